Context: an optimization exercise on an open-source flow, tuned for small area and few clock cycles. The choices shown serve that exercise and are no tape-out recipe. RTL that was checked went through simulation tests only; none was proved equivalent to the original. The runs stand in the order in which they began. Some may have run side by side, so a run need not build on the results above it, and the first need not be the original design. The series may have gaps, and a smaller design here may also do less where the tests do not look. Only the layout flow was run in run 7; the RTL was not checked for function there. No driver is modelled on the clock port, so clocking that relies on it looks cheaper here than on a real chip. No activity file was given, so power comes from the tool's default toggle rates.

[design.v]
package conv_pkg;
  localparam int img_dim    = 32;
  localparam int img_pixels = img_dim * img_dim;
  localparam int pos_w      = $clog2(img_dim);       
  localparam int buf_len    = 2 * img_dim + 3;       
  localparam int pixel_w    = 8;
  localparam int sum_w      = 13;                    
  localparam int feat_w     = 12;                    
  localparam int iaddr_w    = 2 * pos_w;
  localparam int l1_addr_w  = iaddr_w - 2;
  localparam int pipe_depth = 3;
  localparam int kernel_w   = 3;
  localparam logic [9*kernel_w-1:0] kernel = {
    -3'sd3,  3'sd2,  3'sd1,
     3'sd2,  3'sd1,  3'sd0,
     3'sd1,  3'sd0, -3'sd2
  };
  typedef logic [pixel_w-1:0] pixel_t;
  typedef struct packed {
    pixel_t p0, p1, p2;    
    pixel_t p3, p4, p5;    
    pixel_t p6, p7, p8;
  } window_t;
  typedef struct packed {
    logic top;
    logic bottom;
    logic left;
    logic right;
  } edge_t;
  typedef struct packed {
    logic                 wen;
    logic [iaddr_w-1:0]   addr;
    logic [feat_w-1:0]    data;
  } l0_wr_t;
  typedef struct packed {
    logic                 wen;
    logic [l1_addr_w-1:0] addr;
    logic [feat_w-1:0]    data;
  } l1_wr_t;
endpackage
`timescale 1ns/1ps
module layer_ctrl (
  input  logic                          clk,
  input  logic                          reset,
  input  logic                          ready,
  output logic                          busy,
  output logic [conv_pkg::iaddr_w-1:0]  iaddr,
  output logic                          ioe,
  output logic                          shift_en,
  output logic                          flush,
  output logic                          win_valid,
  output conv_pkg::edge_t               win_edge
);
  typedef enum logic [1:0] {st_idle, st_read, st_flush, st_drain} state_t;
  state_t                        state;
  logic [conv_pkg::iaddr_w-1:0]  step_cnt;    
  logic [conv_pkg::iaddr_w-1:0]  prime_cnt;   
  logic [conv_pkg::pos_w-1:0]    cen_row;
  logic [conv_pkg::pos_w-1:0]    cen_col;
  logic                          rd_q;
  logic                          flush_q;
  logic                          start;
  logic                          win_last;
  assign start    = (state == st_idle) && ready;
  assign busy     = (state != st_idle);
  assign ioe      = (state == st_read);
  assign shift_en = rd_q | flush_q;       
  assign flush    = flush_q;
  assign win_last = win_valid && (&cen_row) && (&cen_col);
  assign win_edge.top    = (cen_row == '0);
  assign win_edge.bottom = &cen_row;
  assign win_edge.left   = (cen_col == '0);
  assign win_edge.right  = &cen_col;
  always_ff @(posedge clk or posedge reset) begin
    if (reset) begin
      state    <= st_idle;
      iaddr    <= '0;
      step_cnt <= '0;
    end else begin
      case (state)
        st_idle: begin
          if (ready) begin
            state <= st_read;
            iaddr <= '0;
          end
        end
        st_read: begin
          iaddr <= iaddr + 1'b1;
          if (iaddr == conv_pkg::img_pixels - 1) begin
            state    <= st_flush;
            step_cnt <= '0;
          end
        end
        st_flush: begin
          step_cnt <= step_cnt + 1'b1;
          if (step_cnt == conv_pkg::img_dim) begin   
            state    <= st_drain;
            step_cnt <= '0;
          end
        end
        st_drain: begin
          if (win_last || step_cnt != '0)
            step_cnt <= step_cnt + 1'b1;
          if (step_cnt == conv_pkg::pipe_depth)
            state <= st_idle;
        end
        default: state <= st_idle;
      endcase
    end
  end
  always_ff @(posedge clk or posedge reset) begin
    if (reset) begin
      rd_q      <= 1'b0;
      flush_q   <= 1'b0;
      win_valid <= 1'b0;
      prime_cnt <= '0;
      cen_row   <= '0;
      cen_col   <= '0;
    end else begin
      rd_q      <= ioe;
      flush_q   <= (state == st_flush);
      win_valid <= shift_en && (prime_cnt == conv_pkg::img_dim + 1);
      if (start) begin
        prime_cnt <= '0;
        cen_row   <= '0;
        cen_col   <= '0;
      end else begin
        if (shift_en && prime_cnt != conv_pkg::img_dim + 1)
          prime_cnt <= prime_cnt + 1'b1;
        if (win_valid) begin
          cen_col <= cen_col + 1'b1;
          if (&cen_col)
            cen_row <= cen_row + 1'b1;
        end
      end
    end
  end
endmodule
`timescale 1ns/1ps
module window_buffer (
  input  logic              clk,
  input  logic              shift_en,
  input  logic              flush,
  input  conv_pkg::pixel_t  idata,
  output conv_pkg::window_t window
);
  conv_pkg::pixel_t sr [conv_pkg::buf_len];
  always_ff @(posedge clk) begin
    if (shift_en) begin
      for (int i = 0; i < conv_pkg::buf_len - 1; i++)
        sr[i] <= sr[i+1];
      sr[conv_pkg::buf_len-1] <= flush ? '0 : idata;
    end
  end
  assign window.p0 = sr[0];
  assign window.p1 = sr[1];
  assign window.p2 = sr[2];
  assign window.p3 = sr[conv_pkg::img_dim];
  assign window.p4 = sr[conv_pkg::img_dim + 1];    
  assign window.p5 = sr[conv_pkg::img_dim + 2];
  assign window.p6 = sr[2 * conv_pkg::img_dim];
  assign window.p7 = sr[2 * conv_pkg::img_dim + 1];
  assign window.p8 = sr[2 * conv_pkg::img_dim + 2];
endmodule
`timescale 1ns/1ps
module conv_pipe (
  input  logic              clk,
  input  logic              reset,
  input  logic              win_valid,
  input  conv_pkg::window_t window,
  input  conv_pkg::edge_t   win_edge,
  output conv_pkg::l0_wr_t  l0_wr
);
  function automatic logic signed [conv_pkg::sum_w-1:0] weigh(
    input conv_pkg::pixel_t                    p,
    input logic signed [conv_pkg::kernel_w-1:0] w
  );
    logic signed [conv_pkg::sum_w-1:0] px;
    px = $signed({{(conv_pkg::sum_w - conv_pkg::pixel_w){1'b0}}, p});
    weigh = '0;
    if (w[0]) weigh = weigh + px;
    if (w[1]) weigh = weigh + (px << 1);
    if (w[2]) weigh = weigh - (px << 2);   
  endfunction
  function automatic logic outside(input int i, input conv_pkg::edge_t e);
    outside = (e.top && i < 3) || (e.bottom && i > 5) ||
              (e.left && i % 3 == 0) || (e.right && i % 3 == 2);
  endfunction
  conv_pkg::pixel_t                  tap  [9];
  logic signed [conv_pkg::sum_w-1:0] prod [9];
  logic signed [conv_pkg::sum_w-1:0] s1   [5];
  logic signed [conv_pkg::sum_w-1:0] s2   [3];
  logic signed [conv_pkg::sum_w-1:0] s3;
  logic                              v1;
  logic                              v2;
  logic                              v3;
  logic [conv_pkg::iaddr_w-1:0]      l0_addr;
  assign tap[0] = window.p0;
  assign tap[1] = window.p1;
  assign tap[2] = window.p2;
  assign tap[3] = window.p3;
  assign tap[4] = window.p4;
  assign tap[5] = window.p5;
  assign tap[6] = window.p6;
  assign tap[7] = window.p7;
  assign tap[8] = window.p8;
  always_comb begin
    for (int i = 0; i < 9; i++) begin
      if (outside(i, win_edge))
        prod[i] = '0;   
      else
        prod[i] = weigh(tap[i], conv_pkg::kernel[conv_pkg::kernel_w*i +: conv_pkg::kernel_w]);
    end
  end
  always_ff @(posedge clk) begin
    for (int k = 0; k < 4; k++)
      s1[k] <= prod[2*k] + prod[2*k+1];
    s1[4] <= prod[8];
    s2[0] <= s1[0] + s1[1];
    s2[1] <= s1[2] + s1[3];
    s2[2] <= s1[4];
    s3    <= s2[0] + s2[1] + s2[2];
  end
  always_ff @(posedge clk or posedge reset) begin
    if (reset) begin
      v1      <= 1'b0;
      v2      <= 1'b0;
      v3      <= 1'b0;
      l0_addr <= '0;
    end else begin
      v1 <= win_valid;
      v2 <= v1;
      v3 <= v2;
      if (v3)
        l0_addr <= l0_addr + 1'b1;   
    end
  end
  assign l0_wr.wen  = v3;
  assign l0_wr.addr = l0_addr;
  assign l0_wr.data = s3[conv_pkg::sum_w-1] ? '0 : s3[conv_pkg::feat_w-1:0];
endmodule
`timescale 1ns/1ps
module max_pool (
  input  logic                         clk,
  input  logic                         reset,
  input  logic                         feat_valid,
  input  logic [conv_pkg::feat_w-1:0]  feat,
  output conv_pkg::l1_wr_t             l1_wr
);
  logic [conv_pkg::pos_w-1:0]              col;
  logic [conv_pkg::pos_w-1:0]              row;
  logic [conv_pkg::pos_w-1:0]              col_cur;
  logic [conv_pkg::pos_w-1:0]              row_cur;
  logic [conv_pkg::l1_addr_w-1:0]          l1_addr;
  logic [conv_pkg::l1_addr_w-1:0]          l1_addr_cur;
  logic [$clog2(conv_pkg::pipe_depth + 2)-1:0] gap_cnt;
  logic                                    restart;
  logic [conv_pkg::feat_w-1:0]             left_q;     
  logic [conv_pkg::feat_w-1:0]             pair_max;
  logic [conv_pkg::feat_w-1:0]             above;
  logic [conv_pkg::feat_w-1:0]             row_max [conv_pkg::img_dim / 2];
  assign restart     = feat_valid && (gap_cnt > conv_pkg::pipe_depth);
  assign col_cur     = restart ? '0 : col;
  assign row_cur     = restart ? '0 : row;
  assign l1_addr_cur = restart ? '0 : l1_addr;
  assign pair_max = (left_q > feat) ? left_q : feat;
  assign above    = row_max[col_cur[conv_pkg::pos_w-1:1]];
  assign l1_wr.wen  = feat_valid && col_cur[0] && row_cur[0];
  assign l1_wr.addr = l1_addr_cur;
  assign l1_wr.data = (above > pair_max) ? above : pair_max;
  always_ff @(posedge clk or posedge reset) begin
    if (reset) begin
      col     <= '0;
      row     <= '0;
      l1_addr <= '0;
      gap_cnt <= '1;   
    end else begin
      if (feat_valid) begin
        gap_cnt <= '0;
        col     <= col_cur + 1'b1;
        row     <= (&col_cur) ? row_cur + 1'b1 : row_cur;
        l1_addr <= l1_wr.wen ? l1_addr_cur + 1'b1 : l1_addr_cur;
      end else if (gap_cnt <= conv_pkg::pipe_depth) begin
        gap_cnt <= gap_cnt + 1'b1;
      end
    end
  end
  always_ff @(posedge clk) begin
    if (feat_valid && !col_cur[0])
      left_q <= feat;
    if (feat_valid && col_cur[0] && !row_cur[0])
      row_max[col_cur[conv_pkg::pos_w-1:1]] <= pair_max;   
  end
endmodule
`timescale 1ns/1ps
module conv_top (
  input  logic        clk,
  input  logic        reset,
  input  logic        ready,
  output logic        busy,
  output logic [9:0]  iaddr,
  output logic        ioe,
  input  logic [7:0]  idata,
  output logic        l0_wen,
  output logic [9:0]  l0_addr,
  output logic [11:0] l0_data,
  output logic        l1_wen,
  output logic [7:0]  l1_addr,
  output logic [11:0] l1_data
);
  conv_pkg::l0_wr_t  l0_wr;
  conv_pkg::l1_wr_t  l1_wr;
  assign l0_wen  = l0_wr.wen;
  assign l0_addr = l0_wr.addr;
  assign l0_data = l0_wr.data;
  assign l1_wen  = l1_wr.wen;
  assign l1_addr = l1_wr.addr;
  assign l1_data = l1_wr.data;
  logic              shift_en;
  logic              flush;
  logic              win_valid;
  conv_pkg::edge_t   win_edge;
  conv_pkg::window_t window;
  layer_ctrl u_layer_ctrl (
    .clk       (clk),
    .reset     (reset),
    .ready     (ready),
    .busy      (busy),
    .iaddr     (iaddr),
    .ioe       (ioe),
    .shift_en  (shift_en),
    .flush     (flush),
    .win_valid (win_valid),
    .win_edge  (win_edge)
  );
  window_buffer u_window_buffer (
    .clk      (clk),
    .shift_en (shift_en),
    .flush    (flush),
    .idata    (idata),
    .window   (window)
  );
  conv_pipe u_conv_pipe (
    .clk       (clk),
    .reset     (reset),
    .win_valid (win_valid),
    .window    (window),
    .win_edge  (win_edge),
    .l0_wr     (l0_wr)
  );
  max_pool u_max_pool (
    .clk        (clk),
    .reset      (reset),
    .feat_valid (l0_wr.wen),
    .feat       (l0_wr.data),
    .l1_wr      (l1_wr)
  );
endmodule
[run.sh]
#!/bin/bash
# synth_recipe.tcl (not shown) runs the flow's synth.tcl, then flattens the netlist and writes it again
# the make line also repeats each setting of config.mk as NAME=value (left out here)
make -C /OpenROAD-flow-scripts/flow DESIGN_CONFIG=/design/flow/config.mk WORK_HOME=/design/flow/orfs CLKGATE_MAP_FILE= SYNTH_SCRIPT=/design/flow/synth_recipe.tcl finish
[config.mk]
export PLATFORM = sky130hd
export DESIGN_NAME = conv_top
export DESIGN_NICKNAME = conv_top
export VERILOG_FILES = /design/flow/design.v
export SDC_FILE = /design/flow/constraint.sdc
export NUM_CORES = 4
export LEC_CHECK = 0
export CAP_MARGIN = 20
export CORE_MARGIN = 2
export CORE_UTILIZATION = 40
export SLEW_MARGIN = 20
[constraint.sdc]
create_clock -name core_clock -period 10.0 [get_ports {clk}]
set_input_delay 2.0000 -clock core_clock [delete_from_list [all_inputs] [get_ports {clk}]]
set_output_delay 2.0000 -clock core_clock [all_outputs]
set_load 0.01 [all_outputs]
==> impl_metrics.env, run 1 <==
export IMPL_status="finished clean"
export IMPL_num_antenna_cells=0
export IMPL_skew_ns=0.0420
export IMPL_p_per_area_nw_per_um2=227
export IMPL_nNetsFinal=2318
export IMPL_end_kind="primary output"
export IMPL_dieArea_um2=87300
export IMPL_grt_pass1_wl_mm=95.8
export IMPL_hold_start="u_conv_pipe.s1[4][7]"
export IMPL_min_period_over_period_pct=82.6
export IMPL_die_w_um=296
export IMPL_reg2reg_depth=8
export IMPL_critPathKind="reg -> out"
export IMPL_max_stage_delay_ns=0.58
export IMPL_clock_sinks=918
export IMPL_cts_max_path_buffers=3
export IMPL_clk_latency_ns=0.64
export IMPL_synthCells=2043
export IMPL_crit_arrival_ns=6.26
export IMPL_grt_start_max_net_pins=196
export IMPL_antenna_found_initial=0
export IMPL_worstSetupStartpointType="flip-flop"
export IMPL_core_um2=84000
export IMPL_ant_nets=0
export IMPL_cts_root_buffer="clkbuf_16"
export IMPL_rrSetupSlack_ns=5.91
export IMPL_synth_edf_count=740
export IMPL_path_max_fanout=24
export IMPL_first_pass_iters=5
export IMPL_syn_to_final_growth_pct=15.3
export IMPL_cts_clk_slew_worst_paths_ns=0.06
export IMPL_routed_wl_mm=61.4
export IMPL_cts_buffers=91
export IMPL_multiInputGateArea_um2=7250
export IMPL_floorplan_initialDensity_pct=40.5
export IMPL_crit_chain="inv_1 > ha_1 > nor2b_1 > nand2_1 > nand2_1 > o211ai_1 > a311oi_1 > inv_1 > ha_1 > and3_1 > a221oi_1 > o21ai_0 > o32ai_2 > buf_4 > mux2i_1 > clkdlybuf4s50_1"
export IMPL_max_freq_ghz=0.121
export IMPL_wl_per_cell_um=18.1
export IMPL_slew_headroom_pct=25.3
export IMPL_use_met3_pct=2.99
export IMPL_grt_use_met2_pct=21.5
export IMPL_power_leakage_nw=14.5
export IMPL_hold_viol_final=0
export IMPL_cap_violations=0
export IMPL_setup_viol=0
export IMPL_yosys_cell_types_count=73
export IMPL_ys_seq_area_share_pct=77.0
export IMPL_synthFlopType="edfxtp_1"
export IMPL_htreeDepth=3
export IMPL_vias=16900
export IMPL_seqCellArea_um2=26200
export IMPL_whs_endpoint="u_conv_pipe.s2[2][7]"
export IMPL_drc_errors=0
export IMPL_dr_first_iter_drc_count=1411
export IMPL_ys_seq_elements=918
export IMPL_numPlacedInstances=3228
export IMPL_n_fill_cell=7138
export IMPL_peakVddDrop_uv=147
export IMPL_tns_ns=0
export IMPL_path_buf_inv=4
export IMPL_worst_pin_slew_ns=1.11
export IMPL_grt_pass1_vias=17100
export IMPL_dp_hpwl_mm=38.3
export IMPL_cts_hold_buf=0
export IMPL_period_minus_slack_ns=8.26
export IMPL_drive_gt1_share_pct=10.5
export IMPL_busiest_layer="met2"
export IMPL_critPathTopFamily="compound AO/OA/AOI/OAI gates"
export IMPL_yosys_warnings=9
export IMPL_async_flop_share_pct=8.17
export IMPL_cts_tree="done"
export IMPL_grt_ovfl_total=0
export IMPL_cpMaxStageDelayCell="dfstp_2"
export IMPL_holdPathStages=0
export IMPL_rsz0062_at_grt="false"
export IMPL_cts_resized=0
export IMPL_slew_viol_final=0
export IMPL_fin_cells=3398
export IMPL_rows=106
export IMPL_crit_reg2reg_launch="u_max_pool.gap_cnt[2]"
export IMPL_port_buffers=66
export IMPL_syn_area_um2=34000
export IMPL_hold_class="reg -> reg"
export IMPL_r2r_end="u_max_pool.row_max[8][6]"
export IMPL_use_met1_pct=19.9
export IMPL_vias_per_cell=4.96
export IMPL_syn_area_per_cell_um2=16.6
export IMPL_gp_congestion=0.889
export IMPL_grt_usage_pct=14.0
export IMPL_pin_count=67
export IMPL_die_y_um=296
export IMPL_post_cts_setup_buffers=0
export IMPL_worstPathRequired_ns=8.00
-- stage by stage --
| step | setup WS (ns) | hold slack, ns | util [%] | instance area [um^2] | total power [mW] |
|---|---|---|---|---|---|
| global route | 1.37 | 0.329 | 46.7 | 39200 | 9.25 |
| floorplan | 0.902 | 0.310 | - | 34000 | 5.14 |
| detailed placement | 2.43 | 0.312 | 43.1 | 36200 | 5.56 |
| global placement | 2.52 | 0.313 | 43.0 | 36100 | 5.54 |
| finish | 1.74 | 0.326 | 46.7 | 39200 | 8.88 |
| CTS | 1.68 | 0.327 | 46.7 | 39200 | 9.00 |
-- worst reg2reg max path, stage by stage, from the launching register on --
cell and delay, ns:
dfstp_2 0.58, inv_1 0.06, ha_1 0.26, nor2b_1 0.34, nand2_1 0.56, o21ai_0 0.56, nand2b_1 0.28, nor3_1 0.82
buf_4 0.32
-- how the worst max path moves through the flow --
stage               depth (start not counted)                        end                   from  slack (ns)
global route                               15                l1_data[10]  u_max_pool.gap_cnt[2]        1.37
global placement                           16                l1_data[10]  u_max_pool.gap_cnt[2]        2.52
CTS                                        16                l1_data[10]  u_max_pool.gap_cnt[2]        1.68
finish                                     16                l1_data[10]  u_max_pool.gap_cnt[2]        1.74
floorplan                                   5  u_layer_ctrl.prime_cnt[6]   u_layer_ctrl.flush_q        0.90
detailed placement                         16                l1_data[10]  u_max_pool.gap_cnt[2]        2.43
-- report_power, final --
part           internal (mW)  total [mW]  switching (mW)
combinational          0.381       0.991           0.610
sequential              4.42        4.49          0.0753
clock                   1.97        3.40            1.43
total                   6.77        8.88            2.11
-- cell usage after synthesis, types with 4 or more instances --
cell,number,area [um^2]
edfxtp_1,740,22200
nor2_1,125,469
inv_1,111,417
dfxtp_1,103,2060
ha_1,102,1280
nand2_1,78,293
dfrtp_1,72,1800
o21ai_0,52,260
a21oi_1,49,245
nor2b_1,47,294
mux2i_1,45,450
nor3_1,43,215
xnor2_1,41,359
and2_1,33,206
nand2b_1,33,206
xor2_1,29,254
mux2_2,27,304
nand4_1,24,150
clkbuf_1,23,86.3
nand3_1,21,105
fa_1,18,360
and3_1,17,106
buf_2,16,80.1
mux4_2,14,315
o21a_1,14,105
a21o_1,13,97.6
a21boi_0,10,75.1
a221oi_1,9,78.8
o211ai_1,9,67.6
o22ai_1,9,56.3
or3_1,9,56.3
a211oi_1,8,60.1
o31ai_1,8,60.1
or2_2,7,43.8
o311ai_0,6,52.6
buf_1,5,18.8
o31a_1,5,43.8
a211o_1,4,35.0
nor3b_1,4,30.0
o22a_1,4,35.0
-- state kept, by name, indices dropped and copies added, names as in the netlist, 8 cells and up --
name / cells
u_window_buffer.sr: 536
u_max_pool.row_max: 192
u_conv_pipe.s1: 53
u_conv_pipe.s2: 37
u_conv_pipe.s3: 13
u_max_pool.left_q: 12
u_conv_pipe.l0_addr: 10
u_layer_ctrl.iaddr: 10
u_layer_ctrl.prime_cnt: 10
u_layer_ctrl.step_cnt: 10
u_max_pool.l1_addr: 8
-- cells by family (layout without fill, tap and decap cells) --
kind of cell | count (synthesis) | after routing | share of synthesized area, %
buffers and inverters | 157 | 378 | 1.83
adders and majority gates | 120 | 120 | 4.81
muxes | 86 | 86 | 3.15
DFF | 918 | 918 | 77.0
and+or+nand+nor | 450 | 450 | 6.61
AOI/OAI and AO/OA | 242 | 242 | 4.83
xor gates and xnor gates | 70 | 70 | 1.80
-- cell usage in the layout, fill, tap and decap left out, types with 10 or more instances in the layout --
| master | instances |
|---|---|
| dfxtp_1 | 103 |
| nor2_1 | 124 |
| a21o_1 | 13 |
| dfrtp_1 | 70 |
| nor2b_1 | 47 |
| xor2_1 | 29 |
| edfxtp_1 | 740 |
| nand3_1 | 21 |
| clkinv_2 | 18 |
| nand2_1 | 78 |
| and3_1 | 17 |
| xnor2_1 | 41 |
| a21oi_1 | 49 |
| clkbuf_16 | 91 |
| buf_4 | 29 |
| nand4_1 | 24 |
| mux2_2 | 27 |
| clkinv_1 | 16 |
| clkbuf_1 | 15 |
| o21a_1 | 14 |
| nor3_1 | 39 |
| o21ai_0 | 52 |
| fa_1 | 18 |
| mux4_2 | 14 |
| ha_1 | 102 |
| bufinv_16 | 10 |
| and2_1 | 33 |
| a21boi_0 | 10 |
| clkdlybuf4s50_1 | 66 |
| nand2b_1 | 33 |
| mux2i_1 | 45 |
| inv_1 | 110 |
-- cell type report --
cell class	instances	area share [%]
well taps	1134	3.62
clock inverters	59	1.61
flip-flops and latches	918	66.8
clock buffers	111	6.09
repair buffers	97	2.32
multi-input cells	968	18.5
inverters	111	1.07
-- routing by layer --
layer	share of wire, %	vias up	routed length [um]
li1	-	7890	-
met1	47	8447	28800
met2	45	407	27500
met3	5.7	118	3470
met4	2.6	0	1580
met5	0	-	0
Testbench counts, summed over its fixed seeds: cycles 34,016.
==> run 2: changes to the inputs <==
==> design.v (replaced) <==
`timescale 1ns/1ps
module conv_top (
  input  logic        clk,
  input  logic        reset,
  input  logic        ready,
  output logic        busy,
  output logic [9:0]  iaddr,
  output logic        ioe,
  input  logic [7:0]  idata,
  output logic        l0_wen,
  output logic [9:0]  l0_addr,
  output logic [11:0] l0_data,
  output logic        l1_wen,
  output logic [7:0]  l1_addr,
  output logic [11:0] l1_data
);
  localparam int img_dim   = 32;
  localparam int pos_w     = $clog2(img_dim);
  localparam int pixel_w   = 8;
  localparam int sum_w     = 12;    
  localparam int feat_w    = 12;    
  localparam int relu_w    = 11;    
  localparam int band_h    = 4;
  localparam int col_len   = band_h + 2;
  localparam int n_bands   = img_dim / band_h;
  localparam int band_w    = $clog2(n_bands);
  localparam int q_w       = $clog2(col_len);
  localparam int k_w       = $clog2(band_h);
  localparam int buf_len   = 2 * col_len + 3;
  logic [band_w-1:0] b;
  logic [pos_w-1:0]  c;
  logic [q_w-1:0]    q;
  logic              prime;      
  logic              zero_q;     
  logic [pixel_w-1:0] sr [buf_len];
  logic q_last, c_last, done;
  assign q_last = (q == q_w'(col_len - 1));
  assign c_last = &c;
  assign done   = !prime && (b == band_w'(n_bands - 1)) && c_last &&
                  (q == q_w'(band_h - 1));
  always_ff @(posedge clk or posedge reset) begin
    if (reset)
      busy <= 1'b0;
    else if (!busy)
      busy <= ready;
    else if (done)
      busy <= 1'b0;
  end
  always_ff @(posedge clk) begin
    if (!busy) begin
      b     <= band_w'(n_bands - 1);
      c     <= pos_w'(img_dim - 2);
      q     <= q_w'(band_h - 2);
      prime <= 1'b1;
    end else begin
      q <= q_last ? '0 : q + 1'b1;
      if (q_last) begin
        c <= c + 1'b1;
        if (c_last) begin
          b     <= b + 1'b1;
          prime <= 1'b0;
        end
      end
    end
  end
  logic [q_w-1:0]    rd_slot;    
  logic              rd_next;    
  logic [pos_w:0]    rd_col;
  logic [band_w-1:0] rd_band;
  logic [pos_w+1:0]  rd_row;     
  always_comb begin
    if (q >= q_w'(band_h - 2)) begin
      rd_slot = q - q_w'(band_h - 2);
      rd_next = 1'b1;
    end else begin
      rd_slot = q + 3'd4;
      rd_next = 1'b0;
    end
  end
  assign rd_col  = {1'b0, c} + (rd_next ? 6'd2 : 6'd1);
  assign rd_band = b + band_w'(rd_col[pos_w]);
  assign rd_row  = {rd_band, {k_w{1'b0}}} + rd_slot - 1'b1;
  assign ioe   = busy;
  assign iaddr = {rd_row[pos_w-1:0], rd_col[pos_w-1:0]};
  always_ff @(posedge clk)
    zero_q <= rd_row[pos_w+1] || rd_row[pos_w];
  always_ff @(posedge clk) begin
    sr[0] <= zero_q ? '0 : idata;
    for (int i = 1; i < buf_len; i++)
      sr[i] <= sr[i-1];
  end
  logic [pixel_w-1:0] p_ul, p_ur, p_cc, p_cr, p_dl, p_dc, p_dr;
  assign p_dr = sr[0];
  assign p_cr = sr[1];
  assign p_ur = sr[2];
  assign p_dc = sr[col_len];
  assign p_cc = sr[col_len + 1];
  assign p_dl = sr[2 * col_len];
  assign p_ul = sr[2 * col_len + 2];
  logic signed [sum_w-1:0] part_l, part_c, part_r, sum;
  assign part_l = (c == '0) ? '0 :
                  $signed({4'b0, p_dl}) - $signed({3'b0, p_ul, 1'b0});
  assign part_c = $signed({4'b0, p_cc}) + $signed({3'b0, p_dc, 1'b0});
  assign part_r = c_last ? '0 :
                  $signed({4'b0, p_ur}) + $signed({3'b0, p_cr, 1'b0}) -
                  $signed({3'b0, p_dr, 1'b0}) - $signed({4'b0, p_dr});
  assign sum    = part_l + part_c + part_r;
  logic [relu_w-1:0] feat;
  assign feat = sum[sum_w-1] ? '0 : sum[relu_w-1:0];
  logic valid;
  assign valid = busy && !prime && (q < q_w'(band_h));
  assign l0_wen  = valid;
  assign l0_addr = {b, q[k_w-1:0], c};
  assign l0_data = {1'b0, feat};
  localparam int n_acc = band_h / 2;
  logic [relu_w-1:0] acc [n_acc];
  logic [relu_w-1:0] acc_cur, pool;
  logic              first;
  logic [k_w-1:0]    sel;
  assign sel     = q[k_w-1:0] >> 1;
  assign acc_cur = acc[sel];
  assign first   = !c[0] && !q[0];
  assign pool    = (first || feat > acc_cur) ? feat : acc_cur;
  always_ff @(posedge clk) begin
    if (valid)
      acc[sel] <= pool;
  end
  assign l1_wen  = valid && c[0] && q[0];
  assign l1_addr = {b, q[k_w-1:1], c[pos_w-1:1]};
  assign l1_data = {1'b0, pool};
endmodule
==> run 2 against run 1 <==
Still clean on timing, DRC and antenna. Register-to-register slack worse by 3.1 ns. Non-clock buffer count down 15. Global-route usage up 0.87 points. Routed wire length down 77%. Critical path depth up 22. Final cell count down 71%. Area after synthesis down 79%. Utilization up 3.6 points. Hold slack worse by 0.0026 ns.
==> impl_metrics.env, run 2 <==
export IMPL_status="finished clean"
export IMPL_synth_area_leader_cell="dfxtp_1"
export IMPL_gp_congestion=0.851
export IMPL_yosys_cell_types_count=56
export IMPL_yosys_area_top_type_share_pct=36.7
export IMPL_nNetsFinal=860
export IMPL_wl_per_cell_um=14.0
export IMPL_largest_register_ff_count=120
export IMPL_syn_to_final_growth_pct=24.2
export IMPL_synthCells=672
export IMPL_max_freq_ghz=0.104
export IMPL_synthAdderAreaFrac_pct=19.2
export IMPL_ys_seq_area_share_pct=46.2
export IMPL_grt_ovfl_total=0
export IMPL_vias_per_cell=4.70
export IMPL_post_synth_top_count_cell="dfxtp_1"
export IMPL_synthFlopType="dfxtp_1"
export IMPL_synth_commonest_cells="dfxtp_1 (133), inv_1 (99), ha_1 (71), nand2_1 (39), a21oi_1 (35)"
export IMPL_routed_wl_mm=13.9
export IMPL_crit_path_start="sr[2][2]"
export IMPL_syn_area_per_cell_um2=10.8
export IMPL_fin_cells=994
export IMPL_numPlacedInstances=948
export IMPL_dr_first_iter_drc_count=220
export IMPL_skew_ns=0.0115
export IMPL_async_flop_share_pct=0.641
export IMPL_synth_edf_count=22
export IMPL_synth_comb_area_leader="adder cells"
export IMPL_crit_arrival_ns=7.61
export IMPL_dp_slack_ns=-0.231
export IMPL_use_met3_pct=4.28
export IMPL_antenna_found_initial=0
export IMPL_cpMaxStageDelayCell="fa_1"
export IMPL_vias=4671
export IMPL_yosys_warnings=2
export IMPL_grt_usage_pct=14.9
export IMPL_rrSetupSlack_ns=2.79
export IMPL_final_cell_mix="dfxtp_1 (133), inv_1 (99), ha_1 (68), clkdlybuf4s50_1 (53), nand2_1 (39)"
export IMPL_drive_gt1_share_pct=13.1
export IMPL_htreeDepth=4
export IMPL_holdPathStages=0
export IMPL_r2r_end="acc[0][5]"
export IMPL_syn_area_um2=7250
export IMPL_dp_hpwl_mm=10.3
export IMPL_final_common_cell="dfxtp_1"
export IMPL_worstPathRequired_ns=8.00
export IMPL_clock_sinks=156
export IMPL_fin_ws_ns=0.393
export IMPL_slew_viol_final=0
export IMPL_grt_pass1_wl_mm=23.1
export IMPL_largest_register="sr"
export IMPL_clk_latency_ns=0.42
export IMPL_cts_buffers=17
export IMPL_period_minus_slack_ns=9.61
export IMPL_die_y_um=139
export IMPL_use_met1_pct=17.6
export IMPL_worst_pin_slew_ns=0.865
export IMPL_cap_violations=0
export IMPL_critPathTopFamily="adder cells"
export IMPL_first_pass_iters=4
export IMPL_cts_tree="done"
export IMPL_dieArea_um2=19200
export IMPL_worstSetupStartpointType="flip-flop"
export IMPL_synthTopCellsByArea="dfxtp_1 (37%), ha_1 (12%), edfxtp_1 (9.1%)"
export IMPL_max_stage_delay_ns=0.52
export IMPL_cts_root_buffer="clkbuf_16"
export IMPL_path_max_fanout=11
export IMPL_die_w_um=139
export IMPL_num_antenna_cells=0
export IMPL_ant_nets=0
export IMPL_cts_hold_buf=0
export IMPL_finalInstanceArea_um2=9010
export IMPL_path_buf_inv=8
export IMPL_hold_viol_final=0
export IMPL_drc_errors=0
export IMPL_placed_cell_area_um2=8060
export IMPL_port_buffers=64
export IMPL_core_um2=17900
export IMPL_cts_clk_slew_worst_paths_ns=0.06
export IMPL_floorplan_initialDensity_pct=40.5
export IMPL_cp_common_cell="inv_1"
export IMPL_synthXorXnorAreaFrac_pct=5.76
export IMPL_grt_pass1_vias=4823
export IMPL_cp_endpoint="l1_data[6]"
export IMPL_hold_class="reg -> reg"
export IMPL_ys_seq_elements=156
export IMPL_slew_headroom_pct=42.3
export IMPL_pin_count=67
export IMPL_synthSimpleGateAreaFrac_pct=8.82
export IMPL_min_period_over_period_pct=96.1
export IMPL_critPathKind="reg -> out"
export IMPL_synthMuxAreaShare_pct=2.09
export IMPL_path_depth=38
export IMPL_grt_start_max_net_pins=23
export IMPL_setup_viol=0
export IMPL_synth_compound_area_share_pct=10.6
export IMPL_grt_use_met2_pct=25.7
export IMPL_end_kind="primary output"
export IMPL_rows=49
export IMPL_crit_reg2reg_launch="sr[2][2]"
export IMPL_reg2reg_depth=36
export IMPL_busiest_layer="met2"
export IMPL_cts_max_path_buffers=2
## run 2: cell count changes in the layout (fill, tap and decap cells not counted), sizes merged, moves of 30 or more
cell / before / now
o21ai: 54 / 17
mux2i: 45 / 14
nor2: 125 / 23
clkinv: 38 / 4
and2: 33 / 3
nor2b: 47 / 14
nand2: 78 / 39
ha: 102 / 71
dfxtp: 103 / 133
edfxtp: 740 / 22
clkbuf: 111 / 32
nor3: 43 / 7
dfrtp: 72 / 1
## run 2: worst register-to-register path: cells and delay by family, from the launching register on
| family | cells | cell delay (ns) |
|---|---|---|
| buf+inv | 7 | 0.76 |
| flops | 1 | 0.32 |
| compound gates | 11 | 1.89 |
| xor+xnor | 5 | 0.91 |
| fa+ha+maj | 6 | 2.16 |
| simple gates | 7 | 0.90 |
## run 2: metal layers
layer / vias to the layer above / wire, um
met2: 74 / 6870
met5: - / 0
met1: 2193 / 6280
li1: 2375 / -
met4: 0 / 250
met3: 29 / 476
## run 2: how the worst min path moves through the flow
stage | startpoint | to | slack, ns
CTS | sr[10][7] | sr[11][7] | 0.32
detailed placement | sr[10][7] | sr[11][7] | 0.31
global placement | sr[9][5] | sr[10][5] | 0.31
finish | sr[10][7] | sr[11][7] | 0.32
global route | sr[3][0] | sr[4][0] | 0.33
floorplan | sr[9][0] | sr[10][0] | 0.31
## run 2: cell type report
cell class	count	area [um^2]
Clock buffer	22	495
Clock inverter	9	133
Inverter	100	375
Timing Repair Buffer	82	769
Fill cell	1602	8890
Sequential cell	156	3350
Multi-Input combinational cell	396	3600
Tap cell	229	287
## run 2: cells by family (layout without fill, tap and decap cells)
logic type	Yosys count	after routing
DFF	156	156
xor gates and xnor gates	46	47
muxes	15	15
other	1	2
buffers and inverters	122	213
and+or+nand+nor	128	128
AOI/OAI and AO/OA	108	108
adders and majority gates	96	96
## run 2: repair_timing
action	CTS	global route
setup buffers	7	5
resized for setup	15	60
pin swaps	3	15
gates cloned	1	2
setup endpoints to repair	11	11
## run 2: through the flow
stage	hold WS (ns)	utilization, %	setup TNS [ns]
floorplan	0.310	-	0
CTS	0.323	49.0	0
global route	0.328	50.3	-0.0204
detailed placement	0.312	45.0	-2.41
global placement	0.310	45.0	0
finish	0.324	50.3	0
Testbench counts for the RTL of run 2, summed over its fixed seeds: cycles 49,440.
Power of run 2 is left out: the tool's default activity adds up to more than one toggle a clock period on the data nets, which glitch-free logic cannot reach.
==> run 3: changes to the inputs <==
--- a/design.v
+++ b/design.v
@@ -31,7 +31,6 @@
   logic [pos_w-1:0]  c;
   logic [q_w-1:0]    q;
   logic              prime;      
-  logic              zero_q;     
   logic [pixel_w-1:0] sr [buf_len];
   logic q_last, c_last, done;
   assign q_last = (q == q_w'(col_len - 1));
@@ -67,7 +66,7 @@
   logic              rd_next;    
   logic [pos_w:0]    rd_col;
   logic [band_w-1:0] rd_band;
-  logic [pos_w+1:0]  rd_row;     
+  logic [pos_w-1:0]  rd_row;
   always_comb begin
     if (q >= q_w'(band_h - 2)) begin
       rd_slot = q - q_w'(band_h - 2);
@@ -79,13 +78,11 @@
   end
   assign rd_col  = {1'b0, c} + (rd_next ? 6'd2 : 6'd1);
   assign rd_band = b + band_w'(rd_col[pos_w]);
-  assign rd_row  = {rd_band, {k_w{1'b0}}} + rd_slot - 1'b1;
+  assign rd_row  = {rd_band, {k_w{1'b0}}} + rd_slot - 1'b1;   
   assign ioe   = busy;
   assign iaddr = {rd_row[pos_w-1:0], rd_col[pos_w-1:0]};
-  always_ff @(posedge clk)
-    zero_q <= rd_row[pos_w+1] || rd_row[pos_w];
   always_ff @(posedge clk) begin
-    sr[0] <= zero_q ? '0 : idata;
+    sr[0] <= idata;
     for (int i = 1; i < buf_len; i++)
       sr[i] <= sr[i-1];
   end
@@ -97,16 +94,25 @@
   assign p_cc = sr[col_len + 1];
   assign p_dl = sr[2 * col_len];
   assign p_ul = sr[2 * col_len + 2];
-  logic signed [sum_w-1:0] part_l, part_c, part_r, sum;
-  assign part_l = (c == '0) ? '0 :
-                  $signed({4'b0, p_dl}) - $signed({3'b0, p_ul, 1'b0});
-  assign part_c = $signed({4'b0, p_cc}) + $signed({3'b0, p_dc, 1'b0});
-  assign part_r = c_last ? '0 :
-                  $signed({4'b0, p_ur}) + $signed({3'b0, p_cr, 1'b0}) -
-                  $signed({3'b0, p_dr, 1'b0}) - $signed({4'b0, p_dr});
-  assign sum    = part_l + part_c + part_r;
+  logic pad_l, pad_r, pad_u, pad_d;
+  assign pad_l = (c == '0);
+  assign pad_r = c_last;
+  assign pad_u = (b == '0) && (q == '0);
+  assign pad_d = (b == band_w'(n_bands - 1)) && (q == q_w'(band_h - 1));
+  logic [pixel_w-1:0] m_ul, m_dl, m_ur, m_cr, m_dr, m_dc;
+  assign m_ul = (pad_l || pad_u) ? '0 : p_ul;
+  assign m_dl = (pad_l || pad_d) ? '0 : p_dl;
+  assign m_ur = (pad_r || pad_u) ? '0 : p_ur;
+  assign m_cr = pad_r ? '0 : p_cr;
+  assign m_dr = (pad_r || pad_d) ? '0 : p_dr;
+  assign m_dc = pad_d ? '0 : p_dc;
+  logic [relu_w-1:0] pos, neg;
+  logic [relu_w:0]   diff;
+  assign pos  = m_dl + p_cc + m_ur + {m_dc, 1'b0} + {m_cr, 1'b0};
+  assign neg  = {m_ul, 1'b0} + {m_dr, 1'b0} + m_dr;
+  assign diff = {1'b0, pos} - {1'b0, neg};
   logic [relu_w-1:0] feat;
-  assign feat = sum[sum_w-1] ? '0 : sum[relu_w-1:0];
+  assign feat = diff[relu_w] ? '0 : diff[relu_w-1:0];
   logic valid;
   assign valid = busy && !prime && (q < q_w'(band_h));
   assign l0_wen  = valid;
--- a/config.mk
+++ b/config.mk
@@ -8,4 +8,6 @@
 export CAP_MARGIN = 20
 export CORE_MARGIN = 2
 export CORE_UTILIZATION = 40
+export CTS_BUF_LIST = sky130_fd_sc_hd__clkbuf_4 sky130_fd_sc_hd__clkbuf_8
+export CTS_CLUSTER_SIZE = 8
 export SLEW_MARGIN = 20
==> run 3 against run 2 <==
Final cell count shrank 11%. Count of clock-buffer cells in the layout shrank 1. Still clean. Synthesized cell count shrank 15%. Design area shrank 11%. Via count shrank 15%. Critical path type unchanged. Setup slack gained 0.0094 ns. Hold slack lost 0.0014 ns. Clock skew grew 0.0034 ns. Global-route usage grew 0.47 points. Routed wire length shrank 11%. Critical path depth shrank 9. Register-to-register slack gained 0.27 ns.
==> impl_metrics.env, run 3 <==
export IMPL_status="finished clean"
export IMPL_grt_start_max_net_pins=18
export IMPL_yosys_area_top_type_share_pct=39.8
export IMPL_antenna_found_initial=0
export IMPL_path_buf_inv=8
export IMPL_period_minus_slack_ns=9.60
export IMPL_cap_violations=0
export IMPL_vias_per_cell=4.52
export IMPL_drc_errors=0
export IMPL_floorplan_initialDensity_pct=40.5
export IMPL_largest_register_ff_count=120
export IMPL_worstSetupStartpointType="flip-flop"
export IMPL_htreeDepth=4
export IMPL_clock_sinks=155
export IMPL_cts_buffers=17
export IMPL_syn_area_um2=6640
export IMPL_hold_class="reg -> reg"
export IMPL_port_buffers=64
export IMPL_cts_clk_slew_worst_paths_ns=0.09
export IMPL_grt_pass1_vias=4331
export IMPL_num_antenna_cells=0
export IMPL_max_freq_ghz=0.104
export IMPL_n_fill_cell=1467
export IMPL_grt_pass1_wl_mm=21.0
export IMPL_cp_common_cell="fa_1"
export IMPL_min_period_over_period_pct=96.0
export IMPL_critPathKind="reg -> out"
export IMPL_setup_viol=0
export IMPL_ys_seq_elements=155
export IMPL_final_cell_mix="dfxtp_1 (129), inv_1 (95), clkdlybuf4s50_1 (58), nand2_1 (54), ha_1 (48)"
export IMPL_nNetsFinal=754
export IMPL_dp_slack_ns=0.108
export IMPL_synthFlopType="dfxtp_1"
export IMPL_drive_gt1_share_pct=11.5
export IMPL_critPathTopFamily="adder cells"
export IMPL_synth_commonest_cells="dfxtp_1 (132), inv_1 (95), nand2_1 (55), ha_1 (49), fa_1 (45)"
export IMPL_slew_viol_final=0
export IMPL_fin_util_pct=48.9
export IMPL_gp_congestion=0.837
export IMPL_pin_count=67
export IMPL_cts_tree="done"
export IMPL_synthTopCellsByArea="dfxtp_1 (40%), fa_1 (14%), edfxtp_1 (10%)"
export IMPL_core_um2=16400
export IMPL_dieArea_um2=17600
export IMPL_path_max_fanout=12
export IMPL_cpMaxStageDelayCell="clkdlybuf4s50_1"
export IMPL_largest_register="sr"
export IMPL_hold_viol_final=0
export IMPL_crit_arrival_ns=7.60
export IMPL_cts_hold_buf=0
export IMPL_final_common_cell="dfxtp_1"
export IMPL_async_flop_share_pct=0.645
export IMPL_synthCells=573
export IMPL_routed_wl_mm=12.3
export IMPL_clk_latency_ns=0.45
export IMPL_ys_seq_area_share_pct=50.1
export IMPL_worstPathRequired_ns=8.00
export IMPL_dr_first_iter_drc_count=161
export IMPL_slew_headroom_pct=59.9
export IMPL_skew_ns=0.0149
export IMPL_cts_max_path_buffers=2
export IMPL_yosys_cell_types_count=50
export IMPL_ant_nets=0
export IMPL_syn_area_per_cell_um2=11.6
export IMPL_vias=3982
export IMPL_wl_per_cell_um=14.0
export IMPL_rows=47
export IMPL_synth_edf_count=22
export IMPL_fin_ws_ns=0.402
export IMPL_grt_usage_pct=15.4
export IMPL_syn_to_final_growth_pct=20.9
export IMPL_die_w_um=133
export IMPL_synth_area_leader_cell="dfxtp_1"
export IMPL_cts_root_buffer="clkbuf_8"
export IMPL_grt_ovfl_total=0
export IMPL_end_kind="primary output"
export IMPL_worst_pin_slew_ns=0.601
export IMPL_max_stage_delay_ns=0.58
export IMPL_yosys_warnings=2
export IMPL_dp_hpwl_mm=9.05
export IMPL_die_y_um=133
export IMPL_post_synth_top_count_cell="dfxtp_1"
export IMPL_first_pass_iters=4
-- run 3: cell types whose count changed in the layout (fill, tap and decap cells not counted), moves of 15 or more --
cell       previous run  this run
ha_1                 68        48
clkbuf_16            19         0
a21oi_1              29        12
clkbuf_8              3        19
nand2_1              39        54
fa_1                 24        45
-- run 3: path summary, 6_finish.rpt --
check	start	to	slack (ns)	cells past startpoint
max reg2reg	c[0]	acc[0][4]	3.06	29
max	c[0]	l1_data[5]	0.40	29
max in group asynchronous	reset	busy	8.24	2
min in group asynchronous	reset	busy	1.68	2
min	sr[4][3]	sr[5][3]	0.32	0
min reg2reg	sr[4][3]	sr[5][3]	0.32	0
-- run 3: stage by stage --
stage,instances,setup TNS [ns],hold WS (ns),cell area (um^2)
finish,881,0,0.322,8030
global route,881,-0.0691,0.327,8030
CTS,876,0,0.324,7880
detailed placement,845,0,0.312,7480
global placement,845,0,0.310,7480
floorplan,574,0,0.310,6640
-- run 3: worst reg2reg max path, delay by kind of cell (launching register included) --
family	cells	cell delay (ns)
adders and majority gates	9	3.43
buffers and inverters	8	0.97
and+or+nand+nor	6	0.79
AOI/OAI and AO/OA	4	0.78
DFF	1	0.37
muxes	1	0.29
xor gates and xnor gates	1	0.14
-- run 3: logic make-up after synthesis --
family,Yosys count,synth area share [%]
multiplexers,25,3.96
adder cells (fa/ha/maj),94,22.8
AND/OR/NAND/NOR,124,9.22
other,1,0.0565
flip-flops,155,50.1
XOR/XNOR,20,2.64
buffers and inverters,115,7.39
AO/OA/AOI/OAI,39,3.81
-- run 3: routing by layer --
metal,wire [um],up-vias,track usage (%)
met2,6110,60,25.7
met4,182,0,5.79
met1,5620,1951,19.0
met3,398,16,4.29
li1,-,1955,-
met5,0,-,0
-- run 3: area by class of cell --
type | count | area, um^2 | share of cell area [%]
flip-flops and latches | 155 | 3330 | 41.5
multi-input cells | 304 | 2930 | 36.5
repair buffers | 76 | 749 | 9.33
inverters | 95 | 357 | 4.44
clock buffers | 21 | 277 | 3.44
well taps | 220 | 275 | 3.43
clock inverters | 10 | 106 | 1.32
-- run 3: what timing repair did --
item	CTS	global route
endpoints found under the setup margin	11	11
resized for setup	5	28
setup buffers	0	5
pin swaps	0	2
Testbench counts for the RTL of run 3, summed over its fixed seeds: cycles 49,440.
Power of run 3 is left out for the same reason.
==> run 4: changes to the inputs <==
--- a/config.mk
+++ b/config.mk
@@ -8,6 +8,5 @@
 export CAP_MARGIN = 20
 export CORE_MARGIN = 2
 export CORE_UTILIZATION = 40
-export CTS_BUF_LIST = sky130_fd_sc_hd__clkbuf_4 sky130_fd_sc_hd__clkbuf_8
-export CTS_CLUSTER_SIZE = 8
+export CTS_BUF_LIST = sky130_fd_sc_hd__clkbuf_8
 export SLEW_MARGIN = 20
==> run 4 against run 3 <==
Area after synthesis is the same. Synthesized cell count did not move. Non-clock buffer count unchanged. Hold slack is essentially flat. Critical endpoint unchanged. Register-to-register slack about the same. Via count is the same. Global-route usage hardly changed. Flip-flop and latch count stayed put. Still clean on timing, DRC and antenna.
==> impl_metrics.env, run 4 <==
export IMPL_status="finished clean"
export IMPL_cts_hold_buf=0
export IMPL_drc_errors=0
export IMPL_ys_seq_elements=155
export IMPL_dieArea_um2=17600
export IMPL_post_synth_top_count_cell="dfxtp_1"
export IMPL_synthFlopType="dfxtp_1"
export IMPL_vias=3982
export IMPL_dr_first_iter_drc_count=167
export IMPL_cts_clk_slew_worst_paths_ns=0.09
export IMPL_port_buffers=64
export IMPL_cts_buffers=17
export IMPL_cp_common_cell="fa_1"
export IMPL_hold_viol_final=0
export IMPL_rows=47
export IMPL_core_um2=16400
export IMPL_grt_pass1_vias=4331
export IMPL_drive_gt1_share_pct=11.2
export IMPL_yosys_warnings=2
export IMPL_yosys_cell_types_count=50
export IMPL_end_kind="primary output"
export IMPL_synthCells=573
export IMPL_path_max_fanout=12
export IMPL_die_w_um=133
export IMPL_slew_headroom_pct=59.9
export IMPL_async_flop_share_pct=0.645
export IMPL_clock_sinks=155
export IMPL_max_stage_delay_ns=0.58
export IMPL_period_minus_slack_ns=9.60
export IMPL_routed_wl_mm=12.3
export IMPL_synth_edf_count=22
export IMPL_grt_usage_pct=15.4
export IMPL_setup_viol=0
export IMPL_gp_congestion=0.837
export IMPL_syn_area_um2=6640
export IMPL_final_common_cell="dfxtp_1"
export IMPL_skew_ns=0.0152
export IMPL_critPathKind="reg -> out"
export IMPL_dr_wl_met3_um=398
export IMPL_htreeDepth=4
export IMPL_worstSetupStartpointType="flip-flop"
export IMPL_cpMaxStageDelayCell="clkdlybuf4s50_1"
export IMPL_cap_violations=0
export IMPL_grt_pass1_wl_mm=21.0
export IMPL_grt_start_max_net_pins=18
export IMPL_largest_register_ff_count=120
export IMPL_highest_layer="met4"
export IMPL_cts_root_buffer="clkbuf_8"
export IMPL_first_pass_iters=4
export IMPL_min_period_over_period_pct=96.0
export IMPL_die_y_um=133
export IMPL_dr_wl_met2_mm=6.11
export IMPL_max_freq_ghz=0.104
export IMPL_worst_pin_slew_ns=0.601
export IMPL_num_antenna_cells=0
export IMPL_grt_ovfl_total=0
export IMPL_fin_cells=881
export IMPL_crit_arrival_ns=7.60
export IMPL_wl_per_cell_um=14.0
export IMPL_worstPathRequired_ns=8.00
export IMPL_largest_register="sr"
export IMPL_syn_to_final_growth_pct=20.8
export IMPL_syn_area_per_cell_um2=11.6
export IMPL_numPlacedInstances=845
export IMPL_synth_area_leader_cell="dfxtp_1"
export IMPL_slew_viol_final=0
export IMPL_wl_met1_mm=5.62
export IMPL_fin_util_pct=48.9
export IMPL_hold_class="reg -> reg"
export IMPL_pin_count=67
export IMPL_synthTopCellsByArea="dfxtp_1 (40%), fa_1 (14%), edfxtp_1 (10%)"
export IMPL_vias_per_cell=4.52
export IMPL_yosys_area_top_type_share_pct=39.8
export IMPL_ant_nets=0
export IMPL_final_cell_mix="dfxtp_1 (129), inv_1 (97), clkdlybuf4s50_1 (58), nand2_1 (54), ha_1 (48)"
export IMPL_floorplan_initialDensity_pct=40.5
export IMPL_cts_max_path_buffers=2
export IMPL_synth_commonest_cells="dfxtp_1 (132), inv_1 (95), nand2_1 (55), ha_1 (49), fa_1 (45)"
export IMPL_ys_seq_area_share_pct=50.1
export IMPL_antenna_found_initial=0
export IMPL_dp_hpwl_mm=9.05
export IMPL_clk_latency_ns=0.45
export IMPL_nNetsFinal=754
export IMPL_cts_tree="done"
## run 4: cell counts after synthesis
Identical to the previous run, type by type.
## run 4: cell families (layout without fill, tap and decap cells)
group | after synthesis | after routing | share of synthesized area, %
DFF | 155 | 155 | 50.1
and+or+nand+nor | 124 | 124 | 9.22
buffers and inverters | 115 | 202 | 7.39
adders and majority gates | 94 | 94 | 22.8
AOI/OAI and AO/OA | 39 | 39 | 3.81
muxes | 25 | 25 | 3.96
xor gates and xnor gates | 20 | 20 | 2.64
other | 1 | 2 | 0.0565
## run 4: final timing paths
| check | cells after the start | endpoint | from | slack, ns |
|---|---|---|---|---|
| worst max-delay path | 29 | l1_data[5] | c[0] | 0.40 |
| worst min-delay path | 0 | sr[5][3] | sr[4][3] | 0.32 |
| worst max register to register | 29 | acc[0][4] | c[0] | 3.06 |
| worst min register to register | 0 | sr[5][3] | sr[4][3] | 0.32 |
| max in group asynchronous | 2 | busy | reset | 8.24 |
| min in group asynchronous | 2 | busy | reset | 1.68 |
## run 4: final cells by class
class | instances | area (um^2)
Multi-Input combinational cell | 304 | 2930
Sequential cell | 155 | 3330
Clock buffer | 19 | 262
Tap cell | 220 | 275
Timing Repair Buffer | 76 | 749
Clock inverter | 12 | 114
Inverter | 95 | 357
Fill cell | 1471 | 8390
## run 4: critical path: cells and delay by family (launching register included)
family,cells,cell delay (ns)
AO/OA/AOI/OAI,4,0.78
AND/OR/NAND/NOR,6,0.77
flip-flops,1,0.37
adder cells (fa/ha/maj),9,3.43
XOR/XNOR,1,0.14
multiplexers,1,0.28
buffers and inverters,8,1.37
## run 4: per-layer routing
layer  vias up  track usage (%)
met5         -                0
met4         0             5.79
met3        16             4.29
met2        60             25.7
met1      1951             19.0
li1       1955                -
## run 4: through the flow
stage	setup TNS (ns)	hold slack, ns	cell area (um^2)	setup WS, ns
after global routing	-0.0691	0.327	8020	-0.0379
after CTS	0	0.324	7870	0.0920
final	0	0.322	8020	0.402
after detailed placement	0	0.312	7480	0.108
after floorplan	0	0.310	6640	1.34
after global placement	0	0.310	7480	0.420
## run 4: timing repair
item	CTS	global route
pin swaps	0	2
resized for setup	5	28
setup buffers	0	5
gates cloned	0	0
setup endpoints to repair	11	11
Power of run 4 is left out for the same reason.
==> run 5: changes to the inputs <==
==> flow/run.sh (new file) <==
#!/bin/bash
# Standard layout, but the port buffers are the smallest buffer cell.
set -euo pipefail
bash standard.sh "BUFFER_PORTS_ARGS=-buffer_cell sky130_fd_sc_hd__buf_1" finish > standard.log 2>&1
==> standard.sh (new file) <==
#!/bin/bash
# synth_recipe.tcl (not shown) runs the flow's synth.tcl, then flattens the netlist and writes it again
# the make line also repeats each setting of config.mk as NAME=value (left out here)
make -C /OpenROAD-flow-scripts/flow DESIGN_CONFIG=/design/flow/config.mk WORK_HOME=/design/flow/orfs CLKGATE_MAP_FILE= SYNTH_SCRIPT=/design/flow/synth_recipe.tcl "${@:-finish}"
removed: run.sh
==> run 5 against run 4 <==
Clock skew is 0.0045 ns higher. Synthesized cell count stayed put. Critical path depth increased by 1. Register-to-register slack got worse by 0.13 ns. Critical path type unchanged. Critical endpoint unchanged. Largest cell class unchanged.
==> impl_metrics.env, run 5 <==
export IMPL_status="finished clean"
export IMPL_num_antenna_cells=0
export IMPL_cpMaxStageDelayCell="fa_1"
export IMPL_antenna_found_initial=0
export IMPL_routed_wl_mm=11.8
export IMPL_max_stage_delay_ns=0.55
export IMPL_async_flop_share_pct=0.645
export IMPL_dp_slack_ns=0.386
export IMPL_grt_pass1_vias=4319
export IMPL_synth_area_leader_cell="dfxtp_1"
export IMPL_vias=3950
export IMPL_critPathTopFamily="adder cells"
export IMPL_tns_ns=0
export IMPL_syn_area_per_cell_um2=11.6
export IMPL_largest_register="sr"
export IMPL_slew_viol_final=0
export IMPL_drc_errors=0
export IMPL_min_period_over_period_pct=94.7
export IMPL_worstPathRequired_ns=8.00
export IMPL_use_met1_pct=17.4
export IMPL_path_max_fanout=12
export IMPL_hold_viol_final=0
export IMPL_worstSetupStartpointType="flip-flop"
export IMPL_grt_pass1_wl_mm=20.4
export IMPL_wl_per_cell_um=13.5
export IMPL_drive_gt1_share_pct=8.69
export IMPL_grt_ovfl_total=0
export IMPL_rows=47
export IMPL_synthTopCellsByArea="dfxtp_1 (40%), fa_1 (14%), edfxtp_1 (10%)"
export IMPL_period_minus_slack_ns=9.47
export IMPL_ant_nets=0
export IMPL_port_buffers=64
export IMPL_crit_arrival_ns=7.47
export IMPL_setup_viol=0
export IMPL_multiInputGateArea_um2=2850
export IMPL_cts_tree="done"
export IMPL_die_y_um=133
export IMPL_cts_buffers=17
export IMPL_clk_latency_ns=0.46
export IMPL_floorplan_initialDensity_pct=40.5
export IMPL_syn_area_um2=6640
export IMPL_use_met3_pct=5.48
export IMPL_synthCells=573
export IMPL_htreeDepth=4
export IMPL_skew_ns=0.0197
export IMPL_cp_common_cell="fa_1"
export IMPL_post_synth_top_count_cell="dfxtp_1"
export IMPL_dr_first_iter_drc_count=151
export IMPL_grt_use_met2_pct=25.6
export IMPL_end_kind="primary output"
export IMPL_nNetsFinal=748
export IMPL_grt_start_max_net_pins=19
export IMPL_fin_ws_ns=0.533
export IMPL_path_buf_inv=7
export IMPL_rsz0062_at_grt="false"
export IMPL_clock_sinks=155
export IMPL_dieArea_um2=17600
export IMPL_n_fill_cell=1495
export IMPL_yosys_warnings=2
export IMPL_hold_class="reg -> reg"
export IMPL_max_freq_ghz=0.106
export IMPL_cts_clk_slew_worst_paths_ns=0.10
export IMPL_hold_ws_ns=0.327
export IMPL_ys_seq_elements=155
export IMPL_critPathKind="reg -> out"
export IMPL_synthFlopType="dfxtp_1"
export IMPL_pin_count=67
export IMPL_yosys_area_top_type_share_pct=39.8
export IMPL_dp_hpwl_mm=8.92
export IMPL_busiest_layer="met2"
export IMPL_worst_pin_slew_ns=0.577
export IMPL_slew_headroom_pct=61.6
export IMPL_gp_congestion=0.804
export IMPL_yosys_cell_types_count=50
export IMPL_largest_register_ff_count=120
export IMPL_cap_violations=0
export IMPL_final_common_cell="dfxtp_1"
export IMPL_cts_root_buffer="clkbuf_8"
export IMPL_synth_commonest_cells="dfxtp_1 (132), inv_1 (95), nand2_1 (55), ha_1 (49), fa_1 (45)"
export IMPL_vias_per_cell=4.51
export IMPL_synth_edf_count=22
export IMPL_seqCellArea_um2=3330
export IMPL_syn_to_final_growth_pct=13.4
export IMPL_final_cell_mix="dfxtp_1 (130), inv_1 (95), buf_1 (64), nand2_1 (54), ha_1 (48)"
export IMPL_grt_usage_pct=14.8
export IMPL_cts_max_path_buffers=2
export IMPL_ys_seq_area_share_pct=50.1
export IMPL_core_um2=16400
export IMPL_first_pass_iters=4
export IMPL_die_w_um=133
run 5: cell types whose count changed in the layout (fill, tap and decap cells not counted), moves of 4 or more:
cell,previous run,this run
buf_1,0,64
clkdlybuf4s50_1,58,0
mux2i_1,13,21
dlymetal6s2s_1,6,0
mux2i_2,6,0
buf_4,11,6
inv_8,0,4
run 5: per-layer routing:
| layer | vias up | share of wire [%] |
|---|---|---|
| li1 | 1951 | - |
| met1 | 1917 | 44 |
| met2 | 69 | 50 |
| met3 | 13 | 4.8 |
| met4 | 0 | 1.2 |
| met5 | - | 0 |
run 5: worst register-to-register path, delay by kind of cell (launching register included):
family / cells / cell delay, ns
buf+inv: 6 / 0.65
xor+xnor: 1 / 0.11
mux: 1 / 0.32
flops: 1 / 0.38
simple gates: 7 / 1.01
compound gates: 5 / 0.90
fa+ha+maj: 9 / 3.45
run 5: cell families after synthesis:
| family | Yosys count | synth area share [%] |
|---|---|---|
| DFF | 155 | 50.1 |
| buffers and inverters | 115 | 7.39 |
| AOI/OAI and AO/OA | 39 | 3.81 |
| adders and majority gates | 94 | 22.8 |
| other | 1 | 0.0565 |
| and+or+nand+nor | 124 | 9.22 |
| muxes | 25 | 3.96 |
| xor gates and xnor gates | 20 | 2.64 |
run 5: cell type report:
class	instances	share of cell area [%]
Sequential cell	155	44.2
Multi-Input combinational cell	304	37.8
Inverter	95	4.74
Timing Repair Buffer	70	3.79
Tap cell	220	3.66
Clock buffer	17	3.11
Clock inverter	15	2.69
run 5: final timing paths:
path | start | to | slack, ns | cells after the start
max | c[0] | l1_data[5] | 0.53 | 30
min | sr[10][4] | sr[11][4] | 0.33 | 0
max reg2reg | c[0] | acc[0][0] | 2.93 | 29
min reg2reg | sr[10][4] | sr[11][4] | 0.33 | 0
max in group asynchronous | reset | busy | 8.57 | 2
min in group asynchronous | reset | busy | 1.34 | 2
run 5: timing repair:
action,CTS,global route
setup endpoints to repair,7,11
resized for setup,1,7
hold buffers,0,0
setup buffers,0,0
run 5: metrics by stage:
step                utilization, %  cells  area (um^2)
floorplan                        -    574         6640
global placement              43.1    844         7070
detailed placement            43.1    844         7070
CTS                           45.8    876         7510
global route                  45.9    876         7530
finish                        45.9    876         7530
Power of run 5 is left out for the same reason.
==> run 6: changes to the inputs <==
==> flow/run.sh (replaced) <==
#!/bin/bash
# Standard synthesis, then its combinational logic re-mapped for area with
# the registers untouched, then the standard layout with the smallest
# buffer cell on the ports.
set -euo pipefail
R=orfs/results/sky130hd/conv_top/base
LIB=$FLOW_HOME/platforms/sky130hd/lib/sky130_fd_sc_hd__tt_025C_1v80.lib
bash standard.sh synth > 1_standard_synth.log 2>&1
mkdir -p reopt
cp $R/1_2_yosys.v reopt/std_netlist.v
python3 flow/split_lib.py $LIB reopt > 2_split_lib.log 2>&1
yosys -s flow/reopt.ys > 3_reopt_yosys.log 2>&1
cp reopt/netlist.v $R/1_2_yosys.v
rm -f $R/1_synth.odb
bash standard.sh "BUFFER_PORTS_ARGS=-buffer_cell sky130_fd_sc_hd__buf_1" finish > 4_standard_layout.log 2>&1
==> flow/abc_area.scr (new file) <==
strash
&get -n
&deepsyn -T 5
&put
dch -f
amap
==> flow/reopt.ys (new file) <==
# Re-map the combinational logic of the standard synthesis for area. The
# flip-flops are black boxes here, so every register keeps its instance
# name and cell type.
read_liberty -lib reopt/seq.lib
read_liberty -ignore_miss_func reopt/comb.lib
read_verilog reopt/std_netlist.v
hierarchy -top conv_top
flatten
hierarchy -top conv_top
opt -purge
tee -o reopt/before.txt stat
abc -liberty reopt/map.lib -script flow/abc_area.scr
# the combinational cell models went with the flattening; give check their ports
read_liberty -lib reopt/map.lib
opt_clean -purge
hilomap -singleton -hicell sky130_fd_sc_hd__conb_1 HI -locell sky130_fd_sc_hd__conb_1 LO
insbuf -buf sky130_fd_sc_hd__buf_4 A X
splitnets
opt_clean -purge
check -assert
tee -o reopt/after.txt stat -liberty reopt/map.lib
write_verilog -noattr -nohex -nodec reopt/netlist.v
==> flow/split_lib.py (new file) <==
#!/usr/bin/env python3
# Split the platform liberty file into its sequential cells (kept as black
# boxes) and its combinational cells (read as logic, and offered to abc).
import re, sys
src, out_dir = sys.argv[1], sys.argv[2]
lib = open(src).read()
first = lib.index('cell (')
hdr = lib[:lib.rfind('\n', 0, first) + 1]
cells, pos = [], first
while True:
    j = lib.find('cell (', pos)
    if j < 0:
        break
    k = lib.index('{', j) + 1
    d = 1
    while d:
        ch = lib[k]
        if ch == '{':
            d += 1
        elif ch == '}':
            d -= 1
        k += 1
    name = re.match(r'cell \("?(\w+)', lib[j:]).group(1)
    cells.append((name, lib[j:k]))
    pos = k
seq = [c for n, c in cells if re.search(r'\b(ff|latch|statetable)\s*\(', c)]
comb = [(n, c) for n, c in cells if not re.search(r'\b(ff|latch|statetable)\s*\(', c)]
# the platform's DONT_USE_CELLS are all lpflow_* and probe* cells
usable = [c for n, c in comb if 'lpflow' not in n and 'probe' not in n]
for fn, body in (('seq.lib', seq), ('comb.lib', [c for n, c in comb]), ('map.lib', usable)):
    with open(out_dir + '/' + fn, 'w') as f:
        f.write(hdr + '\n'.join(body) + '\n}\n')
print(len(seq), 'sequential,', len(comb), 'combinational,', len(usable), 'offered to abc')
==> run 6 against run 5 <==
Setup slack better by 0.027 ns. Global-route usage rose by 0.82 points. Die area is 7.7% lower. Still clean on timing, DRC and antenna. Via count is 19% higher. Utilization barely moved. Critical path depth increased by 15. Synthesized cell count grew 23%. Area after synthesis fell by 7.9%. Hold slack got worse by 0.0071 ns. Sequential share of layout area grew 3.9 points.
==> impl_metrics.env, run 6 <==
export IMPL_clk_latency_ns=0.45
export IMPL_syn_area_um2=6110
export IMPL_end_kind="primary output"
export IMPL_seqCellArea_um2=3340
export IMPL_grt_ovfl_total=0
export IMPL_syn_to_final_growth_pct=13.3
export IMPL_ant_nets=0
export IMPL_drc_errors=0
export IMPL_crit_reg2reg_launch="c[0]"
export IMPL_grt_start_max_net_pins=21
export IMPL_first_pass_iters=7
export IMPL_path_max_fanout=8
export IMPL_hold_start="sr[13][2]"
export IMPL_final_common_cell="dfxtp_1"
export IMPL_routed_wl_mm=12.5
export IMPL_drive_gt1_share_pct=13.9
export IMPL_hold_class="reg -> reg"
export IMPL_worstPathRequired_ns=8.00
export IMPL_dr_first_iter_drc_count=255
export IMPL_slew_viol_final=0
export IMPL_cts_max_path_buffers=2
export IMPL_nNetsFinal=760
export IMPL_synthCells=702
export IMPL_antenna_found_initial=0
export IMPL_cts_clk_slew_worst_paths_ns=0.08
export IMPL_largest_register_ff_count=120
export IMPL_skew_ns=0.0102
export IMPL_cts_root_buffer="clkbuf_8"
export IMPL_critPathKind="reg -> out"
export IMPL_htreeDepth=4
export IMPL_setup_viol=0
export IMPL_vias_per_cell=4.96
export IMPL_vias=4710
export IMPL_dp_hpwl_mm=8.71
export IMPL_cap_violations=0
export IMPL_cp_common_cell="nand2_1"
export IMPL_status="finished clean"
export IMPL_grt_pass1_wl_mm=19.8
export IMPL_holdPathStages=0
export IMPL_worstSetupStartpointType="flip-flop"
export IMPL_slew_headroom_pct=29.9
export IMPL_final_cell_mix="dfxtp_1 (127), nand2_1 (91), nor2_1 (85), o21ai_0 (73), buf_1 (58)"
export IMPL_gp_congestion=0.797
export IMPL_period_minus_slack_ns=9.44
export IMPL_dieArea_um2=16300
export IMPL_path_depth=45
export IMPL_largest_register="sr"
export IMPL_critPathTopFamily="simple AND/OR/NAND/NOR gates"
export IMPL_worst_pin_slew_ns=1.05
export IMPL_yosys_warnings=2
export IMPL_path_buf_inv=4
export IMPL_r2r_end="acc[1][5]"
export IMPL_floorplan_initialDensity_pct=40.5
export IMPL_multiInputGateArea_um2=2460
export IMPL_max_freq_ghz=0.106
export IMPL_clock_sinks=155
export IMPL_die_y_um=128
export IMPL_cpMaxStageDelayCell="dfxtp_1"
export IMPL_crit_arrival_ns=7.44
export IMPL_cts_hold_buf=0
export IMPL_wl_per_cell_um=13.1
export IMPL_hold_ws_ns=0.320
export IMPL_syn_area_per_cell_um2=8.71
export IMPL_grt_usage_pct=15.7
export IMPL_cts_buffers=17
export IMPL_min_period_over_period_pct=94.4
export IMPL_core_um2=15100
export IMPL_reg2reg_depth=44
export IMPL_pin_count=67
export IMPL_max_stage_delay_ns=0.37
export IMPL_n_fill_cell=1462
export IMPL_cts_tree="done"
export IMPL_grt_pass1_vias=4326
export IMPL_num_antenna_cells=0
export IMPL_rows=45
export IMPL_port_buffers=64
export IMPL_rrSetupSlack_ns=2.85
export IMPL_whs_endpoint="sr[14][2]"
export IMPL_hold_viol_final=0
export IMPL_die_w_um=128
==> run 6: how the worst max path moves through the flow <==
stage	slack, ns	to	from
finish	0.56	l1_data[2]	c[0]
global route	-0.03	l1_data[5]	c[0]
CTS	0.01	l1_data[3]	q[2]
detailed placement	0.10	l1_data[3]	b[0]
global placement	0.34	l1_data[3]	q[2]
floorplan	0.38	l1_data[0]	sel
==> run 6: timing repair <==
action                     in CTS  in global routing
gates cloned                    0                  2
gates resized for setup         8                 80
pin swaps                       0                  7
setup buffers                   0                  8
setup endpoints to repair      11                 11
==> run 6: metrics by stage <==
stage	setup WS, ns	instance area [um^2]	std cells	utilization, %	setup TNS, ns
after floorplan	0.377	6120	703	-	0
after global placement	0.340	6250	908	41.4	0
after detailed placement	0.104	6250	908	41.4	0
after CTS	0.0129	6660	940	44.1	0
after global routing	-0.0332	6930	950	45.9	-0.127
final	0.559	6930	950	45.9	0
==> run 6: cell type report <==
type	instances	area share, %
sequential	155	48.2
inverter	32	1.77
multi-input combinational	463	35.5
timing repair buffer	80	5.36
tap	188	3.40
clock buffer	19	3.77
clock inverter	13	2.00
==> run 6: metal layers <==
metal / up-vias / GRT usage [%] / part of all wire (%)
li1: 2469 / - / -
met2: 93 / 25.9 / 47
met1: 2123 / 19.0 / 47
met5: - / 0 / 0
met3: 25 / 4.23 / 3.8
met4: 0 / 7.37 / 2.5
Power of run 6 is left out for the same reason.
==> run 7: changes to the inputs <==
--- a/design.v
+++ b/design.v
@@ -36,7 +36,7 @@
   assign q_last = (q == q_w'(col_len - 1));
   assign c_last = &c;
   assign done   = !prime && (b == band_w'(n_bands - 1)) && c_last &&
-                  (q == q_w'(band_h - 1));
+                  (q == q_w'(band_h));   
   always_ff @(posedge clk or posedge reset) begin
     if (reset)
       busy <= 1'b0;
@@ -131,7 +131,9 @@
     if (valid)
       acc[sel] <= pool;
   end
-  assign l1_wen  = valid && c[0] && q[0];
-  assign l1_addr = {b, q[k_w-1:1], c[pos_w-1:1]};
-  assign l1_data = {1'b0, pool};
+  logic l1_blk;
+  assign l1_blk  = q[2];
+  assign l1_wen  = busy && !prime && c[0] && !q[0] && (q != '0);
+  assign l1_addr = {b, l1_blk, c[pos_w-1:1]};
+  assign l1_data = {1'b0, acc[l1_blk]};
 endmodule
==> run 7 against run 6 <==
Routed wire length grew 0.31%. Synthesized cell count increased by 6.3%. Flip-flop and latch count unchanged. Sequential share of layout area up 0.78 points.
==> impl_metrics.env, run 7 <==
export IMPL_rows=45
export IMPL_drive_gt1_share_pct=4.77
export IMPL_yosys_warnings=2
export IMPL_htreeDepth=4
export IMPL_syn_to_final_growth_pct=8.35
export IMPL_wl_per_cell_um=12.4
export IMPL_cts_clk_slew_worst_paths_ns=0.08
export IMPL_dr_first_iter_drc_count=238
export IMPL_cts_buffers=17
export IMPL_hold_viol_final=0
export IMPL_rsz0062_at_grt="false"
export IMPL_hold_class="reg -> reg"
export IMPL_floorplan_initialDensity_pct=41.2
export IMPL_cts_max_path_buffers=2
export IMPL_antenna_found_initial=0
export IMPL_die_w_um=129
export IMPL_status="finished clean"
export IMPL_critPathKind="reg -> out"
export IMPL_port_buffers=64
export IMPL_setup_viol=0
export IMPL_n_fill_cell=1551
export IMPL_placed_cell_area_um2=6440
export IMPL_max_freq_ghz=0.114
export IMPL_cp_common_cell="nor2_1"
export IMPL_first_pass_iters=4
export IMPL_gp_congestion=0.777
export IMPL_drc_errors=0
export IMPL_finalInstanceArea_um2=6810
export IMPL_grt_start_max_net_pins=18
export IMPL_largest_register_ff_count=120
export IMPL_tns_ns=0
export IMPL_slew_viol_final=0
export IMPL_grt_ovfl_total=0
export IMPL_die_y_um=129
export IMPL_final_cell_mix="dfxtp_1 (130), nor2_1 (123), o21ai_0 (104), nand2_1 (78), a21oi_1 (75)"
export IMPL_dieArea_um2=16700
export IMPL_worstPathRequired_ns=8.00
export IMPL_cts_tree="done"
export IMPL_worstSetupStartpointType="flip-flop"
export IMPL_post_cts_setup_buffers=0
export IMPL_num_antenna_cells=0
export IMPL_min_period_over_period_pct=87.9
export IMPL_path_max_fanout=16
export IMPL_vias_per_cell=4.70
export IMPL_grt_pass1_vias=4341
export IMPL_grt_usage_pct=16.2
export IMPL_routed_wl_mm=12.5
export IMPL_skew_ns=0.0147
export IMPL_cts_root_buffer="clkbuf_8"
export IMPL_largest_register="sr"
export IMPL_ant_nets=0
export IMPL_max_stage_delay_ns=0.56
export IMPL_final_common_cell="dfxtp_1"
export IMPL_slew_headroom_pct=34.9
export IMPL_period_minus_slack_ns=8.79
export IMPL_dp_hpwl_mm=9.21
export IMPL_crit_arrival_ns=6.79
export IMPL_cap_violations=0
export IMPL_worst_pin_slew_ns=0.973
export IMPL_pin_count=67
export IMPL_grt_pass1_wl_mm=20.7
export IMPL_cpMaxStageDelayCell="dfxtp_2"
export IMPL_vias=4729
export IMPL_syn_area_per_cell_um2=8.42
export IMPL_end_kind="primary output"
export IMPL_nNetsFinal=794
export IMPL_clk_latency_ns=0.45
export IMPL_cts_hold_buf=0
export IMPL_core_um2=15300
export IMPL_clock_sinks=155
export IMPL_synthCells=746
export IMPL_syn_area_um2=6280
run 7: cell count changes in the layout (fill, tap and decap cells not counted), moves of 9 or more:
cell,previous run,this run
a21oi_1,50,75
a21oi_2,18,0
buf_4,15,6
clkinv_1,27,53
nand2_1,91,78
nor2_1,85,123
o21a_1,20,8
o21ai_0,73,104
o21ai_1,11,0
o22ai_1,16,26
run 7: area by class of cell:
type	instances	area [um^2]	area share [%]
repair buffers	70	285	4.19
well taps	211	264	3.88
clock inverters	15	125	1.84
multi-input cells	487	2360	34.7
inverters	52	203	2.98
flip-flops and latches	155	3330	48.9
clock buffers	17	234	3.44
run 7: path summary, 6_finish.rpt:
kind / to / slack, ns / cells after the start / from
worst max-delay path: l0_data[7] / 1.21 / 39 / sel
worst min-delay path: sr[4][0] / 0.32 / 0 / sr[3][0]
worst max register to register: acc[0][5] / 1.45 / 51 / sel
worst min register to register: sr[4][0] / 0.32 / 0 / sr[3][0]
max in group asynchronous: busy / 8.57 / 2 / reset
min in group asynchronous: busy / 1.34 / 2 / reset
run 7: repair_timing:
action / CTS / global route
resized for setup: 0 / 6
endpoints found under the setup margin: 0 / 30
hold endpoints to repair: 0 / 0
run 7: metal layers:
layer	vias to the layer above	GRT usage (%)	part of all wire (%)
met2	72	24.6	44
met4	0	6.01	1.3
met5	-	0	0
met1	2067	21.9	52
met3	13	4.91	3.3
li1	2577	-	-
run 7: worst max-delay path, delay by kind of cell, from the launching register on:
kind            cells  cell delay, ns
flops               1            0.56
simple gates       24            2.98
buf+inv             3            0.85
compound gates     12            1.93
run 7: per-stage QoR:
step	util, %	hold slack [ns]	setup WS, ns	instances
final	44.6	0.321	1.21	1007
after global routing	44.6	0.333	0.0319	1007
after CTS	44.5	0.326	0.475	1007
after detailed placement	42.2	0.312	0.601	975
after global placement	42.2	0.310	0.610	975
after floorplan	-	0.310	2.40	747
Power of run 7 is left out for the same reason.
==> run 8: changes to the inputs <==
--- a/design.v
+++ b/design.v
@@ -35,8 +35,7 @@
   logic q_last, c_last, done;
   assign q_last = (q == q_w'(col_len - 1));
   assign c_last = &c;
-  assign done   = !prime && (b == band_w'(n_bands - 1)) && c_last &&
-                  (q == q_w'(band_h));   
+  assign done   = !prime && (b == band_w'(n_bands - 1)) && c_last && q_last;
   always_ff @(posedge clk or posedge reset) begin
     if (reset)
       busy <= 1'b0;
@@ -118,22 +117,18 @@
   assign l0_wen  = valid;
   assign l0_addr = {b, q[k_w-1:0], c};
   assign l0_data = {1'b0, feat};
-  localparam int n_acc = band_h / 2;
-  logic [relu_w-1:0] acc [n_acc];
-  logic [relu_w-1:0] acc_cur, pool;
-  logic              first;
-  logic [k_w-1:0]    sel;
-  assign sel     = q[k_w-1:0] >> 1;
+  logic [relu_w-1:0] acc [2];
+  logic              sel, first, take;
+  logic [relu_w-1:0] acc_cur;
+  assign sel     = q[1] | (q[2] & q[0]);
   assign acc_cur = acc[sel];
   assign first   = !c[0] && !q[0];
-  assign pool    = (first || feat > acc_cur) ? feat : acc_cur;
+  assign take    = first || (feat > acc_cur);
   always_ff @(posedge clk) begin
-    if (valid)
-      acc[sel] <= pool;
+    if (valid && take)
+      acc[sel] <= feat;
   end
-  logic l1_blk;
-  assign l1_blk  = q[2];
-  assign l1_wen  = busy && !prime && c[0] && !q[0] && (q != '0);
-  assign l1_addr = {b, l1_blk, c[pos_w-1:1]};
-  assign l1_data = {1'b0, acc[l1_blk]};
+  assign l1_wen  = busy && !prime && c[0] && q[2];
+  assign l1_addr = {b, sel, c[pos_w-1:1]};
+  assign l1_data = {1'b0, acc_cur};
 endmodule
==> run 8 against run 7 <==
Maximum frequency down 2.7%. Critical path depth down 4. First-iteration DRC count up 9.2%. Routed wire length down 11%. Still clean on timing, DRC and antenna. Clock skew down 0.0050 ns. Global-route usage down 1.8 points. Flip-flop and latch count unchanged. Critical endpoint is now l0_data[9]. Die area down 1.9%.
==> impl_metrics.env, run 8 <==
export IMPL_vias_per_cell=4.78
export IMPL_worstPathRequired_ns=8.00
export IMPL_grt_pass1_vias=4077
export IMPL_first_pass_iters=4
export IMPL_cpMaxStageDelayCell="a211oi_1"
export IMPL_die_w_um=128
export IMPL_hold_start="sr[10][2]"
export IMPL_vias=4468
export IMPL_setup_viol=0
export IMPL_holdPathStages=0
export IMPL_rrSetupSlack_ns=1.55
export IMPL_crit_path_start="q[0]"
export IMPL_worstSetupStartpointType="flip-flop"
export IMPL_drc_errors=0
export IMPL_dieArea_um2=16400
export IMPL_largest_register_ff_count=120
export IMPL_cts_tree="done"
export IMPL_syn_area_um2=6160
export IMPL_reg2reg_depth=44
export IMPL_num_antenna_cells=0
export IMPL_cts_max_path_buffers=2
export IMPL_htreeDepth=4
export IMPL_crit_reg2reg_launch="q[0]"
export IMPL_gp_congestion=0.838
export IMPL_hold_ws_ns=0.325
export IMPL_tns_ns=0
export IMPL_routed_wl_mm=11.2
export IMPL_pin_count=67
export IMPL_dr_first_iter_drc_count=260
export IMPL_final_cell_mix="dfxtp_1 (132), nor2_1 (98), nand2_1 (77), o21ai_0 (77)"
export IMPL_status="finished clean"
export IMPL_cts_resized=0
export IMPL_nNetsFinal=745
export IMPL_cts_clk_slew_worst_paths_ns=0.08
export IMPL_period_minus_slack_ns=9.03
export IMPL_yosys_warnings=2
export IMPL_antenna_found_initial=0
export IMPL_min_period_over_period_pct=90.3
export IMPL_max_freq_ghz=0.111
export IMPL_clock_sinks=155
export IMPL_hold_viol_final=0
export IMPL_final_common_cell="dfxtp_1"
export IMPL_port_buffers=64
export IMPL_max_stage_delay_ns=0.63
export IMPL_grt_ovfl_total=0
export IMPL_die_y_um=128
export IMPL_critPathTopFamily="compound AO/OA/AOI/OAI gates"
export IMPL_slew_viol_final=0
export IMPL_dp_slack_ns=1.02
export IMPL_whs_endpoint="sr[11][2]"
export IMPL_largest_register="sr"
export IMPL_grt_start_max_net_pins=17
export IMPL_core_um2=15100
export IMPL_r2r_end="acc[1][8]"
export IMPL_cts_buffers=17
export IMPL_rsz0062_at_grt="true"
export IMPL_cts_root_buffer="clkbuf_8"
export IMPL_skew_ns=0.00976
export IMPL_synthCells=700
export IMPL_wl_per_cell_um=11.9
export IMPL_cts_hold_buf=0
export IMPL_end_kind="primary output"
export IMPL_cap_violations=0
export IMPL_grt_pass1_wl_mm=18.5
export IMPL_worst_pin_slew_ns=0.702
export IMPL_ant_nets=0
export IMPL_hold_class="reg -> reg"
export IMPL_rows=45
export IMPL_floorplan_initialDensity_pct=40.7
export IMPL_post_cts_setup_buffers=0
export IMPL_crit_arrival_ns=7.03
export IMPL_cp_common_cell="nor2_1"
export IMPL_drive_gt1_share_pct=5.22
export IMPL_critPathKind="reg -> out"
export IMPL_syn_area_per_cell_um2=8.80
export IMPL_path_buf_inv=5
export IMPL_syn_to_final_growth_pct=9.26
export IMPL_clk_latency_ns=0.45
export IMPL_fin_ws_ns=0.966
export IMPL_dp_hpwl_mm=8.27
export IMPL_path_max_fanout=11
export IMPL_grt_usage_pct=14.4
export IMPL_slew_headroom_pct=52.9
==> run 8: cell type report <==
class                      instances  area, um^2
timing repair buffer              67         263
clock buffer                      19         262
sequential                       155        3330
clock inverter                    13         189
multi-input combinational        453        2300
fill                            1425        8420
inverter                          40         150
tap                              188         235
==> run 8: layer usage <==
layer	global-route usage [%]	part of all wire, %	routed length (um)
met5	0	0	0
met4	7.30	2.5	276
met3	4.05	5.3	588
met2	22.2	43	4840
met1	18.5	49	5450
==> run 8: worst max-delay path by stage <==
stage	endpoint	slack (ns)	depth (start not counted)
after floorplan	l0_data[9]	2.09	34
after global placement	acc[1][1]	1.65	44
after detailed placement	acc[1][2]	1.02	44
after CTS	l0_data[9]	0.78	35
after global routing	l0_data[9]	-0.06	35
final	l0_data[9]	0.97	35
==> run 8: per-stage QoR <==
step	instances	area, um^2	utilization [%]
5_1_grt	935	6730	44.4
4_1_cts	935	6720	44.4
6_report	935	6730	44.4
2_1_floorplan	701	6160	-
3_3_place_gp	903	6270	41.4
3_5_place_dp	903	6270	41.4
==> run 8: worst reg2reg max path: cells and delay by family (launching register included) <==
| kind | cells | cell delay (ns) |
|---|---|---|
| buf+inv | 4 | 0.83 |
| flops | 1 | 0.53 |
| compound gates | 19 | 3.50 |
| simple gates | 21 | 3.23 |
Testbench counts for the RTL of run 8, summed over its fixed seeds: cycles 49,504.
Power of run 8 is left out for the same reason.
==> run 9: changes to the inputs <==
--- a/config.mk
+++ b/config.mk
@@ -9,4 +9,6 @@
 export CORE_MARGIN = 2
 export CORE_UTILIZATION = 40
 export CTS_BUF_LIST = sky130_fd_sc_hd__clkbuf_8
+export CTS_CLUSTER_DIAMETER = 100
+export CTS_CLUSTER_SIZE = 24
 export SLEW_MARGIN = 20
==> run 9 against run 8 <==
Register-to-register slack hardly changed. First-iteration DRC count stayed put. Setup slack unchanged. Hold slack unchanged. Non-clock buffer count did not move. Area after synthesis unchanged.
==> impl_metrics.env, run 9 <==
export IMPL_slew_viol_final=0
export IMPL_status="finished clean"
export IMPL_n_fill_cell=1425
export IMPL_nNetsFinal=745
export IMPL_cts_root_buffer="clkbuf_8"
export IMPL_wl_per_cell_um=11.9
export IMPL_first_pass_iters=4
export IMPL_worstSetupStartpointType="flip-flop"
export IMPL_dp_hpwl_mm=8.27
export IMPL_final_cell_mix="dfxtp_1 (132), nor2_1 (98), nand2_1 (77), o21ai_0 (77)"
export IMPL_htreeDepth=4
export IMPL_skew_ns=0.00976
export IMPL_numPlacedInstances=903
export IMPL_min_period_over_period_pct=90.3
export IMPL_vias_per_cell=4.78
export IMPL_cts_max_path_buffers=2
export IMPL_grt_start_max_net_pins=17
export IMPL_synthCells=700
export IMPL_clk_latency_ns=0.45
export IMPL_crit_arrival_ns=7.03
export IMPL_dieArea_um2=16400
export IMPL_grt_pass1_wl_mm=18.5
export IMPL_period_minus_slack_ns=9.03
export IMPL_cpMaxStageDelayCell="a211oi_1"
export IMPL_hold_viol_final=0
export IMPL_ant_nets=0
export IMPL_clock_sinks=155
export IMPL_cts_buffers=17
export IMPL_post_cts_setup_buffers=0
export IMPL_grt_ovfl_total=0
export IMPL_rsz0062_at_grt="true"
export IMPL_largest_register_ff_count=120
export IMPL_end_kind="primary output"
export IMPL_fin_ws_ns=0.966
export IMPL_rows=45
export IMPL_cts_clk_slew_worst_paths_ns=0.08
export IMPL_hold_class="reg -> reg"
export IMPL_syn_to_final_growth_pct=9.26
export IMPL_hold_ws_ns=0.325
export IMPL_max_stage_delay_ns=0.63
export IMPL_cp_common_cell="nor2_1"
export IMPL_worstPathRequired_ns=8.00
export IMPL_fin_util_pct=44.4
export IMPL_die_y_um=128
export IMPL_drc_errors=0
export IMPL_largest_register="sr"
export IMPL_die_w_um=128
export IMPL_cap_violations=0
export IMPL_setup_viol=0
export IMPL_worst_pin_slew_ns=0.702
export IMPL_yosys_warnings=2
export IMPL_cts_tree="done"
export IMPL_syn_area_per_cell_um2=8.80
export IMPL_syn_area_um2=6160
export IMPL_grt_usage_pct=14.4
export IMPL_drive_gt1_share_pct=5.22
export IMPL_grt_pass1_vias=4077
export IMPL_final_common_cell="dfxtp_1"
export IMPL_vias=4468
export IMPL_port_buffers=64
export IMPL_critPathKind="reg -> out"
export IMPL_routed_wl_mm=11.2
export IMPL_path_max_fanout=11
export IMPL_dr_first_iter_drc_count=260
export IMPL_gp_congestion=0.838
export IMPL_max_freq_ghz=0.111
export IMPL_fin_cells=935
export IMPL_num_antenna_cells=0
export IMPL_floorplan_initialDensity_pct=40.7
export IMPL_core_um2=15100
export IMPL_dp_slack_ns=1.02
export IMPL_pin_count=67
export IMPL_slew_headroom_pct=52.9
export IMPL_antenna_found_initial=0
run 9: worst paths after layout:
path | from | end | slack, ns | cells past startpoint
worst max-delay path | q[0] | l0_data[9] | 0.97 | 35
worst min-delay path | sr[10][2] | sr[11][2] | 0.33 | 0
worst max register to register | q[0] | acc[1][8] | 1.55 | 44
worst min register to register | sr[10][2] | sr[11][2] | 0.33 | 0
max in group asynchronous | reset | busy | 8.58 | 2
min in group asynchronous | reset | busy | 1.34 | 2
run 9: critical path, delay by kind of cell (launching register included):
family,cells,cell delay (ns)
AND/OR/NAND/NOR,17,2.43
buffers and inverters,5,1.04
flip-flops,1,0.53
AO/OA/AOI/OAI,13,2.57
run 9: per-layer routing:
metal  share of wire, %  track usage, %
met1                 49            18.5
met2                 43            22.2
met5                  0               0
met3                5.3            4.05
met4                2.5            7.30
run 9: final cells by class:
cell class	count	area [um^2]	area share, %
multi-input cells	453	2300	34.2
flip-flops and latches	155	3330	49.5
inverters	40	150	2.23
clock buffers	19	262	3.89
well taps	188	235	3.50
repair buffers	67	263	3.90
clock inverters	13	189	2.81
run 9: metrics by stage:
step	setup TNS, ns	cell area [um^2]
final	0	6730
after global routing	-0.110	6730
after CTS	0	6720
after detailed placement	0	6270
after global placement	0	6270
after floorplan	0	6160
run 9: what timing repair did:
item	in CTS	in global routing
resized for setup	0	4
hold buffers	0	0
setup endpoints to repair	0	26
Power of run 9 is left out for the same reason.
==> run 10: changes to the inputs <==
==> flow/run.sh (replaced) <==
#!/bin/bash
# Standard synthesis, then its combinational logic re-mapped for area with
# the registers untouched, then the standard layout with the smallest
# buffer cell on the ports and a clock tree without dummy loads.
set -euo pipefail
R=orfs/results/sky130hd/conv_top/base
LIB=$FLOW_HOME/platforms/sky130hd/lib/sky130_fd_sc_hd__tt_025C_1v80.lib
bash standard.sh synth > 1_standard_synth.log 2>&1
mkdir -p reopt
cp $R/1_2_yosys.v reopt/std_netlist.v
python3 flow/split_lib.py $LIB reopt > 2_split_lib.log 2>&1
yosys -s flow/reopt.ys > 3_reopt_yosys.log 2>&1
cp reopt/netlist.v $R/1_2_yosys.v
rm -f $R/1_synth.odb
bash standard.sh "BUFFER_PORTS_ARGS=-buffer_cell sky130_fd_sc_hd__buf_1" \
  "CTS_ARGS=$(cat flow/cts_args.txt)" finish > 4_standard_layout.log 2>&1
==> flow/cts_args.txt (new file) <==
-sink_clustering_enable -repair_clock_nets -dont_use_dummy_load -buf_list sky130_fd_sc_hd__clkbuf_16 -sink_clustering_size 40 -sink_clustering_max_diameter 200
--- a/config.mk
+++ b/config.mk
@@ -9,6 +9,4 @@
 export CORE_MARGIN = 2
 export CORE_UTILIZATION = 40
 export CTS_BUF_LIST = sky130_fd_sc_hd__clkbuf_8
-export CTS_CLUSTER_DIAMETER = 100
-export CTS_CLUSTER_SIZE = 24
 export SLEW_MARGIN = 20
==> run 10 against run 9 <==
Count of clock-buffer cells in the layout shrank 2. Largest cell class unchanged. Sequential share of layout area up 0.22 points. Maximum frequency is 0.26% lower. Final cell count decreased by 1.6%. Highest routed layer unchanged. Area after synthesis did not move. Critical endpoint unchanged. Synthesized cell count did not move.
==> impl_metrics.env, run 10 <==
export IMPL_port_buffers=64
export IMPL_dr_first_iter_drc_count=328
export IMPL_syn_area_um2=6160
export IMPL_fin_ws_ns=0.942
export IMPL_clock_sinks=155
export IMPL_core_um2=15100
export IMPL_syn_area_per_cell_um2=8.80
export IMPL_grt_ovfl_total=0
export IMPL_syn_to_final_growth_pct=8.78
export IMPL_dieArea_um2=16400
export IMPL_rsz0062_at_grt="true"
export IMPL_skew_ns=0.0141
export IMPL_synthCells=700
export IMPL_cts_hold_buf=0
export IMPL_antenna_found_initial=0
export IMPL_critPathKind="reg -> out"
export IMPL_vias_per_cell=4.77
export IMPL_rows=45
export IMPL_tns_ns=0
export IMPL_wl_per_cell_um=12.1
export IMPL_cts_clk_slew_worst_paths_ns=0.05
export IMPL_post_cts_setup_buffers=0
export IMPL_worstSetupStartpointType="flip-flop"
export IMPL_largest_register_ff_count=120
export IMPL_final_cell_mix="dfxtp_1 (132), nor2_1 (98), nand2_1 (77), o21ai_0 (77)"
export IMPL_ant_nets=0
export IMPL_hold_viol_final=0
export IMPL_setup_viol=0
export IMPL_dp_hpwl_mm=8.27
export IMPL_largest_register="sr"
export IMPL_crit_arrival_ns=7.06
export IMPL_slew_headroom_pct=54.8
export IMPL_htreeDepth=4
export IMPL_status="finished clean"
export IMPL_cts_max_path_buffers=2
export IMPL_worstPathRequired_ns=8.00
export IMPL_gp_congestion=0.838
export IMPL_die_y_um=128
export IMPL_vias=4387
export IMPL_grt_usage_pct=14.5
export IMPL_pin_count=67
export IMPL_routed_wl_mm=11.1
export IMPL_die_w_um=128
export IMPL_clk_latency_ns=0.42
export IMPL_num_antenna_cells=0
export IMPL_worst_pin_slew_ns=0.679
export IMPL_floorplan_initialDensity_pct=40.7
export IMPL_grt_pass1_vias=4049
export IMPL_cts_buffers=17
export IMPL_max_freq_ghz=0.110
export IMPL_period_minus_slack_ns=9.06
export IMPL_cp_common_cell="nor2_1"
export IMPL_end_kind="primary output"
export IMPL_rrSetupSlack_ns=1.23
export IMPL_dp_slack_ns=1.02
export IMPL_cts_resized=0
export IMPL_final_common_cell="dfxtp_1"
export IMPL_grt_pass1_wl_mm=18.6
export IMPL_grt_start_max_net_pins=17
export IMPL_max_stage_delay_ns=0.60
export IMPL_placed_cell_area_um2=6270
export IMPL_cpMaxStageDelayCell="a211oi_1"
export IMPL_hold_ws_ns=0.316
export IMPL_cts_tree="done"
export IMPL_hold_class="reg -> reg"
export IMPL_cap_violations=0
export IMPL_min_period_over_period_pct=90.6
export IMPL_drive_gt1_share_pct=3.14
export IMPL_cts_root_buffer="clkbuf_16"
export IMPL_slew_viol_final=0
export IMPL_path_max_fanout=11
export IMPL_yosys_warnings=2
export IMPL_finalInstanceArea_um2=6700
export IMPL_first_pass_iters=4
export IMPL_nNetsFinal=745
export IMPL_drc_errors=0
[run 10: final timing paths]
check | startpoint | end | cells after the start
min | sr[10][2] | sr[11][2] | 0
min reg2reg | sr[10][2] | sr[11][2] | 0
min in group asynchronous | reset | busy | 2
max | q[0] | l0_data[9] | 35
max reg2reg | q[0] | acc[1][9] | 44
max in group asynchronous | reset | busy | 2
[run 10: metal layers]
layer  global-route usage (%)  up-vias  wire, um
li1                         -     2396         -
met1                     18.8     1879      5400
met2                     22.2       97      4890
met3                     4.67       15       625
met4                     6.33        0       181
met5                        0        -         0
[run 10: critical path: cells and delay by family, from the launching register on]
family	cells	cell delay, ns
buffers and inverters	5	1.01
and+or+nand+nor	17	2.60
DFF	1	0.51
AOI/OAI and AO/OA	13	2.53
[run 10: layout make-up]
class                      count  area (um^2)
fill                        1421         8450
sequential                   155         3330
multi-input combinational    453         2300
clock buffer                  17          425
timing repair buffer          67          263
tap                          188          235
inverter                      40          150
[run 10: through the flow]
step | utilization [%] | instances
2_1_floorplan | - | 701
3_3_place_gp | 41.4 | 903
3_5_place_dp | 41.4 | 903
4_1_cts | 44.2 | 920
5_1_grt | 44.2 | 920
6_report | 44.2 | 920
Power of run 10 is left out for the same reason.
==> run 11: changes to the inputs <==
==> flow/cts_args.txt (replaced) <==
-sink_clustering_enable -repair_clock_nets -dont_use_dummy_load -buf_list sky130_fd_sc_hd__clkbuf_4 -sink_clustering_size 8 -sink_clustering_max_diameter 50
==> run 11 against run 10 <==
Flip-flop and latch count unchanged. Sequential share of layout area up 2.1 points. Synthesized cell count unchanged. Setup slack better by 0.15 ns. Critical path type unchanged. Highest routed layer unchanged.
==> impl_metrics.env, run 11 <==
export IMPL_first_pass_iters=5
export IMPL_fin_util_pct=42.5
export IMPL_die_w_um=128
export IMPL_dr_first_iter_drc_count=258
export IMPL_worst_pin_slew_ns=0.849
export IMPL_rsz0062_at_grt="false"
export IMPL_setup_viol=0
export IMPL_ant_nets=0
export IMPL_fin_ws_ns=1.10
export IMPL_slew_headroom_pct=43.2
export IMPL_cap_violations=0
export IMPL_skew_ns=0.0319
export IMPL_max_stage_delay_ns=0.53
export IMPL_cts_tree="done"
export IMPL_cts_clk_slew_worst_paths_ns=0.10
export IMPL_rows=45
export IMPL_final_cell_mix="dfxtp_1 (132), nor2_1 (98), nand2_1 (77), o21ai_0 (77)"
export IMPL_synthCells=700
export IMPL_grt_ovfl_total=0
export IMPL_min_period_over_period_pct=89.0
export IMPL_clk_latency_ns=0.54
export IMPL_drive_gt1_share_pct=3.83
export IMPL_syn_area_um2=6160
export IMPL_end_kind="primary output"
export IMPL_nNetsFinal=745
export IMPL_vias=4411
export IMPL_dp_hpwl_mm=8.27
export IMPL_crit_arrival_ns=6.90
export IMPL_status="finished clean"
export IMPL_cts_root_buffer="clkbuf_4"
export IMPL_path_max_fanout=11
export IMPL_crit_reg2reg_launch="q[0]"
export IMPL_worstSetupStartpointType="flip-flop"
export IMPL_clock_sinks=155
export IMPL_core_um2=15100
export IMPL_grt_pass1_vias=4043
export IMPL_grt_usage_pct=14.3
export IMPL_syn_to_final_growth_pct=4.41
export IMPL_cp_common_cell="nor2_1"
export IMPL_crit_path_start="q[0]"
export IMPL_dp_slack_ns=1.02
export IMPL_cts_hold_buf=0
export IMPL_wl_per_cell_um=12.0
export IMPL_cpMaxStageDelayCell="dfxtp_1"
export IMPL_hold_viol_final=0
export IMPL_die_y_um=128
export IMPL_drc_errors=0
export IMPL_hold_class="reg -> reg"
export IMPL_critPathKind="reg -> out"
export IMPL_max_freq_ghz=0.112
export IMPL_slew_viol_final=0
export IMPL_htreeDepth=4
export IMPL_n_fill_cell=1451
export IMPL_pin_count=67
export IMPL_antenna_found_initial=1
export IMPL_worstPathRequired_ns=8.00
export IMPL_cts_buffers=17
export IMPL_grt_start_max_net_pins=17
export IMPL_largest_register="sr"
export IMPL_port_buffers=64
export IMPL_dieArea_um2=16400
export IMPL_hold_start="sr[10][2]"
export IMPL_final_common_cell="dfxtp_1"
export IMPL_gp_congestion=0.838
export IMPL_cts_max_path_buffers=2
export IMPL_tns_ns=0
export IMPL_period_minus_slack_ns=8.90
export IMPL_grt_pass1_wl_mm=18.4
export IMPL_syn_area_per_cell_um2=8.80
export IMPL_vias_per_cell=4.79
export IMPL_routed_wl_mm=11.1
export IMPL_largest_register_ff_count=120
export IMPL_floorplan_initialDensity_pct=40.7
export IMPL_yosys_warnings=2
-- run 11: timing repair --
action	4_1_cts	5_1_grt
endpoints found under the setup margin	0	30
setup buffers	0	0
resized for setup	0	9
-- run 11: metal layers --
layer / global-route usage (%) / wire, um / part of all wire, % / vias to the layer above
li1: - / - / - / 2404
met1: 18.4 / 5480 / 50 / 1898
met2: 22.0 / 4890 / 44 / 92
met3: 4.55 / 518 / 4.7 / 17
met4: 6.40 / 178 / 1.6 / 0
met5: 0 / 0 / 0 / -
-- run 11: per-stage QoR --
stage	cells	hold slack (ns)	cell area, um^2
2_1_floorplan	701	0.310	6160
3_3_place_gp	903	0.310	6270
3_5_place_dp	903	0.312	6270
4_1_cts	920	0.318	6400
5_1_grt	921	0.320	6430
6_report	921	0.310	6430
-- run 11: final timing paths --
kind | end | cells after the start | slack, ns
worst max-delay path | l0_data[2] | 35 | 1.10
worst min-delay path | sr[11][2] | 0 | 0.31
worst max register to register | acc[0][4] | 44 | 1.33
worst min register to register | sr[11][2] | 0 | 0.31
max in group asynchronous | busy | 2 | 8.65
min in group asynchronous | busy | 2 | 1.27
-- run 11: final cells by class --
type	count	area [um^2]	area share [%]
diodes	1	2.50	0.0389
clock buffers	17	128	1.98
well taps	188	235	3.66
multi-input cells	453	2320	36.1
repair buffers	67	263	4.09
inverters	40	150	2.33
flip-flops and latches	155	3330	51.8
-- run 11: critical path: cells and delay by family, from the launching register on --
kind	cells	cell delay, ns
compound gates	13	2.33
flops	1	0.53
buf+inv	5	0.93
simple gates	17	2.56
Power of run 11 is left out for the same reason.
==> run 12: changes to the inputs <==
==> flow/cts_args.txt (replaced) <==
-repair_clock_nets -dont_use_dummy_load -buf_list sky130_fd_sc_hd__clkbuf_8
==> run 12 against run 11 <==
Maximum frequency is 2.1% lower. Non-clock buffer count stayed put. Register-to-register slack worse by 0.12 ns. Synthesized cell count stayed put. Design area is 1.2% higher. Area after synthesis stayed put. Clock skew is 0.011 ns lower. Count of clock-buffer cells in the layout stayed put. Routed wire length hardly changed. Hold slack better by 0.0050 ns. Flip-flop and latch count stayed put. Setup slack worse by 0.19 ns.
==> impl_metrics.env, run 12 <==
export IMPL_largest_register_ff_count=120
export IMPL_rows=45
export IMPL_dp_hpwl_mm=8.27
export IMPL_port_buffers=64
export IMPL_path_buf_inv=5
export IMPL_worstPathRequired_ns=8.00
export IMPL_clock_sinks=155
export IMPL_cts_resized=0
export IMPL_ant_nets=0
export IMPL_syn_area_um2=6160
export IMPL_final_common_cell="dfxtp_1"
export IMPL_grt_ovfl_total=0
export IMPL_cts_max_path_buffers=2
export IMPL_cts_clk_slew_worst_paths_ns=0.07
export IMPL_period_minus_slack_ns=9.10
export IMPL_htreeDepth=4
export IMPL_fin_util_pct=43.0
export IMPL_vias=4394
export IMPL_final_cell_mix="dfxtp_1 (132), nor2_1 (98), nand2_1 (77), o21ai_0 (77)"
export IMPL_largest_register="sr"
export IMPL_grt_pass1_wl_mm=18.4
export IMPL_cap_violations=0
export IMPL_fin_ws_ns=0.903
export IMPL_dr_first_iter_drc_count=324
export IMPL_synthCells=700
export IMPL_min_period_over_period_pct=91.0
export IMPL_num_antenna_cells=0
export IMPL_cts_root_buffer="clkbuf_8"
export IMPL_clk_latency_ns=0.45
export IMPL_path_max_fanout=11
export IMPL_grt_pass1_vias=4042
export IMPL_worstSetupStartpointType="flip-flop"
export IMPL_setup_viol=0
export IMPL_max_freq_ghz=0.110
export IMPL_die_w_um=128
export IMPL_critPathTopFamily="simple AND/OR/NAND/NOR gates"
export IMPL_routed_wl_mm=11.1
export IMPL_hold_viol_final=0
export IMPL_slew_viol_final=0
export IMPL_first_pass_iters=4
export IMPL_cpMaxStageDelayCell="a211oi_1"
export IMPL_nNetsFinal=745
export IMPL_rsz0062_at_grt="true"
export IMPL_floorplan_initialDensity_pct=40.7
export IMPL_skew_ns=0.0211
export IMPL_dp_slack_ns=1.02
export IMPL_critPathKind="reg -> out"
export IMPL_worst_pin_slew_ns=0.697
export IMPL_status="finished clean"
export IMPL_fin_cells=920
export IMPL_end_kind="primary output"
export IMPL_cts_tree="done"
export IMPL_grt_start_max_net_pins=17
export IMPL_cp_common_cell="nor2_1"
export IMPL_numPlacedInstances=903
export IMPL_syn_area_per_cell_um2=8.80
export IMPL_drive_gt1_share_pct=3.14
export IMPL_antenna_found_initial=0
export IMPL_core_um2=15100
export IMPL_vias_per_cell=4.78
export IMPL_dieArea_um2=16400
export IMPL_gp_congestion=0.838
export IMPL_pin_count=67
export IMPL_max_stage_delay_ns=0.60
export IMPL_yosys_warnings=2
export IMPL_post_cts_setup_buffers=0
export IMPL_wl_per_cell_um=12.0
export IMPL_crit_arrival_ns=7.10
export IMPL_syn_to_final_growth_pct=5.67
export IMPL_hold_class="reg -> reg"
export IMPL_cts_hold_buf=0
export IMPL_slew_headroom_pct=53.5
export IMPL_grt_usage_pct=14.3
export IMPL_cts_buffers=17
export IMPL_die_y_um=128
export IMPL_drc_errors=0
-- run 12: area by class of cell --
type	instances	area (um^2)
Clock buffer	17	234
Fill cell	1448	8640
Inverter	40	150
Multi-Input combinational cell	453	2300
Sequential cell	155	3330
Tap cell	188	235
Timing Repair Buffer	67	263
-- run 12: path summary, 6_finish.rpt --
kind / start / end / slack [ns] / depth (start not counted)
worst max register to register: q[0] / acc[1][10] / 1.21 / 44
worst min register to register: sr[10][2] / sr[11][2] / 0.31 / 0
worst max-delay path: q[0] / l0_data[9] / 0.90 / 35
min in group asynchronous: reset / busy / 1.35 / 2
max in group asynchronous: reset / busy / 8.57 / 2
worst min-delay path: sr[10][2] / sr[11][2] / 0.31 / 0
-- run 12: metal layers --
layer,wire [um],global-route usage [%]
met1,5530,18.6
met2,4830,21.8
met3,525,4.72
met4,181,6.53
met5,0,0
-- run 12: per-stage QoR --
stage          instance area, um^2  hold WS (ns)  TNS (ns)
3_5_place_dp                  6270         0.312         0
5_1_grt                       6510         0.324     -1.91
2_1_floorplan                 6160         0.310         0
6_report                      6510         0.315         0
3_3_place_gp                  6270         0.310         0
4_1_cts                       6500         0.321         0
Power of run 12 is left out for the same reason.
==> run 13: changes to the inputs <==
==> flow/cts_args.txt (replaced) <==
-sink_clustering_enable -repair_clock_nets -dont_use_dummy_load -buf_list sky130_fd_sc_hd__clkbuf_8
==> run 13 against run 12 <==
Critical endpoint unchanged. Maximum frequency did not move. Via count stayed put. Clock skew is the same. Area after synthesis stayed put. Sequential share of layout area unchanged. Routed wire length unchanged. Die area is the same. Synthesized cell count stayed put. Non-clock buffer count did not move. Register-to-register slack barely moved.
==> impl_metrics.env, run 13 <==
export IMPL_status="finished clean"
export IMPL_cts_tree="done"
export IMPL_critPathKind="reg -> out"
export IMPL_path_max_fanout=11
export IMPL_worstPathRequired_ns=8.00
export IMPL_final_cell_mix="dfxtp_1 (132), nor2_1 (98), nand2_1 (77), o21ai_0 (77)"
export IMPL_slew_headroom_pct=53.5
export IMPL_post_cts_setup_buffers=0
export IMPL_htreeDepth=4
export IMPL_dp_slack_ns=1.02
export IMPL_cts_max_path_buffers=2
export IMPL_cts_hold_buf=0
export IMPL_clk_latency_ns=0.45
export IMPL_finalInstanceArea_um2=6510
export IMPL_grt_ovfl_total=0
export IMPL_nNetsFinal=745
export IMPL_fin_ws_ns=0.903
export IMPL_die_w_um=128
export IMPL_pin_count=67
export IMPL_syn_area_per_cell_um2=8.80
export IMPL_period_minus_slack_ns=9.10
export IMPL_num_antenna_cells=0
export IMPL_antenna_found_initial=0
export IMPL_hold_viol_final=0
export IMPL_synthCells=700
export IMPL_rrSetupSlack_ns=1.21
export IMPL_fin_util_pct=43.0
export IMPL_placed_cell_area_um2=6270
export IMPL_rsz0062_at_grt="true"
export IMPL_end_kind="primary output"
export IMPL_crit_arrival_ns=7.10
export IMPL_r2r_end="acc[1][10]"
export IMPL_final_common_cell="dfxtp_1"
export IMPL_ant_nets=0
export IMPL_skew_ns=0.0211
export IMPL_routed_wl_mm=11.1
export IMPL_grt_pass1_vias=4042
export IMPL_dr_first_iter_drc_count=324
export IMPL_largest_register_ff_count=120
export IMPL_yosys_warnings=2
export IMPL_vias_per_cell=4.78
export IMPL_holdPathStages=0
export IMPL_syn_to_final_growth_pct=5.67
export IMPL_numPlacedInstances=903
export IMPL_first_pass_iters=4
export IMPL_dp_hpwl_mm=8.27
export IMPL_core_um2=15100
export IMPL_cts_buffers=17
export IMPL_cpMaxStageDelayCell="a211oi_1"
export IMPL_drive_gt1_share_pct=3.14
export IMPL_hold_start="sr[10][2]"
export IMPL_crit_reg2reg_launch="q[0]"
export IMPL_max_freq_ghz=0.110
export IMPL_cts_clk_slew_worst_paths_ns=0.07
export IMPL_rows=45
export IMPL_worst_pin_slew_ns=0.697
export IMPL_clock_sinks=155
export IMPL_floorplan_initialDensity_pct=40.7
export IMPL_port_buffers=64
export IMPL_gp_congestion=0.838
export IMPL_fin_cells=920
export IMPL_cp_common_cell="nor2_1"
export IMPL_cap_violations=0
export IMPL_grt_usage_pct=14.3
export IMPL_worstSetupStartpointType="flip-flop"
export IMPL_cts_resized=0
export IMPL_grt_pass1_wl_mm=18.4
export IMPL_syn_area_um2=6160
export IMPL_hold_class="reg -> reg"
export IMPL_largest_register="sr"
export IMPL_wl_per_cell_um=12.0
export IMPL_reg2reg_depth=44
export IMPL_grt_start_max_net_pins=17
export IMPL_max_stage_delay_ns=0.60
export IMPL_dieArea_um2=16400
export IMPL_die_y_um=128
export IMPL_min_period_over_period_pct=91.0
export IMPL_whs_endpoint="sr[11][2]"
export IMPL_drc_errors=0
export IMPL_cts_root_buffer="clkbuf_8"
export IMPL_setup_viol=0
export IMPL_vias=4394
export IMPL_slew_viol_final=0
run 13: metrics by stage:
stage	setup TNS, ns	hold WS (ns)
2_1_floorplan	0	0.310
3_3_place_gp	0	0.310
3_5_place_dp	0	0.312
4_1_cts	0	0.321
5_1_grt	-1.91	0.324
6_report	0	0.315
run 13: how the worst max path moves through the flow:
stage / endpoint / slack, ns / cells after the start / startpoint
after global routing: l0_data[9] / -0.18 / 35 / q[0]
final: l0_data[9] / 0.90 / 35 / q[0]
after floorplan: l0_data[9] / 2.09 / 34 / q[0]
after global placement: acc[1][1] / 1.65 / 44 / q[0]
after CTS: l0_data[9] / 0.80 / 35 / q[0]
after detailed placement: acc[1][2] / 1.02 / 44 / q[0]
run 13: layout make-up:
class / count / area, um^2
inverters: 40 / 150
repair buffers: 67 / 263
well taps: 188 / 235
multi-input cells: 453 / 2300
fillers: 1448 / 8640
clock buffers: 17 / 234
flip-flops and latches: 155 / 3330
run 13: worst max-delay path, delay by kind of cell, from the launching register on:
| family | cells | cell delay [ns] |
|---|---|---|
| and+or+nand+nor | 17 | 2.58 |
| buffers and inverters | 5 | 1.02 |
| AOI/OAI and AO/OA | 13 | 2.53 |
| DFF | 1 | 0.52 |
run 13: per-layer routing:
layer	track usage, %	vias up	part of all wire [%]
met3	4.72	17	4.7
met5	0	-	0
met2	21.8	84	44
met4	6.53	0	1.6
met1	18.6	1897	50
li1	-	2396	-
Power of run 13 is left out for the same reason.
==> run 14: changes to the inputs <==
--- a/design.v
+++ b/design.v
@@ -26,7 +26,7 @@
   localparam int band_w    = $clog2(n_bands);
   localparam int q_w       = $clog2(col_len);
   localparam int k_w       = $clog2(band_h);
-  localparam int buf_len   = 2 * col_len + 3;
+  localparam int buf_len   = 2 * col_len + 2;    
   logic [band_w-1:0] b;
   logic [pos_w-1:0]  c;
   logic [q_w-1:0]    q;
@@ -48,7 +48,7 @@
     if (!busy) begin
       b     <= band_w'(n_bands - 1);
       c     <= pos_w'(img_dim - 2);
-      q     <= q_w'(band_h - 2);
+      q     <= q_w'(band_h - 1);
       prime <= 1'b1;
     end else begin
       q <= q_last ? '0 : q + 1'b1;
@@ -67,11 +67,11 @@
   logic [band_w-1:0] rd_band;
   logic [pos_w-1:0]  rd_row;
   always_comb begin
-    if (q >= q_w'(band_h - 2)) begin
-      rd_slot = q - q_w'(band_h - 2);
+    if (q >= q_w'(band_h - 1)) begin
+      rd_slot = q - q_w'(band_h - 1);
       rd_next = 1'b1;
     end else begin
-      rd_slot = q + 3'd4;
+      rd_slot = q + 3'd3;
       rd_next = 1'b0;
     end
   end
@@ -80,31 +80,33 @@
   assign rd_row  = {rd_band, {k_w{1'b0}}} + rd_slot - 1'b1;   
   assign ioe   = busy;
   assign iaddr = {rd_row[pos_w-1:0], rd_col[pos_w-1:0]};
+  logic zero_q;
+  always_ff @(posedge clk)
+    zero_q <= (rd_band == '0 && rd_slot == '0) ||
+              (rd_band == band_w'(n_bands - 1) && rd_slot == q_w'(col_len - 1));
   always_ff @(posedge clk) begin
-    sr[0] <= idata;
+    sr[0] <= zero_q ? '0 : idata;
     for (int i = 1; i < buf_len; i++)
       sr[i] <= sr[i-1];
   end
   logic [pixel_w-1:0] p_ul, p_ur, p_cc, p_cr, p_dl, p_dc, p_dr;
-  assign p_dr = sr[0];
-  assign p_cr = sr[1];
-  assign p_ur = sr[2];
-  assign p_dc = sr[col_len];
-  assign p_cc = sr[col_len + 1];
-  assign p_dl = sr[2 * col_len];
-  assign p_ul = sr[2 * col_len + 2];
-  logic pad_l, pad_r, pad_u, pad_d;
+  assign p_dr = idata;
+  assign p_cr = sr[0];
+  assign p_ur = sr[1];
+  assign p_dc = sr[col_len - 1];
+  assign p_cc = sr[col_len];
+  assign p_dl = sr[2 * col_len - 1];
+  assign p_ul = sr[2 * col_len + 1];
+  logic pad_l, pad_r;
   assign pad_l = (c == '0);
   assign pad_r = c_last;
-  assign pad_u = (b == '0) && (q == '0);
-  assign pad_d = (b == band_w'(n_bands - 1)) && (q == q_w'(band_h - 1));
   logic [pixel_w-1:0] m_ul, m_dl, m_ur, m_cr, m_dr, m_dc;
-  assign m_ul = (pad_l || pad_u) ? '0 : p_ul;
-  assign m_dl = (pad_l || pad_d) ? '0 : p_dl;
-  assign m_ur = (pad_r || pad_u) ? '0 : p_ur;
+  assign m_ul = pad_l ? '0 : p_ul;
+  assign m_dl = pad_l ? '0 : p_dl;
+  assign m_ur = pad_r ? '0 : p_ur;
   assign m_cr = pad_r ? '0 : p_cr;
-  assign m_dr = (pad_r || pad_d) ? '0 : p_dr;
-  assign m_dc = pad_d ? '0 : p_dc;
+  assign m_dr = (pad_r || zero_q) ? '0 : p_dr;
+  assign m_dc = p_dc;
   logic [relu_w-1:0] pos, neg;
   logic [relu_w:0]   diff;
   assign pos  = m_dl + p_cc + m_ur + {m_dc, 1'b0} + {m_cr, 1'b0};
==> flow/cts_args.txt (replaced) <==
-sink_clustering_enable -repair_clock_nets -dont_use_dummy_load -root_buf sky130_fd_sc_hd__clkbuf_16 -buf_list sky130_fd_sc_hd__clkbuf_4
==> run 14 against run 13 <==
Design area shrank 5.2%. First-iteration DRC count fell by 30%. Via count hardly changed. Hold slack worse by 0.015 ns. Synthesized cell count is 3.9% lower. Utilization decreased by 0.35 points. Setup slack improved by 0.039 ns. Maximum frequency is 0.43% higher. Critical path depth down 3. Area after synthesis shrank 3.9%. Global-route usage rose by 0.99 points. Register-to-register slack better by 0.17 ns. Largest cell class unchanged.
==> impl_metrics.env, run 14 <==
export IMPL_clk_latency_ns=0.38
export IMPL_tns_ns=0
export IMPL_grt_start_max_net_pins=18
export IMPL_critPathKind="in -> out"
export IMPL_reg2reg_depth=40
export IMPL_die_y_um=126
export IMPL_r2r_end="acc[1][9]"
export IMPL_syn_area_um2=5920
export IMPL_numPlacedInstances=872
export IMPL_largest_register_ff_count=112
export IMPL_first_pass_iters=4
export IMPL_dieArea_um2=15800
export IMPL_clock_sinks=148
export IMPL_rows=44
export IMPL_grt_ovfl_total=0
export IMPL_cts_max_path_buffers=2
export IMPL_post_cts_setup_buffers=0
export IMPL_antenna_found_initial=0
export IMPL_drive_gt1_share_pct=2.98
export IMPL_cts_root_buffer="clkbuf_16"
export IMPL_nNetsFinal=718
export IMPL_worstPathRequired_ns=8.00
export IMPL_fin_cells=889
export IMPL_slew_headroom_pct=37.6
export IMPL_crit_reg2reg_launch="c[2]"
export IMPL_die_w_um=126
export IMPL_wl_per_cell_um=13.1
export IMPL_worstSetupStartpointType="primary input"
export IMPL_vias_per_cell=4.94
export IMPL_n_fill_cell=1446
export IMPL_ant_nets=0
export IMPL_cts_tree="done"
export IMPL_cp_endpoint="l0_data[3]"
export IMPL_syn_to_final_growth_pct=4.23
export IMPL_multiInputGateArea_um2=2160
export IMPL_num_antenna_cells=0
export IMPL_largest_register="sr"
export IMPL_max_freq_ghz=0.110
export IMPL_end_kind="primary output"
export IMPL_htreeDepth=4
export IMPL_routed_wl_mm=11.6
export IMPL_port_buffers=64
export IMPL_worst_pin_slew_ns=0.932
export IMPL_slew_viol_final=0
export IMPL_synthCells=673
export IMPL_skew_ns=0.0332
export IMPL_cts_resized=0
export IMPL_cap_violations=0
export IMPL_cts_hold_buf=0
export IMPL_grt_pass1_wl_mm=19.1
export IMPL_rsz0062_at_grt="false"
export IMPL_period_minus_slack_ns=9.06
export IMPL_fin_util_pct=42.6
export IMPL_hold_class="reg -> reg"
export IMPL_status="finished clean"
export IMPL_syn_area_per_cell_um2=8.80
export IMPL_grt_pass1_vias=4062
export IMPL_gp_congestion=0.833
export IMPL_cts_clk_slew_worst_paths_ns=0.12
export IMPL_crit_arrival_ns=7.06
export IMPL_grt_usage_pct=15.3
export IMPL_dr_first_iter_drc_count=226
export IMPL_core_um2=14500
export IMPL_final_cell_mix="dfxtp_1 (125), nor2_1 (94), o21ai_0 (76), a21oi_1 (68), buf_1 (64)"
export IMPL_hold_ws_ns=0.299
export IMPL_cpMaxStageDelayCell="nor2b_1"
export IMPL_pin_count=67
export IMPL_cts_buffers=17
export IMPL_dp_hpwl_mm=8.68
export IMPL_min_period_over_period_pct=90.6
export IMPL_vias=4390
export IMPL_crit_path_start="idata[1]"
export IMPL_setup_viol=0
export IMPL_max_stage_delay_ns=0.65
export IMPL_yosys_warnings=2
export IMPL_final_common_cell="dfxtp_1"
export IMPL_floorplan_initialDensity_pct=40.9
export IMPL_path_max_fanout=12
export IMPL_rrSetupSlack_ns=1.38
export IMPL_seqCellArea_um2=3190
export IMPL_drc_errors=0
export IMPL_hold_viol_final=0
export IMPL_cp_common_cell="nor2_1"
==> run 14: area by class of cell <==
class                      count  area share (%)
clock buffer                  17            2.35
inverter                      48            2.92
sequential                   148            51.7
tap                          184            3.73
timing repair buffer          67            4.26
multi-input combinational    425            35.1
==> run 14: metrics by stage <==
| stage | setup slack [ns] | instance area, um^2 |
|---|---|---|
| 2_1_floorplan | 1.70 | 5920 |
| 3_3_place_gp | 0.963 | 6030 |
| 3_5_place_dp | 0.640 | 6030 |
| 4_1_cts | 0.864 | 6170 |
| 5_1_grt | 0.148 | 6170 |
| 6_report | 0.942 | 6170 |
==> run 14: worst max-delay path, delay by kind of cell <==
family | cells | cell delay, ns
AND/OR/NAND/NOR | 20 | 2.79
AO/OA/AOI/OAI | 9 | 1.80
buffers and inverters | 3 | 0.48
==> run 14: metal layers <==
layer | track usage [%] | vias to the layer above | routed length, um
li1 | - | 2351 | -
met1 | 19.4 | 1962 | 5600
met2 | 24.6 | 62 | 5290
met3 | 5.48 | 15 | 578
met4 | 4.90 | 0 | 157
met5 | 0 | - | 0
==> run 14: worst min-delay path by stage <==
stage / slack (ns) / cells after the start / end / startpoint
5_1_grt: 0.30 / 0 / sr[5][3] / sr[4][3]
3_3_place_gp: 0.31 / 0 / sr[13][2] / sr[12][2]
4_1_cts: 0.30 / 0 / sr[9][3] / sr[8][3]
3_5_place_dp: 0.31 / 0 / sr[10][0] / sr[9][0]
2_1_floorplan: 0.31 / 0 / sr[10][0] / sr[9][0]
6_report: 0.30 / 0 / sr[9][3] / sr[8][3]
Testbench counts for the RTL of run 14, summed over its fixed seeds: cycles 49,472.
Power of run 14 is left out for the same reason.
==> run 15: changes to the inputs <==
==> flow/cts_args.txt (replaced) <==
-sink_clustering_enable -repair_clock_nets -dont_use_dummy_load -buf_list sky130_fd_sc_hd__clkbuf_8
==> run 15 against run 14 <==
First-iteration DRC count is 5.3% higher. Register-to-register slack better by 0.04 ns. Highest routed layer unchanged. Critical path type unchanged. Maximum frequency is 0.11% higher. Largest cell class unchanged. Setup slack better by 0.0097 ns. Die area stayed put.
==> impl_metrics.env, run 15 <==
export IMPL_status="finished clean"
export IMPL_grt_pass1_vias=4081
export IMPL_worstPathRequired_ns=8.00
export IMPL_dr_first_iter_drc_count=238
export IMPL_dieArea_um2=15800
export IMPL_clk_latency_ns=0.45
export IMPL_setup_viol=0
export IMPL_slew_viol_final=0
export IMPL_grt_usage_pct=15.5
export IMPL_busiest_layer="met2"
export IMPL_path_buf_inv=3
export IMPL_final_cell_mix="dfxtp_1 (125), nor2_1 (94), o21ai_0 (76), a21oi_1 (68), buf_1 (64)"
export IMPL_htreeDepth=4
export IMPL_syn_area_um2=5920
export IMPL_rsz0062_at_grt="false"
export IMPL_vias=4375
export IMPL_path_max_fanout=12
export IMPL_critPathKind="in -> out"
export IMPL_use_met3_pct=5.99
export IMPL_tns_ns=0
export IMPL_largest_register_ff_count=112
export IMPL_cts_root_buffer="clkbuf_8"
export IMPL_pin_count=67
export IMPL_die_y_um=126
export IMPL_use_met1_pct=19.3
export IMPL_syn_area_per_cell_um2=8.80
export IMPL_gp_congestion=0.833
export IMPL_fin_ws_ns=0.952
export IMPL_worstSetupStartpointType="primary input"
export IMPL_synthCells=673
export IMPL_end_kind="primary output"
export IMPL_core_um2=14500
export IMPL_max_freq_ghz=0.111
export IMPL_hold_class="reg -> reg"
export IMPL_syn_to_final_growth_pct=5.73
export IMPL_rows=44
export IMPL_dp_hpwl_mm=8.68
export IMPL_fin_util_pct=43.2
export IMPL_cts_resized=0
export IMPL_grt_start_max_net_pins=18
export IMPL_drc_errors=0
export IMPL_largest_register="sr"
export IMPL_floorplan_initialDensity_pct=40.9
export IMPL_cts_hold_buf=0
export IMPL_grt_use_met2_pct=24.8
export IMPL_vias_per_cell=4.92
export IMPL_num_antenna_cells=0
export IMPL_cap_violations=0
export IMPL_critPathTopFamily="simple AND/OR/NAND/NOR gates"
export IMPL_routed_wl_mm=11.7
export IMPL_max_stage_delay_ns=0.64
export IMPL_grt_pass1_wl_mm=19.2
export IMPL_die_w_um=126
export IMPL_yosys_warnings=2
export IMPL_cts_clk_slew_worst_paths_ns=0.08
export IMPL_cts_buffers=17
export IMPL_grt_ovfl_total=0
export IMPL_nNetsFinal=718
export IMPL_min_period_over_period_pct=90.5
export IMPL_period_minus_slack_ns=9.05
export IMPL_skew_ns=0.0236
export IMPL_port_buffers=64
export IMPL_cts_max_path_buffers=2
export IMPL_cp_common_cell="nor2_1"
export IMPL_antenna_found_initial=0
export IMPL_wl_per_cell_um=13.2
export IMPL_first_pass_iters=5
export IMPL_drive_gt1_share_pct=2.98
export IMPL_hold_viol_final=0
export IMPL_slew_headroom_pct=39.5
export IMPL_clock_sinks=148
export IMPL_n_fill_cell=1438
export IMPL_worst_pin_slew_ns=0.905
export IMPL_ant_nets=0
export IMPL_cts_tree="done"
export IMPL_post_cts_setup_buffers=0
export IMPL_cpMaxStageDelayCell="nor2b_1"
export IMPL_dp_slack_ns=0.640
export IMPL_crit_arrival_ns=7.05
export IMPL_final_common_cell="dfxtp_1"
-- run 15: cell types whose count changed in the layout (fill, tap and decap cells not counted) --
cell / before / now
clkbuf_16: 1 / 0
clkbuf_4: 16 / 0
clkbuf_8: 0 / 17
-- run 15: routing by layer --
metal | vias up | routed length, um | share of wire (%)
met5 | - | 0 | 0
met4 | 0 | 156 | 1.3
li1 | 2346 | - | -
met1 | 1953 | 5640 | 48
met3 | 15 | 569 | 4.9
met2 | 61 | 5340 | 46
-- run 15: area by class of cell --
class                           count  area, um^2  area share, %
Clock buffer                       17         234           3.74
Inverter                           48         180           2.88
Multi-Input combinational cell    425        2160           34.6
Sequential cell                   148        3190           50.9
Tap cell                          184         230           3.68
Timing Repair Buffer               67         263           4.20
-- run 15: worst paths after layout --
check | startpoint | end | slack (ns) | depth (start not counted)
max in group asynchronous | reset | busy | 8.55 | 2
hold / removal | sr[8][3] | sr[9][3] | 0.30 | 0
hold reg to reg | sr[8][3] | sr[9][3] | 0.30 | 0
setup reg to reg | c[2] | acc[1][9] | 1.42 | 40
min in group asynchronous | reset | busy | 1.37 | 2
setup / recovery | idata[1] | l0_data[4] | 0.95 | 32
-- run 15: through the flow --
stage | area (um^2) | hold WS (ns) | std cells
2_1_floorplan | 5920 | 0.310 | 674
3_3_place_gp | 6030 | 0.310 | 872
3_5_place_dp | 6030 | 0.312 | 872
4_1_cts | 6260 | 0.306 | 889
5_1_grt | 6260 | 0.304 | 889
6_report | 6260 | 0.303 | 889
Power of run 15 is left out for the same reason.
==> run 16: changes to the inputs <==
--- a/design.v
+++ b/design.v
@@ -84,10 +84,15 @@
   always_ff @(posedge clk)
     zero_q <= (rd_band == '0 && rd_slot == '0) ||
               (rd_band == band_w'(n_bands - 1) && rd_slot == q_w'(col_len - 1));
+  logic wipe;
+  assign wipe = (c_last && q != q_w'(col_len - 1)) ||
+                (c == pos_w'(img_dim - 2) && q_last);
   always_ff @(posedge clk) begin
     sr[0] <= zero_q ? '0 : idata;
     for (int i = 1; i < buf_len; i++)
       sr[i] <= sr[i-1];
+    if (wipe)
+      sr[col_len + 1] <= '0;
   end
   logic [pixel_w-1:0] p_ul, p_ur, p_cc, p_cr, p_dl, p_dc, p_dr;
   assign p_dr = idata;
@@ -97,12 +102,11 @@
   assign p_cc = sr[col_len];
   assign p_dl = sr[2 * col_len - 1];
   assign p_ul = sr[2 * col_len + 1];
-  logic pad_l, pad_r;
-  assign pad_l = (c == '0);
+  logic pad_r;
   assign pad_r = c_last;
   logic [pixel_w-1:0] m_ul, m_dl, m_ur, m_cr, m_dr, m_dc;
-  assign m_ul = pad_l ? '0 : p_ul;
-  assign m_dl = pad_l ? '0 : p_dl;
+  assign m_ul = p_ul;
+  assign m_dl = p_dl;
   assign m_ur = pad_r ? '0 : p_ur;
   assign m_cr = pad_r ? '0 : p_cr;
   assign m_dr = (pad_r || zero_q) ? '0 : p_dr;
==> run 16 against run 15 <==
Still clean on timing, DRC and antenna. Count of clock-buffer cells in the layout stayed put. First-iteration DRC count is 5.0% lower. Design area is 0.52% lower. Critical path depth is 1 lower. Setup slack worse by 0.16 ns. Register-to-register slack better by 0.33 ns. Flip-flop and latch count stayed put. Area after synthesis is 0.91% lower. Non-clock buffer count is 3 higher.
==> impl_metrics.env, run 16 <==
export IMPL_rows=44
export IMPL_port_buffers=64
export IMPL_wl_per_cell_um=13.0
export IMPL_drc_errors=0
export IMPL_post_cts_setup_buffers=0
export IMPL_tns_ns=0
export IMPL_max_stage_delay_ns=0.53
export IMPL_use_met3_pct=4.88
export IMPL_die_w_um=125
export IMPL_grt_ovfl_total=0
export IMPL_hold_class="reg -> reg"
export IMPL_htreeDepth=4
export IMPL_path_max_fanout=10
export IMPL_setup_viol=0
export IMPL_cts_tree="done"
export IMPL_core_um2=14400
export IMPL_crit_arrival_ns=7.21
export IMPL_skew_ns=0.0296
export IMPL_vias_per_cell=4.93
export IMPL_slew_headroom_pct=35.5
export IMPL_vias=4369
export IMPL_drive_gt1_share_pct=3.42
export IMPL_nNetsFinal=715
export IMPL_largest_register="sr"
export IMPL_dr_first_iter_drc_count=226
export IMPL_fin_ws_ns=0.793
export IMPL_floorplan_initialDensity_pct=40.7
export IMPL_final_common_cell="dfxtp_1"
export IMPL_multiInputGateArea_um2=2080
export IMPL_cpMaxStageDelayCell="a211oi_1"
export IMPL_dp_hpwl_mm=8.44
export IMPL_rsz0062_at_grt="false"
export IMPL_syn_area_um2=5870
export IMPL_syn_area_per_cell_um2=8.80
export IMPL_largest_register_ff_count=112
export IMPL_min_period_over_period_pct=92.1
export IMPL_clk_latency_ns=0.45
export IMPL_grt_use_met2_pct=25.2
export IMPL_final_cell_mix="dfxtp_1 (125), nor2_1 (105), o21ai_0 (69), buf_1 (64), a21oi_1 (58)"
export IMPL_use_met1_pct=19.4
export IMPL_pin_count=67
export IMPL_dieArea_um2=15700
export IMPL_worstSetupStartpointType="primary input"
export IMPL_end_kind="primary output"
export IMPL_fin_cells=886
export IMPL_routed_wl_mm=11.5
export IMPL_grt_start_max_net_pins=17
export IMPL_cts_resized=0
export IMPL_dp_slack_ns=0.791
export IMPL_hold_viol_final=0
export IMPL_seqCellArea_um2=3190
export IMPL_cap_violations=0
export IMPL_slew_viol_final=0
export IMPL_cp_common_cell="nor2_1"
export IMPL_syn_to_final_growth_pct=6.14
export IMPL_period_minus_slack_ns=9.21
export IMPL_clock_sinks=148
export IMPL_worst_pin_slew_ns=0.962
export IMPL_cts_root_buffer="clkbuf_8"
export IMPL_num_antenna_cells=0
export IMPL_grt_pass1_wl_mm=19.4
export IMPL_gp_congestion=0.803
export IMPL_yosys_warnings=2
export IMPL_worstPathRequired_ns=8.00
export IMPL_numPlacedInstances=869
export IMPL_n_fill_cell=1458
export IMPL_cts_buffers=17
export IMPL_first_pass_iters=4
export IMPL_cts_hold_buf=0
export IMPL_cts_clk_slew_worst_paths_ns=0.09
export IMPL_max_freq_ghz=0.109
export IMPL_busiest_layer="met2"
export IMPL_synthCells=667
export IMPL_die_y_um=125
export IMPL_grt_usage_pct=15.5
export IMPL_antenna_found_initial=0
export IMPL_cts_max_path_buffers=2
export IMPL_critPathKind="in -> out"
export IMPL_status="finished clean"
export IMPL_grt_pass1_vias=4120
export IMPL_hold_ws_ns=0.302
export IMPL_ant_nets=0
==> run 16: cell type report <==
class,count,share of cell area [%]
sequential,148,51.2
inverter,57,3.44
clock buffer,17,3.76
multi-input combinational,410,33.3
timing repair buffer,70,4.58
tap,184,3.70
==> run 16: path summary, 6_finish.rpt <==
path                           from    endpoint  slack (ns)  depth (start not counted)
min in group asynchronous     reset        busy        1.38                          2
setup / recovery           idata[1]  l0_data[8]        0.79                         31
setup reg to reg               c[0]   acc[0][8]        1.75                         44
hold reg to reg            sr[3][4]    sr[4][4]        0.30                          0
hold / removal             sr[3][4]    sr[4][4]        0.30                          0
max in group asynchronous     reset        busy        8.54                          2
==> run 16: metrics by stage <==
step,utilization (%),area [um^2]
floorplan,-,5870
global placement,41.6,5990
detailed placement,41.6,5990
CTS,43.2,6230
global route,43.2,6230
finish,43.2,6230
==> run 16: per-layer routing <==
layer	vias up	wire length (um)	part of all wire, %
met5	-	0	0
met4	0	149	1.3
met3	16	486	4.2
met2	73	5350	46
met1	1979	5530	48
li1	2301	-	-
==> run 16: critical path: cells and delay by family <==
family	cells	cell delay [ns]
buf+inv	3	0.49
simple gates	16	2.38
compound gates	12	2.35
Testbench counts for the RTL of run 16, summed over its fixed seeds: cycles 49,472.
Power of run 16 is left out for the same reason.
==> run 17: changes to the inputs <==
==> flow/run.sh (replaced) <==
#!/bin/bash
# Standard synthesis, then its combinational logic re-mapped for area with
# the registers untouched, then the standard layout with the smallest
# buffer cell on the ports and a clock tree without dummy loads, whose
# lightly loaded buffers are then downsized (flow/post_cts.tcl).
set -euo pipefail
R=orfs/results/sky130hd/conv_top/base
LIB=$FLOW_HOME/platforms/sky130hd/lib/sky130_fd_sc_hd__tt_025C_1v80.lib
bash standard.sh synth > 1_standard_synth.log 2>&1
mkdir -p reopt
cp $R/1_2_yosys.v reopt/std_netlist.v
python3 flow/split_lib.py $LIB reopt > 2_split_lib.log 2>&1
yosys -s flow/reopt.ys > 3_reopt_yosys.log 2>&1
cp reopt/netlist.v $R/1_2_yosys.v
rm -f $R/1_synth.odb
bash standard.sh "BUFFER_PORTS_ARGS=-buffer_cell sky130_fd_sc_hd__buf_1" \
  "CTS_ARGS=$(cat flow/cts_args.txt)" "POST_CTS_TCL=$PWD/flow/post_cts.tcl" finish > 4_standard_layout.log 2>&1
==> flow/post_cts.tcl (new file) <==
proc my_clk_slew_ps {} {
  set worst 0
  foreach pin [all_registers -clock_pins -edge_triggered] {
    foreach edge {rise fall} {
      foreach an {min max} {
        set s [expr {[sta::time_ui_sta [get_property $pin slew_${an}_$edge]] * 1e12}]
        set worst [expr {max($worst, $s)}]
      }
    }
  }
  return $worst
}
set my_slew_target 100.0
set my_small sky130_fd_sc_hd__clkbuf_4
estimate_parasitics -placement
puts "clock slew before downsizing: [my_clk_slew_ps] ps"
# the leaves first, the root (clkbuf_0_*) last
set my_bufs {}
foreach inst [[ord::get_db_block] getInsts] {
  if {[string match clkbuf_* [$inst getName]]} { lappend my_bufs $inst }
}
set my_bufs [lsort -command {apply {{a b} {
  expr {[string match clkbuf_0_* [$a getName]] - [string match clkbuf_0_* [$b getName]]}
}}} $my_bufs]
foreach inst $my_bufs {
  set name [$inst getName]
  set master [[$inst getMaster] getName]
  if {$master ne "sky130_fd_sc_hd__clkbuf_8"} { continue }
  replace_cell [get_cells $name] $my_small
  estimate_parasitics -placement
  set s [my_clk_slew_ps]
  if {$s > $my_slew_target} {
    replace_cell [get_cells $name] $master
    estimate_parasitics -placement
    puts "kept $name ($master): slew would be $s ps"
  } else {
    puts "downsized $name to $my_small: slew $s ps"
  }
}
puts "clock slew after downsizing: [my_clk_slew_ps] ps"
detailed_placement
estimate_parasitics -placement
--- a/flow/reopt.ys
+++ b/flow/reopt.ys
@@ -14,7 +14,7 @@
 read_liberty -lib reopt/map.lib
 opt_clean -purge
 hilomap -singleton -hicell sky130_fd_sc_hd__conb_1 HI -locell sky130_fd_sc_hd__conb_1 LO
-insbuf -buf sky130_fd_sc_hd__buf_4 A X
+insbuf -buf sky130_fd_sc_hd__buf_1 A X
 splitnets
 opt_clean -purge
 check -assert
==> run 17 against run 16 <==
Via count shrank 0.82%. Hold slack better by 0.00052 ns. Critical endpoint is now l0_data[7]. Setup slack gained 0.12 ns. Register-to-register slack lost 0.40 ns. Global-route usage increased by 0.39 points.
==> impl_metrics.env, run 17 <==
export IMPL_status="finished clean"
export IMPL_dieArea_um2=15100
export IMPL_seqCellArea_um2=3190
export IMPL_period_minus_slack_ns=9.09
export IMPL_grt_start_max_net_pins=17
export IMPL_final_common_cell="dfxtp_1"
export IMPL_antenna_found_initial=0
export IMPL_cpMaxStageDelayCell="nor3_1"
export IMPL_clk_latency_ns=0.43
export IMPL_pin_count=67
export IMPL_grt_ovfl_total=0
export IMPL_syn_to_final_growth_pct=8.68
export IMPL_multiInputGateArea_um2=2080
export IMPL_end_kind="primary output"
export IMPL_n_fill_cell=1420
export IMPL_largest_register_ff_count=112
export IMPL_worst_pin_slew_ns=0.993
export IMPL_crit_arrival_ns=7.09
export IMPL_dr_first_iter_drc_count=206
export IMPL_drive_gt1_share_pct=3.42
export IMPL_tns_ns=0
export IMPL_min_period_over_period_pct=90.9
export IMPL_clock_sinks=148
export IMPL_routed_wl_mm=11.2
export IMPL_wl_per_cell_um=12.7
export IMPL_grt_usage_pct=15.9
export IMPL_max_stage_delay_ns=0.54
export IMPL_rsz0062_at_grt="false"
export IMPL_die_y_um=123
export IMPL_grt_pass1_vias=4023
export IMPL_dp_hpwl_mm=8.26
export IMPL_cap_violations=0
export IMPL_floorplan_initialDensity_pct=40.8
export IMPL_nNetsFinal=715
export IMPL_critPathKind="in -> out"
export IMPL_syn_area_per_cell_um2=8.50
export IMPL_largest_register="sr"
export IMPL_die_w_um=123
export IMPL_slew_viol_final=0
export IMPL_ant_nets=0
export IMPL_core_um2=13900
export IMPL_grt_pass1_wl_mm=18.4
export IMPL_slew_headroom_pct=33.5
export IMPL_critPathTopFamily="compound AO/OA/AOI/OAI gates"
export IMPL_vias_per_cell=4.91
export IMPL_num_antenna_cells=0
export IMPL_cts_tree="done"
export IMPL_max_freq_ghz=0.110
export IMPL_cp_common_cell="o21ai_0"
export IMPL_vias=4333
export IMPL_worstPathRequired_ns=8.00
export IMPL_cts_clk_slew_worst_paths_ns=0.09
export IMPL_worstSetupStartpointType="primary input"
export IMPL_hold_class="reg -> reg"
export IMPL_yosys_warnings=2
export IMPL_synthCells=667
export IMPL_first_pass_iters=5
export IMPL_gp_congestion=0.810
export IMPL_rows=43
export IMPL_path_buf_inv=3
export IMPL_skew_ns=0.0310
export IMPL_hold_viol_final=0
export IMPL_rrSetupSlack_ns=1.35
export IMPL_setup_viol=0
export IMPL_final_cell_mix="dfxtp_1 (125), nor2_1 (105), o21ai_0 (69), buf_1 (64), a21oi_1 (58)"
export IMPL_syn_area_um2=5670
export IMPL_fin_util_pct=44.4
export IMPL_path_max_fanout=10
export IMPL_hold_ws_ns=0.302
export IMPL_port_buffers=64
export IMPL_drc_errors=0
-- run 17: worst register-to-register path, delay by kind of cell, from the launching register on --
family                 cells  cell delay [ns]
DFF                        1             0.39
buffers and inverters      4             1.22
AOI/OAI and AO/OA         19             3.49
and+or+nand+nor           18             3.21
-- run 17: final timing paths --
path / cells after the start / to / start
max: 28 / l0_data[7] / idata[1]
min: 0 / sr[3][2] / sr[2][2]
max reg2reg: 41 / acc[0][3] / c[0]
min reg2reg: 0 / sr[3][2] / sr[2][2]
max in group asynchronous: 2 / busy / reset
min in group asynchronous: 2 / busy / reset
-- run 17: layer usage --
layer  part of all wire [%]  GRT usage (%)
met1                     48           19.8
met2                     45           25.3
met3                    4.8           5.54
met4                    1.8           6.25
met5                      0              0
-- run 17: final cells by class --
class                      count  area share (%)
clock buffer                  17            2.78
inverter                      57            3.47
multi-input combinational    410            33.7
sequential                   148            51.8
tap                          180            3.66
timing repair buffer          70            4.63
-- run 17: metrics by stage --
step / setup WS, ns / instance area (um^2) / std cells
2_1_floorplan: 1.50 / 5670 / 668
3_3_place_gp: 1.02 / 5990 / 865
3_5_place_dp: 0.823 / 5990 / 865
5_1_grt: 0.126 / 6160 / 882
6_report: 0.911 / 6160 / 882
Power of run 17 is left out for the same reason.
==> run 18: changes to the inputs <==
--- a/config.mk
+++ b/config.mk
@@ -9,4 +9,5 @@
 export CORE_MARGIN = 2
 export CORE_UTILIZATION = 40
 export CTS_BUF_LIST = sky130_fd_sc_hd__clkbuf_8
+export GPL_TIMING_DRIVEN = 0
 export SLEW_MARGIN = 20
==> run 18 against run 17 <==
Non-clock buffer count rose by 48. Global-route usage rose by 0.36 points. Area after synthesis did not move. Flip-flop and latch count did not move. Final cell count rose by 5.4%. Clock skew fell by 0.0042 ns. Synthesized cell count did not move. Critical path depth rose by 4. Critical path type unchanged. Largest cell class unchanged. Highest routed layer unchanged.
==> impl_metrics.env, run 18 <==
export IMPL_die_w_um=123
export IMPL_period_minus_slack_ns=9.24
export IMPL_grt_start_max_net_pins=17
export IMPL_max_stage_delay_ns=0.36
export IMPL_largest_register="sr"
export IMPL_status="finished clean"
export IMPL_dieArea_um2=15100
export IMPL_hold_class="reg -> reg"
export IMPL_end_kind="primary output"
export IMPL_largest_register_ff_count=112
export IMPL_drive_gt1_share_pct=4.80
export IMPL_final_common_cell="dfxtp_1"
export IMPL_max_freq_ghz=0.108
export IMPL_syn_area_um2=5670
export IMPL_syn_area_per_cell_um2=8.50
export IMPL_gp_congestion=0.816
export IMPL_dr_wl_met2_mm=5.33
export IMPL_hold_viol_final=0
export IMPL_cpMaxStageDelayCell="a22o_4"
export IMPL_worstPathRequired_ns=8.00
export IMPL_grt_pass1_wl_mm=18.8
export IMPL_port_buffers=64
export IMPL_dp_slack_ns=0.0250
export IMPL_first_pass_iters=4
export IMPL_clk_latency_ns=0.57
export IMPL_tns_ns=0
export IMPL_slew_viol_final=0
export IMPL_hold_start="sr[9][3]"
export IMPL_grt_usage_pct=16.2
export IMPL_yosys_warnings=2
export IMPL_path_max_fanout=10
export IMPL_skew_ns=0.0268
export IMPL_grt_pass1_vias=4096
export IMPL_num_antenna_cells=0
export IMPL_worst_pin_slew_ns=1.04
export IMPL_final_cell_mix="dfxtp_1 (125), buf_1 (117), nor2_1 (99), o21ai_0 (67)"
export IMPL_dr_first_iter_drc_count=284
export IMPL_synthCells=667
export IMPL_worstSetupStartpointType="primary input"
export IMPL_wl_per_cell_um=12.3
export IMPL_slew_headroom_pct=30.5
export IMPL_highest_layer="met4"
export IMPL_rows=43
export IMPL_syn_to_final_growth_pct=13.6
export IMPL_rrSetupSlack_ns=1.45
export IMPL_setup_viol=0
export IMPL_dr_wl_met3_um=490
export IMPL_crit_path_start="idata[1]"
export IMPL_core_um2=13900
export IMPL_cp_common_cell="nor2_1"
export IMPL_cap_violations=0
export IMPL_die_y_um=123
export IMPL_vias_per_cell=4.84
export IMPL_critPathKind="in -> out"
export IMPL_dp_hpwl_mm=8.42
export IMPL_cts_clk_slew_worst_paths_ns=0.09
export IMPL_crit_arrival_ns=7.24
export IMPL_antenna_found_initial=0
export IMPL_wl_met1_mm=5.48
export IMPL_pin_count=67
export IMPL_grt_ovfl_total=0
export IMPL_ant_nets=0
export IMPL_floorplan_initialDensity_pct=40.8
export IMPL_clock_sinks=148
export IMPL_hold_ws_ns=0.305
export IMPL_vias=4505
export IMPL_crit_reg2reg_launch="c[0]"
export IMPL_fin_ws_ns=0.755
export IMPL_rsz0062_at_grt="false"
export IMPL_min_period_over_period_pct=92.4
export IMPL_cts_tree="done"
export IMPL_nNetsFinal=763
export IMPL_routed_wl_mm=11.5
export IMPL_drc_errors=0
-- run 18: layout make-up --
| cell class | count | area (um^2) |
|---|---|---|
| Tap cell | 180 | 225 |
| Multi-Input combinational cell | 410 | 2190 |
| Sequential cell | 148 | 3190 |
| Timing Repair Buffer | 65 | 251 |
| Inverter | 57 | 214 |
| Clock buffer | 17 | 178 |
| Buffer | 53 | 199 |
| Fill cell | 1381 | 7440 |
-- run 18: metal layers --
layer  track usage, %  vias up
met1             20.2     2019
met5                0        -
met3             5.67       14
li1                 -     2403
met2             26.2       69
met4             5.75        0
-- run 18: stage by stage --
stage                     instance area (um^2)  util (%)  cells
after global placement                    6140      44.2    912
after global routing                      6440      46.4    930
after floorplan                           5670         -    668
after detailed placement                  6150      44.3    913
final                                     6440      46.4    930
-- run 18: final timing paths --
kind / to / cells past startpoint
min reg2reg: sr[10][3] / 0
min: sr[10][3] / 0
max in group asynchronous: busy / 2
max: l0_data[5] / 32
min in group asynchronous: busy / 2
max reg2reg: acc[0][1] / 40
-- run 18: worst max-delay path, delay by kind of cell --
| family | cells | cell delay (ns) |
|---|---|---|
| AOI/OAI and AO/OA | 11 | 1.92 |
| buffers and inverters | 4 | 0.67 |
| and+or+nand+nor | 17 | 2.66 |
Power of run 18 is left out for the same reason.
==> run 19: changes to the inputs <==
--- a/config.mk
+++ b/config.mk
@@ -7,7 +7,6 @@
 export LEC_CHECK = 0
 export CAP_MARGIN = 20
 export CORE_MARGIN = 2
-export CORE_UTILIZATION = 40
+export CORE_UTILIZATION = 55
 export CTS_BUF_LIST = sky130_fd_sc_hd__clkbuf_8
-export GPL_TIMING_DRIVEN = 0
 export SLEW_MARGIN = 20
==> run 19 against run 18 <==
Die area fell by 26%. Design area decreased by 5.2%. Setup slack better by 0.11 ns. Area after synthesis stayed put. Clock skew up 0.0054 ns. First-iteration DRC count decreased by 15%. Maximum frequency up 1.2%. Via count shrank 3.7%. Flip-flop and latch count unchanged. Register-to-register slack improved by 0.50 ns. Critical path type unchanged.
==> impl_metrics.env, run 19 <==
export IMPL_grt_ovfl_total=0
export IMPL_path_max_fanout=10
export IMPL_synthCells=667
export IMPL_worstSetupStartpointType="primary input"
export IMPL_syn_area_um2=5670
export IMPL_grt_use_met2_pct=33.9
export IMPL_hold_viol_final=0
export IMPL_slew_viol_final=0
export IMPL_cts_tree="done"
export IMPL_antenna_found_initial=0
export IMPL_drive_gt1_share_pct=3.28
export IMPL_n_fill_cell=935
export IMPL_core_um2=10200
export IMPL_grt_pass1_wl_mm=18.8
export IMPL_multiInputGateArea_um2=2080
export IMPL_ant_nets=0
export IMPL_yosys_warnings=2
export IMPL_crit_arrival_ns=7.14
export IMPL_dp_slack_ns=0.791
export IMPL_clock_sinks=148
export IMPL_status="finished clean"
export IMPL_max_freq_ghz=0.109
export IMPL_syn_area_per_cell_um2=8.50
export IMPL_num_antenna_cells=0
export IMPL_slew_headroom_pct=34.9
export IMPL_min_period_over_period_pct=91.4
export IMPL_max_stage_delay_ns=0.56
export IMPL_worst_pin_slew_ns=0.971
export IMPL_setup_viol=0
export IMPL_fin_ws_ns=0.864
export IMPL_floorplan_initialDensity_pct=55.7
export IMPL_drc_errors=0
export IMPL_dr_first_iter_drc_count=241
export IMPL_period_minus_slack_ns=9.14
export IMPL_cp_common_cell="nor2_1"
export IMPL_grt_start_max_net_pins=17
export IMPL_tns_ns=0
export IMPL_grt_usage_pct=21.8
export IMPL_use_met1_pct=27.8
export IMPL_dieArea_um2=11100
export IMPL_hold_class="reg -> reg"
export IMPL_largest_register="sr"
export IMPL_end_kind="primary output"
export IMPL_syn_to_final_growth_pct=7.68
export IMPL_final_common_cell="dfxtp_1"
export IMPL_clk_latency_ns=0.56
export IMPL_critPathKind="in -> out"
export IMPL_rsz0062_at_grt="false"
export IMPL_largest_register_ff_count=112
export IMPL_cap_violations=0
export IMPL_seqCellArea_um2=3190
export IMPL_port_buffers=64
export IMPL_routed_wl_mm=11.5
export IMPL_dp_hpwl_mm=8.44
export IMPL_gp_congestion=0.892
export IMPL_skew_ns=0.0322
export IMPL_rows=37
export IMPL_busiest_layer="met2"
export IMPL_final_cell_mix="dfxtp_1 (125), nor2_1 (105), o21ai_0 (69), buf_1 (64), a21oi_1 (58)"
export IMPL_worstPathRequired_ns=8.00
export IMPL_nNetsFinal=714
export IMPL_vias=4338
export IMPL_first_pass_iters=4
export IMPL_cpMaxStageDelayCell="nor3_1"
export IMPL_pin_count=67
export IMPL_die_y_um=106
export IMPL_die_w_um=106
export IMPL_wl_per_cell_um=13.7
export IMPL_vias_per_cell=5.18
export IMPL_use_met3_pct=6.99
export IMPL_grt_pass1_vias=4048
export IMPL_cts_clk_slew_worst_paths_ns=0.10
## run 19: metal layers
| metal | vias to the layer above | routed length [um] |
|---|---|---|
| met3 | 16 | 570 |
| met2 | 113 | 5140 |
| met4 | 0 | 203 |
| met1 | 1908 | 5540 |
| li1 | 2301 | - |
| met5 | - | 0 |
## run 19: final timing paths
path	startpoint	cells past startpoint	slack, ns	end
worst min register to register	sr[10][5]	0	0.30	sr[11][5]
worst max register to register	c[0]	44	1.95	acc[0][0]
min in group asynchronous	reset	2	1.25	busy
worst min-delay path	sr[10][5]	0	0.30	sr[11][5]
worst max-delay path	idata[1]	31	0.86	l0_data[5]
max in group asynchronous	reset	2	8.67	busy
## run 19: cell type report
class	count	area share, %
clock buffer	17	2.91
timing repair buffer	69	4.55
sequential	148	52.2
multi-input combinational	410	34.0
tap	136	2.79
inverter	57	3.51
## run 19: worst max-delay path, delay by kind of cell
| kind | cells | cell delay (ns) |
|---|---|---|
| simple gates | 17 | 2.91 |
| compound gates | 11 | 1.78 |
| buf+inv | 3 | 0.46 |
## run 19: through the flow
stage	instances	hold slack (ns)	area [um^2]	util, %
2_1_floorplan	668	0.310	5670	-
6_report	837	0.298	6100	59.9
3_3_place_gp	820	0.310	5930	58.2
5_1_grt	837	0.292	6100	59.9
3_5_place_dp	820	0.312	5930	58.2
Power of run 19 is left out for the same reason.
==> run 20: changes to the inputs <==
--- a/config.mk
+++ b/config.mk
@@ -7,6 +7,6 @@
 export LEC_CHECK = 0
 export CAP_MARGIN = 20
 export CORE_MARGIN = 2
-export CORE_UTILIZATION = 55
+export CORE_UTILIZATION = 30
 export CTS_BUF_LIST = sky130_fd_sc_hd__clkbuf_8
 export SLEW_MARGIN = 20
==> run 20 against run 19 <==
Largest cell class unchanged. Clock skew about the same. Die area grew 80%. Final cell count grew 12%. Still clean on timing, DRC and antenna. Utilization decreased by 26 points. Routed wire length is 1.6% higher. Flip-flop and latch count unchanged. Register-to-register slack worse by 0.44 ns. Critical endpoint is now l0_data[9]. Sequential share of layout area decreased by 1.1 points. Count of clock-buffer cells in the layout is the same. Non-clock buffer count grew 2.
==> impl_metrics.env, run 20 <==
export IMPL_grt_ovfl_total=0
export IMPL_vias=4299
export IMPL_largest_register="sr"
export IMPL_hold_viol_final=0
export IMPL_holdPathStages=0
export IMPL_port_buffers=64
export IMPL_wl_per_cell_um=12.4
export IMPL_drc_errors=0
export IMPL_placed_cell_area_um2=6060
export IMPL_cts_clk_slew_worst_paths_ns=0.09
export IMPL_rows=50
export IMPL_die_w_um=141
export IMPL_syn_area_per_cell_um2=8.50
export IMPL_r2r_end="acc[1][0]"
export IMPL_drive_gt1_share_pct=3.56
export IMPL_grt_pass1_wl_mm=19.0
export IMPL_nNetsFinal=716
export IMPL_slew_headroom_pct=25.3
export IMPL_max_freq_ghz=0.108
export IMPL_crit_reg2reg_launch="c[0]"
export IMPL_syn_area_um2=5670
export IMPL_pin_count=67
export IMPL_slew_viol_final=0
export IMPL_min_period_over_period_pct=92.8
export IMPL_grt_start_max_net_pins=17
export IMPL_first_pass_iters=4
export IMPL_die_y_um=141
export IMPL_cap_violations=0
export IMPL_floorplan_initialDensity_pct=30.4
export IMPL_yosys_warnings=2
export IMPL_fin_ws_ns=0.721
export IMPL_critPathKind="in -> out"
export IMPL_largest_register_ff_count=112
export IMPL_period_minus_slack_ns=9.28
export IMPL_path_max_fanout=10
export IMPL_syn_to_final_growth_pct=10.0
export IMPL_cp_endpoint="l0_data[9]"
export IMPL_dieArea_um2=20000
export IMPL_crit_arrival_ns=7.28
export IMPL_dp_hpwl_mm=8.62
export IMPL_dp_slack_ns=0.655
export IMPL_grt_usage_pct=12.3
export IMPL_clk_latency_ns=0.43
export IMPL_final_common_cell="dfxtp_1"
export IMPL_worstSetupStartpointType="primary input"
export IMPL_final_cell_mix="dfxtp_1 (125), nor2_1 (105), o21ai_0 (69), buf_1 (64), a21oi_1 (58)"
export IMPL_routed_wl_mm=11.6
export IMPL_end_kind="primary output"
export IMPL_vias_per_cell=4.59
export IMPL_clock_sinks=148
export IMPL_core_um2=18600
export IMPL_setup_viol=0
export IMPL_hold_class="reg -> reg"
export IMPL_skew_ns=0.0324
export IMPL_worstPathRequired_ns=8.00
export IMPL_cts_tree="done"
export IMPL_num_antenna_cells=0
export IMPL_rsz0062_at_grt="true"
export IMPL_antenna_found_initial=0
export IMPL_rrSetupSlack_ns=1.51
export IMPL_finalInstanceArea_um2=6230
export IMPL_dr_first_iter_drc_count=203
export IMPL_gp_congestion=0.787
export IMPL_grt_pass1_vias=3895
export IMPL_worst_pin_slew_ns=1.11
export IMPL_status="finished clean"
export IMPL_reg2reg_depth=44
export IMPL_ant_nets=0
export IMPL_synthCells=667
export IMPL_tns_ns=0
export IMPL_crit_path_start="idata[1]"
## run 20: layer usage
metal / global-route usage [%] / up-vias / part of all wire, %
met5: 0 / - / 0
met4: 4.58 / 0 / 1.4
met3: 3.88 / 14 / 5.2
met2: 19.0 / 87 / 43
met1: 16.0 / 1876 / 50
li1: - / 2322 / -
## run 20: cell type report
class,instances,area [um^2]
clock buffers,17,171
well taps,234,293
fillers,1923,12400
flip-flops and latches,148,3190
inverters,57,214
multi-input cells,410,2080
repair buffers,71,293
## run 20: worst min-delay path by stage
stage          startpoint   endpoint  slack (ns)
2_1_floorplan    sr[9][0]  sr[10][0]        0.31
3_3_place_gp     sr[3][5]   sr[4][5]        0.31
3_5_place_dp    sr[12][4]  sr[13][4]        0.31
5_1_grt          sr[4][4]   sr[5][4]        0.32
6_report         sr[8][3]   sr[9][3]        0.31
## run 20: metrics by stage
step	hold WS (ns)	std cells	utilization, %
after floorplan	0.310	668	-
after global placement	0.310	920	32.5
after detailed placement	0.312	920	32.5
after global routing	0.319	937	33.4
final	0.307	937	33.4
## run 20: worst max-delay path, cell delays in order
cell	delay, ns
buf_1	0.13
clkinv_1	0.13
o21ai_0	0.22
o21ai_0	0.16
a211oi_1	0.31
nor2_1	0.07
a21oi_1	0.20
nor2_1	0.08
a41o_1	0.24
o21ai_0	0.27
nor2_1	0.07
a21oi_1	0.15
o21ai_0	0.15
o21ai_0	0.27
nor2_1	0.11
a21oi_1	0.17
o21a_1	0.19
o21a_1	0.14
or2_0	0.17
o22ai_1	0.11
nor2b_1	0.16
nor2_1	0.08
o21ai_0	0.19
nor2b_1	0.19
a21oi_1	0.08
a22o_1	0.35
nor3_1	0.60
buf_1	0.29
Power of run 20 is left out for the same reason.
==> run 21: changes to the inputs <==
--- a/config.mk
+++ b/config.mk
@@ -5,8 +5,8 @@
 export SDC_FILE = /design/flow/constraint.sdc
 export NUM_CORES = 4
 export LEC_CHECK = 0
-export CAP_MARGIN = 20
+export CAP_MARGIN = 0
 export CORE_MARGIN = 2
-export CORE_UTILIZATION = 30
+export CORE_UTILIZATION = 40
 export CTS_BUF_LIST = sky130_fd_sc_hd__clkbuf_8
-export SLEW_MARGIN = 20
+export SLEW_MARGIN = 0
==> run 21 against run 20 <==
Via count is 0.79% higher. Die area is 24% lower. Design area decreased by 1.2%. Hold slack lost 0.0046 ns. Setup slack better by 0.19 ns. Flip-flop and latch count unchanged. Area after synthesis is the same. Final cell count fell by 5.9%. Synthesized cell count stayed put. Maximum frequency rose by 2.1%.
==> impl_metrics.env, run 21 <==
export IMPL_path_max_fanout=10
export IMPL_hold_class="reg -> reg"
export IMPL_dp_hpwl_mm=8.26
export IMPL_cp_common_cell="o21ai_0"
export IMPL_wl_per_cell_um=12.7
export IMPL_rows=43
export IMPL_pin_count=67
export IMPL_grt_pass1_wl_mm=18.4
export IMPL_tns_ns=0
export IMPL_grt_start_max_net_pins=17
export IMPL_placed_cell_area_um2=5990
export IMPL_nNetsFinal=715
export IMPL_antenna_found_initial=0
export IMPL_cts_clk_slew_worst_paths_ns=0.09
export IMPL_synthCells=667
export IMPL_first_pass_iters=5
export IMPL_cpMaxStageDelayCell="nor3_1"
export IMPL_hold_ws_ns=0.302
export IMPL_final_cell_mix="dfxtp_1 (125), nor2_1 (105), o21ai_0 (69), buf_1 (64), a21oi_1 (58)"
export IMPL_core_um2=13900
export IMPL_yosys_warnings=2
export IMPL_syn_to_final_growth_pct=8.68
export IMPL_largest_register_ff_count=112
export IMPL_dr_first_iter_drc_count=206
export IMPL_period_minus_slack_ns=9.09
export IMPL_status="finished clean"
export IMPL_path_buf_inv=3
export IMPL_gp_congestion=0.810
export IMPL_die_w_um=123
export IMPL_cts_tree="done"
export IMPL_worst_pin_slew_ns=0.993
export IMPL_die_y_um=123
export IMPL_largest_register="sr"
export IMPL_n_fill_cell=1420
export IMPL_skew_ns=0.0310
export IMPL_dieArea_um2=15100
export IMPL_finalInstanceArea_um2=6160
export IMPL_final_common_cell="dfxtp_1"
export IMPL_max_freq_ghz=0.110
export IMPL_clk_latency_ns=0.43
export IMPL_worstPathRequired_ns=8.00
export IMPL_grt_ovfl_total=0
export IMPL_vias=4333
export IMPL_routed_wl_mm=11.2
export IMPL_drive_gt1_share_pct=3.42
export IMPL_syn_area_um2=5670
export IMPL_vias_per_cell=4.91
export IMPL_syn_area_per_cell_um2=8.50
export IMPL_floorplan_initialDensity_pct=40.8
export IMPL_end_kind="primary output"
export IMPL_max_stage_delay_ns=0.54
export IMPL_crit_arrival_ns=7.09
export IMPL_slew_viol_final=0
export IMPL_worstSetupStartpointType="primary input"
export IMPL_min_period_over_period_pct=90.9
export IMPL_critPathTopFamily="compound AO/OA/AOI/OAI gates"
export IMPL_cap_violations=0
export IMPL_hold_viol_final=0
export IMPL_rsz0062_at_grt="false"
export IMPL_clock_sinks=148
export IMPL_setup_viol=0
export IMPL_grt_usage_pct=15.9
export IMPL_ant_nets=0
export IMPL_critPathKind="in -> out"
export IMPL_num_antenna_cells=0
export IMPL_grt_pass1_vias=4023
export IMPL_drc_errors=0
export IMPL_fin_ws_ns=0.911
export IMPL_dp_slack_ns=0.823
export IMPL_port_buffers=64
export IMPL_slew_headroom_pct=33.5
-- run 21: changes by cell type in the layout (fill, tap and decap cells not counted) --
| cell | delta |
|---|---|
| buf_4 | -1 |
-- run 21: final timing paths --
path,from,end,slack [ns],depth (start not counted)
setup / recovery,idata[1],l0_data[7],0.91,28
hold / removal,sr[2][2],sr[3][2],0.30,0
max in group asynchronous,reset,busy,8.55,2
min in group asynchronous,reset,busy,1.36,2
hold reg to reg,sr[2][2],sr[3][2],0.30,0
setup reg to reg,c[0],acc[0][3],1.35,41
-- run 21: stage by stage --
step / util, % / instances
floorplan: - / 668
finish: 44.4 / 882
detailed placement: 43.1 / 865
global route: 44.4 / 882
global placement: 43.1 / 865
-- run 21: layer usage --
| layer | part of all wire, % | routed length, um | global-route usage, % | vias to the layer above |
|---|---|---|---|---|
| met3 | 4.8 | 537 | 5.54 | 15 |
| li1 | - | - | - | 2306 |
| met4 | 1.8 | 206 | 6.25 | 0 |
| met2 | 45 | 5070 | 25.3 | 87 |
| met5 | 0 | 0 | 0 | - |
| met1 | 48 | 5420 | 19.8 | 1925 |
-- run 21: cell type report --
class / count / area (um^2) / area share [%]
well taps: 180 / 225 / 3.66
multi-input cells: 410 / 2080 / 33.7
repair buffers: 70 / 285 / 4.63
flip-flops and latches: 148 / 3190 / 51.8
clock buffers: 17 / 171 / 2.78
inverters: 57 / 214 / 3.47
Power of run 21 is left out for the same reason.

[static timing again, ports no longer ideal]
No port has a modelled driver above. Below, the same layouts with a new extraction and two added sets of constraints.
Step 1 (the two cells are an assumption about what drives the block):
set clk [get_ports {clk}]
set_driving_cell -lib_cell sky130_fd_sc_hd__clkbuf_16 $clk
set_driving_cell -lib_cell sky130_fd_sc_hd__buf_2 [delete_from_list [all_inputs] $clk]
Step 2 adds t to the input delays and takes it off the output delays; t is the mean of the earliest and latest rising clock arrival at the registers after step 1. Input paths then give back, and output paths get back, about the clock's delay inside the block.
Slacks: ideal ports / drivers / drivers and shift; pairs: ideal ports / drivers.
run | t (ns) | setup slack, ns | hold WS [ns] | worst slew at a driven data input, ns | cell pins on the clock port's net
run 1 | 0.682 | 1.738 / 1.678 / 2.360 | 0.326 / 0.326 / 0.326 | 0.04 | 1
run 2 | 0.456 | 0.393 / 0.350 / 0.806 | 0.324 / 0.324 / 0.324 | 0.04 | 1
run 3 | 0.480 | 0.402 / 0.369 / 0.849 | 0.322 / 0.322 / 0.322 | 0.03 | 1
run 4 | 0.480 | 0.402 / 0.368 / 0.849 | 0.322 / 0.322 / 0.322 | 0.03 | 1
run 5 | 0.481 | 0.533 / 0.499 / 0.980 | 0.327 / 0.327 / 0.327 | 0.03 | 1
run 6 | 0.483 | 0.559 / 0.526 / 1.009 | 0.320 / 0.320 / 0.320 | 0.03 | 1
run 7 | 0.480 | 1.206 / 1.168 / 1.450 | 0.321 / 0.321 / 0.321 | 0.03 | 1
run 8 | 0.479 | 0.966 / 0.931 / 1.411 | 0.325 / 0.325 / 0.325 | 0.03 | 1
run 9 | 0.479 | 0.966 / 0.931 / 1.411 | 0.325 / 0.325 / 0.325 | 0.03 | 1
run 10 | 0.447 | 0.942 / 0.903 / 1.229 | 0.316 / 0.316 / 0.316 | 0.03 | 1
run 11 | 0.554 | 1.095 / 1.062 / 1.328 | 0.310 / 0.310 / 0.310 | 0.03 | 1
run 12 | 0.466 | 0.903 / 0.868 / 1.209 | 0.315 / 0.315 / 0.315 | 0.03 | 1
run 13 | 0.466 | 0.903 / 0.868 / 1.209 | 0.315 / 0.315 / 0.315 | 0.03 | 1
run 14 | 0.400 | 0.942 / 0.899 / 0.615 | 0.299 / 0.299 / 0.299 | 0.04 | 1
run 15 | 0.472 | 0.952 / 0.910 / 0.652 | 0.303 / 0.303 / 0.303 | 0.04 | 1
run 16 | 0.467 | 0.793 / 0.761 / 0.657 | 0.302 / 0.302 / 0.302 | 0.04 | 1
run 17 | 0.452 | 0.911 / 0.882 / 0.735 | 0.302 / 0.302 / 0.302 | 0.03 | 1
run 18 | 0.589 | 0.755 / 0.735 / 0.486 | 0.305 / 0.305 / 0.305 | 0.03 | 1
run 19 | 0.580 | 0.864 / 0.830 / 0.773 | 0.298 / 0.298 / 0.298 | 0.04 | 1
run 20 | 0.451 | 0.721 / 0.690 / 0.566 | 0.307 / 0.307 / 0.307 | 0.05 | 1
run 21 | 0.452 | 0.911 / 0.882 / 0.735 | 0.302 / 0.302 / 0.302 | 0.03 | 1
After both steps every run listed still meets setup and hold. For run 14, which loses most, drivers alone change the setup slack by -0.043 ns; drivers and shift together by -0.327 ns.
